Context: an optimization exercise on an open-source flow, tuned for small area, a short achievable clock period and few clock cycles per item. The choices shown serve that exercise and are no tape-out recipe.
The RTL was checked by simulation tests, not by an equivalence proof against the original design.
Order is by start time. A run may have started before the one above it ended, and the first run may already hold edits.
Some runs may be left out. An edit can pass the tests and still lose a function that they never use.

$ cat flow/config.mk
export PLATFORM = sky130hd
export DESIGN_NAME = midpoint_ellipse_rasterizer_core
export DESIGN_NICKNAME = midpoint_ellipse_rasterizer_core
export VERILOG_FILES = /design/flow/design.v
export SDC_FILE = /design/flow/constraint.sdc
export NUM_CORES = 4
export LEC_CHECK = 0
export CAP_MARGIN = 20
export CORE_MARGIN = 2
export CORE_UTILIZATION = 40
export SLEW_MARGIN = 20
$ cat flow/constraint.sdc
create_clock -name core_clock -period 11.0 [get_ports {clock}]
set_input_delay 2.2000 -clock core_clock [delete_from_list [all_inputs] [get_ports {clock}]]
set_output_delay 2.2000 -clock core_clock [all_outputs]
set_load 0.01 [all_outputs]
$ cat flow/design.v
`timescale 1ns / 1ps
`default_nettype none
package mer_pkg;
   localparam int RADIUS_BITS_DEF = 10;
   localparam int COORD_W         = 12;
   localparam int RADIUS_W        = 10;
   localparam int PIX_W           = 13;
   localparam int CSR_IDX_W       = 2;
   localparam int CSR_DATA_W      = 12;
   localparam logic [CSR_IDX_W-1:0] CSR_CENTER_X = 2'd0;
   localparam logic [CSR_IDX_W-1:0] CSR_CENTER_Y = 2'd1;
   localparam logic [CSR_IDX_W-1:0] CSR_RADIUS_X = 2'd2;
   localparam logic [CSR_IDX_W-1:0] CSR_RADIUS_Y = 2'd3;
   localparam logic [1:0] QUAD_LAST = 2'd3;
   typedef enum logic [3:0] {
      OP_NOP,
      OP_RS_SQ,
      OP_RS_MUL,
      OP_RS_INIT,
      OP_STEP1,
      OP_STEP2,
      OP_R2_SQ,
      OP_R2_MUL,
      OP_R2_INIT,
      OP_FINISH
   } dp_op_type;
   typedef struct packed {
      dp_op_type  op;
      logic [1:0] quad;
      logic       done;
   } ctrl_cmd_type;
   typedef struct packed {
      logic complete;
      logic region_two;
      logic step_ok;
      logic y_zero;
   } dp_status_type;
endpackage
`default_nettype wire
`timescale 1ns / 1ps
`default_nettype none
module midpoint_ellipse_rasterizer_core
#(
   parameter int RADIUS_BITS = 10
)(
   input  wire logic                 clock,
   input  wire logic                 reset,
   input  wire logic                 req_valid,
   output logic                      req_stall,
   input  wire logic                 req_restart,
   output logic                      rsp_valid,
   input  wire logic                 rsp_stall,
   output logic signed [12:0]        rsp_pixel_x,
   output logic signed [12:0]        rsp_pixel_y,
   output logic                      rsp_last_of_step,
   output logic                      rsp_finished,
   input  wire logic                 csr_write_en,
   input  wire logic        [1:0]    csr_index,
   input  wire logic        [11:0]   csr_write_data
);
   localparam int W = 10;            
   localparam int RW = 4 * W;        
   localparam logic [3:0] PT_NOP  = 4'd0;
   localparam logic [3:0] PT_STEP = 4'd1;
   localparam logic [3:0] PT_TRA  = 4'd2;
   localparam logic [3:0] PT_TRB  = 4'd3;
   localparam logic [3:0] PT_TRC  = 4'd4;
   localparam logic [3:0] PT_SQ   = 4'd5;
   localparam logic [3:0] PT_LD   = 4'd6;
   localparam logic [3:0] PT_PR   = 4'd7;
   localparam logic [3:0] PT_F1   = 4'd8;
   localparam logic [3:0] PT_F2   = 4'd9;
   logic [11:0] cx_q, cy_q;
   logic [9:0]  rx_q, ry_q;
   always_ff @(posedge clock) begin
      if (reset) begin
         cx_q <= '0;
         cy_q <= '0;
         rx_q <= '0;
         ry_q <= '0;
      end else if (csr_write_en) begin
         case (csr_index)
            2'd0: cx_q <= csr_write_data;
            2'd1: cy_q <= csr_write_data;
            2'd2: rx_q <= csr_write_data[9:0];
            default: ry_q <= csr_write_data[9:0];
         endcase
      end
   end
   logic [1:0]    ph;               
   logic          rq_v, rq_rs;      
   logic          rsb;              
   logic          seq_v;            
   logic [4:0]    seq_k;            
   logic [3:0]    pt_q;             
   logic          bx_q, by_q, first_q;
   logic          r2, complete, cmp, sgn, zer, zacc;
   logic [9:0]    x, y;
   logic [RW-1:0] dr, pr, qr;       
   logic [2*W-1:0] xr, yr;          
   logic [1:0]    dcar, qcar, ccar;
   logic          pcar;
   logic          dtop, ptop, qtop;
   logic [2:0]    pc;               
   logic          kd;               
   logic          ov;
   logic [3:0] pt_d;
   logic       bx_d, by_d, first_d;
   logic       take, start_rs, start_tr, commit_step, commit_done;
   logic [4:0] kk;
   logic [3:0] jj;
   always_comb begin
      pt_d        = PT_NOP;
      take        = 1'b0;
      start_rs    = 1'b0;
      start_tr    = 1'b0;
      commit_step = 1'b0;
      commit_done = 1'b0;
      kk          = seq_v ? seq_k : 5'd0;
      if (seq_v) begin
         if (seq_k <= 5'd9)        pt_d = PT_SQ;
         else if (seq_k == 5'd10)  pt_d = PT_LD;
         else if (seq_k <= 5'd20)  pt_d = PT_PR;
         else if (seq_k == 5'd21)  pt_d = PT_F1;
         else if (seq_k == 5'd22)  pt_d = PT_F2;
         else if (seq_k == 5'd24)  pt_d = PT_TRB;
         else                      pt_d = PT_TRC;
      end else if (rq_v && pc == 3'd0) begin
         if (rq_rs) begin
            take     = 1'b1;
            start_rs = 1'b1;
            pt_d     = PT_SQ;
         end else if (complete) begin
            take        = 1'b1;
            commit_done = 1'b1;
         end else if (!r2 && cmp) begin
            start_tr = 1'b1;
            pt_d     = PT_TRA;
         end else if (r2 && y == 10'd0) begin
            take        = 1'b1;
            commit_done = 1'b1;
         end else begin
            take        = 1'b1;
            commit_step = 1'b1;
            pt_d        = PT_STEP;
         end
      end
      jj      = (kk <= 5'd9) ? 4'(5'd9 - kk) : 4'(5'd20 - kk);
      bx_d    = (jj <= 4'd9) ? rx_q[jj] : 1'b0;
      by_d    = (jj <= 4'd9) ? ry_q[jj] : 1'b0;
      first_d = (kk == 5'd0);
   end
   wire       ph0   = (ph == 2'd0);
   wire [3:0] pt    = ph0 ? pt_d : pt_q;
   wire       bx    = ph0 ? bx_d : bx_q;
   wire       by    = ph0 ? by_d : by_q;
   wire       first = ph0 ? first_d : first_q;
   wire mb1 = !sgn;            
   wire a2  = sgn || zer;      
   wire [W-1:0] dh = dr[W-1:0];
   wire [W-1:0] ph_ = pr[W-1:0];
   wire [W-1:0] qh = qr[W-1:0];
   wire [W-1:0] xh = xr[W-1:0], xo = xr[2*W-1:W];
   wire [W-1:0] yh = yr[W-1:0], yo = yr[2*W-1:W];
   wire lo_ok = (ph == 2'd0) || (ph == 2'd1);
   wire hi_ok = (ph == 2'd1) || (ph == 2'd2);
   wire [W-1:0] x0 = lo_ok ? xh : '0;
   wire [W-1:0] x2 = {lo_ok ? xh[W-3:0] : 8'd0, hi_ok ? xo[W-1:W-2] : 2'd0};
   wire [W-1:0] x3 = {lo_ok ? xh[W-4:0] : 7'd0, hi_ok ? xo[W-1:W-3] : 3'd0};
   wire [W-1:0] y0 = lo_ok ? yh : '0;
   wire [W-1:0] y2 = {lo_ok ? yh[W-3:0] : 8'd0, hi_ok ? yo[W-1:W-2] : 2'd0};
   wire [W-1:0] y3 = {lo_ok ? yh[W-4:0] : 7'd0, hi_ok ? yo[W-1:W-3] : 3'd0};
   wire [W-1:0] rxd = ph0 ? rx_q : '0;
   wire [W-1:0] ryd = ph0 ? ry_q : '0;
   wire [W-1:0] qsr = {(ph == 2'd3) ? qh[W-1] : qr[W], qh[W-1:1]};    
   wire [W-1:0] d2s = {dh[W-2:0], ph0 ? 1'b0 : dtop};
   wire [W-1:0] p2s = {ph_[W-2:0], ph0 ? 1'b0 : ptop};
   wire [W-1:0] q2s = {qh[W-2:0], ph0 ? 1'b0 : qtop};
   logic [W-1:0] d_src, d_a, d_b, p_src, p_a, q_src, q_a, q_b;
   logic [1:0]   d_ci, q_ci;
   logic         p_ci;
   logic         ld_xy;
   always_comb begin
      d_src = dh;  d_a = '0; d_b = '0; d_ci = 2'd0;
      p_src = ph_; p_a = '0; p_ci = 1'b0;
      q_src = qh;  q_a = '0; q_b = '0; q_ci = 2'd0;
      ld_xy = 1'b0;
      case (pt)
         PT_STEP: begin
            if (!r2) begin
               d_a = mb1 ? qh : '0;
               d_b = mb1 ? '0 : ph_;
               p_a = y3;
               q_a = y3;
               q_b = mb1 ? x3 : '0;
            end else begin
               d_a = qh;
               d_b = a2 ? '0 : ~ph_;
               d_ci = {1'b0, !a2};
               p_a = a2 ? y3 : '0;
               q_a = a2 ? y3 : '0;
               q_b = x3;
            end
         end
         PT_TRA: begin
            d_a = qsr;  d_b = ~ph_; d_ci = 2'd1;
            p_a = ~y2;  p_ci = 1'b1;
            q_a = ~y2;  q_b = x2;   q_ci = 2'd1;
         end
         PT_TRB: begin
            d_a = y2;   d_b = ~x0;  d_ci = 2'd1;
         end
         PT_TRC: begin
            d_b = ~y0;  d_ci = 2'd1;
         end
         PT_SQ: begin
            d_src = '0;
            p_src = first ? '0 : p2s;  p_a = bx ? rxd : '0;
            q_src = first ? '0 : q2s;  q_b = by ? ryd : '0;
         end
         PT_LD: begin
            ld_xy = 1'b1;
            d_src = '0; p_src = '0; q_src = '0;
         end
         PT_PR: begin
            d_src = d2s; d_b = by ? ~x2 : '0; d_ci = {1'b0, by};
            q_src = q2s; q_b = by ? ~x3 : '0; q_ci = {1'b0, by};
         end
         PT_F1: begin
            d_a = y2;  d_b = x0;
            p_a = y3;
            q_a = y3;  q_b = x3;
         end
         PT_F2: begin
            p_a = y2;
            q_a = y2;
         end
         default: begin
         end
      endcase
   end
   wire [1:0]   d_cin = ph0 ? d_ci : dcar;
   wire [1:0]   q_cin = ph0 ? q_ci : qcar;
   wire         p_cin = ph0 ? p_ci : pcar;
   wire [W+1:0] d_sum = {2'b0, d_src} + {2'b0, d_a} + {2'b0, d_b} + {{W{1'b0}}, d_cin};
   wire [W:0]   p_sum = {1'b0, p_src} + {1'b0, p_a} + {{W{1'b0}}, p_cin};
   wire [W+1:0] q_sum = {2'b0, q_src} + {2'b0, q_a} + {2'b0, q_b} + {{W{1'b0}}, q_cin};
   wire [W-1:0] c_b   = ~((pt == PT_STEP && mb1) ? '0 : x3);
   wire [1:0]   c_cin = ph0 ? 2'd1 : ccar;
   wire [W+1:0] c_sum = {2'b0, qh} + {2'b0, ~y2} + {2'b0, c_b} + {{W{1'b0}}, c_cin};
   wire [W-1:0] dn = d_sum[W-1:0];
   wire         dz = (dn == '0);
   always_ff @(posedge clock) begin
      dr   <= {dn, dr[RW-1:W]};
      pr   <= {p_sum[W-1:0], pr[RW-1:W]};
      qr   <= {q_sum[W-1:0], qr[RW-1:W]};
      xr   <= {(ld_xy && lo_ok) ? ph_ : xh, xo};
      yr   <= {(ld_xy && lo_ok) ? qh : yh, yo};
      dcar <= d_sum[W+1:W];
      pcar <= p_sum[W];
      qcar <= q_sum[W+1:W];
      ccar <= c_sum[W+1:W];
      dtop <= dh[W-1];
      ptop <= ph_[W-1];
      qtop <= qh[W-1];
      zacc <= ph0 ? dz : (zacc && dz);
      if (ph == 2'd3) begin
         sgn <= dn[W-1];
         zer <= zacc && dz;
         if (pt == PT_STEP && !r2) cmp <= !c_sum[W-1];
      end
      if (ph0) begin
         pt_q    <= pt_d;
         bx_q    <= bx_d;
         by_q    <= by_d;
         first_q <= first_d;
      end
      if (start_rs) cmp <= 1'b0;
   end
   logic [9:0] x_nx, y_nx;
   always_comb begin
      x_nx = x;
      y_nx = y;
      if (!r2) begin
         x_nx = x + 10'd1;
         if (mb1) y_nx = y - 10'd1;
      end else begin
         y_nx = y - 10'd1;
         if (a2) x_nx = x + 10'd1;
      end
   end
   wire free = !ov || !rsp_stall;
   wire do_step = ph0 && commit_step;
   wire do_done = ph0 && commit_done;
   always_ff @(posedge clock) begin
      if (reset) begin
         ph       <= 2'd0;
         rq_v     <= 1'b0;
         rq_rs    <= 1'b0;
         rsb      <= 1'b0;
         seq_v    <= 1'b0;
         seq_k    <= 5'd0;
         r2       <= 1'b0;
         complete <= 1'b1;
         pc       <= 3'd0;
         kd       <= 1'b0;
         ov       <= 1'b0;
      end else begin
         ph <= ph + 2'd1;
         if (req_valid && !req_stall) begin
            rq_v  <= 1'b1;
            rq_rs <= req_restart;
         end
         if (ph0) begin
            if (take) rq_v <= 1'b0;
            if (seq_v) begin
               if (seq_k == 5'd22 || seq_k == 5'd25) seq_v <= 1'b0;
               seq_k <= seq_k + 5'd1;
            end
            if (start_rs) begin
               seq_v    <= 1'b1;
               seq_k    <= 5'd1;
               rsb      <= 1'b1;
               r2       <= 1'b0;
               complete <= (ry_q == 10'd0);
            end
            if (start_tr) begin
               seq_v <= 1'b1;
               seq_k <= 5'd24;
               r2    <= 1'b1;
            end
            if (commit_done) complete <= 1'b1;
         end
         if (ph == 2'd3 && pt == PT_F2) rsb <= 1'b0;
         if (do_step) begin
            kd <= 1'b0;
            pc <= free ? 3'd3 : 3'd4;
         end else if (do_done) begin
            kd <= 1'b1;
            pc <= free ? 3'd0 : 3'd1;
         end else if (pc != 3'd0 && free) begin
            pc <= pc - 3'd1;
         end
         if (free) ov <= do_step || do_done || (pc != 3'd0);
      end
   end
   always_ff @(posedge clock) begin
      if (start_rs && ph0) begin
         x <= '0;
         y <= ry_q;
      end else if (do_step) begin
         x <= x_nx;
         y <= y_nx;
      end
   end
   wire [9:0]  xv  = do_step ? x_nx : x;
   wire [9:0]  yv  = do_step ? y_nx : y;
   wire [1:0]  qi  = do_step ? 2'd0 : 2'(3'd4 - pc);
   wire        isd = do_done || (!do_step && kd);
   wire [12:0] cxe = {cx_q[11], cx_q};
   wire [12:0] cye = {cy_q[11], cy_q};
   wire [12:0] pxv = qi[0] ? cxe - {3'b0, xv} : cxe + {3'b0, xv};
   wire [12:0] pyv = qi[1] ? cye - {3'b0, yv} : cye + {3'b0, yv};
   logic [12:0] ox, oy;
   logic        olast, ofin;
   always_ff @(posedge clock) begin
      if (free && (do_step || do_done || pc != 3'd0)) begin
         ox    <= isd ? 13'd0 : pxv;
         oy    <= isd ? 13'd0 : pyv;
         olast <= isd || (qi == 2'd3);
         ofin  <= isd;
      end
   end
   assign req_stall        = rq_v || rsb;
   assign rsp_valid        = ov;
   assign rsp_pixel_x      = ox;
   assign rsp_pixel_y      = oy;
   assign rsp_last_of_step = olast;
   assign rsp_finished     = ofin;
endmodule
`default_nettype wire
$ cat flow/run.sh
#!/bin/bash
# synth_recipe.tcl (not shown) runs the flow's synth.tcl, then flattens the netlist and writes it again
# the make line also repeats each setting of config.mk as NAME=value (left out here)
make -C /OpenROAD-flow-scripts/flow DESIGN_CONFIG=/design/flow/config.mk WORK_HOME=/design/flow/orfs CLKGATE_MAP_FILE= SYNTH_SCRIPT=/design/flow/synth_recipe.tcl finish
==> results.tsv, run 1 <==
metric	value	unit
core-area	37700	µm²
drtPass1Iterations	7	
synth_area_leaders	dfxtp_1 (34%), ha_1 (8.7%), edfxtp_1 (5.9%)	
num_rows	71	
crit_type	reg2reg	
drt-initial-drc-count	886	
min_path_type	reg2reg	
synth_edf_count	30	
ys_types	95	
die_h	199	µm
cts_hold_buf	0	
layout_min_cycle_time	7.81	ns
area_delta_synth_final	13.3	%
syn_area_per_cell	9.22	µm²
worst_pin_slew	1.08	ns
slew_headroom	27.7	%
fillers	3749	
ctsHtreeMaxLevel	2	
syn_inst	1658	
ctsRootBufferMaster	clkbuf_16	
post_cts_buffers	0	
die_w	199	µm
syn_area	15300	µm²
grt_pass1_wl	64.2	mm
cp.arrival	8.21	ns
synth_top_area_share	34.1	%
hold_viol_final	0	
ys_seq_elements	290	
finClkSkew	0.0192	ns
clkSinkCount	290	
syn-num-nets	1823	
maxSlewViolCount	0	
hpwlAfterDp	30.4	mm
grt_usage	20.7	%
status	finished clean	
io_pins	50	
antenna_found_initial	0	
path_max_fanout	29	
start_kind	flip-flop	
portBuffers	49	
diodes	0	
vias	12025	
synth_area_leader_cell	dfxtp_1	
drc	0	
drive_above_1_share	6.38	%
cts.clk_slew.worst_paths	0.06	ns
globalplace.congestion	0.911	
die-area	39800	µm²
grt_pass1_vias	11654	
fmax	0.128	GHz
postRouteAntennaNets	0	
synthFlopType	dfxtp_1	
yosys_warnings	1	
crit_path_end_kind	flip-flop	
drt-total-wl	40.2	mm
final.setup.tns	0	ns
drv_cap	0	
crit_required	11.39	ns
grt_overflow_total	0	
vias_per_cell	5.42	
final_nets	1852	
async_reset_ff_share	0	%
clock_path_buffers	3	
initial_core_util	40.6	%
cts_buffers	34	
finalSetupViolations	0	
cts_tree	done	
ys_seq_area_share	40.0	%
worstSkewPairLatency	0.53	ns
routedWlPerCell	18.1	µm
rsz0062_at_grt	no	
cts.repair.resized	0	
fin_crit_sh	71.0	%
grt_max_degree	62	
-- critical path, cell delays in order, from the launching register on --
cell and delay, ns:
dfxtp_1 0.34, inv_1 0.06, ha_1 0.87, inv_1 0.59, nor2_1 0.31, and3_4 0.28, nor3_4 0.08, inv_2 0.15
and3_4 0.30, nand2_1 0.09, o21ai_2 0.83, a2111oi_0 0.39, fa_1 0.58, inv_1 0.06, fa_1 0.54, ha_1 0.17
inv_1 0.06, fa_1 0.40, nor2b_1 0.11, o21ai_0 0.10, a21boi_0 0.26, nor2_1 0.10, or4_1 0.53, nor4_1 0.29
and2_1 0.18
-- sequential cells by signal, indices dropped and copies added (netlist names), 12 cells and up --
signal / flops
dr: 40
pr: 40
qr: 40
xr: 20
yr: 20
ox: 13
oy: 13
cx_q: 12
cy_q: 12
-- metrics by stage --
step / setup WS (ns) / utilization [%] / area (µm²) / cells / hold slack [ns]
2_1_floorplan: 4.99 / - / 15300 / 1658 / 0.310
3_3_place_gp: 3.51 / 43.0 / 16200 / 2162 / 0.310
3_5_place_dp: 3.35 / 43.0 / 16200 / 2162 / 0.312
4_1_cts: 3.28 / 46.0 / 17300 / 2220 / 0.320
5_1_grt: 2.63 / 46.0 / 17300 / 2220 / 0.329
6_report: 3.19 / 46.0 / 17300 / 2220 / 0.323
-- synth_stat cells (28+ instances only) --
cell type / instances
xnor2_1: 48
a21oi_1: 103
fa_1: 39
mux2i_1: 36
inv_1: 129
dfxtp_1: 260
o21ai_0: 61
nand3_1: 32
ha_1: 106
xor2_1: 28
nor2_1: 176
nand2_1: 140
nor3_1: 42
clkbuf_1: 47
edfxtp_1: 30
-- final timing paths --
kind | cells after the start | endpoint | slack [ns] | startpoint
max | 24 | zer | 3.19 | ph[0]
min | 0 | qr[27] | 0.32 | qr[37]
max reg2reg | 24 | zer | 3.19 | ph[0]
min reg2reg | 0 | qr[27] | 0.32 | qr[37]
-- cell families after synthesis --
| family | synth area share [%] |
|---|---|
| AND/OR/NAND/NOR | 16.1 |
| adder cells (fa/ha/maj) | 13.8 |
| multiplexers | 3.98 |
| buffers and inverters | 5.00 |
| AO/OA/AOI/OAI | 16.7 |
| flip-flops | 40.0 |
| XOR/XNOR | 4.51 |
-- cell usage in the layout (no fill, tap or decap), types with 15 or more instances in the layout --
| master | count |
|---|---|
| nor2_1 | 175 |
| a21oi_1 | 102 |
| o21ai_0 | 60 |
| mux2_2 | 17 |
| xnor2_1 | 48 |
| a22o_1 | 15 |
| o22ai_1 | 20 |
| clkdlybuf4s50_1 | 48 |
| inv_1 | 129 |
| nand3_1 | 32 |
| ha_1 | 106 |
| a21o_1 | 17 |
| nor3_1 | 42 |
| a22oi_1 | 19 |
| edfxtp_1 | 30 |
| xor2_1 | 28 |
| nand2b_1 | 16 |
| mux2i_1 | 36 |
| clkbuf_16 | 36 |
| fa_1 | 39 |
| dfxtp_1 | 260 |
| nand2_1 | 140 |
| nor2b_1 | 24 |
-- layout make-up --
cell class | count | area [µm²] | share of cell area, %
sequential | 290 | 6110 | 35.3
inverter | 130 | 488 | 2.82
multi-input combinational | 1173 | 8420 | 48.7
timing repair buffer | 58 | 553 | 3.19
tap | 511 | 639 | 3.69
clock inverter | 9 | 113 | 0.650
clock buffer | 49 | 990 | 5.72
-- metal layers --
| layer | global-route usage (%) | part of all wire, % | up-vias |
|---|---|---|---|
| li1 | - | - | 5873 |
| met3 | 3.19 | 5.4 | 90 |
| met5 | 0 | 0 | - |
| met2 | 35.4 | 47 | 380 |
| met1 | 26.4 | 44 | 5682 |
| met4 | 7.82 | 3.5 | 0 |
Testbench counts, summed over its fixed seeds: cycles 110,036, items 102,668.
Power of run 1 is not shown: the default activity estimate is doubtful for this run.
==> inputs of run 2 (changes only) <==
==> flow/design.v (replaced) <==
`timescale 1ns / 1ps
`default_nettype none
package mer_pkg;
   localparam int RADIUS_BITS_DEF = 10;
   localparam int COORD_W         = 12;
   localparam int RADIUS_W        = 10;
   localparam int PIX_W           = 13;
   localparam int CSR_IDX_W       = 2;
   localparam int CSR_DATA_W      = 12;
   localparam logic [CSR_IDX_W-1:0] CSR_CENTER_X = 2'd0;
   localparam logic [CSR_IDX_W-1:0] CSR_CENTER_Y = 2'd1;
   localparam logic [CSR_IDX_W-1:0] CSR_RADIUS_X = 2'd2;
   localparam logic [CSR_IDX_W-1:0] CSR_RADIUS_Y = 2'd3;
   localparam logic [1:0] QUAD_LAST = 2'd3;
   typedef enum logic [3:0] {
      OP_NOP,
      OP_RS_SQ,
      OP_RS_MUL,
      OP_RS_INIT,
      OP_STEP1,
      OP_STEP2,
      OP_R2_SQ,
      OP_R2_MUL,
      OP_R2_INIT,
      OP_FINISH
   } dp_op_type;
   typedef struct packed {
      dp_op_type  op;
      logic [1:0] quad;
      logic       done;
   } ctrl_cmd_type;
   typedef struct packed {
      logic complete;
      logic region_two;
      logic step_ok;
      logic y_zero;
   } dp_status_type;
endpackage
`default_nettype wire
`timescale 1ns / 1ps
`default_nettype none
module mer_fadd
#(
   parameter int N = 10
)(
   input  wire logic [N-1:0] a,
   input  wire logic [N-1:0] b,
   input  wire logic         ci,
   output logic      [N-1:0] s,
   output logic              co
);
   logic [N-1:0] g0, p0, gg, pp, gn, pn;
   always_comb begin
      g0 = a & b;
      p0 = a ^ b;
      gg = g0;
      pp = p0;
      gg[0] = g0[0] | (p0[0] & ci);
      for (int d = 1; d < N; d = d * 2) begin
         gn = gg;
         pn = pp;
         for (int i = d; i < N; i++) begin
            gn[i] = gg[i] | (pp[i] & gg[i-d]);
            pn[i] = pp[i] & pp[i-d];
         end
         gg = gn;
         pp = pn;
      end
   end
   assign s  = p0 ^ {gg[N-2:0], ci};
   assign co = gg[N-1];
endmodule
module mer_add3
#(
   parameter int N = 10
)(
   input  wire logic [N-1:0] a,
   input  wire logic [N-1:0] b,
   input  wire logic [N-1:0] c,
   input  wire logic         cs,
   input  wire logic         cc,
   output logic      [N-1:0] s,
   output logic              cos,
   output logic              coc
);
   logic [N-1:0] x, m;
   assign x   = a ^ b ^ c;
   assign m   = (a & b) | (a & c) | (b & c);
   assign cos = m[N-1];
   mer_fadd #(.N(N)) u_add (
      .a  (x),
      .b  ({m[N-2:0], cs}),
      .ci (cc),
      .s  (s),
      .co (coc)
   );
endmodule
`default_nettype wire
`timescale 1ns / 1ps
`default_nettype none
module midpoint_ellipse_rasterizer_core
#(
   parameter int RADIUS_BITS = 10
)(
   input  wire logic                 clock,
   input  wire logic                 reset,
   input  wire logic                 req_valid,
   output logic                      req_stall,
   input  wire logic                 req_restart,
   output logic                      rsp_valid,
   input  wire logic                 rsp_stall,
   output logic signed [12:0]        rsp_pixel_x,
   output logic signed [12:0]        rsp_pixel_y,
   output logic                      rsp_last_of_step,
   output logic                      rsp_finished,
   input  wire logic                 csr_write_en,
   input  wire logic        [1:0]    csr_index,
   input  wire logic        [11:0]   csr_write_data
);
   localparam int W  = 10;           
   localparam int RW = 4 * W;        
   logic [11:0] cx_q, cy_q;
   logic [9:0]  rx_q, ry_q;
   always_ff @(posedge clock) begin
      if (reset) begin
         cx_q <= '0;
         cy_q <= '0;
         rx_q <= '0;
         ry_q <= '0;
      end else if (csr_write_en) begin
         case (csr_index)
            2'd0: cx_q <= csr_write_data;
            2'd1: cy_q <= csr_write_data;
            2'd2: rx_q <= csr_write_data[9:0];
            default: ry_q <= csr_write_data[9:0];
         endcase
      end
   end
   logic [3:0]     phs;              
   logic           rq_v, rq_rs;      
   logic           rsb;              
   logic           seq_v;            
   logic [4:0]     seq_k;            
   logic           c_walk, c_step, c_tra, c_trb, c_trc, c_sq, c_ld, c_pr;
   logic           c_f1, c_f2, c_done, c_fin, c_first;
   logic           dx1, dx0, qy1, qy0;    
   logic           r2, complete, cmp, sgn, zer, zacc;
   logic [9:0]     x, y;
   logic [RW-1:0]  dr, pr, qr;       
   logic [2*W-1:0] xr, yr;           
   logic           dcs, dcc, qcs, qcc, pcc, ccs, ccc;
   logic [1:0]     dtop, qtop;
   logic           em_act, em_dn, ov;
   logic [1:0]     em_q;
   wire p0 = phs[0], p1 = phs[1], p2 = phs[2], p3 = phs[3];
   wire r1 = !r2;
   wire mb1 = !sgn;                
   wire a2  = sgn || zer;          
   wire sw  = r1 && cmp;           
   wire s_step = c_step || (c_walk && !sw);
   wire s_tra  = c_tra  || (c_walk && sw);
   wire [W-1:0] dh = dr[W-1:0];
   wire [W-1:0] ph_ = pr[W-1:0];
   wire [W-1:0] qh = qr[W-1:0];
   wire [W-1:0] xh = xr[W-1:0], xo = xr[2*W-1:W];
   wire [W-1:0] yh = yr[W-1:0], yo = yr[2*W-1:W];
   wire lo_ok = p0 || p1;
   wire hi_ok = p1 || p2;
   wire [W-1:0] x0 = lo_ok ? xh : '0;
   wire [W-1:0] x2 = {lo_ok ? xh[W-3:0] : 8'd0, hi_ok ? xo[W-1:W-2] : 2'd0};
   wire [W-1:0] x3 = {lo_ok ? xh[W-4:0] : 7'd0, hi_ok ? xo[W-1:W-3] : 3'd0};
   wire [W-1:0] x4 = {lo_ok ? xh[W-5:0] : 6'd0, hi_ok ? xo[W-1:W-4] : 4'd0};
   wire [W-1:0] y0 = lo_ok ? yh : '0;
   wire [W-1:0] y2 = {lo_ok ? yh[W-3:0] : 8'd0, hi_ok ? yo[W-1:W-2] : 2'd0};
   wire [W-1:0] y3 = {lo_ok ? yh[W-4:0] : 7'd0, hi_ok ? yo[W-1:W-3] : 3'd0};
   wire [W-1:0] rx0 = p0 ? rx_q : '0;
   wire [W-1:0] ry0 = p0 ? ry_q : '0;
   wire [W-1:0] rx1 = p0 ? {rx_q[8:0], 1'b0} : (p1 ? {9'd0, rx_q[9]} : '0);
   wire [W-1:0] ry1 = p0 ? {ry_q[8:0], 1'b0} : (p1 ? {9'd0, ry_q[9]} : '0);
   wire [W-1:0] qsr = {p3 ? qh[W-1] : qr[W], qh[W-1:1]};      
   wire [W-1:0] d4s = {dh[W-3:0], p0 ? 2'b00 : dtop};        
   wire [W-1:0] q4s = {qh[W-3:0], p0 ? 2'b00 : qtop};        
   logic [W-1:0] d_src, d_a, d_b, p_src, p_a, q_src, q_a, q_b;
   logic         d_cs, d_cc, p_cc, q_cs, q_cc;
   always_comb begin
      d_src = dh;  d_a = '0; d_b = '0; d_cs = 1'b0; d_cc = 1'b0;
      p_src = ph_; p_a = '0; p_cc = 1'b0;
      q_src = qh;  q_a = '0; q_b = '0; q_cs = 1'b0; q_cc = 1'b0;
      if (s_step) begin
         if (r1) begin
            d_a = mb1 ? qh : '0;
            d_b = mb1 ? '0 : ph_;
            p_a = y3;
            q_a = y3;
            q_b = mb1 ? x3 : '0;
         end else begin
            d_a = qh;
            d_b = a2 ? '0 : ~ph_;
            d_cc = !a2;
            p_a = a2 ? y3 : '0;
            q_a = a2 ? y3 : '0;
            q_b = x3;
         end
      end
      if (s_tra) begin
         d_a = qsr;  d_b = ~ph_; d_cc = 1'b1;
         p_a = ~y2;  p_cc = 1'b1;
         q_a = ~y2;  q_b = x2;   q_cc = 1'b1;
      end
      if (c_trb) begin
         d_a = y2;   d_b = ~x0;  d_cc = 1'b1;
      end
      if (c_trc) begin
         d_b = ~y0;  d_cc = 1'b1;
      end
      if (c_sq) begin
         d_src = c_first ? '0 : d4s;
         d_a   = dx1 ? rx1 : '0;
         d_b   = dx0 ? rx0 : '0;
         q_src = c_first ? '0 : q4s;
         q_a   = qy1 ? ry1 : '0;
         q_b   = qy0 ? ry0 : '0;
      end
      if (c_ld) begin
         d_src = '0; p_src = '0; q_src = '0;
      end
      if (c_pr) begin
         d_src = d4s;
         d_a   = qy1 ? ~x3 : '0;
         d_b   = qy0 ? ~x2 : '0;
         d_cs  = qy1;
         d_cc  = qy0;
         q_src = q4s;
         q_a   = qy1 ? ~x4 : '0;
         q_b   = qy0 ? ~x3 : '0;
         q_cs  = qy1;
         q_cc  = qy0;
      end
      if (c_f1) begin
         d_a = y2;  d_b = x0;
         p_a = y3;
         q_a = y3;  q_b = x3;
      end
      if (c_f2) begin
         p_a = y2;
         q_a = y2;
      end
   end
   logic [W-1:0] dn, pn, qn, cn;
   logic         dn_cs, dn_cc, pn_cc, qn_cs, qn_cc, cn_cs, cn_cc;
   mer_add3 #(.N(W)) u_dadd (
      .a (d_src), .b (d_a), .c (d_b),
      .cs (p0 ? d_cs : dcs), .cc (p0 ? d_cc : dcc),
      .s (dn), .cos (dn_cs), .coc (dn_cc)
   );
   mer_fadd #(.N(W)) u_padd (
      .a (p_src), .b (p_a), .ci (p0 ? p_cc : pcc),
      .s (pn), .co (pn_cc)
   );
   mer_add3 #(.N(W)) u_qadd (
      .a (q_src), .b (q_a), .c (q_b),
      .cs (p0 ? q_cs : qcs), .cc (p0 ? q_cc : qcc),
      .s (qn), .cos (qn_cs), .coc (qn_cc)
   );
   wire [W-1:0] c_b = ~(mb1 ? '0 : x3);
   mer_add3 #(.N(W)) u_cmp (
      .a (qh), .b (~y2), .c (c_b),
      .cs (p0 ? 1'b0 : ccs), .cc (p0 ? 1'b1 : ccc),
      .s (cn), .cos (cn_cs), .coc (cn_cc)
   );
   wire dz = (dn == '0);
   always_ff @(posedge clock) begin
      dr   <= {dn, dr[RW-1:W]};
      pr   <= {pn, pr[RW-1:W]};
      qr   <= {qn, qr[RW-1:W]};
      xr   <= {(c_ld && lo_ok) ? dh : xh, xo};
      yr   <= {(c_ld && lo_ok) ? qh : yh, yo};
      dcs  <= dn_cs;
      dcc  <= dn_cc;
      pcc  <= pn_cc;
      qcs  <= qn_cs;
      qcc  <= qn_cc;
      ccs  <= cn_cs;
      ccc  <= cn_cc;
      dtop <= dh[W-1:W-2];
      qtop <= qh[W-1:W-2];
      zacc <= p0 ? dz : (zacc && dz);
      if (p3) begin
         sgn <= dn[W-1];
         zer <= zacc && dz;
         if (c_step && r1) cmp <= !cn[W-1];
      end
      if (p0 && c_first && c_sq) cmp <= 1'b0;
   end
   wire free    = !ov || !rsp_stall;
   wire em_last = em_act && (em_dn || em_q == 2'd3);
   wire idle_n  = !em_act || (em_last && free);
   wire rq_n    = rq_v || (req_valid && !req_stall);
   wire rs_n    = rq_v ? rq_rs : req_restart;
   wire yz      = (y == 10'd0);
   logic n_walk, n_sq, n_ld, n_pr, n_f1, n_f2, n_trb, n_trc, n_done, n_fin;
   logic n_first, n_rs, n_dx1, n_dx0, n_qy1, n_qy0, n_last;
   logic [3:0] jb;
   always_comb begin
      n_walk = 1'b0; n_sq = 1'b0; n_ld = 1'b0; n_pr = 1'b0; n_f1 = 1'b0;
      n_f2 = 1'b0; n_trb = 1'b0; n_trc = 1'b0; n_done = 1'b0; n_fin = 1'b0;
      n_first = 1'b0; n_rs = 1'b0; n_last = 1'b0;
      if (seq_v) begin
         case (seq_k)
            5'd1, 5'd2, 5'd3, 5'd4:     n_sq = 1'b1;
            5'd5:                       n_ld = 1'b1;
            5'd6, 5'd7, 5'd8, 5'd9,
            5'd10:                      n_pr = 1'b1;
            5'd11:                      n_f1 = 1'b1;
            5'd12: begin                n_f2 = 1'b1; n_last = 1'b1; end
            5'd24:                      n_trb = 1'b1;
            default: begin              n_trc = 1'b1; n_last = 1'b1; end
         endcase
      end else if (rq_n && idle_n) begin
         if (rs_n) begin
            n_sq    = 1'b1;
            n_first = 1'b1;
            n_rs    = 1'b1;
         end else if (complete) begin
            n_done = 1'b1;
         end else if (r2 && yz) begin
            n_done = 1'b1;
            n_fin  = 1'b1;
         end else begin
            n_walk = 1'b1;
         end
      end
      case (seq_v ? seq_k : 5'd0)
         5'd0, 5'd6:  jb = 4'd8;
         5'd1, 5'd7:  jb = 4'd6;
         5'd2, 5'd8:  jb = 4'd4;
         5'd3, 5'd9:  jb = 4'd2;
         default:     jb = 4'd0;
      endcase
      n_dx1 = rx_q[jb + 4'd1];
      n_dx0 = rx_q[jb];
      n_qy1 = ry_q[jb + 4'd1];
      n_qy0 = ry_q[jb];
   end
   wire do_step = p0 && c_walk && !sw;
   wire do_done = p0 && c_done;
   wire take    = p0 && (c_walk ? !sw : (c_done || (c_sq && c_first)));
   always_ff @(posedge clock) begin
      if (reset) begin
         phs      <= 4'b0001;
         rq_v     <= 1'b0;
         rq_rs    <= 1'b0;
         rsb      <= 1'b0;
         seq_v    <= 1'b0;
         seq_k    <= 5'd0;
         r2       <= 1'b0;
         complete <= 1'b1;
         c_walk   <= 1'b0;
         c_step   <= 1'b0;
         c_tra    <= 1'b0;
         c_trb    <= 1'b0;
         c_trc    <= 1'b0;
         c_sq     <= 1'b0;
         c_ld     <= 1'b0;
         c_pr     <= 1'b0;
         c_f1     <= 1'b0;
         c_f2     <= 1'b0;
         c_done   <= 1'b0;
         c_fin    <= 1'b0;
         c_first  <= 1'b0;
      end else begin
         phs <= {phs[2:0], phs[3]};
         if (req_valid && !req_stall) begin
            rq_v  <= 1'b1;
            rq_rs <= req_restart;
         end
         if (take) rq_v <= 1'b0;
         if (p3) begin
            c_walk  <= n_walk;
            c_step  <= 1'b0;
            c_tra   <= 1'b0;
            c_trb   <= n_trb;
            c_trc   <= n_trc;
            c_sq    <= n_sq;
            c_ld    <= n_ld;
            c_pr    <= n_pr;
            c_f1    <= n_f1;
            c_f2    <= n_f2;
            c_done  <= n_done;
            c_fin   <= n_fin;
            c_first <= n_first;
            if (seq_v) begin
               seq_k <= seq_k + 5'd1;
               if (n_last) seq_v <= 1'b0;
            end
            if (n_rs) begin
               seq_v <= 1'b1;
               seq_k <= 5'd1;
               rsb   <= 1'b1;
            end
            if (c_f2) rsb <= 1'b0;
         end
         if (p0) begin
            c_walk <= 1'b0;
            c_step <= c_walk && !sw;
            c_tra  <= c_walk && sw;
            if (c_walk && sw) begin
               seq_v <= 1'b1;
               seq_k <= 5'd24;
               r2    <= 1'b1;
            end
            if (c_sq && c_first) begin
               r2       <= 1'b0;
               complete <= (ry_q == 10'd0);
            end
            if (c_done && c_fin) complete <= 1'b1;
         end
      end
   end
   always_ff @(posedge clock) begin
      if (p3) begin
         dx1 <= n_dx1;
         dx0 <= n_dx0;
         qy1 <= n_qy1;
         qy0 <= n_qy0;
      end
   end
   wire       ax = r1 || a2;           
   wire       by = r2 || mb1;          
   logic [9:0] xinc, ydec, xall, ynone;
   always_comb begin
      xall[0]  = 1'b1;
      ynone[0] = 1'b1;
      for (int i = 1; i < 10; i++) begin
         xall[i]  = xall[i-1] & x[i-1];
         ynone[i] = ynone[i-1] & ~y[i-1];
      end
      xinc = x ^ xall;
      ydec = y ^ ynone;
   end
   always_ff @(posedge clock) begin
      if (p0 && c_sq && c_first) begin
         x <= '0;
         y <= ry_q;
      end else if (do_step) begin
         if (ax) x <= xinc;
         if (by) y <= ydec;
      end
   end
   always_ff @(posedge clock) begin
      if (reset) begin
         em_act <= 1'b0;
         em_dn  <= 1'b0;
         em_q   <= 2'd0;
         ov     <= 1'b0;
      end else begin
         if (do_step) begin
            em_act <= 1'b1;
            em_dn  <= 1'b0;
            em_q   <= free ? 2'd1 : 2'd0;
         end else if (do_done) begin
            em_act <= !free;
            em_dn  <= 1'b1;
         end else if (em_act && free) begin
            if (em_last) em_act <= 1'b0;
            em_q <= em_q + 2'd1;
         end
         if (free) ov <= do_step || do_done || em_act;
      end
   end
   wire [1:0]  qi   = do_step ? 2'd0 : em_q;
   wire        isd  = do_done || (!do_step && em_dn);
   wire        axs  = do_step && ax;
   wire [9:0]  yv   = (do_step && by) ? ydec : y;
   wire [12:0] xo13 = {3'b0, x};
   wire [12:0] yo13 = {3'b0, yv};
   logic [12:0] pxv, pyv;
   logic        pxc, pyc;
   mer_fadd #(.N(13)) u_pxadd (
      .a  ({cx_q[11], cx_q}),
      .b  (qi[0] ? ~xo13 : xo13),
      .ci (qi[0] ^ axs),
      .s  (pxv),
      .co (pxc)
   );
   mer_fadd #(.N(13)) u_pyadd (
      .a  ({cy_q[11], cy_q}),
      .b  (qi[1] ? ~yo13 : yo13),
      .ci (qi[1]),
      .s  (pyv),
      .co (pyc)
   );
   logic [12:0] ox, oy;
   logic        olast, ofin;
   always_ff @(posedge clock) begin
      if (free && (do_step || do_done || em_act)) begin
         ox    <= isd ? 13'd0 : pxv;
         oy    <= isd ? 13'd0 : pyv;
         olast <= isd || (qi == 2'd3);
         ofin  <= isd;
      end
   end
   assign req_stall        = rq_v || rsb;
   assign rsp_valid        = ov;
   assign rsp_pixel_x      = ox;
   assign rsp_pixel_y      = oy;
   assign rsp_last_of_step = olast;
   assign rsp_finished     = ofin;
endmodule
`default_nettype wire
==> results.tsv, run 2 <==
metric	value	unit
status	finished clean	
die-area	41500	µm²
fin_crit_sh	45.6	%
critPathLaunch	c_walk	
vias_per_cell	5.60	
crit_chain	a21o_1 -> a22oi_1 -> nor2_1 -> a21oi_1 -> o21ai_1 -> a22o_1 -> fa_1 -> inv_1 -> fa_1 -> inv_1 -> fa_1 -> a211oi_1 -> o21ai_1 -> a21oi_1 -> a221o_1 -> o22ai_1 -> a22o_1 -> and4_1	
antenna_found_initial	1	
ctsRootBufferMaster	clkbuf_16	
path_depth	18	
yosysMostFrequentCell	dfxtp_1	
clock_path_buffers	3	
layout_commonest_cell	dfxtp_1	
grt_pass1_wl	74.4	mm
rsz0062_at_grt	no	
top_regs	dr x40, pr x40, qr x40	
endpoint	zer	
cpMostUsedCell	fa_1	
routedWlPerCell	21.2	µm
timing.rr.start	c_walk	
syn_inst	1740	
drive_above_1_share	7.29	%
post_cts_buffers	0	
ys_seq_elements	312	
maxSlewViolCount	0	
fmax	0.200	GHz
drt-initial-drc-count	1114	
ys_seq_area_share	41.9	%
initial_core_util	40.4	%
ys_types	86	
final.setup.tns	0	ns
whs	0.321	ns
vias	12858	
grt_usage	23.6	%
synth_edf_count	44	
crit_path_top_delay_cell	a21o_1	
grt_pass1_vias	12443	
postRouteAntennaNets	0	
path_max_fanout	26	
syn_area_per_cell	9.17	µm²
crit_required	11.31	ns
cts.clk_slew.worst_paths	0.06	ns
rr_worst_depth	18	
final_core_util	45.6	%
synth_area_leaders	dfxtp_1 (34%), edfxtp_1 (8.3%), ha_1 (6.4%)	
setup.reg_to_reg.worst_slack	5.99	ns
yosys_warnings	3	
die_w	204	µm
core-area	39500	µm²
cts.repair.resized	0	
final_nets	1885	
start_kind	flip-flop	
async_reset_ff_share	0	%
drtPass1Iterations	5	
hpwlAfterDp	36.0	mm
syn_area	16000	µm²
num_rows	73	
drc	0	
portBuffers	49	
cts_hold_buf	0	
io_pins	50	
fillers	3761	
drv_cap	0	
seqCellArea	6690	µm²
cts_buffers	34	
finClkSkew	0.0144	ns
min_path_cells	0	
hold_viol_final	0	
synth_top_area_share	33.6	%
cp.buffers_inverters	2	
min_path_type	reg2reg	
grt_overflow_total	0	
area_delta_synth_final	13.1	%
slew_headroom	32.7	%
clkSinkCount	312	
finalSetupViolations	0	
synth_common_cells	dfxtp_1 (268), nand2_1 (172), a21oi_1 (161)	
synthFlopType	dfxtp_1	
synth_area_leader_cell	dfxtp_1	
drt-total-wl	48.7	mm
worst_pin_slew	1.01	ns
grt_max_degree	78	
crit_path_end_kind	flip-flop	
layout_min_cycle_time	5.01	ns
cts_tree	done	
cp.arrival	5.32	ns
die_h	204	µm
crit_type	reg2reg	
final_cell_mix	dfxtp_1 (267), nand2_1 (172), a21oi_1 (161)	
globalplace.congestion	0.996	
multi_input_area	8550	µm²
syn-num-nets	1881	
path_delay_family	compound AO/OA/AOI/OAI gates	
r2r_end	zer	
ctsHtreeMaxLevel	2	
worstSkewPairLatency	0.55	ns
max_stage_delay	0.86	ns
run 2: cell count changes after synthesis, sizes merged, moves of 14 or more:
cell,delta
ha,-24
and2,+15
a21oi,+61
a22oi,+22
nor2,-19
o21ai,+22
clkbuf,+21
nand2,+33
a221oi,+19
nor3,-23
inv,-38
edfxtp,+14
run 2: routing by layer:
metal	routed length, µm	part of all wire [%]	GRT usage [%]
met5	0	0	0
met4	1840	3.8	9.96
met3	3150	6.5	4.27
met2	21900	45	37.5
met1	21800	45	31.5
run 2: worst min path at each step:
stage,startpoint,endpoint,slack (ns)
final,dr[11],dr[1],0.32
after global placement,yr[15],yr[5],0.31
after detailed placement,qr[27],qr[17],0.31
after CTS,dr[11],dr[1],0.32
after floorplan,dr[10],dr[0],0.31
after global routing,dr[23],dr[13],0.33
run 2: metrics by stage:
step,std cells,instance area (µm²),setup slack (ns)
global placement,2233,16800,6.10
detailed placement,2233,16800,6.00
CTS,2294,18000,6.02
floorplan,1740,16000,6.12
global route,2294,18000,5.66
finish,2296,18100,5.99
run 2: cells by family (layout without fill, tap and decap cells):
group,after synthesis,in the layout,synth area share [%]
compound gates,488,488,20.1
simple gates,513,513,15.1
fa+ha+maj,121,121,11.3
xor+xnor,61,61,3.35
mux,55,55,3.61
buf+inv,190,219,4.65
other cells,0,2,0
flops,312,312,41.9
run 2: cell type report:
| cell class | count | area share, % |
|---|---|---|
| diodes | 2 | 0.0277 |
| clock buffers | 44 | 5.50 |
| clock inverters | 17 | 1.14 |
| inverters | 93 | 1.93 |
| multi-input cells | 1238 | 47.4 |
| flip-flops and latches | 312 | 37.0 |
| well taps | 525 | 3.64 |
| repair buffers | 65 | 3.35 |
run 2: worst reg2reg max path: stages (launching register included):
cell	delay, ns
dfxtp_1	0.63
a21o_1	0.86
a22oi_1	0.21
nor2_1	0.13
a21oi_1	0.05
o21ai_1	0.14
a22o_1	0.22
fa_1	0.45
inv_1	0.08
fa_1	0.18
inv_1	0.06
fa_1	0.47
a211oi_1	0.29
o21ai_1	0.14
a21oi_1	0.22
a221o_1	0.19
o22ai_1	0.07
a22o_1	0.20
and4_1	0.18
Testbench counts for the RTL of run 2, summed over its fixed seeds: cycles 107,476, items 102,668.
Power of run 2 is not shown: the default activity estimate is doubtful for this run.
==> inputs of run 3 (changes only) <==
--- a/flow/config.mk
+++ b/flow/config.mk
@@ -6,6 +6,7 @@
 export NUM_CORES = 4
 export LEC_CHECK = 0
+export ABC_CLOCK_PERIOD_IN_PS = 3000
 export CAP_MARGIN = 20
 export CORE_MARGIN = 2
-export CORE_UTILIZATION = 40
+export CORE_UTILIZATION = 60
 export SLEW_MARGIN = 20
==> results.tsv, run 3 <==
metric	value	unit
setup.reg_to_reg.worst_slack	5.96	ns
num_rows	59	
r2r_end	zer	
hpwlAfterDp	33.7	mm
drive_above_1_share	6.73	%
die_w	167	µm
drt-total-wl	46.8	mm
synth_area_leader_cell	dfxtp_1	
met2_usage	49.7	%
worstHoldEndpoint	yr[4]	
rr_worst_depth	18	
path_max_fanout	26	
slew_headroom	26.8	%
final_cell_mix	dfxtp_1 (268), nand2_1 (172), a21oi_1 (161)	
final_nets	1885	
ctsRootBufferMaster	clkbuf_16	
clock_path_buffers	3	
crit_path_end_kind	flip-flop	
rsz0062_at_grt	no	
routedWlPerCell	22.2	µm
cts.repair.resized	0	
cts_tree	done	
worstHoldStart	yr[14]	
clkSinkCount	312	
vias	13145	
worst_pin_slew	1.10	ns
ys_types	86	
ys_seq_elements	312	
ctsHtreeMaxLevel	2	
cts.clk_slew.worst_paths	0.07	ns
final_cells	2103	
area_delta_synth_final	11.0	%
syn_area_per_cell	9.17	µm²
initial_core_util	61.2	%
antenna_found_initial	1	
maxSlewViolCount	0	
grt_usage	33.0	%
worstSkewPairLatency	0.52	ns
portBuffers	49	
cts_hold_buf	0	
globalplace.congestion	1.01	
grt_max_degree	78	
grt_overflow_total	0	
synthFlopType	dfxtp_1	
top_usage_layer	met2	
dp.cells	2043	
fmax	0.199	GHz
syn-num-nets	1881	
grt_pass1_vias	12576	
cp.arrival	5.31	ns
drtPass1Iterations	6	
min_path_type	reg2reg	
met3_usage	7.04	%
layout_min_cycle_time	5.04	ns
drt-initial-drc-count	1473	
yosysMostFrequentCell	dfxtp_1	
fillers	2081	
final.setup.tns	0	ns
async_reset_ff_share	0	%
start_kind	flip-flop	
hold_viol_final	0	
syn_area	16000	µm²
crit_type	reg2reg	
fin_crit_sh	45.8	%
finClkSkew	0.0205	ns
ys_seq_area_share	41.9	%
drc	0	
status	finished clean	
die-area	27900	µm²
timing.rr.start	c_walk	
die_h	167	µm
grt_pass1_wl	72.1	mm
finalSetupViolations	0	
synth_common_cells	dfxtp_1 (268), nand2_1 (172), a21oi_1 (161)	
min_path_cells	0	
cts_buffers	34	
postRouteAntennaNets	0	
grtUsageMet1	47.2	%
top_regs	dr x40, pr x40, qr x40	
synth_edf_count	44	
io_pins	50	
syn_inst	1740	
synth_top_area_share	33.6	%
core-area	26100	µm²
layout_commonest_cell	dfxtp_1	
post_cts_buffers	0	
synth_area_leaders	dfxtp_1 (34%), edfxtp_1 (8.3%), ha_1 (6.4%)	
drv_cap	0	
crit_required	11.27	ns
yosys_warnings	3	
vias_per_cell	6.25	
## run 3: changes by cell type in the layout (fill, tap and decap cells not counted), moves of 2 or more
cell,before,now
clkbuf_1,3,10
bufinv_16,3,1
clkinvlp_4,3,1
clkbuf_8,4,6
inv_6,3,0
## run 3: how the worst max path moves through the flow
stage / from / to / slack [ns]
floorplan: rsp_stall / ofin / 6.12
CTS: c_walk / zer / 6.02
global placement: c_walk / zer / 6.21
global route: c_walk / qr[38] / 5.64
detailed placement: r2 / qr[38] / 6.09
finish: c_walk / zer / 5.96
## run 3: logic make-up after synthesis
logic type                 count (synthesis)  share of synthesized area [%]
xor gates and xnor gates                  61                           3.35
and+or+nand+nor                          513                           15.1
buffers and inverters                    190                           4.65
muxes                                     55                           3.61
adders and majority gates                121                           11.3
AOI/OAI and AO/OA                        488                           20.1
DFF                                      312                           41.9
## run 3: metal layers
metal / vias up / share of wire [%]
li1: 6159 / -
met1: 6251 / 43
met2: 595 / 43
met3: 140 / 9.3
met4: 0 / 4.0
met5: - / 0
## run 3: critical path, cell delays in order, from the launching register on
cell and delay (ns):
dfxtp_1 0.65, a21o_1 0.81, a22oi_1 0.20, nor2_1 0.13, a21oi_1 0.05, o21ai_1 0.13, a22o_1 0.18, fa_1 0.44
inv_1 0.09, fa_1 0.17, inv_1 0.06, fa_1 0.48, a211oi_1 0.34, o21ai_1 0.16, a21oi_1 0.24, a221o_1 0.19
o22ai_1 0.07, a22o_1 0.20, and4_1 0.18
## run 3: metrics by stage
step                util [%]  instance area, µm²  setup WS [ns]  hold slack, ns
floorplan                  -               16000           6.12           0.310
global placement        63.7               16600           6.21           0.310
detailed placement      63.7               16600           6.09           0.312
CTS                     68.0               17700           6.02           0.324
global route            68.0               17700           5.64           0.328
finish                  68.0               17700           5.96           0.325
## run 3: final cells by class
cell class / count / area (µm²) / share of cell area, %
clock inverter: 6 / 62.6 / 0.353
inverter: 93 / 349 / 1.97
sequential: 312 / 6690 / 37.7
multi-input combinational: 1238 / 8550 / 48.2
timing repair buffer: 65 / 606 / 3.42
antenna: 1 / 2.50 / 0.0141
clock buffer: 53 / 1050 / 5.90
tap: 335 / 419 / 2.37
Power of run 3 is not shown: the default activity estimate is doubtful for this run.
==> inputs of run 4 (changes only) <==
--- a/flow/design.v
+++ b/flow/design.v
@@ -82,13 +82,16 @@
    output logic      [N-1:0] s,
    output logic              cos,
-   output logic              coc
+   output logic              coc,
+   output logic              z
 );
-   logic [N-1:0] x, m;
+   logic [N-1:0] x, m, y;
    assign x   = a ^ b ^ c;
    assign m   = (a & b) | (a & c) | (b & c);
+   assign y   = {m[N-2:0], cs};
    assign cos = m[N-1];
+   assign z   = &(~(x ^ y ^ {x[N-2:0] | y[N-2:0], cc}));
    mer_fadd #(.N(N)) u_add (
       .a  (x),
-      .b  ({m[N-2:0], cs}),
+      .b  (y),
       .ci (cc),
       .s  (s),
@@ -142,5 +145,5 @@
    logic           seq_v;            
    logic [4:0]     seq_k;            
-   logic           c_walk, c_step, c_tra, c_trb, c_trc, c_sq, c_ld, c_pr;
+   logic           c_s1, c_s2, c_tra, c_trb, c_trc, c_sq, c_ld, c_pr;
    logic           c_f1, c_f2, c_done, c_fin, c_first;
    logic           dx1, dx0, qy1, qy0;    
@@ -157,7 +160,4 @@
    wire mb1 = !sgn;                
    wire a2  = sgn || zer;          
-   wire sw  = r1 && cmp;           
-   wire s_step = c_step || (c_walk && !sw);
-   wire s_tra  = c_tra  || (c_walk && sw);
    wire [W-1:0] dh = dr[W-1:0];
    wire [W-1:0] ph_ = pr[W-1:0];
@@ -187,21 +187,20 @@
       p_src = ph_; p_a = '0; p_cc = 1'b0;
       q_src = qh;  q_a = '0; q_b = '0; q_cs = 1'b0; q_cc = 1'b0;
-      if (s_step) begin
-         if (r1) begin
-            d_a = mb1 ? qh : '0;
-            d_b = mb1 ? '0 : ph_;
-            p_a = y3;
-            q_a = y3;
-            q_b = mb1 ? x3 : '0;
-         end else begin
-            d_a = qh;
-            d_b = a2 ? '0 : ~ph_;
-            d_cc = !a2;
-            p_a = a2 ? y3 : '0;
-            q_a = a2 ? y3 : '0;
-            q_b = x3;
-         end
+      if (c_s1) begin
+         d_a = mb1 ? qh : '0;
+         d_b = mb1 ? '0 : ph_;
+         p_a = y3;
+         q_a = y3;
+         q_b = mb1 ? x3 : '0;
       end
-      if (s_tra) begin
+      if (c_s2) begin
+         d_a = qh;
+         d_b = a2 ? '0 : ~ph_;
+         d_cc = !a2;
+         p_a = a2 ? y3 : '0;
+         q_a = a2 ? y3 : '0;
+         q_b = x3;
+      end
+      if (c_tra) begin
          d_a = qsr;  d_b = ~ph_; d_cc = 1'b1;
          p_a = ~y2;  p_cc = 1'b1;
@@ -248,9 +247,9 @@
    end
    logic [W-1:0] dn, pn, qn, cn;
-   logic         dn_cs, dn_cc, pn_cc, qn_cs, qn_cc, cn_cs, cn_cc;
+   logic         dn_cs, dn_cc, pn_cc, qn_cs, qn_cc, cn_cs, cn_cc, dz, qz_u, cz_u;
    mer_add3 #(.N(W)) u_dadd (
       .a (d_src), .b (d_a), .c (d_b),
       .cs (p0 ? d_cs : dcs), .cc (p0 ? d_cc : dcc),
-      .s (dn), .cos (dn_cs), .coc (dn_cc)
+      .s (dn), .cos (dn_cs), .coc (dn_cc), .z (dz)
    );
    mer_fadd #(.N(W)) u_padd (
@@ -261,5 +260,5 @@
       .a (q_src), .b (q_a), .c (q_b),
       .cs (p0 ? q_cs : qcs), .cc (p0 ? q_cc : qcc),
-      .s (qn), .cos (qn_cs), .coc (qn_cc)
+      .s (qn), .cos (qn_cs), .coc (qn_cc), .z (qz_u)
    );
    wire [W-1:0] c_b = ~(mb1 ? '0 : x3);
@@ -267,7 +266,7 @@
       .a (qh), .b (~y2), .c (c_b),
       .cs (p0 ? 1'b0 : ccs), .cc (p0 ? 1'b1 : ccc),
-      .s (cn), .cos (cn_cs), .coc (cn_cc)
+      .s (cn), .cos (cn_cs), .coc (cn_cc), .z (cz_u)
    );
-   wire dz = (dn == '0);
+   wire cmp_n = c_s1 ? !cn[W-1] : cmp;    
    always_ff @(posedge clock) begin
       dr   <= {dn, dr[RW-1:W]};
@@ -289,5 +288,5 @@
          sgn <= dn[W-1];
          zer <= zacc && dz;
-         if (c_step && r1) cmp <= !cn[W-1];
+         cmp <= cmp_n;
       end
       if (p0 && c_first && c_sq) cmp <= 1'b0;
@@ -299,9 +298,9 @@
    wire rs_n    = rq_v ? rq_rs : req_restart;
    wire yz      = (y == 10'd0);
-   logic n_walk, n_sq, n_ld, n_pr, n_f1, n_f2, n_trb, n_trc, n_done, n_fin;
+   logic n_s1, n_s2, n_tra, n_sq, n_ld, n_pr, n_f1, n_f2, n_trb, n_trc, n_done, n_fin;
    logic n_first, n_rs, n_dx1, n_dx0, n_qy1, n_qy0, n_last;
    logic [3:0] jb;
    always_comb begin
-      n_walk = 1'b0; n_sq = 1'b0; n_ld = 1'b0; n_pr = 1'b0; n_f1 = 1'b0;
+      n_s1 = 1'b0; n_s2 = 1'b0; n_tra = 1'b0; n_sq = 1'b0; n_ld = 1'b0; n_pr = 1'b0; n_f1 = 1'b0;
       n_f2 = 1'b0; n_trb = 1'b0; n_trc = 1'b0; n_done = 1'b0; n_fin = 1'b0;
       n_first = 1'b0; n_rs = 1'b0; n_last = 1'b0;
@@ -324,9 +323,15 @@
          end else if (complete) begin
             n_done = 1'b1;
-         end else if (r2 && yz) begin
-            n_done = 1'b1;
-            n_fin  = 1'b1;
+         end else if (r2) begin
+            if (yz) begin
+               n_done = 1'b1;
+               n_fin  = 1'b1;
+            end else begin
+               n_s2 = 1'b1;
+            end
+         end else if (cmp_n) begin
+            n_tra = 1'b1;
          end else begin
-            n_walk = 1'b1;
+            n_s1 = 1'b1;
          end
       end
@@ -343,7 +348,7 @@
       n_qy0 = ry_q[jb];
    end
-   wire do_step = p0 && c_walk && !sw;
+   wire do_step = p0 && (c_s1 || c_s2);
    wire do_done = p0 && c_done;
-   wire take    = p0 && (c_walk ? !sw : (c_done || (c_sq && c_first)));
+   wire take    = p0 && (c_s1 || c_s2 || c_done || (c_sq && c_first));
    always_ff @(posedge clock) begin
       if (reset) begin
@@ -356,6 +361,6 @@
          r2       <= 1'b0;
          complete <= 1'b1;
-         c_walk   <= 1'b0;
-         c_step   <= 1'b0;
+         c_s1     <= 1'b0;
+         c_s2     <= 1'b0;
          c_tra    <= 1'b0;
          c_trb    <= 1'b0;
@@ -377,7 +382,7 @@
          if (take) rq_v <= 1'b0;
          if (p3) begin
-            c_walk  <= n_walk;
-            c_step  <= 1'b0;
-            c_tra   <= 1'b0;
+            c_s1    <= n_s1;
+            c_s2    <= n_s2;
+            c_tra   <= n_tra;
             c_trb   <= n_trb;
             c_trc   <= n_trc;
@@ -400,14 +405,11 @@
             end
             if (c_f2) rsb <= 1'b0;
-         end
-         if (p0) begin
-            c_walk <= 1'b0;
-            c_step <= c_walk && !sw;
-            c_tra  <= c_walk && sw;
-            if (c_walk && sw) begin
+            if (n_tra) begin
                seq_v <= 1'b1;
                seq_k <= 5'd24;
                r2    <= 1'b1;
             end
+         end
+         if (p0) begin
             if (c_sq && c_first) begin
                r2       <= 1'b0;
@@ -426,6 +428,6 @@
       end
    end
-   wire       ax = r1 || a2;           
-   wire       by = r2 || mb1;          
+   wire       ax = c_s1 || a2;         
+   wire       by = c_s2 || mb1;        
    logic [9:0] xinc, ydec, xall, ynone;
    always_comb begin
--- a/flow/config.mk
+++ b/flow/config.mk
@@ -6,7 +6,6 @@
 export NUM_CORES = 4
 export LEC_CHECK = 0
-export ABC_CLOCK_PERIOD_IN_PS = 3000
 export CAP_MARGIN = 20
 export CORE_MARGIN = 2
-export CORE_UTILIZATION = 60
+export CORE_UTILIZATION = 40
 export SLEW_MARGIN = 20
==> results.tsv, run 4 <==
metric	value	unit
status	finished clean	
drv_cap	0	
drtPass1Iterations	6	
final_cells	2299	
ctsHtreeMaxLevel	2	
crit_path_top_delay_cell	nor2_1	
max_stage_delay	0.75	ns
grt_max_degree	76	
ys_seq_elements	312	
cts.clk_slew.worst_paths	0.08	ns
async_reset_ff_share	0	%
synth_common_cells	dfxtp_1 (268), nand2_1 (201), nor2_1 (145)	
crit_path_end_kind	flip-flop	
path_max_fanout	14	
yosysMostFrequentCell	dfxtp_1	
vias_per_cell	5.64	
die-area	41100	µm²
grt_pass1_wl	74.0	mm
min_path_type	reg2reg	
area_delta_synth_final	13.0	%
cts_hold_buf	0	
portBuffers	49	
syn-num-nets	1888	
vias	12956	
fmax	0.179	GHz
slew_headroom	34.1	%
rr_worst_depth	19	
top_regs	dr x40, pr x40, qr x40	
post_cts_buffers	0	
rsz0062_at_grt	no	
layout_min_cycle_time	5.58	ns
finalSetupViolations	0	
dp.cells	2236	
final_nets	1904	
cts_buffers	35	
die_w	203	µm
start_kind	flip-flop	
cts.repair.resized	0	
grt_pass1_vias	12356	
worst_pin_slew	0.986	ns
hold_viol_final	0	
ys_types	75	
syn_area	15800	µm²
ctsRootBufferMaster	clkbuf_16	
crit_chain	and2b_1 -> nor2_1 -> nor2_1 -> a221oi_1 -> a211oi_1 -> a41o_1 -> o21ai_0 -> a21oi_1 -> fa_1 -> inv_1 -> fa_1 -> nor2b_1 -> o21ai_0 -> a21boi_0 -> o21ai_0 -> a21boi_0 -> o21ai_0 -> or4b_2 -> o211ai_1	
die_h	203	µm
ys_seq_area_share	42.3	%
crit_type	reg2reg	
synth_top_area_share	34.0	%
num_rows	72	
cpMostUsedCell	o21ai_0	
final.setup.tns	0	ns
grt_usage	23.7	%
clock_path_buffers	3	
min_path_cells	0	
yosys_warnings	3	
fillers	3695	
core-area	38800	µm²
initial_core_util	40.7	%
maxSlewViolCount	0	
hpwlAfterDp	35.7	mm
worstSkewPairLatency	0.56	ns
drive_above_1_share	5.96	%
final_core_util	46.0	%
drc	0	
clkSinkCount	312	
layout_commonest_cell	dfxtp_1	
finClkSkew	0.0311	ns
fin_crit_sh	50.7	%
syn_area_per_cell	9.08	µm²
antenna_found_initial	0	
io_pins	50	
routedWlPerCell	21.1	µm
grt_overflow_total	0	
cts_tree	done	
globalplace.congestion	1.00	
synth_edf_count	44	
final_cell_mix	dfxtp_1 (268), nand2_1 (201), nor2_1 (142)	
synth_area_leaders	dfxtp_1 (34%), edfxtp_1 (8.4%), ha_1 (7.1%)	
synth_area_leader_cell	dfxtp_1	
syn_inst	1739	
drt-initial-drc-count	1277	
drt-total-wl	48.5	mm
cp.arrival	5.95	ns
synthFlopType	dfxtp_1	
crit_required	11.38	ns
postRouteAntennaNets	0	
-- run 4: path summary, 6_finish.rpt --
check,start,end,slack (ns)
max,sgn,sgn,5.42
min,xr[15],xr[5],0.31
max reg2reg,sgn,sgn,5.42
min reg2reg,xr[15],xr[5],0.31
-- run 4: worst max-delay path: cells and delay by family (launching register included) --
kind	cells	cell delay [ns]
compound gates	11	2.13
fa+ha+maj	2	0.67
buf+inv	1	0.11
flops	1	0.61
simple gates	5	1.86
-- run 4: final cells by class --
class	count	area [µm²]	area share, %
multi-input combinational	1218	8330	46.7
sequential	312	6690	37.4
clock buffer	53	1010	5.68
tap	518	648	3.63
timing repair buffer	69	636	3.56
inverter	119	447	2.50
clock inverter	9	88.8	0.498
antenna	1	2.50	0.0140
-- run 4: metrics by stage --
step	hold WS, ns	cell area, µm²	setup WS, ns
2_1_floorplan	0.310	15800	6.66
3_3_place_gp	0.310	16700	5.80
3_5_place_dp	0.312	16700	5.63
4_1_cts	0.318	17800	5.60
5_1_grt	0.327	17900	5.24
6_report	0.313	17900	5.42
-- run 4: routing by layer --
metal | GRT usage, % | part of all wire, % | wire, µm | vias up
met3 | 5.99 | 8.6 | 4170 | 101
met1 | 32.9 | 45 | 21700 | 6235
met2 | 35.4 | 43 | 20800 | 498
li1 | - | - | - | 6122
met4 | 9.02 | 3.6 | 1740 | 0
met5 | 0 | 0 | 0 | -
-- run 4: cell families after synthesis --
kind of cell               after synthesis  share of synthesized area [%]
AOI/OAI and AO/OA                      449                           18.3
xor gates and xnor gates                65                           3.60
adders and majority gates              129                           12.1
buffers and inverters                  209                           5.06
DFF                                    312                           42.3
muxes                                   61                           4.06
and+or+nand+nor                        514                           14.6
Testbench counts for the RTL of run 4, summed over its fixed seeds: cycles 107,476, items 102,668.
Power of run 4 is not shown: the default activity estimate is doubtful for this run.
==> inputs of run 5 (changes only) <==
--- a/flow/config.mk
+++ b/flow/config.mk
@@ -6,4 +6,5 @@
 export NUM_CORES = 4
 export LEC_CHECK = 0
+export ABC_AREA = 1
 export CAP_MARGIN = 20
 export CORE_MARGIN = 2
==> results.tsv, run 5 <==
metric	value	unit
status	finished clean	
vias_per_cell	5.42	
final_cell_mix	nand2_1 (305), dfxtp_1 (268), inv_1 (226)	
critPathLaunch	c_sq	
maxSlewViolCount	0	
hpwlAfterDp	39.6	mm
synthFlopType	dfxtp_1	
endpoint	sgn	
crit_path_end_kind	flip-flop	
syn_area	15700	µm²
yosysMostFrequentCell	nand2_1	
cp.arrival	5.49	ns
fmax	0.195	GHz
synth_edf_count	44	
crit_path_top_delay_cell	nor2_1	
path_depth	19	
final_core_util	46.4	%
rr_worst_depth	19	
path_max_fanout	25	
portBuffers	49	
top_regs	dr x40, pr x40, qr x40	
antenna_found_initial	0	
ys_types	54	
num_rows	72	
grt_pass1_vias	13191	
drive_above_1_share	6.13	%
final_nets	2112	
final.setup.tns	0	ns
slew_headroom	29.5	%
rsz0062_at_grt	no	
synth_area_leaders	dfxtp_1 (34%), edfxtp_1 (8.4%), nand2_1 (7.3%)	
setup.reg_to_reg.worst_slack	5.87	ns
syn-num-nets	2076	
worstSkewPairLatency	0.56	ns
syn_inst	1927	
grt_usage	25.7	%
crit_chain	buf_4 -> inv_1 -> nor2_1 -> clkinv_1 -> o22ai_1 -> nand2_1 -> o21ai_0 -> fa_1 -> ha_1 -> nand2_1 -> nor2_1 -> a211oi_1 -> o21ai_0 -> a21oi_1 -> o21bai_1 -> a21oi_1 -> nor2_1 -> nor2_1 -> xor2_1	
drt-initial-drc-count	1218	
synth_top_area_share	34.2	%
die_w	202	µm
clkSinkCount	312	
die-area	40800	µm²
cts_tree	done	
cts.repair.resized	0	
cts.clk_slew.worst_paths	0.08	ns
ctsRootBufferMaster	clkbuf_16	
ctsHtreeMaxLevel	2	
synth_area_leader_cell	dfxtp_1	
max_stage_delay	0.60	ns
cts_buffers	35	
postRouteAntennaNets	0	
drv_cap	0	
path_delay_family	compound AO/OA/AOI/OAI gates	
io_pins	50	
vias	13600	
ys_seq_elements	312	
area_delta_synth_final	14.4	%
crit_required	11.36	ns
initial_core_util	40.6	%
core-area	38600	µm²
drt-total-wl	52.2	mm
yosys_warnings	3	
worst_pin_slew	1.05	ns
routedWlPerCell	20.8	µm
ys_seq_area_share	42.6	%
cpMostUsedCell	nor2_1	
clock_path_buffers	3	
cp.buffers_inverters	3	
r2r_end	sgn	
async_reset_ff_share	0	%
min_path_type	reg2reg	
timing.rr.start	c_sq	
fillers	3789	
finalSetupViolations	0	
syn_area_per_cell	8.14	µm²
grt_pass1_wl	79.6	mm
die_h	202	µm
layout_min_cycle_time	5.13	ns
diodes	0	
layout_commonest_cell	nand2_1	
cts_hold_buf	0	
finClkSkew	0.0266	ns
crit_type	reg2reg	
drtPass1Iterations	6	
drc	0	
fin_crit_sh	46.7	%
grt_overflow_total	0	
post_cts_buffers	0	
synth_common_cells	nand2_1 (305), dfxtp_1 (268), inv_1 (226)	
hold_viol_final	0	
start_kind	flip-flop	
grt_max_degree	53	
globalplace.congestion	1.02	
==> run 5: changes by cell type in the layout (fill, tap and decap cells not counted), moves of 39 or more <==
cell	before	now
mux2i_1	45	0
inv_1	117	226
nand2_1	201	305
nor2_1	142	214
o21ai_0	104	207
xnor2_1	46	7
==> run 5: cell families (layout without fill, tap and decap cells) <==
| group | after synthesis | after routing | share of synthesized area (%) |
|---|---|---|---|
| AND/OR/NAND/NOR | 632 | 632 | 16.7 |
| AO/OA/AOI/OAI | 497 | 497 | 18.2 |
| flip-flops | 312 | 312 | 42.6 |
| buffers and inverters | 307 | 369 | 7.44 |
| adder cells (fa/ha/maj) | 129 | 129 | 12.2 |
| XOR/XNOR | 50 | 50 | 2.79 |
==> run 5: worst min-delay path by stage <==
stage	start	end	slack, ns	cells after the start
6_report	yr[13]	yr[3]	0.30	0
3_3_place_gp	qr[13]	qr[3]	0.31	0
5_1_grt	dr[27]	dr[17]	0.33	0
2_1_floorplan	dr[10]	dr[0]	0.31	0
3_5_place_dp	dr[28]	dr[18]	0.31	0
4_1_cts	yr[13]	yr[3]	0.31	0
==> run 5: metrics by stage <==
stage                     hold WS, ns  setup slack, ns  std cells  instance area [µm²]
after CTS                       0.314             6.02       2507                17900
after global placement          0.310             6.01       2444                16700
final                           0.302             5.87       2507                17900
after detailed placement        0.312             6.02       2444                16700
after floorplan                 0.310             6.80       1927                15700
after global routing            0.328             5.50       2507                17900
==> run 5: routing by layer <==
layer  wire (µm)  up-vias  GRT usage [%]  part of all wire, %
met5           0        -              0                    0
met4        2070        0           10.1                  4.0
met3        3760      119           4.61                  7.2
met2       24100      539           42.7                   46
met1       22200     6441           33.2                   43
li1            -     6501              -                    -
==> run 5: final cells by class <==
| cell class | instances | area (µm²) | area share [%] |
|---|---|---|---|
| multi-input combinational | 1308 | 7830 | 43.6 |
| tap | 518 | 648 | 3.61 |
| clock buffer | 48 | 1060 | 5.91 |
| sequential | 312 | 6690 | 37.3 |
| timing repair buffer | 67 | 626 | 3.49 |
| inverter | 239 | 897 | 5.00 |
| clock inverter | 15 | 195 | 1.09 |
Power of run 5 is not shown: the default activity estimate is doubtful for this run.
==> inputs of run 6 (changes only) <==
--- a/flow/design.v
+++ b/flow/design.v
@@ -165,6 +165,5 @@
    wire [W-1:0] xh = xr[W-1:0], xo = xr[2*W-1:W];
    wire [W-1:0] yh = yr[W-1:0], yo = yr[2*W-1:W];
-   wire lo_ok = p0 || p1;
-   wire hi_ok = p1 || p2;
+   logic lo_ok, hi_ok;               
    wire [W-1:0] x0 = lo_ok ? xh : '0;
    wire [W-1:0] x2 = {lo_ok ? xh[W-3:0] : 8'd0, hi_ok ? xo[W-1:W-2] : 2'd0};
@@ -181,69 +180,32 @@
    wire [W-1:0] d4s = {dh[W-3:0], p0 ? 2'b00 : dtop};        
    wire [W-1:0] q4s = {qh[W-3:0], p0 ? 2'b00 : qtop};        
-   logic [W-1:0] d_src, d_a, d_b, p_src, p_a, q_src, q_a, q_b;
-   logic         d_cs, d_cc, p_cc, q_cs, q_cc;
-   always_comb begin
-      d_src = dh;  d_a = '0; d_b = '0; d_cs = 1'b0; d_cc = 1'b0;
-      p_src = ph_; p_a = '0; p_cc = 1'b0;
-      q_src = qh;  q_a = '0; q_b = '0; q_cs = 1'b0; q_cc = 1'b0;
-      if (c_s1) begin
-         d_a = mb1 ? qh : '0;
-         d_b = mb1 ? '0 : ph_;
-         p_a = y3;
-         q_a = y3;
-         q_b = mb1 ? x3 : '0;
-      end
-      if (c_s2) begin
-         d_a = qh;
-         d_b = a2 ? '0 : ~ph_;
-         d_cc = !a2;
-         p_a = a2 ? y3 : '0;
-         q_a = a2 ? y3 : '0;
-         q_b = x3;
-      end
-      if (c_tra) begin
-         d_a = qsr;  d_b = ~ph_; d_cc = 1'b1;
-         p_a = ~y2;  p_cc = 1'b1;
-         q_a = ~y2;  q_b = x2;   q_cc = 1'b1;
-      end
-      if (c_trb) begin
-         d_a = y2;   d_b = ~x0;  d_cc = 1'b1;
-      end
-      if (c_trc) begin
-         d_b = ~y0;  d_cc = 1'b1;
-      end
-      if (c_sq) begin
-         d_src = c_first ? '0 : d4s;
-         d_a   = dx1 ? rx1 : '0;
-         d_b   = dx0 ? rx0 : '0;
-         q_src = c_first ? '0 : q4s;
-         q_a   = qy1 ? ry1 : '0;
-         q_b   = qy0 ? ry0 : '0;
-      end
-      if (c_ld) begin
-         d_src = '0; p_src = '0; q_src = '0;
-      end
-      if (c_pr) begin
-         d_src = d4s;
-         d_a   = qy1 ? ~x3 : '0;
-         d_b   = qy0 ? ~x2 : '0;
-         d_cs  = qy1;
-         d_cc  = qy0;
-         q_src = q4s;
-         q_a   = qy1 ? ~x4 : '0;
-         q_b   = qy0 ? ~x3 : '0;
-         q_cs  = qy1;
-         q_cc  = qy0;
-      end
-      if (c_f1) begin
-         d_a = y2;  d_b = x0;
-         p_a = y3;
-         q_a = y3;  q_b = x3;
-      end
-      if (c_f2) begin
-         p_a = y2;
-         q_a = y2;
-      end
-   end
+   logic e_dh, e_d4, e_qh, e_q4, e_rx1, e_rx0, e_ry1, e_ry0, e_pr1, e_pr0;
+   logic e_ld_n;
+   function automatic logic [W-1:0] gate(input logic [W-1:0] v, input logic e);
+      gate = v & {W{e}};
+   endfunction
+   wire e_dq  = (c_s1 && mb1) || c_s2;          
+   wire e_dp  = c_s1 && !mb1;                   
+   wire e_dnp = (c_s2 && !a2) || c_tra;         
+   wire e_y3  = c_s1 || (c_s2 && a2) || c_f1;   
+   wire e_qx3 = (c_s1 && mb1) || c_s2 || c_f1;  
+   wire [W-1:0] d_src = gate(dh, e_dh) | gate(d4s, e_d4);
+   wire [W-1:0] d_a   = gate(qh, e_dq) | gate(qsr, c_tra) | gate(y2, c_trb || c_f1)
+                      | gate(rx1, e_rx1) | gate(~x3, e_pr1);
+   wire [W-1:0] d_b   = gate(ph_, e_dp) | gate(~ph_, e_dnp) | gate(~x0, c_trb)
+                      | gate(~y0, c_trc) | gate(x0, c_f1) | gate(rx0, e_rx0)
+                      | gate(~x2, e_pr0);
+   wire         d_cs  = e_pr1;
+   wire         d_cc  = e_dnp || c_trb || c_trc || e_pr0;
+   wire [W-1:0] p_src = gate(ph_, e_ld_n);
+   wire [W-1:0] p_a   = gate(y3, e_y3) | gate(~y2, c_tra) | gate(y2, c_f2);
+   wire         p_cc  = c_tra;
+   wire [W-1:0] q_src = gate(qh, e_qh) | gate(q4s, e_q4);
+   wire [W-1:0] q_a   = gate(y3, e_y3) | gate(~y2, c_tra) | gate(y2, c_f2)
+                      | gate(ry1, e_ry1) | gate(~x4, e_pr1);
+   wire [W-1:0] q_b   = gate(x3, e_qx3) | gate(x2, c_tra) | gate(ry0, e_ry0)
+                      | gate(~x3, e_pr0);
+   wire         q_cs  = e_pr1;
+   wire         q_cc  = c_tra || e_pr0;
    logic [W-1:0] dn, pn, qn, cn;
    logic         dn_cs, dn_cc, pn_cc, qn_cs, qn_cc, cn_cs, cn_cc, dz, qz_u, cz_u;
@@ -354,4 +316,6 @@
       if (reset) begin
          phs      <= 4'b0001;
+         lo_ok    <= 1'b1;
+         hi_ok    <= 1'b0;
          rq_v     <= 1'b0;
          rq_rs    <= 1'b0;
@@ -374,6 +338,19 @@
          c_fin    <= 1'b0;
          c_first  <= 1'b0;
+         e_dh     <= 1'b1;
+         e_d4     <= 1'b0;
+         e_qh     <= 1'b1;
+         e_q4     <= 1'b0;
+         e_ld_n   <= 1'b1;
+         e_rx1    <= 1'b0;
+         e_rx0    <= 1'b0;
+         e_ry1    <= 1'b0;
+         e_ry0    <= 1'b0;
+         e_pr1    <= 1'b0;
+         e_pr0    <= 1'b0;
       end else begin
-         phs <= {phs[2:0], phs[3]};
+         phs   <= {phs[2:0], phs[3]};
+         lo_ok <= p3 || p0;
+         hi_ok <= p0 || p1;
          if (req_valid && !req_stall) begin
             rq_v  <= 1'b1;
@@ -395,4 +372,15 @@
             c_fin   <= n_fin;
             c_first <= n_first;
+            e_dh    <= !(n_sq || n_ld || n_pr);
+            e_d4    <= n_pr || (n_sq && !n_first);
+            e_qh    <= !(n_sq || n_ld || n_pr);
+            e_q4    <= n_pr || (n_sq && !n_first);
+            e_ld_n  <= !n_ld;
+            e_rx1   <= n_sq && n_dx1;
+            e_rx0   <= n_sq && n_dx0;
+            e_ry1   <= n_sq && n_qy1;
+            e_ry0   <= n_sq && n_qy0;
+            e_pr1   <= n_pr && n_qy1;
+            e_pr0   <= n_pr && n_qy0;
             if (seq_v) begin
                seq_k <= seq_k + 5'd1;
--- a/flow/config.mk
+++ b/flow/config.mk
@@ -6,5 +6,4 @@
 export NUM_CORES = 4
 export LEC_CHECK = 0
-export ABC_AREA = 1
 export CAP_MARGIN = 20
 export CORE_MARGIN = 2
==> results.tsv, run 6 <==
metric	value	unit
drtPass1Iterations	6	
area_delta_synth_final	14.0	%
routedWlPerCell	19.6	µm
synth_area_leaders	dfxtp_1 (37%), edfxtp_1 (8.0%), ha_1 (7.5%)	
antenna_found_initial	0	
finalSetupViolations	0	
syn_area_per_cell	9.71	µm²
hpwlAfterDp	30.0	mm
postRouteAntennaNets	0	
async_reset_ff_share	0	%
slew_headroom	36.2	%
fmax	0.204	GHz
drt-initial-drc-count	992	
ys_types	69	
io_pins	50	
min_path_cells	0	
fillers	3463	
globalplace.congestion	1.00	
cts_hold_buf	0	
cts_buffers	35	
grt_max_degree	82	
grt_pass1_vias	10856	
yosysMostFrequentCell	dfxtp_1	
layout_min_cycle_time	4.91	ns
crit_type	reg2reg	
portBuffers	49	
final_nets	1724	
crit_required	11.45	ns
die-area	39000	µm²
grt_overflow_total	0	
layout_commonest_cell	dfxtp_1	
worstHoldEndpoint	yr[4]	
seqCellArea	6770	µm²
finClkSkew	0.0302	ns
diodes	0	
drv_cap	0	
timing.rr.start	sgn	
initial_core_util	40.8	%
drc	0	
grt_pass1_wl	62.9	mm
maxSlewViolCount	0	
ys_seq_elements	318	
clock_path_buffers	3	
start_kind	flip-flop	
synth_area_leader_cell	dfxtp_1	
worstHoldStart	yr[14]	
rr_worst_depth	17	
rsz0062_at_grt	no	
cts_tree	done	
cts.clk_slew.worst_paths	0.06	ns
min_path_type	reg2reg	
num_rows	70	
multi_input_area	7520	µm²
grt_usage	21.0	%
vias_per_cell	5.38	
top_regs	dr x40, pr x40, qr x40	
ctsHtreeMaxLevel	2	
post_cts_buffers	0	
synth_top_area_share	37.2	%
clkSinkCount	318	
drt-total-wl	40.6	mm
synthFlopType	dfxtp_1	
final.setup.tns	0	ns
crit_path_end_kind	flip-flop	
setup.reg_to_reg.worst_slack	6.09	ns
hold_viol_final	0	
worstSkewPairLatency	0.53	ns
yosys_warnings	3	
cp.arrival	5.36	ns
cts.repair.resized	0	
syn_area	15000	µm²
die_h	197	µm
core-area	36700	µm²
vias	11136	
ys_seq_area_share	45.2	%
syn_inst	1541	
synth_edf_count	40	
final_cell_mix	dfxtp_1 (278), nand2_1 (166), nor2_1 (132)	
drive_above_1_share	6.62	%
status	finished clean	
syn-num-nets	1690	
path_max_fanout	12	
die_w	197	µm
ctsRootBufferMaster	clkbuf_16	
worst_pin_slew	0.949	ns
synth_common_cells	dfxtp_1 (278), nand2_1 (167), nor2_1 (132)	
fin_crit_sh	44.6	%
r2r_end	qr[39]	
[run 6: worst max path at each step]
stage                     cells past startpoint      start         to  slack, ns
after global placement                        9  rsp_stall  flip-flop       6.36
after detailed placement                     17        sgn     qr[39]       6.22
final                                        17        sgn     qr[39]       6.09
after global routing                         17        sgn     qr[39]       5.72
after floorplan                               1  rsp_stall       ofin       6.96
after CTS                                    17        sgn     qr[39]       6.17
[run 6: metrics by stage]
step	setup WS [ns]	instance area, µm²	hold WS [ns]	instances	utilization (%)
global placement	6.36	15900	0.310	2006	43.3
CTS	6.17	17100	0.306	2069	46.5
finish	6.09	17100	0.313	2069	46.5
floorplan	6.96	15000	0.310	1541	-
detailed placement	6.22	15900	0.312	2006	43.3
global route	5.72	17100	0.324	2069	46.5
[run 6: worst max-delay path, stage by stage, from the launching register on]
cell,delay [ns]
edfxtp_1,0.61
nor2_1,0.31
nor2b_1,0.08
nor3_1,0.73
o21ai_0,0.39
a221oi_1,0.42
fa_1,0.49
inv_1,0.11
ha_1,0.24
a21o_1,0.18
a21oi_1,0.25
o21bai_1,0.09
a21oi_1,0.23
o21bai_1,0.10
a21oi_1,0.22
o21bai_1,0.09
a21oi_1,0.18
xnor2_1,0.14
[run 6: cell families (layout without fill, tap and decap cells)]
group	after synthesis	in the layout	share of synthesized area (%)
muxes	78	78	5.70
AOI/OAI and AO/OA	322	322	14.4
and+or+nand+nor	449	449	13.7
buffers and inverters	182	242	4.62
adders and majority gates	129	129	12.7
xor gates and xnor gates	63	63	3.69
DFF	318	318	45.2
[run 6: metal layers]
| layer | track usage, % | part of all wire, % | vias to the layer above |
|---|---|---|---|
| met2 | 34.1 | 46 | 328 |
| met4 | 7.69 | 3.7 | 0 |
| met1 | 28.1 | 45 | 5288 |
| met3 | 3.50 | 5.9 | 100 |
| li1 | - | - | 5420 |
| met5 | 0 | 0 | - |
[run 6: layout make-up]
cell class                 count  area share (%)
multi-input combinational   1041            44.1
sequential                   318            39.7
clock buffer                  52            6.29
tap                          468            3.43
timing repair buffer          61            3.37
inverter                     118            2.60
clock inverter                11           0.536
Testbench counts for the RTL of run 6, summed over its fixed seeds: cycles 107,476, items 102,668.
Power of run 6 is not shown: the default activity estimate is doubtful for this run.
==> inputs of run 7 (changes only) <==
--- a/flow/design.v
+++ b/flow/design.v
@@ -148,5 +148,5 @@
    logic           c_f1, c_f2, c_done, c_fin, c_first;
    logic           dx1, dx0, qy1, qy0;    
-   logic           r2, complete, cmp, sgn, zer, zacc;
+   logic           r2, complete, cmp, sgn;
    logic [9:0]     x, y;
    logic [RW-1:0]  dr, pr, qr;       
@@ -159,5 +159,5 @@
    wire r1 = !r2;
    wire mb1 = !sgn;                
-   wire a2  = sgn || zer;          
+   wire a2  = sgn;                 
    wire [W-1:0] dh = dr[W-1:0];
    wire [W-1:0] ph_ = pr[W-1:0];
@@ -197,5 +197,5 @@
                       | gate(~x2, e_pr0);
    wire         d_cs  = e_pr1;
-   wire         d_cc  = e_dnp || c_trb || c_trc || e_pr0;
+   wire         d_cc  = e_dnp || c_trb || e_pr0;
    wire [W-1:0] p_src = gate(ph_, e_ld_n);
    wire [W-1:0] p_a   = gate(y3, e_y3) | gate(~y2, c_tra) | gate(y2, c_f2);
@@ -246,8 +246,6 @@
       dtop <= dh[W-1:W-2];
       qtop <= qh[W-1:W-2];
-      zacc <= p0 ? dz : (zacc && dz);
       if (p3) begin
          sgn <= dn[W-1];
-         zer <= zacc && dz;
          cmp <= cmp_n;
       end
--- a/flow/config.mk
+++ b/flow/config.mk
@@ -8,4 +8,4 @@
 export CAP_MARGIN = 20
 export CORE_MARGIN = 2
-export CORE_UTILIZATION = 40
+export CORE_UTILIZATION = 70
 export SLEW_MARGIN = 20
==> results.tsv, run 7 <==
metric	value	unit
drive_above_1_share	7.18	%
cts.repair.resized	0	
synth_area_leader_cell	dfxtp_1	
ys_seq_elements	316	
syn_area_per_cell	9.76	µm²
drtPass1Iterations	6	
cts_tree	done	
cpMostUsedCell	nor2_1	
drc	0	
start_kind	flip-flop	
io_pins	50	
layout_commonest_cell	dfxtp_1	
crit_type	reg2reg	
synth_area_leaders	dfxtp_1 (37%), edfxtp_1 (7.9%), ha_1 (6.9%)	
final.setup.tns	0	ns
cts.clk_slew.worst_paths	0.06	ns
slew_headroom	24.2	%
drt-total-wl	42.2	mm
crit_chain	nor2b_4 -> or2_2 -> nor2_1 -> nor2_1 -> a211oi_1 -> fa_1 -> inv_1 -> fa_1 -> fa_1 -> a21oi_1 -> nor2_1 -> nor2_1 -> o21bai_1 -> a21oi_1 -> o21bai_1 -> a21oi_1 -> o21ai_0	
grt_max_degree	79	
layout_min_cycle_time	4.82	ns
postRouteAntennaNets	0	
grt_usage	37.7	%
synth_common_cells	dfxtp_1 (277), nand2_1 (176), nor2_1 (134)	
synth_edf_count	39	
grt_pass1_vias	11811	
antenna_found_initial	0	
final_cell_mix	dfxtp_1 (277), nand2_1 (176), nor2_1 (134)	
setup.reg_to_reg.worst_slack	6.18	ns
crit_path_end_kind	flip-flop	
timing.rr.start	sgn	
async_reset_ff_share	0	%
initial_core_util	70.8	%
status	finished clean	
top_regs	dr x40, pr x40, qr x40	
fillers	1350	
vias_per_cell	6.48	
rsz0062_at_grt	no	
crit_required	11.43	ns
ys_seq_area_share	45.4	%
routedWlPerCell	23.0	µm
ys_types	84	
crit_path_top_delay_cell	edfxtp_1	
hpwlAfterDp	29.5	mm
portBuffers	49	
clock_path_buffers	3	
endpoint	qcc	
synthFlopType	dfxtp_1	
core-area	20900	µm²
critPathLaunch	sgn	
num_rows	53	
syn_inst	1515	
r2r_end	qcc	
cts_buffers	30	
synth_top_area_share	37.5	%
ctsRootBufferMaster	clkbuf_16	
globalplace.congestion	1.01	
maxSlewViolCount	0	
drt-initial-drc-count	1201	
worst_pin_slew	1.13	ns
fmax	0.208	GHz
post_cts_buffers	0	
hold_viol_final	0	
final_nets	1680	
area_delta_synth_final	11.5	%
drv_cap	0	
cts_hold_buf	0	
max_stage_delay	0.65	ns
grt_pass1_wl	64.9	mm
finClkSkew	0.00962	ns
path_max_fanout	12	
die-area	22300	µm²
diodes	0	
rr_worst_depth	17	
min_path_type	reg2reg	
vias	11883	
die_w	149	µm
die_h	149	µm
cp.arrival	5.25	ns
grt_overflow_total	0	
syn_area	14800	µm²
finalSetupViolations	0	
fin_crit_sh	43.8	%
yosys_warnings	3	
yosysMostFrequentCell	dfxtp_1	
clkSinkCount	316	
ctsHtreeMaxLevel	1	
syn-num-nets	1655	
worstSkewPairLatency	0.56	ns
==> run 7: worst min-delay path by stage <==
| stage | startpoint | endpoint | slack (ns) | cells after the start |
|---|---|---|---|---|
| floorplan | dr[10] | dr[0] | 0.31 | 0 |
| global placement | dr[24] | dr[14] | 0.31 | 0 |
| finish | dr[28] | dr[18] | 0.32 | 0 |
| detailed placement | dr[12] | dr[2] | 0.31 | 0 |
| global route | pr[27] | pr[17] | 0.33 | 0 |
| CTS | dr[28] | dr[18] | 0.32 | 0 |
==> run 7: final cells by class <==
class	count	area (µm²)	area share, %
Multi-Input combinational cell	1038	7460	45.2
Sequential cell	316	6720	40.7
Clock buffer	45	985	5.97
Timing Repair Buffer	61	576	3.49
Inverter	93	349	2.12
Tap cell	275	344	2.09
Clock inverter	7	66.3	0.402
==> run 7: critical path: cells and delay by family, from the launching register on <==
family | cells | cell delay (ns)
buffers and inverters | 1 | 0.05
DFF | 1 | 0.65
adders and majority gates | 3 | 1.16
and+or+nand+nor | 6 | 1.43
AOI/OAI and AO/OA | 7 | 1.40
==> run 7: cell families after synthesis <==
kind of cell,after synthesis,share of synthesized area [%]
XOR/XNOR,57,3.38
buffers and inverters,161,4.22
AND/OR/NAND/NOR,455,14.1
AO/OA/AOI/OAI,341,15.8
flip-flops,316,45.4
adder cells (fa/ha/maj),120,12.1
multiplexers,65,4.90
==> run 7: per-stage QoR <==
stage	util, %	cells	worst slack (ns)	hold slack, ns	instance area [µm²]
4_1_cts	79.0	1835	6.23	0.322	16500
3_3_place_gp	73.9	1783	6.30	0.310	15400
2_1_floorplan	-	1515	6.95	0.310	14800
3_5_place_dp	73.9	1783	6.26	0.312	15400
6_report	79.0	1835	6.18	0.321	16500
5_1_grt	79.0	1835	5.98	0.331	16500
==> run 7: layer usage <==
layer | up-vias | global-route usage (%) | share of wire, %
met5 | - | 0 | 0
met4 | 0 | 13.1 | 3.8
met3 | 130 | 6.24 | 8.2
met2 | 600 | 59.8 | 46
met1 | 5798 | 52.7 | 42
li1 | 5355 | - | -
Testbench counts for the RTL of run 7, summed over its fixed seeds: cycles 107,476, items 102,668.
Power of run 7 is not shown: the default activity estimate is doubtful for this run.
==> inputs of run 8 (changes only) <==
--- a/flow/design.v
+++ b/flow/design.v
@@ -145,6 +145,6 @@
    logic           seq_v;            
    logic [4:0]     seq_k;            
-   logic           c_s1, c_s2, c_tra, c_trb, c_trc, c_sq, c_ld, c_pr;
-   logic           c_f1, c_f2, c_done, c_fin, c_first;
+   logic           c_s1, c_s2, c_tra, c_trb, c_trc, c_sq, c_pr;
+   logic           c_f1, c_done, c_fin, c_first, c_sql, c_prf, c_prl;
    logic           dx1, dx0, qy1, qy0;    
    logic           r2, complete, cmp, sgn;
@@ -181,5 +181,5 @@
    wire [W-1:0] q4s = {qh[W-3:0], p0 ? 2'b00 : qtop};        
    logic e_dh, e_d4, e_qh, e_q4, e_rx1, e_rx0, e_ry1, e_ry0, e_pr1, e_pr0;
-   logic e_ld_n;
+   logic e_pk, e_qn3, e_qp3;
    function automatic logic [W-1:0] gate(input logic [W-1:0] v, input logic e);
       gate = v & {W{e}};
@@ -189,5 +189,5 @@
    wire e_dnp = (c_s2 && !a2) || c_tra;         
    wire e_y3  = c_s1 || (c_s2 && a2) || c_f1;   
-   wire e_qx3 = (c_s1 && mb1) || c_s2 || c_f1;  
+   wire e_qx3 = (c_s1 && mb1) || c_s2 || e_qp3;  
    wire [W-1:0] d_src = gate(dh, e_dh) | gate(d4s, e_d4);
    wire [W-1:0] d_a   = gate(qh, e_dq) | gate(qsr, c_tra) | gate(y2, c_trb || c_f1)
@@ -198,14 +198,14 @@
    wire         d_cs  = e_pr1;
    wire         d_cc  = e_dnp || c_trb || e_pr0;
-   wire [W-1:0] p_src = gate(ph_, e_ld_n);
-   wire [W-1:0] p_a   = gate(y3, e_y3) | gate(~y2, c_tra) | gate(y2, c_f2);
+   wire [W-1:0] p_src = gate(ph_, e_pk);
+   wire [W-1:0] p_a   = gate(y3, e_y3) | gate(~y2, c_tra) | gate(y2, c_prf);
    wire         p_cc  = c_tra;
    wire [W-1:0] q_src = gate(qh, e_qh) | gate(q4s, e_q4);
-   wire [W-1:0] q_a   = gate(y3, e_y3) | gate(~y2, c_tra) | gate(y2, c_f2)
-                      | gate(ry1, e_ry1) | gate(~x4, e_pr1);
+   wire [W-1:0] q_a   = gate(y3, e_y3) | gate(~y2, c_tra) | gate(ry1, e_ry1)
+                      | gate(~x4, e_pr1);
    wire [W-1:0] q_b   = gate(x3, e_qx3) | gate(x2, c_tra) | gate(ry0, e_ry0)
-                      | gate(~x3, e_pr0);
+                      | gate(~x3, e_qn3) | gate(y2, c_f1);
    wire         q_cs  = e_pr1;
-   wire         q_cc  = c_tra || e_pr0;
+   wire         q_cc  = c_tra || e_qn3;
    logic [W-1:0] dn, pn, qn, cn;
    logic         dn_cs, dn_cc, pn_cc, qn_cs, qn_cc, cn_cs, cn_cc, dz, qz_u, cz_u;
@@ -235,6 +235,6 @@
       pr   <= {pn, pr[RW-1:W]};
       qr   <= {qn, qr[RW-1:W]};
-      xr   <= {(c_ld && lo_ok) ? dh : xh, xo};
-      yr   <= {(c_ld && lo_ok) ? qh : yh, yo};
+      xr   <= {(c_sql && lo_ok) ? dn : xh, xo};
+      yr   <= {(c_sql && lo_ok) ? qn : yh, yo};
       dcs  <= dn_cs;
       dcc  <= dn_cc;
@@ -258,19 +258,19 @@
    wire rs_n    = rq_v ? rq_rs : req_restart;
    wire yz      = (y == 10'd0);
-   logic n_s1, n_s2, n_tra, n_sq, n_ld, n_pr, n_f1, n_f2, n_trb, n_trc, n_done, n_fin;
-   logic n_first, n_rs, n_dx1, n_dx0, n_qy1, n_qy0, n_last;
+   logic n_s1, n_s2, n_tra, n_sq, n_pr, n_f1, n_trb, n_trc, n_done, n_fin;
+   logic n_first, n_rs, n_dx1, n_dx0, n_qy1, n_qy0, n_last, n_sql, n_prf, n_prl;
    logic [3:0] jb;
    always_comb begin
-      n_s1 = 1'b0; n_s2 = 1'b0; n_tra = 1'b0; n_sq = 1'b0; n_ld = 1'b0; n_pr = 1'b0; n_f1 = 1'b0;
-      n_f2 = 1'b0; n_trb = 1'b0; n_trc = 1'b0; n_done = 1'b0; n_fin = 1'b0;
-      n_first = 1'b0; n_rs = 1'b0; n_last = 1'b0;
+      n_s1 = 1'b0; n_s2 = 1'b0; n_tra = 1'b0; n_sq = 1'b0; n_pr = 1'b0; n_f1 = 1'b0;
+      n_trb = 1'b0; n_trc = 1'b0; n_done = 1'b0; n_fin = 1'b0;
+      n_first = 1'b0; n_rs = 1'b0; n_last = 1'b0; n_sql = 1'b0; n_prf = 1'b0; n_prl = 1'b0;
       if (seq_v) begin
          case (seq_k)
-            5'd1, 5'd2, 5'd3, 5'd4:     n_sq = 1'b1;
-            5'd5:                       n_ld = 1'b1;
-            5'd6, 5'd7, 5'd8, 5'd9,
-            5'd10:                      n_pr = 1'b1;
-            5'd11:                      n_f1 = 1'b1;
-            5'd12: begin                n_f2 = 1'b1; n_last = 1'b1; end
+            5'd1, 5'd2, 5'd3:           n_sq = 1'b1;
+            5'd4: begin                 n_sq = 1'b1; n_sql = 1'b1; end
+            5'd5: begin                 n_pr = 1'b1; n_prf = 1'b1; end
+            5'd6, 5'd7, 5'd8:           n_pr = 1'b1;
+            5'd9: begin                 n_pr = 1'b1; n_prl = 1'b1; end
+            5'd10: begin                n_f1 = 1'b1; n_last = 1'b1; end
             5'd24:                      n_trb = 1'b1;
             default: begin              n_trc = 1'b1; n_last = 1'b1; end
@@ -297,8 +297,8 @@
       end
       case (seq_v ? seq_k : 5'd0)
-         5'd0, 5'd6:  jb = 4'd8;
-         5'd1, 5'd7:  jb = 4'd6;
-         5'd2, 5'd8:  jb = 4'd4;
-         5'd3, 5'd9:  jb = 4'd2;
+         5'd0, 5'd5:  jb = 4'd8;
+         5'd1, 5'd6:  jb = 4'd6;
+         5'd2, 5'd7:  jb = 4'd4;
+         5'd3, 5'd8:  jb = 4'd2;
          default:     jb = 4'd0;
       endcase
@@ -329,8 +329,9 @@
          c_trc    <= 1'b0;
          c_sq     <= 1'b0;
-         c_ld     <= 1'b0;
          c_pr     <= 1'b0;
          c_f1     <= 1'b0;
-         c_f2     <= 1'b0;
+         c_sql    <= 1'b0;
+         c_prf    <= 1'b0;
+         c_prl    <= 1'b0;
          c_done   <= 1'b0;
          c_fin    <= 1'b0;
@@ -340,5 +341,7 @@
          e_qh     <= 1'b1;
          e_q4     <= 1'b0;
-         e_ld_n   <= 1'b1;
+         e_pk     <= 1'b1;
+         e_qn3    <= 1'b0;
+         e_qp3    <= 1'b0;
          e_rx1    <= 1'b0;
          e_rx0    <= 1'b0;
@@ -363,16 +366,19 @@
             c_trc   <= n_trc;
             c_sq    <= n_sq;
-            c_ld    <= n_ld;
             c_pr    <= n_pr;
             c_f1    <= n_f1;
-            c_f2    <= n_f2;
+            c_sql   <= n_sql;
+            c_prf   <= n_prf;
+            c_prl   <= n_prl;
             c_done  <= n_done;
             c_fin   <= n_fin;
             c_first <= n_first;
-            e_dh    <= !(n_sq || n_ld || n_pr);
-            e_d4    <= n_pr || (n_sq && !n_first);
-            e_qh    <= !(n_sq || n_ld || n_pr);
-            e_q4    <= n_pr || (n_sq && !n_first);
-            e_ld_n  <= !n_ld;
+            e_dh    <= !(n_sq || n_pr);
+            e_d4    <= (n_pr && !n_prf) || (n_sq && !n_first);
+            e_qh    <= !(n_sq || n_pr);
+            e_q4    <= (n_pr && !n_prf) || (n_sq && !n_first);
+            e_pk    <= !n_prf;
+            e_qn3   <= n_pr && n_qy0 && !n_prl;
+            e_qp3   <= n_prl && !n_qy0;
             e_rx1   <= n_sq && n_dx1;
             e_rx0   <= n_sq && n_dx0;
@@ -390,5 +396,5 @@
                rsb   <= 1'b1;
             end
-            if (c_f2) rsb <= 1'b0;
+            if (n_f1) rsb <= 1'b0;
             if (n_tra) begin
                seq_v <= 1'b1;
==> results.tsv, run 8 <==
metric	value	unit
clock_path_buffers	3	
status	finished clean	
finClkSkew	0.0170	ns
timing.rr.start	phs[0]	
layout_min_cycle_time	5.31	ns
synth_top_area_share	37.7	%
vias_per_cell	6.47	
ys_seq_elements	319	
grt_overflow_total	0	
syn-num-nets	1687	
max_stage_delay	1.04	ns
syn_area	14900	µm²
fillers	1390	
post_cts_buffers	0	
synth_edf_count	39	
vias	12113	
ys_types	69	
hold_viol_final	0	
cts.clk_slew.worst_paths	0.07	ns
initial_core_util	71.0	%
worst_pin_slew	1.09	ns
worstSkewPairLatency	0.57	ns
slew_headroom	27.3	%
postRouteAntennaNets	0	
cts.repair.resized	0	
start_kind	flip-flop	
die_w	150	µm
clkSinkCount	319	
worstHoldStart	qr[17]	
setup.reg_to_reg.worst_slack	5.69	ns
io_pins	50	
top_regs	dr x40, pr x40, qr x40	
cts_buffers	31	
portBuffers	49	
path_max_fanout	26	
final_cell_mix	dfxtp_1 (280), nand2_1 (177), nor2_1 (140)	
grt_pass1_wl	65.3	mm
area_delta_synth_final	11.2	%
yosys_warnings	3	
num_rows	53	
synth_area_leaders	dfxtp_1 (38%), edfxtp_1 (7.9%), ha_1 (6.7%)	
syn_inst	1548	
drc	0	
crit_path_top_delay_cell	dfxtp_1	
yosysMostFrequentCell	dfxtp_1	
fin_crit_sh	48.3	%
grt_pass1_vias	11798	
diodes	0	
globalplace.congestion	1.04	
min_path_type	reg2reg	
core-area	21000	µm²
layout_commonest_cell	dfxtp_1	
crit_required	11.49	ns
drt-total-wl	41.9	mm
cp.buffers_inverters	0	
ys_seq_area_share	45.6	%
multi_input_area	7460	µm²
crit_path_end_kind	flip-flop	
antenna_found_initial	0	
synth_common_cells	dfxtp_1 (280), nand2_1 (178), nor2_1 (140)	
cts_tree	done	
async_reset_ff_share	0	%
syn_area_per_cell	9.61	µm²
final.setup.tns	0	ns
fmax	0.188	GHz
drtPass1Iterations	7	
finalSetupViolations	0	
drv_cap	0	
hpwlAfterDp	29.8	mm
crit_type	reg2reg	
drive_above_1_share	7.08	%
synth_area_leader_cell	dfxtp_1	
final_nets	1712	
synthFlopType	dfxtp_1	
grt_max_degree	81	
seqCellArea	6780	µm²
cts_hold_buf	0	
path_delay_family	compound AO/OA/AOI/OAI gates	
ctsRootBufferMaster	clkbuf_16	
die-area	22400	µm²
rsz0062_at_grt	no	
critPathLaunch	phs[0]	
crit_chain	and2_1 -> a222oi_1 -> nand3_1 -> fa_1 -> fa_1 -> a21o_1 -> a21oi_1 -> o21bai_1 -> a21oi_1 -> o21bai_1 -> a211oi_1 -> o31ai_1 -> xor2_1 -> mux2_2	
die_h	150	µm
ctsHtreeMaxLevel	1	
maxSlewViolCount	0	
cp.arrival	5.80	ns
grt_usage	37.8	%
drt-initial-drc-count	1478	
routedWlPerCell	22.4	µm
==> run 8: cell count changes in the layout (fill, tap and decap cells not counted), moves of 8 or more <==
cell / before / now
nand3_1: 27 / 37
inv_1: 91 / 103
mux2i_1: 42 / 34
a21oi_1: 92 / 100
==> run 8: worst paths after layout <==
kind                  to  cells after the start
hold / removal     qr[7]                      0
hold reg to reg    qr[7]                      0
setup reg to reg  xr[19]                     14
setup / recovery  xr[19]                     14
==> run 8: area by class of cell <==
type | count | area share [%]
Multi-Input combinational cell | 1056 | 45.1
Sequential cell | 319 | 41.0
Clock buffer | 42 | 5.43
Timing Repair Buffer | 59 | 3.39
Inverter | 106 | 2.41
Tap cell | 275 | 2.08
Clock inverter | 15 | 0.651
==> run 8: layer usage <==
layer / global-route usage [%] / up-vias / routed length (µm)
li1: - / 5452 / -
met4: 14.7 / 2 / 1750
met1: 51.6 / 5787 / 17100
met2: 58.8 / 712 / 18700
met5: 1.59 / - / 46
met3: 8.38 / 160 / 4370
==> run 8: cells by family after synthesis <==
| logic type | count (synthesis) | synth area share, % |
|---|---|---|
| compound gates | 356 | 16.2 |
| xor+xnor | 58 | 3.41 |
| fa+ha+maj | 119 | 12.0 |
| buf+inv | 173 | 4.43 |
| flops | 319 | 45.6 |
| mux | 63 | 4.73 |
| simple gates | 460 | 13.7 |
==> run 8: stage by stage <==
stage                     util [%]  cell area, µm²  cells  hold WS [ns]  setup slack (ns)
after floorplan                  -           14900   1548         0.310              6.57
after global placement        74.1           15500   1815         0.310              5.83
after detailed placement      74.1           15500   1815         0.312              5.78
after CTS                     78.9           16500   1872         0.324              5.92
after global routing          78.9           16500   1872         0.330              5.57
final                         78.9           16500   1872         0.324              5.69
Testbench counts for the RTL of run 8, summed over its fixed seeds: cycles 106,708, items 102,668.
Power of run 8 is not shown: the default activity estimate is doubtful for this run.
==> inputs of run 9 (changes only) <==
--- a/flow/design.v
+++ b/flow/design.v
@@ -145,6 +145,6 @@
    logic           seq_v;            
    logic [4:0]     seq_k;            
-   logic           c_s1, c_s2, c_tra, c_trb, c_trc, c_sq, c_pr;
-   logic           c_f1, c_done, c_fin, c_first, c_sql, c_prf, c_prl;
+   logic           c_s1, c_s2, c_tra, c_trb, c_trc, c_sq, c_ld, c_pr;
+   logic           c_f1, c_done, c_fin, c_first, c_prf, c_prl;
    logic           dx1, dx0, qy1, qy0;    
    logic           r2, complete, cmp, sgn;
@@ -235,6 +235,6 @@
       pr   <= {pn, pr[RW-1:W]};
       qr   <= {qn, qr[RW-1:W]};
-      xr   <= {(c_sql && lo_ok) ? dn : xh, xo};
-      yr   <= {(c_sql && lo_ok) ? qn : yh, yo};
+      xr   <= {(c_ld && lo_ok) ? dh : xh, xo};
+      yr   <= {(c_ld && lo_ok) ? qh : yh, yo};
       dcs  <= dn_cs;
       dcc  <= dn_cc;
@@ -258,19 +258,19 @@
    wire rs_n    = rq_v ? rq_rs : req_restart;
    wire yz      = (y == 10'd0);
-   logic n_s1, n_s2, n_tra, n_sq, n_pr, n_f1, n_trb, n_trc, n_done, n_fin;
-   logic n_first, n_rs, n_dx1, n_dx0, n_qy1, n_qy0, n_last, n_sql, n_prf, n_prl;
+   logic n_s1, n_s2, n_tra, n_sq, n_ld, n_pr, n_f1, n_trb, n_trc, n_done, n_fin;
+   logic n_first, n_rs, n_dx1, n_dx0, n_qy1, n_qy0, n_last, n_prf, n_prl;
    logic [3:0] jb;
    always_comb begin
       n_s1 = 1'b0; n_s2 = 1'b0; n_tra = 1'b0; n_sq = 1'b0; n_pr = 1'b0; n_f1 = 1'b0;
       n_trb = 1'b0; n_trc = 1'b0; n_done = 1'b0; n_fin = 1'b0;
-      n_first = 1'b0; n_rs = 1'b0; n_last = 1'b0; n_sql = 1'b0; n_prf = 1'b0; n_prl = 1'b0;
+      n_first = 1'b0; n_rs = 1'b0; n_last = 1'b0; n_ld = 1'b0; n_prf = 1'b0; n_prl = 1'b0;
       if (seq_v) begin
          case (seq_k)
-            5'd1, 5'd2, 5'd3:           n_sq = 1'b1;
-            5'd4: begin                 n_sq = 1'b1; n_sql = 1'b1; end
-            5'd5: begin                 n_pr = 1'b1; n_prf = 1'b1; end
-            5'd6, 5'd7, 5'd8:           n_pr = 1'b1;
-            5'd9: begin                 n_pr = 1'b1; n_prl = 1'b1; end
-            5'd10: begin                n_f1 = 1'b1; n_last = 1'b1; end
+            5'd1, 5'd2, 5'd3, 5'd4:     n_sq = 1'b1;
+            5'd5:                       n_ld = 1'b1;
+            5'd6: begin                 n_pr = 1'b1; n_prf = 1'b1; end
+            5'd7, 5'd8, 5'd9:           n_pr = 1'b1;
+            5'd10: begin                n_pr = 1'b1; n_prl = 1'b1; end
+            5'd11: begin                n_f1 = 1'b1; n_last = 1'b1; end
             5'd24:                      n_trb = 1'b1;
             default: begin              n_trc = 1'b1; n_last = 1'b1; end
@@ -297,8 +297,8 @@
       end
       case (seq_v ? seq_k : 5'd0)
-         5'd0, 5'd5:  jb = 4'd8;
-         5'd1, 5'd6:  jb = 4'd6;
-         5'd2, 5'd7:  jb = 4'd4;
-         5'd3, 5'd8:  jb = 4'd2;
+         5'd0, 5'd6:  jb = 4'd8;
+         5'd1, 5'd7:  jb = 4'd6;
+         5'd2, 5'd8:  jb = 4'd4;
+         5'd3, 5'd9:  jb = 4'd2;
          default:     jb = 4'd0;
       endcase
@@ -331,5 +331,5 @@
          c_pr     <= 1'b0;
          c_f1     <= 1'b0;
-         c_sql    <= 1'b0;
+         c_ld     <= 1'b0;
          c_prf    <= 1'b0;
          c_prl    <= 1'b0;
@@ -368,5 +368,5 @@
             c_pr    <= n_pr;
             c_f1    <= n_f1;
-            c_sql   <= n_sql;
+            c_ld    <= n_ld;
             c_prf   <= n_prf;
             c_prl   <= n_prl;
@@ -374,9 +374,9 @@
             c_fin   <= n_fin;
             c_first <= n_first;
-            e_dh    <= !(n_sq || n_pr);
-            e_d4    <= (n_pr && !n_prf) || (n_sq && !n_first);
-            e_qh    <= !(n_sq || n_pr);
-            e_q4    <= (n_pr && !n_prf) || (n_sq && !n_first);
-            e_pk    <= !n_prf;
+            e_dh    <= !(n_sq || n_ld || n_pr);
+            e_d4    <= n_pr || (n_sq && !n_first);
+            e_qh    <= !(n_sq || n_ld || n_pr);
+            e_q4    <= n_pr || (n_sq && !n_first);
+            e_pk    <= !n_ld;
             e_qn3   <= n_pr && n_qy0 && !n_prl;
             e_qp3   <= n_prl && !n_qy0;
==> results.tsv, run 9 <==
metric	value	unit
num_rows	53	
maxSlewViolCount	0	
ys_types	80	
crit_type	reg2reg	
rsz0062_at_grt	no	
cts_buffers	34	
final_nets	1741	
die_h	151	µm
ys_seq_area_share	45.0	%
drv_cap	0	
worstHoldStart	pr[25]	
yosys_warnings	3	
syn-num-nets	1718	
syn_area	15000	µm²
syn_inst	1578	
drt-initial-drc-count	1444	
top_usage_layer	met2	
worst_pin_slew	1.05	ns
ys_seq_elements	319	
min_path_type	reg2reg	
diodes	0	
status	finished clean	
syn_area_per_cell	9.53	µm²
portBuffers	49	
initial_core_util	71.3	%
ctsRootBufferMaster	clkbuf_16	
crit_path_end_kind	flip-flop	
grt_overflow_total	0	
place_area	15700	µm²
worstSkewPairLatency	0.52	ns
hold_viol_final	0	
postRouteAntennaNets	0	
grtUsageMet1	48.8	%
crit_required	11.26	ns
start_kind	flip-flop	
grt_pass1_vias	12003	
cts_hold_buf	0	
synth_area_leaders	dfxtp_1 (37%), edfxtp_1 (7.8%), ha_1 (6.7%)	
cts_tree	done	
finalSetupViolations	0	
synth_common_cells	dfxtp_1 (280), nand2_1 (197), nor2_1 (125)	
synthFlopType	dfxtp_1	
synth_top_area_share	37.3	%
drive_above_1_share	7.56	%
io_pins	50	
ctsHtreeMaxLevel	2	
antenna_found_initial	0	
path_max_fanout	22	
async_reset_ff_share	0	%
vias_per_cell	6.56	
finClkSkew	0.0224	ns
vias	12471	
setup.reg_to_reg.worst_slack	5.98	ns
final.setup.tns	0	ns
hpwlAfterDp	29.6	mm
grt_pass1_wl	65.2	mm
fmax	0.199	GHz
area_delta_synth_final	12.0	%
cts.repair.resized	0	
cp.arrival	5.28	ns
clock_path_buffers	3	
layout_commonest_cell	dfxtp_1	
routedWlPerCell	22.2	µm
fin_crit_sh	45.6	%
final_cell_mix	dfxtp_1 (280), nand2_1 (196), nor2_1 (125)	
timing.rr.start	c_tra	
grt_usage	37.4	%
cts.clk_slew.worst_paths	0.07	ns
grt_max_degree	85	
top_regs	dr x40, pr x40, qr x40	
met3_usage	11.3	%
clkSinkCount	319	
core-area	21100	µm²
synth_area_leader_cell	dfxtp_1	
rr_worst_depth	14	
stdcell_area	16800	µm²
slew_headroom	29.9	%
drtPass1Iterations	6	
die-area	22700	µm²
die_w	151	µm
min_path_cells	0	
post_cts_buffers	0	
r2r_end	sgn	
met2_usage	59.3	%
globalplace.congestion	1.00	
layout_min_cycle_time	5.02	ns
worstHoldEndpoint	pr[15]	
synth_edf_count	39	
drt-total-wl	42.2	mm
drc	0	
yosysMostFrequentCell	dfxtp_1	
## run 9: worst max-delay path by stage
stage | from | end | slack (ns) | cells after the start
after floorplan | lo_ok | flip-flop | 6.76 | 16
after global routing | c_tra | sgn | 5.67 | 14
after detailed placement | rsp_stall | flip-flop | 6.10 | 9
final | c_tra | sgn | 5.98 | 14
after CTS | c_tra | sgn | 6.17 | 14
after global placement | rsp_stall | flip-flop | 6.18 | 9
## run 9: metrics by stage
stage	setup slack (ns)	cells	hold WS, ns	utilization [%]
after floorplan	6.76	1578	0.310	-
after global placement	6.18	1840	0.310	74.4
after detailed placement	6.10	1840	0.312	74.4
after CTS	6.17	1901	0.319	79.9
after global routing	5.67	1901	0.318	79.9
final	5.98	1901	0.325	79.9
## run 9: final cells by class
class	instances	area, µm²
repair buffers	60	568
well taps	275	344
flip-flops and latches	319	6780
multi-input cells	1090	7630
clock buffers	51	1060
clock inverters	10	105
inverters	96	360
fillers	1292	4240
## run 9: logic make-up (layout without fill, tap and decap cells)
logic type / Yosys count / count (layout) / share of synthesized area [%]
XOR/XNOR: 58 / 58 / 3.38
adder cells (fa/ha/maj): 120 / 120 / 11.9
multiplexers: 46 / 46 / 3.24
AND/OR/NAND/NOR: 471 / 471 / 14.2
flip-flops: 319 / 319 / 45.0
AO/OA/AOI/OAI: 395 / 395 / 17.9
buffers and inverters: 169 / 217 / 4.29
## run 9: metal layers
| layer | share of wire, % | vias up |
|---|---|---|
| li1 | - | 5626 |
| met1 | 39 | 5988 |
| met2 | 46 | 720 |
| met3 | 12 | 137 |
| met4 | 3.7 | 0 |
| met5 | 0 | - |
## run 9: critical path: stages (launching register included)
cell and delay [ns]:
dfxtp_1 0.93, inv_1 0.54, o21ai_0 0.39, o21ai_0 0.19
nand3_1 0.15, fa_1 0.45, fa_1 0.48, a21o_1 0.17
a21oi_1 0.22, o21bai_1 0.10, a21oi_1 0.22, o21bai_1 0.08
a21oi_1 0.30, nor4bb_1 0.12, or3_1 0.41
Testbench counts for the RTL of run 9, summed over its fixed seeds: cycles 106,964, items 102,668.
Power of run 9 is not shown: the default activity estimate is doubtful for this run.
==> inputs of run 10 (changes only) <==
--- a/flow/design.v
+++ b/flow/design.v
@@ -146,7 +146,7 @@
    logic [4:0]     seq_k;            
    logic           c_s1, c_s2, c_tra, c_trb, c_trc, c_sq, c_ld, c_pr;
-   logic           c_f1, c_done, c_fin, c_first, c_prf, c_prl;
+   logic           c_f1, c_done, c_first, c_prf, c_prl;
    logic           dx1, dx0, qy1, qy0;    
-   logic           r2, complete, cmp, sgn;
+   logic           r2, complete, cmp;
    logic [9:0]     x, y;
    logic [RW-1:0]  dr, pr, qr;       
@@ -158,6 +158,4 @@
    wire p0 = phs[0], p1 = phs[1], p2 = phs[2], p3 = phs[3];
    wire r1 = !r2;
-   wire mb1 = !sgn;                
-   wire a2  = sgn;                 
    wire [W-1:0] dh = dr[W-1:0];
    wire [W-1:0] ph_ = pr[W-1:0];
@@ -173,26 +171,19 @@
    wire [W-1:0] y2 = {lo_ok ? yh[W-3:0] : 8'd0, hi_ok ? yo[W-1:W-2] : 2'd0};
    wire [W-1:0] y3 = {lo_ok ? yh[W-4:0] : 7'd0, hi_ok ? yo[W-1:W-3] : 3'd0};
-   wire [W-1:0] rx0 = p0 ? rx_q : '0;
-   wire [W-1:0] ry0 = p0 ? ry_q : '0;
-   wire [W-1:0] rx1 = p0 ? {rx_q[8:0], 1'b0} : (p1 ? {9'd0, rx_q[9]} : '0);
-   wire [W-1:0] ry1 = p0 ? {ry_q[8:0], 1'b0} : (p1 ? {9'd0, ry_q[9]} : '0);
    wire [W-1:0] qsr = {p3 ? qh[W-1] : qr[W], qh[W-1:1]};      
    wire [W-1:0] d4s = {dh[W-3:0], p0 ? 2'b00 : dtop};        
    wire [W-1:0] q4s = {qh[W-3:0], p0 ? 2'b00 : qtop};        
-   logic e_dh, e_d4, e_qh, e_q4, e_rx1, e_rx0, e_ry1, e_ry0, e_pr1, e_pr0;
-   logic e_pk, e_qn3, e_qp3;
+   logic e_dh, e_d4, e_qh, e_q4, e_pr1, e_pr0;
+   logic g_rx1a, g_rx1b, g_rx0, g_ry1a, g_ry1b, g_ry0;
+   logic e_pk, e_qn3;
    function automatic logic [W-1:0] gate(input logic [W-1:0] v, input logic e);
       gate = v & {W{e}};
    endfunction
-   wire e_dq  = (c_s1 && mb1) || c_s2;          
-   wire e_dp  = c_s1 && !mb1;                   
-   wire e_dnp = (c_s2 && !a2) || c_tra;         
-   wire e_y3  = c_s1 || (c_s2 && a2) || c_f1;   
-   wire e_qx3 = (c_s1 && mb1) || c_s2 || e_qp3;  
+   logic e_dq, e_dp, e_dnp, e_y3, e_qx3, e_ax, e_by;
    wire [W-1:0] d_src = gate(dh, e_dh) | gate(d4s, e_d4);
    wire [W-1:0] d_a   = gate(qh, e_dq) | gate(qsr, c_tra) | gate(y2, c_trb || c_f1)
-                      | gate(rx1, e_rx1) | gate(~x3, e_pr1);
+                      | gate({rx_q[8:0], 1'b0}, g_rx1a) | gate({9'd0, rx_q[9]}, g_rx1b) | gate(~x3, e_pr1);
    wire [W-1:0] d_b   = gate(ph_, e_dp) | gate(~ph_, e_dnp) | gate(~x0, c_trb)
-                      | gate(~y0, c_trc) | gate(x0, c_f1) | gate(rx0, e_rx0)
+                      | gate(~y0, c_trc) | gate(x0, c_f1) | gate(rx_q, g_rx0)
                       | gate(~x2, e_pr0);
    wire         d_cs  = e_pr1;
@@ -202,7 +193,7 @@
    wire         p_cc  = c_tra;
    wire [W-1:0] q_src = gate(qh, e_qh) | gate(q4s, e_q4);
-   wire [W-1:0] q_a   = gate(y3, e_y3) | gate(~y2, c_tra) | gate(ry1, e_ry1)
+   wire [W-1:0] q_a   = gate(y3, e_y3) | gate(~y2, c_tra) | gate({ry_q[8:0], 1'b0}, g_ry1a) | gate({9'd0, ry_q[9]}, g_ry1b)
                       | gate(~x4, e_pr1);
-   wire [W-1:0] q_b   = gate(x3, e_qx3) | gate(x2, c_tra) | gate(ry0, e_ry0)
+   wire [W-1:0] q_b   = gate(x3, e_qx3) | gate(x2, c_tra) | gate(ry_q, g_ry0)
                       | gate(~x3, e_qn3) | gate(y2, c_f1);
    wire         q_cs  = e_pr1;
@@ -224,5 +215,5 @@
       .s (qn), .cos (qn_cs), .coc (qn_cc), .z (qz_u)
    );
-   wire [W-1:0] c_b = ~(mb1 ? '0 : x3);
+   wire [W-1:0] c_b = ~gate(x3, e_dp);
    mer_add3 #(.N(W)) u_cmp (
       .a (qh), .b (~y2), .c (c_b),
@@ -247,5 +238,4 @@
       qtop <= qh[W-1:W-2];
       if (p3) begin
-         sgn <= dn[W-1];
          cmp <= cmp_n;
       end
@@ -258,42 +248,49 @@
    wire rs_n    = rq_v ? rq_rs : req_restart;
    wire yz      = (y == 10'd0);
-   logic n_s1, n_s2, n_tra, n_sq, n_ld, n_pr, n_f1, n_trb, n_trc, n_done, n_fin;
-   logic n_first, n_rs, n_dx1, n_dx0, n_qy1, n_qy0, n_last, n_prf, n_prl;
+   logic b_idle, b_w1, b_w2, b_dn;
+   logic b_sq, b_ld, b_pr, b_prf, b_prl, b_f1, b_trb, b_trc, b_last;
+   always_ff @(posedge clock) begin
+      g_rx1a <= p3 && n_sq && n_dx1;
+      g_rx1b <= g_rx1a;
+      g_rx0  <= p3 && n_sq && n_dx0;
+      g_ry1a <= p3 && n_sq && n_qy1;
+      g_ry1b <= g_ry1a;
+      g_ry0  <= p3 && n_sq && n_qy0;
+   end
+   always_ff @(posedge clock) begin
+      b_idle <= !seq_v;
+      b_w1   <= !seq_v && !complete && !r2;
+      b_w2   <= !seq_v && !complete && r2 && !yz;
+      b_dn   <= !seq_v && (complete || (r2 && yz));
+      b_sq   <= seq_v && (seq_k >= 5'd1) && (seq_k <= 5'd4);
+      b_ld   <= seq_v && (seq_k == 5'd5);
+      b_pr   <= seq_v && (seq_k >= 5'd6) && (seq_k <= 5'd10);
+      b_prf  <= seq_v && (seq_k == 5'd6);
+      b_prl  <= seq_v && (seq_k == 5'd10);
+      b_f1   <= seq_v && (seq_k == 5'd11);
+      b_trb  <= seq_v && (seq_k == 5'd24);
+      b_trc  <= seq_v && (seq_k == 5'd25);
+      b_last <= seq_v && (seq_k == 5'd11 || seq_k == 5'd25);
+   end
+   wire go    = rq_n && idle_n;
+   wire n_rs  = b_idle && go && rs_n;
+   wire stp   = go && !rs_n;
+   wire n_s1  = b_w1 && stp && !cmp_n;
+   wire n_tra = b_w1 && stp && cmp_n;
+   wire n_s2  = b_w2 && stp;
+   wire n_done = b_dn && stp;
+   wire n_sq  = b_sq || n_rs;
+   wire n_first = n_rs;
+   wire n_ld  = b_ld;
+   wire n_pr  = b_pr;
+   wire n_prf = b_prf;
+   wire n_prl = b_prl;
+   wire n_f1  = b_f1;
+   wire n_trb = b_trb;
+   wire n_trc = b_trc;
+   wire n_last = b_last;
+   logic n_dx1, n_dx0, n_qy1, n_qy0;
    logic [3:0] jb;
    always_comb begin
-      n_s1 = 1'b0; n_s2 = 1'b0; n_tra = 1'b0; n_sq = 1'b0; n_pr = 1'b0; n_f1 = 1'b0;
-      n_trb = 1'b0; n_trc = 1'b0; n_done = 1'b0; n_fin = 1'b0;
-      n_first = 1'b0; n_rs = 1'b0; n_last = 1'b0; n_ld = 1'b0; n_prf = 1'b0; n_prl = 1'b0;
-      if (seq_v) begin
-         case (seq_k)
-            5'd1, 5'd2, 5'd3, 5'd4:     n_sq = 1'b1;
-            5'd5:                       n_ld = 1'b1;
-            5'd6: begin                 n_pr = 1'b1; n_prf = 1'b1; end
-            5'd7, 5'd8, 5'd9:           n_pr = 1'b1;
-            5'd10: begin                n_pr = 1'b1; n_prl = 1'b1; end
-            5'd11: begin                n_f1 = 1'b1; n_last = 1'b1; end
-            5'd24:                      n_trb = 1'b1;
-            default: begin              n_trc = 1'b1; n_last = 1'b1; end
-         endcase
-      end else if (rq_n && idle_n) begin
-         if (rs_n) begin
-            n_sq    = 1'b1;
-            n_first = 1'b1;
-            n_rs    = 1'b1;
-         end else if (complete) begin
-            n_done = 1'b1;
-         end else if (r2) begin
-            if (yz) begin
-               n_done = 1'b1;
-               n_fin  = 1'b1;
-            end else begin
-               n_s2 = 1'b1;
-            end
-         end else if (cmp_n) begin
-            n_tra = 1'b1;
-         end else begin
-            n_s1 = 1'b1;
-         end
-      end
       case (seq_v ? seq_k : 5'd0)
          5'd0, 5'd6:  jb = 4'd8;
@@ -335,5 +332,4 @@
          c_prl    <= 1'b0;
          c_done   <= 1'b0;
-         c_fin    <= 1'b0;
          c_first  <= 1'b0;
          e_dh     <= 1'b1;
@@ -343,9 +339,11 @@
          e_pk     <= 1'b1;
          e_qn3    <= 1'b0;
-         e_qp3    <= 1'b0;
-         e_rx1    <= 1'b0;
-         e_rx0    <= 1'b0;
-         e_ry1    <= 1'b0;
-         e_ry0    <= 1'b0;
+         e_dq     <= 1'b0;
+         e_dp     <= 1'b0;
+         e_dnp    <= 1'b0;
+         e_y3     <= 1'b0;
+         e_qx3    <= 1'b0;
+         e_ax     <= 1'b0;
+         e_by     <= 1'b0;
          e_pr1    <= 1'b0;
          e_pr0    <= 1'b0;
@@ -372,5 +370,4 @@
             c_prl   <= n_prl;
             c_done  <= n_done;
-            c_fin   <= n_fin;
             c_first <= n_first;
             e_dh    <= !(n_sq || n_ld || n_pr);
@@ -380,9 +377,11 @@
             e_pk    <= !n_ld;
             e_qn3   <= n_pr && n_qy0 && !n_prl;
-            e_qp3   <= n_prl && !n_qy0;
-            e_rx1   <= n_sq && n_dx1;
-            e_rx0   <= n_sq && n_dx0;
-            e_ry1   <= n_sq && n_qy1;
-            e_ry0   <= n_sq && n_qy0;
+            e_dq    <= (n_s1 && !dn[W-1]) || n_s2;
+            e_dp    <= n_s1 && dn[W-1];
+            e_dnp   <= (n_s2 && !dn[W-1]) || n_tra;
+            e_y3    <= n_s1 || (n_s2 && dn[W-1]) || n_f1;
+            e_qx3   <= (n_s1 && !dn[W-1]) || n_s2 || (n_prl && !n_qy0);
+            e_ax    <= n_s1 || dn[W-1];
+            e_by    <= n_s2 || !dn[W-1];
             e_pr1   <= n_pr && n_qy1;
             e_pr0   <= n_pr && n_qy0;
@@ -408,5 +407,5 @@
                complete <= (ry_q == 10'd0);
             end
-            if (c_done && c_fin) complete <= 1'b1;
+            if (c_done) complete <= 1'b1;
          end
       end
@@ -420,6 +419,6 @@
       end
    end
-   wire       ax = c_s1 || a2;         
-   wire       by = c_s2 || mb1;        
+   wire       ax = e_ax;               
+   wire       by = e_by;               
    logic [9:0] xinc, ydec, xall, ynone;
    always_comb begin
==> results.tsv, run 10 <==
metric	value	unit
status	finished clean	
rsz0062_at_grt	no	
synthFlopType	dfxtp_1	
syn-num-nets	1705	
ys_seq_area_share	45.7	%
async_reset_ff_share	0	%
finClkSkew	0.0207	ns
die-area	23000	µm²
path_max_fanout	20	
cts.clk_slew.worst_paths	0.07	ns
yosys_warnings	3	
portBuffers	49	
diodes	0	
synth-xor-area-share	3.11	%
postRouteAntennaNets	0	
die_w	152	µm
drv_cap	0	
worst_pin_slew	0.952	ns
drc	0	
timing.rr.start	phs[0]	
crit_type	reg2reg	
slew_headroom	36.4	%
num_rows	53	
final_cell_mix	dfxtp_1 (291), nand2_1 (188), nor2_1 (118)	
cp.arrival	4.82	ns
initial_core_util	71.8	%
io_pins	50	
top_regs	dr x40, pr x40, qr x40	
muxShareOfSynthArea	5.09	%
synth_top_area_share	38.3	%
grt_pass1_vias	11462	
grt_usage	35.8	%
critPathLaunch	phs[0]	
yosys.area_share.simple	14.4	%
crit_required	11.29	ns
drtPass1Iterations	7	
cp.buffers_inverters	1	
start_kind	flip-flop	
globalplace.congestion	0.999	
worstSkewPairLatency	0.57	ns
synth_fa_ha_area_share	11.9	%
grt_pass1_wl	63.1	mm
ctsHtreeMaxLevel	1	
vias_per_cell	6.45	
crit_path_end_kind	flip-flop	
syn_area	15200	µm²
fin_crit_sh	41.2	%
grt_max_degree	90	
synth_comb_area_leader	compound AO/OA/AOI/OAI gates	
maxSlewViolCount	0	
synth_area_leader_cell	dfxtp_1	
crit_path_top_delay_cell	dfxtp_1	
drt-initial-drc-count	1532	
synth_common_cells	dfxtp_1 (291), nand2_1 (189), nor2_1 (119)	
syn_inst	1563	
post_cts_buffers	0	
drive_above_1_share	6.93	%
synth_compound_area_share	15.8	%
grt_overflow_total	0	
ys_seq_elements	329	
final.setup.tns	0	ns
met2_usage	55.2	%
yosysMostFrequentCell	dfxtp_1	
cts.repair.resized	0	
routedWlPerCell	21.8	µm
hold_viol_final	0	
synth_edf_count	38	
fillers	1388	
min_path_type	reg2reg	
seqCellArea	6970	µm²
worstHoldStart	pr[28]	
fmax	0.221	GHz
finalSetupViolations	0	
multi_input_area	7680	µm²
met3_usage	9.43	%
crit_chain	o21ai_1 -> nand2_1 -> inv_1 -> xnor2_1 -> fa_1 -> fa_1 -> nor2b_1 -> o21a_1 -> o21ai_0 -> a31oi_1 -> a31oi_1 -> o211ai_1 -> a21oi_1	
syn_area_per_cell	9.74	µm²
ys_types	76	
layout_commonest_cell	dfxtp_1	
hpwlAfterDp	28.6	mm
cts_tree	done	
max_stage_delay	0.87	ns
top_usage_layer	met2	
die_h	152	µm
grtUsageMet1	49.7	%
ctsRootBufferMaster	clkbuf_16	
clock_path_buffers	3	
final_nets	1719	
antenna_found_initial	0	
drt-total-wl	40.8	mm
cts_buffers	31	
synth_area_leaders	dfxtp_1 (38%), edfxtp_1 (7.5%), ha_1 (6.8%)	
final_core_util	79.5	%
vias	12103	
cts_hold_buf	0	
layout_min_cycle_time	4.53	ns
path_delay_family	compound AO/OA/AOI/OAI gates	
core-area	21200	µm²
area_delta_synth_final	10.8	%
clkSinkCount	329	
[run 10: cell count changes after synthesis, moves of 10 or more]
cell | before | now
mux2i_1 | 25 | 49
inv_1 | 94 | 76
a22oi_1 | 35 | 22
nand3_1 | 28 | 40
nor2b_1 | 12 | 24
dfxtp_1 | 280 | 291
a21oi_1 | 124 | 114
a22o_1 | 19 | 9
[run 10: final cells by class]
class,count,share of cell area [%]
clock inverter,13,0.660
sequential,329,41.3
multi-input combinational,1080,45.5
timing repair buffer,57,3.23
clock buffer,44,5.50
inverter,78,1.74
tap,275,2.04
[run 10: cells by family after synthesis]
| group | after synthesis |
|---|---|
| xor gates and xnor gates | 54 |
| DFF | 329 |
| AOI/OAI and AO/OA | 351 |
| and+or+nand+nor | 479 |
| adders and majority gates | 122 |
| muxes | 74 |
| buffers and inverters | 154 |
[run 10: worst paths after layout]
check                           slack [ns]     end  depth (start not counted)
worst min register to register        0.32  pr[18]                          0
worst min-delay path                  0.32  pr[18]                          0
worst max-delay path                  6.47  ox[12]                         13
worst max register to register        6.47  ox[12]                         13
[run 10: layer usage]
metal | share of wire (%) | wire length (µm)
met3 | 11 | 4690
met5 | 0 | 0
met2 | 44 | 18100
met1 | 41 | 16800
met4 | 3.2 | 1310
[run 10: per-stage QoR]
stage          hold WS (ns)  cells  instance area [µm²]  setup WS (ns)
6_report              0.324   1876                16900           6.47
5_1_grt               0.329   1876                16900           6.14
4_1_cts               0.326   1876                16900           6.56
3_5_place_dp          0.312   1819                15800           6.59
3_3_place_gp          0.310   1819                15800           6.63
2_1_floorplan         0.310   1563                15200           7.02
Testbench counts for the RTL of run 10, summed over its fixed seeds: cycles 106,964, items 102,668.
Power of run 10 is not shown: the default activity estimate is doubtful for this run.
==> inputs of run 11 (changes only) <==
--- a/flow/design.v
+++ b/flow/design.v
@@ -181,4 +181,5 @@
    endfunction
    logic e_dq, e_dp, e_dnp, e_y3, e_qx3, e_ax, e_by;
+   logic u_qh, u_q4, u_y3, u_tra, u_pr1, u_f1, u_dp;
    wire [W-1:0] d_src = gate(dh, e_dh) | gate(d4s, e_d4);
    wire [W-1:0] d_a   = gate(qh, e_dq) | gate(qsr, c_tra) | gate(y2, c_trb || c_f1)
@@ -192,10 +193,10 @@
    wire [W-1:0] p_a   = gate(y3, e_y3) | gate(~y2, c_tra) | gate(y2, c_prf);
    wire         p_cc  = c_tra;
-   wire [W-1:0] q_src = gate(qh, e_qh) | gate(q4s, e_q4);
-   wire [W-1:0] q_a   = gate(y3, e_y3) | gate(~y2, c_tra) | gate({ry_q[8:0], 1'b0}, g_ry1a) | gate({9'd0, ry_q[9]}, g_ry1b)
-                      | gate(~x4, e_pr1);
-   wire [W-1:0] q_b   = gate(x3, e_qx3) | gate(x2, c_tra) | gate(ry_q, g_ry0)
-                      | gate(~x3, e_qn3) | gate(y2, c_f1);
-   wire         q_cs  = e_pr1;
+   wire [W-1:0] q_src = gate(qh, u_qh) | gate(q4s, u_q4);
+   wire [W-1:0] q_a   = gate(y3, u_y3) | gate(~y2, u_tra) | gate({ry_q[8:0], 1'b0}, g_ry1a) | gate({9'd0, ry_q[9]}, g_ry1b)
+                      | gate(~x4, u_pr1);
+   wire [W-1:0] q_b   = gate(x3, e_qx3) | gate(x2, u_tra) | gate(ry_q, g_ry0)
+                      | gate(~x3, e_qn3) | gate(y2, u_f1);
+   wire         q_cs  = u_pr1;
    wire         q_cc  = c_tra || e_qn3;
    logic [W-1:0] dn, pn, qn, cn;
@@ -215,5 +216,5 @@
       .s (qn), .cos (qn_cs), .coc (qn_cc), .z (qz_u)
    );
-   wire [W-1:0] c_b = ~gate(x3, e_dp);
+   wire [W-1:0] c_b = ~gate(x3, u_dp);
    mer_add3 #(.N(W)) u_cmp (
       .a (qh), .b (~y2), .c (c_b),
@@ -221,5 +222,6 @@
       .s (cn), .cos (cn_cs), .coc (cn_cc), .z (cz_u)
    );
-   wire cmp_n = c_s1 ? !cn[W-1] : cmp;    
+   wire cmp_n = c_s1 ? !cn[3] : cmp;      
+   wire dsg   = dn[3];                    
    always_ff @(posedge clock) begin
       dr   <= {dn, dr[RW-1:W]};
@@ -251,4 +253,15 @@
    logic b_sq, b_ld, b_pr, b_prf, b_prl, b_f1, b_trb, b_trc, b_last;
    always_ff @(posedge clock) begin
+      if (p3) begin
+         u_qh  <= !(n_sq || n_ld || n_pr);
+         u_q4  <= n_pr || (n_sq && !n_first);
+         u_y3  <= n_s1 || (n_s2 && dsg) || n_f1;
+         u_tra <= n_tra;
+         u_pr1 <= n_pr && n_qy1;
+         u_f1  <= n_f1;
+         u_dp  <= n_s1 && dsg;
+      end
+   end
+   always_ff @(posedge clock) begin
       g_rx1a <= p3 && n_sq && n_dx1;
       g_rx1b <= g_rx1a;
@@ -305,7 +318,5 @@
       n_qy0 = ry_q[jb];
    end
-   wire do_step = p0 && (c_s1 || c_s2);
-   wire do_done = p0 && c_done;
-   wire take    = p0 && (c_s1 || c_s2 || c_done || (c_sq && c_first));
+   logic do_step, do_done, take;
    always_ff @(posedge clock) begin
       if (reset) begin
@@ -320,4 +331,7 @@
          r2       <= 1'b0;
          complete <= 1'b1;
+         do_step  <= 1'b0;
+         do_done  <= 1'b0;
+         take     <= 1'b0;
          c_s1     <= 1'b0;
          c_s2     <= 1'b0;
@@ -350,4 +364,7 @@
       end else begin
          phs   <= {phs[2:0], phs[3]};
+         do_step <= p3 && (n_s1 || n_s2);
+         do_done <= p3 && n_done;
+         take    <= p3 && (n_s1 || n_s2 || n_done || n_rs);
          lo_ok <= p3 || p0;
          hi_ok <= p0 || p1;
@@ -377,11 +394,11 @@
             e_pk    <= !n_ld;
             e_qn3   <= n_pr && n_qy0 && !n_prl;
-            e_dq    <= (n_s1 && !dn[W-1]) || n_s2;
-            e_dp    <= n_s1 && dn[W-1];
-            e_dnp   <= (n_s2 && !dn[W-1]) || n_tra;
-            e_y3    <= n_s1 || (n_s2 && dn[W-1]) || n_f1;
-            e_qx3   <= (n_s1 && !dn[W-1]) || n_s2 || (n_prl && !n_qy0);
-            e_ax    <= n_s1 || dn[W-1];
-            e_by    <= n_s2 || !dn[W-1];
+            e_dq    <= (n_s1 && !dsg) || n_s2;
+            e_dp    <= n_s1 && dsg;
+            e_dnp   <= (n_s2 && !dsg) || n_tra;
+            e_y3    <= n_s1 || (n_s2 && dsg) || n_f1;
+            e_qx3   <= (n_s1 && !dsg) || n_s2 || (n_prl && !n_qy0);
+            e_ax    <= n_s1 || dsg;
+            e_by    <= n_s2 || !dsg;
             e_pr1   <= n_pr && n_qy1;
             e_pr0   <= n_pr && n_qy0;
==> results.tsv, run 11 <==
metric	value	unit
status	finished clean	
syn_area_per_cell	9.82	µm²
synth_edf_count	45	
cpMostUsedCell	fa_1	
portBuffers	49	
ys_types	80	
diodes	0	
syn_area	15700	µm²
max_stage_delay	0.64	ns
grt_pass1_wl	69.4	mm
drv_cap	0	
die_w	154	µm
cp.arrival	4.80	ns
crit_required	11.42	ns
drive_above_1_share	6.28	%
final_cell_mix	dfxtp_1 (293), nand2_1 (171), nor2_1 (117)	
finalSetupViolations	0	
hold_viol_final	0	
crit_path_top_delay_cell	edfxtp_1	
start_kind	flip-flop	
layout_commonest_cell	dfxtp_1	
cts.repair.resized	0	
cts.clk_slew.worst_paths	0.07	ns
fin_crit_sh	39.9	%
syn_inst	1602	
globalplace.congestion	1.01	
drt-total-wl	44.2	mm
cp.buffers_inverters	1	
drt-initial-drc-count	1703	
crit_chain	clkinv_1 -> o2111ai_1 -> fa_1 -> fa_1 -> fa_1 -> a21o_1 -> a21oi_1 -> nor2b_1 -> o21a_1 -> o41ai_1 -> o21ai_0	
drtPass1Iterations	9	
post_cts_buffers	0	
timing.rr.start	u_tra	
initial_core_util	71.7	%
top_regs	dr x40, pr x40, qr x40	
finClkSkew	0.0137	ns
antenna_found_initial	1	
cts_hold_buf	0	
vias_per_cell	6.65	
syn-num-nets	1744	
die-area	23700	µm²
synthFlopType	dfxtp_1	
grt_overflow_total	0	
ys_seq_elements	338	
drc	0	
path_delay_family	compound AO/OA/AOI/OAI gates	
routedWlPerCell	23.0	µm
cts_tree	done	
yosysMostFrequentCell	dfxtp_1	
critPathLaunch	u_tra	
hpwlAfterDp	31.4	mm
worstSkewPairLatency	0.58	ns
synth_area_leader_cell	dfxtp_1	
slew_headroom	30.1	%
maxSlewViolCount	0	
grt_max_degree	85	
min_path_type	reg2reg	
layout_min_cycle_time	4.38	ns
ctsHtreeMaxLevel	1	
synth_top_area_share	37.3	%
grt_usage	37.5	%
die_h	154	µm
crit_path_end_kind	flip-flop	
ys_seq_area_share	45.9	%
synth_common_cells	dfxtp_1 (293), nand2_1 (171), nor2_1 (117)	
synth_area_leaders	dfxtp_1 (37%), edfxtp_1 (8.6%), ha_1 (6.6%)	
vias	12767	
core-area	22000	µm²
clock_path_buffers	3	
io_pins	50	
fillers	1362	
path_max_fanout	12	
worstHoldStart	qr[20]	
async_reset_ff_share	0	%
num_rows	54	
clkSinkCount	338	
postRouteAntennaNets	0	
ctsRootBufferMaster	clkbuf_16	
crit_type	reg2reg	
worst_pin_slew	1.05	ns
cts_buffers	31	
final.setup.tns	0	ns
final_nets	1756	
yosys_warnings	3	
fmax	0.228	GHz
grt_pass1_vias	12406	
rsz0062_at_grt	no	
area_delta_synth_final	10.6	%
-- run 11: cell count changes in the layout (fill, tap and decap cells not counted), moves of 7 or more --
cell,previous run,this run
nor4b_1,1,8
o21ai_0,45,55
a21oi_1,114,94
mux2i_1,49,59
a211oi_1,16,6
inv_1,76,90
edfxtp_1,38,45
a31oi_1,8,18
nand2_1,188,171
nor3_1,24,34
nand3_1,40,48
xnor2_1,42,29
-- run 11: per-layer routing --
metal,vias to the layer above,wire (µm),GRT usage (%)
met1,6120,18000,52.3
met5,-,0,0
met2,789,19900,59.3
met4,0,1870,14.7
met3,142,4470,5.50
li1,5716,-,-
-- run 11: cell families after synthesis --
| family | share of synthesized area [%] |
|---|---|
| buffers and inverters | 4.18 |
| xor gates and xnor gates | 2.62 |
| and+or+nand+nor | 15.1 |
| muxes | 5.18 |
| DFF | 45.9 |
| AOI/OAI and AO/OA | 15.5 |
| adders and majority gates | 11.6 |
-- run 11: path summary, 6_finish.rpt --
kind,slack [ns],end,cells past startpoint
setup / recovery,6.62,qcc,11
hold / removal,0.32,qr[10],0
setup reg to reg,6.62,qcc,11
hold reg to reg,0.32,qr[10],0
-- run 11: cell type report --
| cell class | instances | area [µm²] | share of cell area (%) |
|---|---|---|---|
| clock buffer | 44 | 917 | 5.27 |
| tap | 280 | 350 | 2.01 |
| inverter | 92 | 345 | 1.98 |
| sequential | 338 | 7220 | 41.5 |
| multi-input combinational | 1094 | 7870 | 45.2 |
| timing repair buffer | 57 | 546 | 3.13 |
| clock inverter | 14 | 155 | 0.892 |
-- run 11: through the flow --
step | cells | utilization [%] | area [µm²] | hold WS, ns | setup WS [ns]
detailed placement | 1861 | 74.4 | 16300 | 0.312 | 6.55
global placement | 1861 | 74.3 | 16300 | 0.310 | 6.66
finish | 1919 | 79.3 | 17400 | 0.323 | 6.62
floorplan | 1602 | - | 15700 | 0.310 | 6.96
global route | 1919 | 79.3 | 17400 | 0.332 | 6.42
CTS | 1919 | 79.3 | 17400 | 0.325 | 6.76
Testbench counts for the RTL of run 11, summed over its fixed seeds: cycles 106,964, items 102,668.
Power of run 11 is not shown: the default activity estimate is doubtful for this run.
==> inputs of run 12 (changes only) <==
--- a/flow/design.v
+++ b/flow/design.v
@@ -181,5 +181,4 @@
    endfunction
    logic e_dq, e_dp, e_dnp, e_y3, e_qx3, e_ax, e_by;
-   logic u_qh, u_q4, u_y3, u_tra, u_pr1, u_f1, u_dp;
    wire [W-1:0] d_src = gate(dh, e_dh) | gate(d4s, e_d4);
    wire [W-1:0] d_a   = gate(qh, e_dq) | gate(qsr, c_tra) | gate(y2, c_trb || c_f1)
@@ -193,10 +192,10 @@
    wire [W-1:0] p_a   = gate(y3, e_y3) | gate(~y2, c_tra) | gate(y2, c_prf);
    wire         p_cc  = c_tra;
-   wire [W-1:0] q_src = gate(qh, u_qh) | gate(q4s, u_q4);
-   wire [W-1:0] q_a   = gate(y3, u_y3) | gate(~y2, u_tra) | gate({ry_q[8:0], 1'b0}, g_ry1a) | gate({9'd0, ry_q[9]}, g_ry1b)
-                      | gate(~x4, u_pr1);
-   wire [W-1:0] q_b   = gate(x3, e_qx3) | gate(x2, u_tra) | gate(ry_q, g_ry0)
-                      | gate(~x3, e_qn3) | gate(y2, u_f1);
-   wire         q_cs  = u_pr1;
+   wire [W-1:0] q_src = gate(qh, e_qh) | gate(q4s, e_q4);
+   wire [W-1:0] q_a   = gate(y3, e_y3) | gate(~y2, c_tra) | gate({ry_q[8:0], 1'b0}, g_ry1a) | gate({9'd0, ry_q[9]}, g_ry1b)
+                      | gate(~x4, e_pr1);
+   wire [W-1:0] q_b   = gate(x3, e_qx3) | gate(x2, c_tra) | gate(ry_q, g_ry0)
+                      | gate(~x3, e_qn3) | gate(y2, c_f1);
+   wire         q_cs  = e_pr1;
    wire         q_cc  = c_tra || e_qn3;
    logic [W-1:0] dn, pn, qn, cn;
@@ -216,5 +215,5 @@
       .s (qn), .cos (qn_cs), .coc (qn_cc), .z (qz_u)
    );
-   wire [W-1:0] c_b = ~gate(x3, u_dp);
+   wire [W-1:0] c_b = ~gate(x3, e_dp);
    mer_add3 #(.N(W)) u_cmp (
       .a (qh), .b (~y2), .c (c_b),
@@ -222,6 +221,5 @@
       .s (cn), .cos (cn_cs), .coc (cn_cc), .z (cz_u)
    );
-   wire cmp_n = c_s1 ? !cn[3] : cmp;      
-   wire dsg   = dn[3];                    
+   wire cmp_n = c_s1 ? !cn[W-1] : cmp;    
    always_ff @(posedge clock) begin
       dr   <= {dn, dr[RW-1:W]};
@@ -253,15 +251,4 @@
    logic b_sq, b_ld, b_pr, b_prf, b_prl, b_f1, b_trb, b_trc, b_last;
    always_ff @(posedge clock) begin
-      if (p3) begin
-         u_qh  <= !(n_sq || n_ld || n_pr);
-         u_q4  <= n_pr || (n_sq && !n_first);
-         u_y3  <= n_s1 || (n_s2 && dsg) || n_f1;
-         u_tra <= n_tra;
-         u_pr1 <= n_pr && n_qy1;
-         u_f1  <= n_f1;
-         u_dp  <= n_s1 && dsg;
-      end
-   end
-   always_ff @(posedge clock) begin
       g_rx1a <= p3 && n_sq && n_dx1;
       g_rx1b <= g_rx1a;
@@ -394,11 +381,11 @@
             e_pk    <= !n_ld;
             e_qn3   <= n_pr && n_qy0 && !n_prl;
-            e_dq    <= (n_s1 && !dsg) || n_s2;
-            e_dp    <= n_s1 && dsg;
-            e_dnp   <= (n_s2 && !dsg) || n_tra;
-            e_y3    <= n_s1 || (n_s2 && dsg) || n_f1;
-            e_qx3   <= (n_s1 && !dsg) || n_s2 || (n_prl && !n_qy0);
-            e_ax    <= n_s1 || dsg;
-            e_by    <= n_s2 || !dsg;
+            e_dq    <= (n_s1 && !dn[W-1]) || n_s2;
+            e_dp    <= n_s1 && dn[W-1];
+            e_dnp   <= (n_s2 && !dn[W-1]) || n_tra;
+            e_y3    <= n_s1 || (n_s2 && dn[W-1]) || n_f1;
+            e_qx3   <= (n_s1 && !dn[W-1]) || n_s2 || (n_prl && !n_qy0);
+            e_ax    <= n_s1 || dn[W-1];
+            e_by    <= n_s2 || !dn[W-1];
             e_pr1   <= n_pr && n_qy1;
             e_pr0   <= n_pr && n_qy0;
==> results.tsv, run 12 <==
metric	value	unit
cts.repair.resized	0	
layout_commonest_cell	dfxtp_1	
grt_max_degree	88	
hold_viol_final	0	
syn-num-nets	1706	
cts_hold_buf	0	
routedWlPerCell	21.6	µm
grt_usage	34.4	%
endpoint	qcc	
min_path_type	reg2reg	
crit_path_top_delay_cell	dfxtp_1	
syn_area	15400	µm²
r2r_end	qcc	
clock_path_buffers	3	
rr_worst_depth	13	
area_delta_synth_final	11.5	%
slew_headroom	36.6	%
cp.buffers_inverters	1	
synth_common_cells	dfxtp_1 (293), nand2_1 (176), nor2_1 (107)	
grt_pass1_wl	63.5	mm
portBuffers	49	
max_stage_delay	0.73	ns
grt_pass1_vias	11599	
drt-total-wl	40.6	mm
die-area	23200	µm²
drt-initial-drc-count	1382	
setup.reg_to_reg.worst_slack	6.60	ns
top_regs	dr x40, pr x40, qr x40	
critPathLaunch	hi_ok	
fillers	1443	
timing.rr.start	hi_ok	
async_reset_ff_share	0	%
status	finished clean	
drc	0	
drive_above_1_share	7.55	%
ctsHtreeMaxLevel	2	
seqCellArea	7010	µm²
initial_core_util	71.0	%
multi_input_area	7760	µm²
yosysMostFrequentCell	dfxtp_1	
synthFlopType	dfxtp_1	
clkSinkCount	331	
cts_tree	done	
syn_inst	1564	
ys_seq_elements	331	
antenna_found_initial	2	
globalplace.congestion	1.04	
worst_pin_slew	0.950	ns
drtPass1Iterations	9	
path_depth	13	
worstSkewPairLatency	0.51	ns
postRouteAntennaNets	0	
vias	12083	
yosys_warnings	3	
syn_area_per_cell	9.84	µm²
finalSetupViolations	0	
grt_overflow_total	0	
core-area	21700	µm²
rsz0062_at_grt	no	
die_w	152	µm
final_cell_mix	dfxtp_1 (293), nand2_1 (176), nor2_1 (107)	
path_delay_family	compound AO/OA/AOI/OAI gates	
crit_chain	nand2_1 -> a211oi_1 -> fa_1 -> inv_1 -> fa_1 -> fa_1 -> a21o_1 -> a21oi_1 -> o21bai_1 -> a21oi_1 -> o21ai_0 -> a21oi_1 -> o21bai_1	
synth_area_leader_cell	dfxtp_1	
crit_type	reg2reg	
synth_area_leaders	dfxtp_1 (38%), edfxtp_1 (7.4%), ha_1 (6.7%)	
vias_per_cell	6.42	
num_rows	54	
ctsRootBufferMaster	clkbuf_16	
crit_required	11.39	ns
die_h	152	µm
finClkSkew	0.0209	ns
final_core_util	79.1	%
crit_path_end_kind	flip-flop	
final.setup.tns	0	ns
post_cts_buffers	0	
final_nets	1721	
maxSlewViolCount	0	
synth_edf_count	38	
drv_cap	0	
cts.clk_slew.worst_paths	0.06	ns
fin_crit_sh	40.0	%
ys_seq_area_share	45.5	%
path_max_fanout	18	
fmax	0.227	GHz
hpwlAfterDp	28.8	mm
layout_min_cycle_time	4.40	ns
cts_buffers	34	
start_kind	flip-flop	
io_pins	50	
diodes	0	
cp.arrival	4.78	ns
ys_types	87	
synth_top_area_share	38.1	%
-- run 12: per-layer routing --
layer	wire, µm	vias to the layer above	track usage, %	part of all wire (%)
met2	17900	629	51.7	44
li1	-	5564	-	-
met5	12	-	0	0.030
met4	1620	2	12.9	4.0
met1	17100	5742	48.7	42
met3	3980	146	8.16	9.8
-- run 12: cell families (layout without fill, tap and decap cells) --
logic type	count (synthesis)	count (layout)	share of synthesized area, %
mux	72	72	5.03
xor+xnor	55	55	3.13
flops	331	331	45.5
fa+ha+maj	122	122	11.8
simple gates	467	467	14.1
compound gates	355	355	16.3
buf+inv	162	201	4.10
-- run 12: layout make-up --
cell class,instances,area share [%]
Multi-Input combinational cell,1071,45.3
Clock buffer,55,6.55
Sequential cell,331,40.8
Tap cell,280,2.04
Clock inverter,5,0.219
Inverter,83,1.82
Timing Repair Buffer,58,3.27
-- run 12: worst min-delay path by stage --
stage	start	end	slack, ns	cells after the start
5_1_grt	qr[20]	qr[10]	0.33	0
4_1_cts	xr[10]	xr[0]	0.33	0
6_report	dr[37]	dr[27]	0.33	0
2_1_floorplan	dr[10]	dr[0]	0.31	0
3_5_place_dp	dr[21]	dr[11]	0.31	0
3_3_place_gp	dr[17]	dr[7]	0.31	0
-- run 12: through the flow --
stage               cell area (µm²)  hold slack, ns  instances  worst slack (ns)
global route                  17200           0.328       1883              6.39
floorplan                     15400           0.310       1564              6.96
finish                        17200           0.325       1883              6.60
detailed placement            16000           0.312       1822              6.58
CTS                           17100           0.326       1882              6.72
global placement              16000           0.310       1822              6.69
Testbench counts for the RTL of run 12, summed over its fixed seeds: cycles 106,964, items 102,668.
Power of run 12 is not shown: the default activity estimate is doubtful for this run.

[afterwards: timing with drivers on the ports]
In the flow no input, the clock included, has a driving cell. The finished layouts below were timed again as built, in two steps.
Step 1, drivers: a clkbuf_16 drives clock and a buf_2 each remaining input, both assumed.
Step 2 moves the port delays by t, midway between the first and last clock arrival at a register: inputs arrive t later, outputs are due t later. That takes back most of the time a late clock gives input paths.
Three values: ideal ports, drivers, drivers and shift; two values: the first two.
| run | t, ns | setup WS [ns] | worst slew at a driven data input, ns |
|---|---|---|---|
| run 1 | 0.570 | 3.186 / 3.186 / 3.186 | 0.06 |
| run 2 | 0.601 | 5.989 / 5.989 / 5.989 | 0.07 |
| run 3 | 0.557 | 5.964 / 5.964 / 5.964 | 0.05 |
| run 4 | 0.599 | 5.425 / 5.425 / 5.425 | 0.05 |
| run 5 | 0.597 | 5.866 / 5.866 / 5.866 | 0.06 |
| run 6 | 0.567 | 6.093 / 6.093 / 6.093 | 0.06 |
| run 7 | 0.604 | 6.181 / 6.181 / 6.181 | 0.05 |
| run 8 | 0.605 | 5.691 / 5.691 / 5.691 | 0.05 |
| run 9 | 0.560 | 5.980 / 5.980 / 5.980 | 0.05 |
| run 10 | 0.610 | 6.473 / 6.473 / 6.473 | 0.04 |
| run 11 | 0.623 | 6.616 / 6.616 / 6.388 | 0.04 |
| run 12 | 0.550 | 6.600 / 6.600 / 6.553 | 0.05 |
After both steps every run listed still meets setup and hold. The setup slack of run 11, which loses most, moves by 0.000 ns with the drivers and by -0.228 ns with both steps.
